Context: an optimization exercise on an open-source flow, tuned for small area, a short achievable clock period and few clock cycles. The choices shown serve that exercise and are no tape-out recipe. The RTL was checked by simulation tests, not by an equivalence proof against the original design. The runs stand in the order in which they began. Some may have run side by side, so a run need not build on the results above it, and the first need not be the original design. The series may have gaps, and a smaller design here may also do less where the tests do not look.

<file path="design/flow/run.sh">
#!/bin/bash
# synth_recipe.tcl (not shown) runs the flow's synth.tcl, then flattens the netlist and writes it again
# the make line also repeats each setting of config.mk as NAME=value (left out here)
make -C /OpenROAD-flow-scripts/flow DESIGN_CONFIG=/design/flow/config.mk WORK_HOME=/design/flow/orfs CLKGATE_MAP_FILE= SYNTH_SCRIPT=/design/flow/synth_recipe.tcl finish
</file>
<file path="design/flow/config.mk">
export PLATFORM = sky130hd
export DESIGN_NAME = grid_maze_dfs_path_finder
export DESIGN_NICKNAME = grid_maze_dfs_path_finder
export VERILOG_FILES = /design/flow/design.v
export SDC_FILE = /design/flow/constraint.sdc
export NUM_CORES = 4
export LEC_CHECK = 0
export CAP_MARGIN = 20
export CORE_MARGIN = 2
export CORE_UTILIZATION = 40
export SLEW_MARGIN = 20
</file>
<file path="design/flow/constraint.sdc">
create_clock -name core_clock -period 7.0 [get_ports {clk}]
set_input_delay 1.4000 -clock core_clock [delete_from_list [all_inputs] [get_ports {clk}]]
set_output_delay 1.4000 -clock core_clock [all_outputs]
set_load 0.01 [all_outputs]
</file>
<file path="design/flow/design.v">
`timescale 1ns / 1ps
package gmdfs_pkg;
	localparam int GRID_ROWS  = 8;
	localparam int GRID_COLS  = 8;
	localparam int CELL_SLOTS = 64;
	localparam int IDX_W      = 6;
	localparam int SP_W       = 7;
	localparam logic CMD_LOAD = 1'b0;
	localparam logic CMD_RUN  = 1'b1;
	typedef logic [IDX_W-1:0] cell_idx_t;
	typedef enum logic [2:0] {
		ST_IDLE,
		ST_POP,
		ST_TEST,
		ST_EXPAND,
		ST_MISS,
		ST_EMIT,
		ST_PREV
	} state_t;
	typedef enum logic [1:0] {
		DIR_RIGHT,
		DIR_DOWN,
		DIR_LEFT,
		DIR_UP
	} dir_t;
	typedef struct packed {
		logic      inb;
		cell_idx_t idx;
	} neigh_t;
endpackage
`timescale 1ns / 1ps
module gmdfs_neigh (
	input  gmdfs_pkg::cell_idx_t cur,
	input  gmdfs_pkg::dir_t      dir,
	output gmdfs_pkg::neigh_t    nb
);
	logic [2:0] row;
	logic [2:0] col;
	logic [3:0] row_nx;
	logic [3:0] col_nx;
	assign row    = cur[5:3];
	assign col    = cur[2:0];
	assign row_nx = {1'b0, row} + 4'd1;
	assign col_nx = {1'b0, col} + 4'd1;
	always_comb begin
		nb.inb = 1'b0;
		nb.idx = cur;
		case (dir)
			gmdfs_pkg::DIR_RIGHT: begin
				nb.inb = col_nx < 4'(gmdfs_pkg::GRID_COLS);
				nb.idx = {row, col_nx[2:0]};
			end
			gmdfs_pkg::DIR_DOWN: begin
				nb.inb = row_nx < 4'(gmdfs_pkg::GRID_ROWS);
				nb.idx = {row_nx[2:0], col};
			end
			gmdfs_pkg::DIR_LEFT: begin
				nb.inb = col != 3'd0;
				nb.idx = {row, col - 3'd1};
			end
			gmdfs_pkg::DIR_UP: begin
				nb.inb = row != 3'd0;
				nb.idx = {row - 3'd1, col};
			end
			default: begin
				nb.inb = 1'b0;
				nb.idx = cur;
			end
		endcase
	end
endmodule
`timescale 1ns / 1ps
module grid_maze_dfs_path_finder (
	input  logic       clk,
	input  logic       arst_n,
	input  logic       item_valid,
	output logic       item_stall,
	input  logic       cmd,
	input  logic [2:0] cell_row,
	input  logic [2:0] cell_col,
	input  logic       blocked,
	output logic       result_valid,
	input  logic       result_stall,
	output logic       found,
	output logic [2:0] path_row,
	output logic [2:0] path_col,
	output logic       last
);
	gmdfs_pkg::state_t state_q;
	gmdfs_pkg::state_t state_nx;
	gmdfs_pkg::dir_t   dir_q;
	logic [gmdfs_pkg::CELL_SLOTS-1:0] wall_q;
	logic [gmdfs_pkg::CELL_SLOTS-1:0] visited_q;
	logic [gmdfs_pkg::SP_W-1:0]       sp_q;
	gmdfs_pkg::cell_idx_t             cur_q;
	gmdfs_pkg::cell_idx_t stack_mem_q [gmdfs_pkg::CELL_SLOTS];
	gmdfs_pkg::cell_idx_t prev_mem_q  [gmdfs_pkg::CELL_SLOTS];
	gmdfs_pkg::cell_idx_t stk_rd_q;
	gmdfs_pkg::cell_idx_t prev_rd_q;
	gmdfs_pkg::neigh_t nb;
	logic   item_acc;
	logic   result_acc;
	logic   load_ok;
	logic   enter;
	logic   at_goal;
	logic   at_start;
	gmdfs_pkg::cell_idx_t stk_raddr;
	logic      stk_re;
	gmdfs_neigh u_neigh (
		.cur (cur_q),
		.dir (dir_q),
		.nb  (nb)
	);
	assign item_acc   = item_valid && !item_stall;
	assign result_acc = result_valid && !result_stall;
	assign load_ok    = ({1'b0, cell_row} < 4'(gmdfs_pkg::GRID_ROWS)) &&
		({1'b0, cell_col} < 4'(gmdfs_pkg::GRID_COLS));
	assign enter      = nb.inb && !wall_q[nb.idx] && !visited_q[nb.idx];
	assign at_goal    = ({1'b0, stk_rd_q[5:3]} == 4'(gmdfs_pkg::GRID_ROWS - 1)) &&
		({1'b0, stk_rd_q[2:0]} == 4'(gmdfs_pkg::GRID_COLS - 1));
	assign at_start   = cur_q == '0;
	assign stk_raddr  = 6'(sp_q - 7'd1);
	assign stk_re     = (state_q == gmdfs_pkg::ST_POP) && (sp_q != '0);
	always_comb begin
		state_nx = state_q;
		case (state_q)
			gmdfs_pkg::ST_IDLE: begin
				if (item_acc && cmd == gmdfs_pkg::CMD_RUN) state_nx = gmdfs_pkg::ST_POP;
			end
			gmdfs_pkg::ST_POP: begin
				state_nx = (sp_q == '0) ? gmdfs_pkg::ST_MISS : gmdfs_pkg::ST_TEST;
			end
			gmdfs_pkg::ST_TEST: begin
				state_nx = at_goal ? gmdfs_pkg::ST_EMIT : gmdfs_pkg::ST_EXPAND;
			end
			gmdfs_pkg::ST_EXPAND: begin
				if (dir_q == gmdfs_pkg::DIR_UP) state_nx = gmdfs_pkg::ST_POP;
			end
			gmdfs_pkg::ST_MISS: begin
				if (result_acc) state_nx = gmdfs_pkg::ST_IDLE;
			end
			gmdfs_pkg::ST_EMIT: begin
				if (result_acc) state_nx = at_start ? gmdfs_pkg::ST_IDLE : gmdfs_pkg::ST_PREV;
			end
			gmdfs_pkg::ST_PREV: begin
				state_nx = gmdfs_pkg::ST_EMIT;
			end
			default: begin
				state_nx = gmdfs_pkg::ST_IDLE;
			end
		endcase
	end
	always_comb begin
		item_stall   = state_q != gmdfs_pkg::ST_IDLE;
		result_valid = 1'b0;
		found        = 1'b0;
		path_row     = 3'd0;
		path_col     = 3'd0;
		last         = 1'b0;
		case (state_q)
			gmdfs_pkg::ST_MISS: begin
				result_valid = 1'b1;
				last         = 1'b1;
			end
			gmdfs_pkg::ST_EMIT: begin
				result_valid = 1'b1;
				found        = 1'b1;
				path_row     = cur_q[5:3];
				path_col     = cur_q[2:0];
				last         = at_start;
			end
			default: begin
				result_valid = 1'b0;
			end
		endcase
	end
	always_ff @(posedge clk or negedge arst_n) begin
		if (!arst_n) begin
			state_q   <= gmdfs_pkg::ST_IDLE;
			dir_q     <= gmdfs_pkg::DIR_RIGHT;
			sp_q      <= '0;
			wall_q    <= '0;
			visited_q <= '0;
		end else begin
			state_q <= state_nx;
			case (state_q)
				gmdfs_pkg::ST_IDLE: begin
					if (item_acc && cmd == gmdfs_pkg::CMD_LOAD && load_ok)
						wall_q[{cell_row, cell_col}] <= blocked;
					if (item_acc && cmd == gmdfs_pkg::CMD_RUN) begin
						visited_q <= gmdfs_pkg::CELL_SLOTS'(1);
						sp_q      <= 7'd1;
					end
				end
				gmdfs_pkg::ST_POP: begin
					if (sp_q != '0) sp_q <= sp_q - 7'd1;
				end
				gmdfs_pkg::ST_TEST: begin
					dir_q <= gmdfs_pkg::DIR_RIGHT;
				end
				gmdfs_pkg::ST_EXPAND: begin
					dir_q <= gmdfs_pkg::dir_t'(dir_q + 2'd1);
					if (enter) begin
						visited_q[nb.idx] <= 1'b1;
						if (sp_q < 7'(gmdfs_pkg::CELL_SLOTS)) sp_q <= sp_q + 7'd1;
					end
				end
				default: begin
					dir_q <= dir_q;
				end
			endcase
		end
	end
	always_ff @(posedge clk) begin
		if (state_q == gmdfs_pkg::ST_TEST) cur_q <= stk_rd_q;
		else if (state_q == gmdfs_pkg::ST_PREV) cur_q <= prev_rd_q;
	end
	always_ff @(posedge clk) begin
		if (state_q == gmdfs_pkg::ST_IDLE && item_acc && cmd == gmdfs_pkg::CMD_RUN)
			stack_mem_q[0] <= '0;
		else if (state_q == gmdfs_pkg::ST_EXPAND && enter && sp_q < 7'(gmdfs_pkg::CELL_SLOTS))
			stack_mem_q[sp_q[5:0]] <= nb.idx;
		if (stk_re) stk_rd_q <= stack_mem_q[stk_raddr];
	end
	always_ff @(posedge clk) begin
		if (state_q == gmdfs_pkg::ST_EXPAND && enter) prev_mem_q[nb.idx] <= cur_q;
		if (state_q == gmdfs_pkg::ST_EMIT && result_acc) prev_rd_q <= prev_mem_q[cur_q];
	end
endmodule
</file>
==> metrics.cfg, run 1 <==
[clock_network]
cts.path.max_buffers = 3
postCtsHoldBufs = 0
cts_htree_levels = 3
root_buffer = clkbuf_16
cts-resized-gates = 0
clock-sinks = 926
clk_pin_slew_ns = 0.06
cts_tree = done
numCtsBuffers = 95
clkLatencyLatePin_ns = 0.68
cts_setup_buffers = 0

[drt]
routed_wl_um = 92120
viasPerCell = 5.866
vias = 21180
dr.pass1.iters = 6
postRouteAntennaNets = 0
wl_per_cell_um = 25.52
drt_first_iter_violations = 2150
drc = 0

[placed_design]
place_area_um2 = 41140
hpwlAfterDp_um = 57780
dpl.cell_count = 3431
finalWeightedCongestion = 0.8499
port_buffers = 21

[finish]
layout.nets = 2286
fin_cells = 3610
design_area_um2 = 44610
area_growth_pct = 13.52
post_route_cells_drive_above_1_share = 0.2722
nFillCells = 8111

[critical_path]
worstPathArrival_ns = 6.59
r2r_slack_ns = 0.68
cp_max_fo = 64
worstReg2RegEnd = stack_mem_q[49][0]
path_common_cell = buf_4
critical_path.cell_chain = inv_1, ha_1, mux2i_1, o21ai_1, nand4_1, a2111oi_0, a311o_1, nor4_4, buf_4, nand2_8, buf_4, nor3_2, buf_4
critPathKind = reg -> reg
reg2reg_depth = 13
setup.worst_path.start_class = flip-flop
required_ns = 7.26
crit_path_end_kind = flip-flop
r2r_start = cur_q[4]
slowest_delay_ns = 0.94
crit_slowest_cell = nand4_1

[floorplanning]
rows = 114
core_um2 = 96990
die_w_um = 317.4
die_y_um = 317.4
initial_utilization = 0.4051
io_pins = 22
die_area_um2 = 100800

[min_path]
hp-class = reg -> reg
whs_endpoint = visited_q[16]
hold_start = visited_q[16]
hold_depth = 2

[synth]
seq_area_frac_synth = 0.6898
syn_avg_cell_area_um2 = 17.79
async_reset_ff_frac = 0.1512
synth_cells = 2209
ys_ff_latch = 926
synth-edff-count = 786
mappedNetlistArea_um2 = 39290
yosysWarnings = 2
synth_nets = 2241
synth_ff_type = edfxtp_1
synth.distinct_cells = 74

[timing]
fin_setup_tns_ns = 0
tightest_slew_ns = 1.097
rsz0062_at_grt = no
maxSlewViolCount = 0
clock_skew_ns = 0.04901
hold_slack_ns = 0.4730
hold_viol_final = 0
fmax_mhz = 158.2
relSlewSlack = 0.2690
finalCriticalPeriod_ns = 6.321
finalSetupViolCount = 0
period_share = 0.9029

[global_routing]
grt_start_max_net_pins = 107
grt_pass1_wl_um = 140500
grt_remaining_overflow = 0
grt_pass1_vias = 21520
track_usage = 0.1819
antenna_found_initial = 1

[flow_run]
drv_cap = 0

[status]
status = complete, no violations

-- synth_stat cells, types with 6 or more instances --
master | count | area share
nand2_1 | 189 | 0.018
nand4_1 | 14 | 0.0022
and3_1 | 11 | 0.0018
a31oi_1 | 10 | 0.0016
a22o_1 | 34 | 0.0076
nor2_1 | 60 | 0.0057
nand2b_1 | 9 | 0.0014
nor4_2 | 64 | 0.020
mux4_2 | 258 | 0.15
a21oi_1 | 9 | 0.0011
xnor2_1 | 17 | 0.0038
mux2i_1 | 16 | 0.0041
edfxtp_1 | 786 | 0.60
nand3_1 | 46 | 0.0059
ha_1 | 20 | 0.0064
buf_2 | 17 | 0.0022
o21ai_0 | 56 | 0.0071
o41ai_1 | 16 | 0.0036
and2_1 | 8 | 0.0013
o31ai_1 | 28 | 0.0053
dfrtp_1 | 140 | 0.089
clkbuf_1 | 92 | 0.0088
buf_1 | 34 | 0.0032
nor4_1 | 66 | 0.011
o211ai_1 | 6 | 0.0011
buf_6 | 9 | 0.0026
mux2_2 | 22 | 0.0063
nor3_1 | 47 | 0.0060
or3_1 | 8 | 0.0013
nor2b_1 | 6 | 0.00096
a211oi_1 | 9 | 0.0017
inv_1 | 22 | 0.0021
-- stage by stage --
step,util,setup WS (ns)
2_1_floorplan,-,-1.072
3_3_place_gp,0.4241,0.8853
3_5_place_dp,0.4242,0.8734
4_1_cts,0.4576,0.9153
5_1_grt,0.4599,0.3875
6_report,0.4599,0.6795
-- worst max-delay path, delay by kind of cell, from the launching register on --
family	cells	cell delay (ns)
adder cells (fa/ha/maj)	1	0.36
buffers and inverters	4	1.32
AND/OR/NAND/NOR	4	1.43
AO/OA/AOI/OAI	3	1.83
flip-flops	1	0.72
multiplexers	1	0.14
-- cells in the final DEF (no fill, tap or decap), types with 8 or more instances in the layout --
master / netlist / final
a211oi_1: 9 / 9
a21oi_1: 9 / 9
a22o_1: 34 / 34
a31oi_1: 10 / 9
and2_1: 8 / 8
and3_1: 11 / 11
buf_4: 3 / 80
bufinv_16: 0 / 13
clkbuf_1: 92 / 16
clkbuf_16: 0 / 95
clkdlybuf4s50_1: 0 / 20
clkinv_1: 0 / 21
clkinv_2: 0 / 16
dfrtp_1: 140 / 138
edfxtp_1: 786 / 786
ha_1: 20 / 19
inv_1: 22 / 22
mux2_2: 22 / 22
mux2i_1: 16 / 16
mux4_2: 258 / 258
nand2_1: 189 / 189
nand2b_1: 9 / 9
nand3_1: 46 / 45
nand4_1: 14 / 14
nor2_1: 60 / 60
nor3_1: 47 / 40
nor4_1: 66 / 33
nor4_2: 64 / 97
o21ai_0: 56 / 56
o31ai_1: 28 / 28
o41ai_1: 16 / 16
or3_1: 8 / 8
xnor2_1: 17 / 14
-- state kept, by name, summed over array words and instances, names as in the netlist, 6 cells and up --
signal,flops
stk_rd_q,6
prev_rd_q,6
visited_q,64
sp_q,7
cur_q,6
stack_mem_q,384
wall_q,64
prev_mem_q,384
-- per-layer routing --
layer  global-route usage  share of wire
met5                    0        0.00014
met4              0.05937          0.029
met3              0.03068          0.063
met2               0.2836           0.47
met1               0.2618           0.44
-- how the worst max path moves through the flow --
stage                        start            endpoint  slack, ns
after floorplan           cur_q[4]   stack_mem_q[0][0]      -1.07
after global placement    cur_q[4]  stack_mem_q[26][0]       0.89
after detailed placement  cur_q[4]  stack_mem_q[25][0]       0.87
after CTS                 cur_q[4]  stack_mem_q[10][1]       0.92
after global routing      cur_q[4]  stack_mem_q[49][0]       0.39
final                     cur_q[4]  stack_mem_q[49][0]       0.68
-- cells by family after synthesis --
group | Yosys count | synth area share
flip-flops | 926 | 0.6898
AND/OR/NAND/NOR | 541 | 0.07849
multiplexers | 297 | 0.1588
AO/OA/AOI/OAI | 223 | 0.04191
buffers and inverters | 181 | 0.01987
XOR/XNOR | 21 | 0.004681
adder cells (fa/ha/maj) | 20 | 0.006369
-- final cells by class --
| cell class | count | area (µm²) | share of cell area |
|---|---|---|---|
| repair buffers | 104 | 847.1 | 0.01899 |
| multi-input cells | 1102 | 11710 | 0.2626 |
| flip-flops and latches | 926 | 27110 | 0.6078 |
| well taps | 1276 | 1597 | 0.03579 |
| inverters | 25 | 93.84 | 0.002104 |
| clock buffers | 114 | 2472 | 0.05543 |
| clock inverters | 62 | 770.7 | 0.01728 |
| diodes | 1 | 2.502 | 0.00005610 |
Testbench counts, summed over its fixed seeds: cycles 118,454.
Power of run 1 is not shown: the default activity estimate is doubtful for this run.
==> run 2: changes to the inputs <==
==> design/flow/design.v (replaced) <==
`timescale 1ns / 1ps
package gmdfs_pkg;
	localparam int GRID_ROWS  = 8;
	localparam int GRID_COLS  = 8;
	localparam int CELL_SLOTS = 64;
	localparam int IDX_W      = 6;
	localparam int BR_DEPTH   = CELL_SLOTS / 2;
	localparam logic CMD_LOAD = 1'b0;
	localparam logic CMD_RUN  = 1'b1;
	localparam logic [1:0] DIR_RIGHT = 2'd0;
	localparam logic [1:0] DIR_DOWN  = 2'd1;
	localparam logic [1:0] DIR_LEFT  = 2'd2;
	localparam logic [1:0] DIR_UP    = 2'd3;
endpackage
`timescale 1ns / 1ps
`timescale 1ns / 1ps
module grid_maze_dfs_path_finder (
	input  logic       clk,
	input  logic       arst_n,
	input  logic       item_valid,
	output logic       item_stall,
	input  logic       cmd,
	input  logic [2:0] cell_row,
	input  logic [2:0] cell_col,
	input  logic       blocked,
	output logic       result_valid,
	input  logic       result_stall,
	output logic       found,
	output logic [2:0] path_row,
	output logic [2:0] path_col,
	output logic       last
);
	localparam int N  = gmdfs_pkg::CELL_SLOTS;
	localparam int FD = gmdfs_pkg::BR_DEPTH - 1;    
	logic srch_q;      
	logic outm_q;      
	logic miss_q;      
	logic pend_q;      
	logic [5:0] x_q;
	logic [N-1:0] wall_q;
	logic [N-1:0] vis_q;
	logic [1:0]   par_q [N];
	logic       tos_v_q;
	logic [5:0] tos_b_q;
	logic [2:0] tos_m_q;   
	logic [4:0] fp_q;
	logic [8:0] stk_q [FD];
	logic xg;
	logic xz;
	logic expand;
	logic emit;
	logic item_acc;
	logic res_acc;
	logic done;
	logic run_acc;
	logic load_acc;
	logic start;
	assign xg     = x_q == 6'd63;
	assign xz     = x_q == 6'd0;
	assign expand = srch_q && !xg;
	assign emit   = outm_q || (srch_q && xg);
	assign result_valid = emit || miss_q;
	assign found        = !miss_q;
	assign path_row     = x_q[5:3];
	assign path_col     = x_q[2:0];
	assign last         = xz;
	assign item_stall   = expand || pend_q;
	assign item_acc = item_valid && !item_stall;
	assign res_acc  = result_valid && !result_stall;
	assign done     = res_acc && xz;
	assign run_acc  = item_acc && cmd == gmdfs_pkg::CMD_RUN;
	assign load_acc = item_acc && cmd == gmdfs_pkg::CMD_LOAD;
	assign start    = (run_acc || pend_q) && (!(emit || miss_q) || done);
	logic [N-1:0] dec;
	logic [N-1:0] free;
	logic [N-1:0] f_r;
	logic [N-1:0] f_d;
	logic [N-1:0] f_l;
	logic [N-1:0] f_u;
	logic [N-1:0] nv;
	logic [1:0]   nv_dir [N];
	for (genvar k = 0; k < N; k++) begin : g_cell
		localparam int R = k / 8;
		localparam int C = k % 8;
		logic from_l;   
		logic from_r;
		logic from_u;
		logic from_d;
		assign dec[k]  = x_q == 6'(k);
		assign free[k] = !wall_q[k] && !vis_q[k];
		assign f_r[k]  = (C != 7) ? free[(C != 7) ? k + 1 : k] : 1'b0;
		assign f_d[k]  = (R != 7) ? free[(R != 7) ? k + 8 : k] : 1'b0;
		assign f_l[k]  = (C != 0) ? free[(C != 0) ? k - 1 : k] : 1'b0;
		assign f_u[k]  = (R != 0) ? free[(R != 0) ? k - 8 : k] : 1'b0;
		assign from_l  = (C != 0) ? dec[(C != 0) ? k - 1 : k] : 1'b0;
		assign from_r  = (C != 7) ? dec[(C != 7) ? k + 1 : k] : 1'b0;
		assign from_u  = (R != 0) ? dec[(R != 0) ? k - 8 : k] : 1'b0;
		assign from_d  = (R != 7) ? dec[(R != 7) ? k + 8 : k] : 1'b0;
		assign nv[k]   = expand && free[k] && (from_l || from_r || from_u || from_d);
		assign nv_dir[k] = from_l ? gmdfs_pkg::DIR_LEFT :
			from_u ? gmdfs_pkg::DIR_UP :
			from_r ? gmdfs_pkg::DIR_RIGHT : gmdfs_pkg::DIR_DOWN;
	end
	logic c_r;
	logic c_d;
	logic c_l;
	logic c_u;
	logic any;
	logic [2:0] rem;
	logic [5:0] x_r;
	logic [5:0] x_d;
	logic [5:0] x_l;
	logic [5:0] x_u;
	logic [5:0] x_top;
	assign c_r = f_r[x_q];
	assign c_d = f_d[x_q];
	assign c_l = f_l[x_q];
	assign c_u = f_u[x_q];
	assign any = c_r || c_d || c_l || c_u;
	assign rem = {c_l && c_u, c_d && (c_l || c_u), c_r && (c_d || c_l || c_u)};
	assign x_r = {x_q[5:3], x_q[2:0] + 3'd1};
	assign x_d = {x_q[5:3] + 3'd1, x_q[2:0]};
	assign x_l = {x_q[5:3], x_q[2:0] - 3'd1};
	assign x_u = {x_q[5:3] - 3'd1, x_q[2:0]};
	assign x_top = c_u ? x_u : c_l ? x_l : c_d ? x_d : x_r;
	logic [5:0] t_nx;
	logic [2:0] tos_m_left;
	logic       push;
	logic       take;
	logic       pop;
	always_comb begin
		if (tos_m_q[2]) begin
			t_nx       = {tos_b_q[5:3], tos_b_q[2:0] - 3'd1};
			tos_m_left = {1'b0, tos_m_q[1:0]};
		end else if (tos_m_q[1]) begin
			t_nx       = {tos_b_q[5:3] + 3'd1, tos_b_q[2:0]};
			tos_m_left = {2'b00, tos_m_q[0]};
		end else begin
			t_nx       = {tos_b_q[5:3], tos_b_q[2:0] + 3'd1};
			tos_m_left = 3'b000;
		end
	end
	assign push = expand && (rem != 3'b000);
	assign take = expand && !any && tos_v_q;
	assign pop  = take && (tos_m_left == 3'b000);
	logic [1:0] pd;
	logic [5:0] x_par;
	assign pd = par_q[x_q];
	always_comb begin
		case (pd)
			gmdfs_pkg::DIR_RIGHT: x_par = {x_q[5:3], x_q[2:0] + 3'd1};
			gmdfs_pkg::DIR_DOWN:  x_par = {x_q[5:3] + 3'd1, x_q[2:0]};
			gmdfs_pkg::DIR_LEFT:  x_par = {x_q[5:3], x_q[2:0] - 3'd1};
			default:              x_par = {x_q[5:3] - 3'd1, x_q[2:0]};
		endcase
	end
	always_ff @(posedge clk or negedge arst_n) begin
		if (!arst_n) begin
			srch_q <= 1'b0;
			outm_q <= 1'b0;
			miss_q <= 1'b0;
			pend_q <= 1'b0;
		end else begin
			srch_q <= start || (expand && (any || tos_v_q));
			outm_q <= emit && !done;
			miss_q <= (expand && !any && !tos_v_q) || (miss_q && !done);
			pend_q <= (pend_q || run_acc) && !start;
		end
	end
	always_ff @(posedge clk) begin
		if (start) x_q <= 6'd0;
		else if (expand) x_q <= any ? x_top : (tos_v_q ? t_nx : 6'd0);
		else if (emit && res_acc && !xz) x_q <= x_par;
	end
	always_ff @(posedge clk or negedge arst_n) begin
		if (!arst_n) wall_q <= '0;
		else if (load_acc) wall_q[{cell_row, cell_col}] <= blocked;
	end
	always_ff @(posedge clk) begin
		if (start) vis_q <= N'(1);
		else vis_q <= vis_q | nv;
	end
	for (genvar k = 0; k < N; k++) begin : g_par
		always_ff @(posedge clk) begin
			if (nv[k]) par_q[k] <= nv_dir[k];
		end
	end
	always_ff @(posedge clk) begin
		if (start) begin
			tos_v_q <= 1'b0;
			fp_q    <= '0;
		end else if (push) begin
			tos_v_q <= 1'b1;
			tos_b_q <= x_q;
			tos_m_q <= rem;
			if (tos_v_q) fp_q <= fp_q + 5'd1;
		end else if (take) begin
			if (!pop) begin
				tos_m_q <= tos_m_left;
			end else if (fp_q != '0) begin
				{tos_b_q, tos_m_q} <= stk_q[fp_q - 5'd1];
				fp_q <= fp_q - 5'd1;
			end else begin
				tos_v_q <= 1'b0;
			end
		end
	end
	always_ff @(posedge clk) begin
		if (push && tos_v_q) stk_q[fp_q] <= {tos_b_q, tos_m_q};
	end
endmodule
==> run 2 against run 1 <==
  * Critical path depth down 4
  * Via count down 5.6%
  * Flip-flop and latch count down 367
  * Cell count down 13%
  * Worst setup slack better by 0.35 ns
  * Sequential share of layout area down 7.6 points
  * Area after synthesis down 33%
  * Clock skew up 0.0072 ns
  * Global-route usage up 9.8 points
  * First-iteration DRC count up 55%
  * Die area down 32%
  * Still clean
==> metrics.cfg, run 2 <==
[status]
status = complete, no violations

[floorplanning]
io_pins = 22
die_area_um2 = 68070
rows = 94
die_w_um = 260.9
die_y_um = 260.9
initial_utilization = 0.4030
core_um2 = 65510

[critical_path]
crit_slowest_cell = dfxtp_2
critPathBufInv = 4
required_ns = 5.60
slowest_delay_ns = 0.82
critical_path.cell_chain = buf_4, ha_1, buf_4, and3_1, nand2_1, nand2_1, buf_4, nand2b_1, clkdlybuf4s50_1
path_common_cell = buf_4
setup.worst_path.start_class = flip-flop
crit_family = buffers and inverters
cp_max_fo = 40
worstPathArrival_ns = 4.57
critPathKind = reg -> out
crit_path_end_kind = primary output

[global_routing]
track_usage = 0.2804
grt_pass1_vias = 18790
grt_pass1_wl_um = 136600
antenna_found_initial = 2
grt_remaining_overflow = 0
grt_start_max_net_pins = 74

[finish]
largest_reg_flops = 279
regArea_um2 = 15700
top_regs = stk_q: 279 flops, par_q: 127 flops
final_common_cell = edfxtp_1
nFillCells = 5971
multi_input_area_um2 = 9892
layout.nets = 2265
post_route_cells_drive_above_1_share = 0.1362
final_cell_mix = 415 x edfxtp_1, 330 x nor2_1, 262 x nand2_1
area_growth_pct = 11.75
top_register = stk_q

[timing]
finalSetupViolCount = 0
period_share = 0.8524
fin_setup_tns_ns = 0
maxSlewViolCount = 0
clock_skew_ns = 0.05623
finalCriticalPeriod_ns = 5.967
fmax_mhz = 167.6
relSlewSlack = 0.1494
hold_viol_final = 0
rsz0062_at_grt = no
tightest_slew_ns = 1.264

[drt]
drc = 0
viasPerCell = 6.347
postRouteAntennaNets = 0
routed_wl_um = 96050
wl_per_cell_um = 30.51
drt_first_iter_violations = 3343
dr.pass1.iters = 6
vias = 19980

[synth]
yosysMostFrequentCell = edfxtp_1
yosysWarnings = 3
ys_ff_latch = 559
synth_area_leaders = edfxtp_1 47%, mux4_2 6.9%, dfrtp_1 6.4%
async_reset_ff_frac = 0.1216
mappedNetlistArea_um2 = 26400
synth_top_area_frac = 0.4720
syn_avg_cell_area_um2 = 11.77
seq_area_frac_synth = 0.5941
synth.distinct_cells = 101
synth_ff_type = edfxtp_1
ys_top_cells_by_count = 415 x edfxtp_1, 332 x nor2_1, 262 x nand2_1, 107 x o21ai_0, 86 x a21oi_1
synth-edff-count = 415
yosysTopAreaCell = edfxtp_1
synth_nets = 2274
synth_cells = 2243

[clock_network]
clk_pin_slew_ns = 0.06
cts_tree = done
clkLatencyLatePin_ns = 0.68
cts_htree_levels = 2
cts-resized-gates = 0
postCtsHoldBufs = 0
numCtsBuffers = 57
cts_setup_buffers = 0
cts.path.max_buffers = 3
clock-sinks = 559
root_buffer = clkbuf_16

[min_path]
hp-class = reg -> reg

[placed_design]
finalWeightedCongestion = 1.010
port_buffers = 21
hpwlAfterDp_um = 68860

[flow_run]
drv_cap = 0

==> run 2: final cells by class <==
class,count,share of cell area
sequential,559,0.5320
multi-input combinational,1487,0.3353
clock buffer,67,0.05064
tap,864,0.03664
timing repair buffer,76,0.02095
clock inverter,41,0.01760
inverter,53,0.006743
antenna,1,0.00008482
==> run 2: routing by layer <==
layer  vias up  global-route usage  share of wire
li1       8389                   -              -
met1      9983              0.4066           0.41
met2      1391              0.4025           0.42
met3       212             0.07896           0.13
met4         4             0.09714          0.036
met5         -                   0        0.00028
==> run 2: path summary, 6_finish.rpt <==
check                                    end  cells after the start  slack [ns]      start
worst min register to register     vis_q[54]                      2        0.47  vis_q[54]
max in group asynchronous         wall_q[17]                      2        5.46     arst_n
min in group asynchronous         wall_q[49]                      2        0.95     arst_n
worst min-delay path               vis_q[54]                      2        0.47  vis_q[54]
worst max-delay path              item_stall                      9        1.03     x_q[0]
worst max register to register  stk_q[25][6]                     10        1.45     x_q[0]
==> run 2: kinds of logic (layout without fill, tap and decap cells) <==
kind of cell,count (synthesis),in the layout,synth area share
muxes,132,132,0.08986
adders and majority gates,20,20,0.009384
and+or+nand+nor,883,883,0.1527
xor gates and xnor gates,19,19,0.006303
other,0,1,0
buffers and inverters,197,237,0.03379
AOI/OAI and AO/OA,433,433,0.1139
DFF,559,559,0.5941
==> run 2: stage by stage <==
stage               area, µm²  utilization  cells  setup WS (ns)  hold slack, ns
finish                  29500       0.4503   3148          1.033          0.4707
global route            29500       0.4503   3147          1.012          0.5031
CTS                     29490       0.4502   3147          1.173          0.4713
detailed placement      27480       0.4195   3039          1.589          0.4590
global placement        27480       0.4194   3039          1.659          0.4536
floorplan               26400            -   2243          2.944          0.4411
==> run 2: worst reg2reg max path, stage by stage, from the launching register on <==
cell and delay, ns:
dfxtp_2 0.82, inv_2 0.41, mux4_2 0.47, o22ai_1 0.10, o31ai_1 0.38, and4_1 0.64
nor2_2 0.15, a22o_4 0.32, nor2_1 0.64, nand3_2 0.47, nor2_1 0.78
Testbench counts for the RTL of run 2, summed over its fixed seeds: cycles 27,963.
Power of run 2 is not shown: the default activity estimate is doubtful for this run.
==> run 3: changes to the inputs <==
--- a/design/flow/design.v
+++ b/design/flow/design.v
@@ -34,11 +34,17 @@
 	localparam int FD = gmdfs_pkg::BR_DEPTH - 1;    
 	logic srch_q;      
+	logic gw_q;        
+	logic mw_q;        
+	logic pend_q;      
+	logic sb_q;        
+	logic [5:0] x_q;
 	logic outm_q;      
 	logic miss_q;      
-	logic pend_q;      
-	logic [5:0] x_q;
+	logic ob_q;        
+	logic [5:0] y_q;
 	logic [N-1:0] wall_q;
 	logic [N-1:0] vis_q;
-	logic [1:0]   par_q [N];
+	logic [1:0]   par0_q [N];
+	logic [1:0]   par1_q [N];
 	logic       tos_v_q;
 	logic [5:0] tos_b_q;
@@ -46,8 +52,4 @@
 	logic [4:0] fp_q;
 	logic [8:0] stk_q [FD];
-	logic xg;
-	logic xz;
-	logic expand;
-	logic emit;
 	logic item_acc;
 	logic res_acc;
@@ -56,20 +58,22 @@
 	logic load_acc;
 	logic start;
-	assign xg     = x_q == 6'd63;
-	assign xz     = x_q == 6'd0;
-	assign expand = srch_q && !xg;
-	assign emit   = outm_q || (srch_q && xg);
-	assign result_valid = emit || miss_q;
-	assign found        = !miss_q;
-	assign path_row     = x_q[5:3];
-	assign path_col     = x_q[2:0];
-	assign last         = xz;
-	assign item_stall   = expand || pend_q;
+	logic out_free;
+	assign result_valid = outm_q || miss_q;
+	assign found        = outm_q;
+	assign path_row     = y_q[5:3];
+	assign path_col     = y_q[2:0];
+	assign last         = y_q == 6'd0;
+	assign item_stall   = pend_q;
 	assign item_acc = item_valid && !item_stall;
 	assign res_acc  = result_valid && !result_stall;
-	assign done     = res_acc && xz;
+	assign done     = res_acc && last;
 	assign run_acc  = item_acc && cmd == gmdfs_pkg::CMD_RUN;
 	assign load_acc = item_acc && cmd == gmdfs_pkg::CMD_LOAD;
-	assign start    = (run_acc || pend_q) && (!(emit || miss_q) || done);
+	assign start    = (run_acc || pend_q) && !(srch_q || gw_q || mw_q);
+	assign out_free = !result_valid || done;
+	logic s_cr;
+	logic s_cd;
+	assign s_cr = !wall_q[1];
+	assign s_cd = !wall_q[8];
 	logic [N-1:0] dec;
 	logic [N-1:0] free;
@@ -88,5 +92,5 @@
 		logic from_d;
 		assign dec[k]  = x_q == 6'(k);
-		assign free[k] = !wall_q[k] && !vis_q[k];
+		assign free[k] = !vis_q[k];
 		assign f_r[k]  = (C != 7) ? free[(C != 7) ? k + 1 : k] : 1'b0;
 		assign f_d[k]  = (R != 7) ? free[(R != 7) ? k + 8 : k] : 1'b0;
@@ -97,5 +101,5 @@
 		assign from_u  = (R != 0) ? dec[(R != 0) ? k - 8 : k] : 1'b0;
 		assign from_d  = (R != 7) ? dec[(R != 7) ? k + 8 : k] : 1'b0;
-		assign nv[k]   = expand && free[k] && (from_l || from_r || from_u || from_d);
+		assign nv[k]   = srch_q && free[k] && (from_l || from_r || from_u || from_d);
 		assign nv_dir[k] = from_l ? gmdfs_pkg::DIR_LEFT :
 			from_u ? gmdfs_pkg::DIR_UP :
@@ -141,16 +145,28 @@
 		end
 	end
-	assign push = expand && (rem != 3'b000);
-	assign take = expand && !any && tos_v_q;
+	assign push = srch_q && (rem != 3'b000);
+	assign take = srch_q && !any && tos_v_q;
 	assign pop  = take && (tos_m_left == 3'b000);
+	logic goal_nx;
+	logic dead;
+	logic goal_req;
+	logic miss_req;
+	logic hand_goal;
+	logic hand_miss;
+	assign goal_nx  = any ? (x_top == 6'd63) : (tos_v_q && t_nx == 6'd63);
+	assign dead     = !any && !tos_v_q;
+	assign goal_req = (srch_q && goal_nx) || gw_q;
+	assign miss_req = (srch_q && dead) || mw_q || (start && !s_cr && !s_cd);
+	assign hand_goal = goal_req && out_free;
+	assign hand_miss = miss_req && out_free;
 	logic [1:0] pd;
-	logic [5:0] x_par;
-	assign pd = par_q[x_q];
+	logic [5:0] y_par;
+	assign pd = ob_q ? par1_q[y_q] : par0_q[y_q];
 	always_comb begin
 		case (pd)
-			gmdfs_pkg::DIR_RIGHT: x_par = {x_q[5:3], x_q[2:0] + 3'd1};
-			gmdfs_pkg::DIR_DOWN:  x_par = {x_q[5:3] + 3'd1, x_q[2:0]};
-			gmdfs_pkg::DIR_LEFT:  x_par = {x_q[5:3], x_q[2:0] - 3'd1};
-			default:              x_par = {x_q[5:3] - 3'd1, x_q[2:0]};
+			gmdfs_pkg::DIR_RIGHT: y_par = {y_q[5:3], y_q[2:0] + 3'd1};
+			gmdfs_pkg::DIR_DOWN:  y_par = {y_q[5:3] + 3'd1, y_q[2:0]};
+			gmdfs_pkg::DIR_LEFT:  y_par = {y_q[5:3], y_q[2:0] - 3'd1};
+			default:              y_par = {y_q[5:3] - 3'd1, y_q[2:0]};
 		endcase
 	end
@@ -158,18 +174,35 @@
 		if (!arst_n) begin
 			srch_q <= 1'b0;
+			gw_q   <= 1'b0;
+			mw_q   <= 1'b0;
+			pend_q <= 1'b0;
 			outm_q <= 1'b0;
 			miss_q <= 1'b0;
-			pend_q <= 1'b0;
 		end else begin
-			srch_q <= start || (expand && (any || tos_v_q));
-			outm_q <= emit && !done;
-			miss_q <= (expand && !any && !tos_v_q) || (miss_q && !done);
+			srch_q <= (start && (s_cr || s_cd)) || (srch_q && !goal_nx && !dead);
+			gw_q   <= goal_req && !out_free;
+			mw_q   <= miss_req && !out_free;
 			pend_q <= (pend_q || run_acc) && !start;
-		end
-	end
-	always_ff @(posedge clk) begin
-		if (start) x_q <= 6'd0;
-		else if (expand) x_q <= any ? x_top : (tos_v_q ? t_nx : 6'd0);
-		else if (emit && res_acc && !xz) x_q <= x_par;
+			outm_q <= hand_goal || (outm_q && !done);
+			miss_q <= hand_miss || (miss_q && !done);
+		end
+	end
+	always_ff @(posedge clk) begin
+		if (start) x_q <= s_cd ? 6'd8 : 6'd1;
+		else if (srch_q) x_q <= any ? x_top : t_nx;
+	end
+	always_ff @(posedge clk) begin
+		if (hand_goal) y_q <= 6'd63;
+		else if (hand_miss) y_q <= 6'd0;
+		else if (outm_q && res_acc) y_q <= y_par;
+	end
+	always_ff @(posedge clk or negedge arst_n) begin
+		if (!arst_n) begin
+			ob_q <= 1'b0;
+			sb_q <= 1'b0;
+		end else if (hand_goal) begin
+			ob_q <= sb_q;
+			sb_q <= !sb_q;
+		end
 	end
 	always_ff @(posedge clk or negedge arst_n) begin
@@ -178,15 +211,31 @@
 	end
 	always_ff @(posedge clk) begin
-		if (start) vis_q <= N'(1);
+		if (start) vis_q <= wall_q | N'(64'h103);
 		else vis_q <= vis_q | nv;
 	end
 	for (genvar k = 0; k < N; k++) begin : g_par
+		logic       we;
+		logic [1:0] wd;
+		always_comb begin
+			we = nv[k];
+			wd = nv_dir[k];
+			if (k == 1 && start) begin
+				we = 1'b1;
+				wd = gmdfs_pkg::DIR_LEFT;
+			end else if (k == 8 && start) begin
+				we = 1'b1;
+				wd = gmdfs_pkg::DIR_UP;
+			end
+		end
 		always_ff @(posedge clk) begin
-			if (nv[k]) par_q[k] <= nv_dir[k];
+			if (we && !sb_q) par0_q[k] <= wd;
+			if (we && sb_q) par1_q[k] <= wd;
 		end
 	end
 	always_ff @(posedge clk) begin
 		if (start) begin
-			tos_v_q <= 1'b0;
+			tos_v_q <= s_cr && s_cd;
+			tos_b_q <= 6'd0;
+			tos_m_q <= 3'b001;
 			fp_q    <= '0;
 		end else if (push) begin
==> run 3 against run 2 <==
  * Still clean
  * Fmax grew 16%
  * Clock skew shrank 0.025 ns
  * Clock-buffer cell count grew 26
  * Hold slack gained 0.032 ns
  * Non-clock buffer count grew 14
  * Flip-flop and latch count grew 136
  * Worst setup slack gained 0.82 ns
  * Design area grew 22%
  * Wire length grew 22%
  * Sequential share of layout area grew 1.5 points
  * Critical endpoint is now fp_q[3]
==> metrics.cfg, run 3 <==
[drt]
postRouteAntennaNets = 0
wl_per_cell_um = 32.19
dr.pass1.iters = 6
routed_wl_um = 117600
drt_first_iter_violations = 3710
viasPerCell = 6.432
drc = 0
vias = 23490

[synth]
mappedNetlistArea_um2 = 31990
async_reset_ff_frac = 0.1022
synth_area_leaders = edfxtp_1 51%, mux4_2 6.5%, dfrtp_1 5.6%
synth_top_area_frac = 0.5069
synth.distinct_cells = 91
ys_top_cells_by_count = 540 x edfxtp_1, 273 x nor2_1, 250 x nand2_1, 138 x clkbuf_1
synth_nets = 2576
ys_ff_latch = 695
syn_avg_cell_area_um2 = 12.58
yosysWarnings = 4
seq_area_frac_synth = 0.6150
yosysMostFrequentCell = edfxtp_1
yosysTopAreaCell = edfxtp_1
synth_cells = 2543
synth-edff-count = 540
synth_ff_type = edfxtp_1

[floorplanning]
initial_utilization = 0.4043
die_w_um = 286.8
die_area_um2 = 82260
rows = 103
die_y_um = 286.8
io_pins = 22
core_um2 = 79130

[placed_design]
finalWeightedCongestion = 1.010
port_buffers = 21
hpwlAfterDp_um = 85360

[timing]
fmax_mhz = 194.1
finalSetupViolCount = 0
finalCriticalPeriod_ns = 5.151
maxSlewViolCount = 0
clock_skew_ns = 0.03145
tightest_slew_ns = 1.228
relSlewSlack = 0.1728
period_share = 0.7358
rsz0062_at_grt = no
fin_setup_tns_ns = 0
hold_viol_final = 0

[clock_network]
cts_htree_levels = 3
clkLatencyLatePin_ns = 0.64
clk_pin_slew_ns = 0.06
cts_tree = done
root_buffer = clkbuf_16
cts.path.max_buffers = 3
clock-sinks = 695
numCtsBuffers = 77
cts-resized-gates = 0
cts_setup_buffers = 0
postCtsHoldBufs = 0

[finish]
area_growth_pct = 12.46
post_route_cells_drive_above_1_share = 0.1396
layout.nets = 2572
final_common_cell = edfxtp_1
top_regs = stk_q: 279 flops, par0_q: 127 flops, par1_q: 127 flops
final_cell_mix = 540 x edfxtp_1, 273 x nor2_1, 250 x nand2_1
top_register = stk_q
largest_reg_flops = 279

[flow_run]
drv_cap = 0

[global_routing]
grt_start_max_net_pins = 84
grt_pass1_vias = 22570
grt_pass1_wl_um = 167400
grt_remaining_overflow = 0
track_usage = 0.2845
antenna_found_initial = 2

[min_path]
hp-class = reg -> reg

[critical_path]
setup.worst_path.start_class = flip-flop
critPathKind = reg -> reg
crit_path_end_kind = flip-flop
worstPathArrival_ns = 5.70
required_ns = 7.55
cp_max_fo = 27

[status]
status = complete, no violations

==> run 3: cell count changes in the layout (fill, tap and decap cells not counted), sizes merged, moves of 21 or more <==
| cell | previous run | this run |
|---|---|---|
| a22o | 5 | 73 |
| mux2i | 27 | 70 |
| o211a | 24 | 2 |
| a21oi | 88 | 109 |
| clkbuf | 67 | 93 |
| nor3b | 19 | 56 |
| edfxtp | 415 | 540 |
| nor2 | 333 | 274 |
==> run 3: logic make-up (layout without fill, tap and decap cells) <==
kind of cell | Yosys count | in the layout | share of synthesized area
other cells | 0 | 1 | 0
xor+xnor | 21 | 21 | 0.005749
simple gates | 876 | 876 | 0.1306
fa+ha+maj | 24 | 24 | 0.009660
flops | 695 | 695 | 0.6150
compound gates | 512 | 512 | 0.1106
buf+inv | 213 | 271 | 0.02734
mux | 202 | 202 | 0.1011
==> run 3: cell type report <==
type	count	area [µm²]
clock buffers	93	2079
fillers	7153	43150
flip-flops and latches	695	19680
clock inverters	48	490.5
well taps	1050	1314
multi-input cells	1635	11530
diodes	1	2.502
repair buffers	90	725.7
inverters	40	150.1
==> run 3: metrics by stage <==
stage | area [µm²] | util | cells | hold slack [ns] | setup slack, ns
floorplan | 31990 | - | 2543 | 0.4378 | 2.482
global placement | 33400 | 0.4221 | 3509 | 0.4835 | 2.084
detailed placement | 33400 | 0.4221 | 3509 | 0.4834 | 2.009
CTS | 35970 | 0.4546 | 3650 | 0.5062 | 1.999
global route | 35980 | 0.4547 | 3651 | 0.5171 | 1.620
finish | 35980 | 0.4547 | 3652 | 0.5030 | 1.849
==> run 3: worst paths after layout <==
path,from,to,slack [ns],cells past startpoint
worst max register to register,x_q[5],fp_q[3],1.85,11
worst min register to register,wall_q[38],wall_q[38],0.50,1
worst max-delay path,x_q[5],fp_q[3],1.85,11
worst min-delay path,wall_q[38],wall_q[38],0.50,1
min in group asynchronous,arst_n,wall_q[53],0.58,1
max in group asynchronous,arst_n,sb_q,5.22,2
==> run 3: layer usage <==
metal | part of all wire | wire length [µm] | track usage
met1 | 0.41 | 48140 | 0.4059
met2 | 0.42 | 49190 | 0.4053
met3 | 0.13 | 15540 | 0.09413
met4 | 0.040 | 4701 | 0.1005
met5 | 0 | 0 | 0
==> run 3: critical path, stage by stage, from the launching register on <==
cell       delay (ns)
edfxtp_1         0.86
clkinv_1         0.60
nand2_1          0.17
buf_4            0.36
a211oi_1         0.12
o32ai_2          0.36
nand2_1          0.39
or4_1            0.72
a2111oi_4        0.74
nor2_2           0.19
or3_1            0.38
a21oi_1          0.15
Testbench counts for the RTL of run 3, summed over its fixed seeds: cycles 20,037.
Power of run 3 is not shown: the default activity estimate is doubtful for this run.
==> run 4: changes to the inputs <==
--- a/design/flow/design.v
+++ b/design/flow/design.v
@@ -256,5 +256,5 @@
 	end
 	always_ff @(posedge clk) begin
-		if (push && tos_v_q) stk_q[fp_q] <= {tos_b_q, tos_m_q};
+		stk_q[fp_q] <= {tos_b_q, tos_m_q};
 	end
 endmodule
--- a/design/flow/config.mk
+++ b/design/flow/config.mk
@@ -9,3 +9,4 @@
 export CORE_MARGIN = 2
 export CORE_UTILIZATION = 40
+export SETUP_SLACK_MARGIN = 4
 export SLEW_MARGIN = 20
==> run 4 against run 3 <==
  * Global-route usage up 0.54 points
  * Clock-buffer cell count up 2
  * Via count up 4.6%
  * Area after synthesis up 0.12%
  * Cell count up 5.4%
  * Sequential share of layout area down 4.8 points
  * Non-clock buffer count up 171
  * Flip-flop and latch count unchanged
  * Critical endpoint is now y_q[2]
  * Largest cell class unchanged
  * Highest routed layer unchanged
==> metrics.cfg, run 4 <==
[status]
status = complete, no violations

[floorplanning]
initial_utilization = 0.4048
rows = 103
io_pins = 22
die_y_um = 287.0
die_area_um2 = 82360
die_w_um = 287.0
core_um2 = 79130

[drt]
drc = 0
viasPerCell = 6.384
vias = 24580
routed_wl_um = 121400
postRouteAntennaNets = 0
drt_first_iter_violations = 3739
dr.pass1.iters = 8
wl_per_cell_um = 31.54

[synth]
synth_nets = 2611
synth.distinct_cells = 99
ys_ff_latch = 695
seq_area_frac_synth = 0.6142
mappedNetlistArea_um2 = 32030
async_reset_ff_frac = 0.1022
syn_avg_cell_area_um2 = 12.42
yosysMostFrequentCell = edfxtp_1
synth_top_area_frac = 0.5063
ys_top_cells_by_count = 540 x edfxtp_1, 255 x nor2_1, 228 x nand2_1, 160 x o21ai_0, 138 x clkbuf_1
yosysTopAreaCell = edfxtp_1
synth_cells = 2579
synth_area_leaders = edfxtp_1 51%, dfrtp_1 5.5%, mux4_2 5.5%
yosysWarnings = 4
synth_ff_type = edfxtp_1
synth-edff-count = 540

[clock_network]
clk_pin_slew_ns = 0.06
cts_tree = done
cts.path.max_buffers = 3
root_buffer = clkbuf_16
clock-sinks = 695
cts_htree_levels = 3
clkLatencyLatePin_ns = 0.65
numCtsBuffers = 75

[timing]
clock_skew_ns = 0.03963
period_share = 0.5494
hold_viol_final = 0
maxSlewViolCount = 0
rsz0062_at_grt = yes
tightest_slew_ns = 1.097
fmax_mhz = 260.0
fin_setup_tns_ns = 0
relSlewSlack = 0.2619
finalSetupViolCount = 0
finalCriticalPeriod_ns = 3.846

[finish]
largest_reg_flops = 279
post_route_cells_drive_above_1_share = 0.3003
layout.nets = 2768
final_common_cell = edfxtp_1
top_register = stk_q
top_regs = stk_q: 279 flops, par0_q: 127 flops, par1_q: 127 flops
area_growth_pct = 23.28
final_cell_mix = 540 x edfxtp_1, 213 x nand2_1, 209 x nor2_1

[critical_path]
r2r_slack_ns = 3.15
critical_path.cell_chain = buf_6, buf_4, and4b_2, a222oi_1, nand2_1, nand3_2, nand4_1, o221ai_2, nand2_1, or2_4, fa_2, xnor2_1, nor2_1, xnor2_1, o21ai_1
reg2reg_depth = 15
required_ns = 7.51
r2r_start = y_q[3]
cp_max_fo = 5
crit_family = simple AND/OR/NAND/NOR gates
slowest_delay_ns = 0.57
cp_num_cells = 15
worstReg2RegEnd = y_q[2]
critPathBufInv = 2
setup.worst_path.start_class = flip-flop
crit_slowest_cell = a222oi_1
critPathKind = reg -> reg
crit_path_end_kind = flip-flop
worstPathArrival_ns = 4.35

[min_path]
whs_endpoint = vis_q[60]
hold_start = wall_q[60]
hp-class = reg -> reg
hold_depth = 2

[global_routing]
antenna_found_initial = 2
track_usage = 0.2899
grt_start_max_net_pins = 92
grt_remaining_overflow = 0
grt_pass1_wl_um = 171100
grt_pass1_vias = 23190

[flow_run]
drv_cap = 0

[placed_design]
hpwlAfterDp_um = 82130
port_buffers = 21
finalWeightedCongestion = 1.052

[run 4: cell count changes in the layout (fill, tap and decap cells not counted), moves of 31 or more]
cell	before	now
buf_6	0	31
o21ai_1	7	45
a22o_1	73	36
buf_4	70	171
nor3_2	2	47
nand2_1	250	213
nor3_1	86	36
nand3_1	60	119
nor3b_1	56	9
nor3b_2	0	44
nor2_1	273	209
[run 4: per-layer routing]
metal / global-route usage / part of all wire / vias up
met5: 0 / 0 / -
li1: - / - / 10170
met4: 0.1193 / 0.046 / 0
met3: 0.09190 / 0.13 / 304
met1: 0.4079 / 0.40 / 12340
met2: 0.4139 / 0.42 / 1763
[run 4: tightest hold or removal path, cell delays in order, from the launching register on]
cell	delay, ns
dfrtp_1	0.35
nand2_1	0.05
nand2_1	0.05
[run 4: cell type report]
type / count / area (µm²)
timing repair buffer: 261 / 2605
clock inverter: 43 / 462.9
antenna: 3 / 7.507
tap: 1050 / 1314
fill: 6854 / 39640
clock buffer: 95 / 1999
sequential: 695 / 19700
multi-input combinational: 1660 / 13210
inverter: 43 / 183.9
[run 4: worst max-delay path by stage]
stage                     startpoint         end  slack (ns)
after global placement        x_q[1]  tos_b_q[0]        2.17
after detailed placement      x_q[1]        ob_q        2.05
after global routing          y_q[3]      y_q[2]        3.13
final                         y_q[3]      y_q[2]        3.15
after floorplan               x_q[1]        ob_q        3.80
after CTS                     y_q[5]      y_q[2]        3.46
[run 4: metrics by stage]
stage	util	area, µm²	worst slack, ns	hold WS (ns)	std cells
floorplan	-	32520	3.798	0.4258	2579
global placement	0.4219	33380	2.174	0.4492	3521
detailed placement	0.4219	33390	2.054	0.4563	3521
CTS	0.4855	38410	3.463	0.4700	3798
global route	0.4989	39480	3.127	0.4980	3847
finish	0.4990	39490	3.154	0.4706	3850
[run 4: kinds of logic (layout without fill, tap and decap cells)]
logic type | after synthesis | count (layout) | synth area share
simple gates | 910 | 910 | 0.1372
flops | 695 | 695 | 0.6142
compound gates | 520 | 522 | 0.1082
buf+inv | 227 | 442 | 0.03258
mux | 185 | 185 | 0.09332
fa+ha+maj | 22 | 22 | 0.008945
xor+xnor | 20 | 21 | 0.005469
other cells | 0 | 3 | 0
[run 4: timing repair]
| item | 4_1_cts | 5_1_grt |
|---|---|---|
| setup buffers | 130 | 49 |
| cloned | 9 | 0 |
| pin swaps | 52 | 79 |
| setup endpoints to repair | 555 | 252 |
| hold buffers | 0 | 0 |
| gates resized for setup | 355 | 187 |
Testbench counts for the RTL of run 4, summed over its fixed seeds: cycles 20,037.
Power of run 4 is not shown: the default activity estimate is doubtful for this run.
==> run 5: changes to the inputs <==
--- a/design/flow/design.v
+++ b/design/flow/design.v
@@ -39,8 +39,12 @@
 	logic sb_q;        
 	logic [5:0] x_q;
+	logic [7:0] xr_q;      
+	logic [7:0] xc_q;      
 	logic outm_q;      
 	logic miss_q;      
 	logic ob_q;        
 	logic [5:0] y_q;
+	logic [7:0] yr_q;      
+	logic [7:0] yc_q;      
 	logic [N-1:0] wall_q;
 	logic [N-1:0] vis_q;
@@ -70,5 +74,5 @@
 	assign run_acc  = item_acc && cmd == gmdfs_pkg::CMD_RUN;
 	assign load_acc = item_acc && cmd == gmdfs_pkg::CMD_LOAD;
-	assign start    = (run_acc || pend_q) && !(srch_q || gw_q || mw_q);
+	assign start    = (run_acc || pend_q) && !srch_q && !((gw_q || mw_q) && !out_free);
 	assign out_free = !result_valid || done;
 	logic s_cr;
@@ -117,8 +121,18 @@
 	logic [5:0] x_u;
 	logic [5:0] x_top;
-	assign c_r = f_r[x_q];
-	assign c_d = f_d[x_q];
-	assign c_l = f_l[x_q];
-	assign c_u = f_u[x_q];
+	logic [7:0] rs_r;
+	logic [7:0] rs_d;
+	logic [7:0] rs_l;
+	logic [7:0] rs_u;
+	for (genvar r = 0; r < 8; r++) begin : g_rs
+		assign rs_r[r] = xr_q[r] && |(xc_q & f_r[r*8 +: 8]);
+		assign rs_d[r] = xr_q[r] && |(xc_q & f_d[r*8 +: 8]);
+		assign rs_l[r] = xr_q[r] && |(xc_q & f_l[r*8 +: 8]);
+		assign rs_u[r] = xr_q[r] && |(xc_q & f_u[r*8 +: 8]);
+	end
+	assign c_r = |rs_r;
+	assign c_d = |rs_d;
+	assign c_l = |rs_l;
+	assign c_u = |rs_u;
 	assign any = c_r || c_d || c_l || c_u;
 	assign rem = {c_l && c_u, c_d && (c_l || c_u), c_r && (c_d || c_l || c_u)};
@@ -150,23 +164,59 @@
 	logic goal_nx;
 	logic dead;
-	logic goal_req;
-	logic miss_req;
 	logic hand_goal;
 	logic hand_miss;
-	assign goal_nx  = any ? (x_top == 6'd63) : (tos_v_q && t_nx == 6'd63);
+	logic at_67;
+	logic at_76;
+	logic t_goal;
+	assign at_67  = xr_q[6] && xc_q[7];
+	assign at_76  = xr_q[7] && xc_q[6];
+	assign t_goal = (tos_b_q == 6'd55 && tos_m_q[1]) ||
+		(tos_b_q == 6'd62 && tos_m_q == 3'b001);
+	assign goal_nx = (at_67 && c_d && !c_l && !c_u) || (at_76 && c_r && !c_l && !c_u) ||
+		(!any && tos_v_q && t_goal);
 	assign dead     = !any && !tos_v_q;
-	assign goal_req = (srch_q && goal_nx) || gw_q;
-	assign miss_req = (srch_q && dead) || mw_q || (start && !s_cr && !s_cd);
-	assign hand_goal = goal_req && out_free;
-	assign hand_miss = miss_req && out_free;
+	assign hand_goal = gw_q && out_free;
+	assign hand_miss = mw_q && out_free;
 	logic [1:0] pd;
 	logic [5:0] y_par;
-	assign pd = ob_q ? par1_q[y_q] : par0_q[y_q];
+	logic [7:0] pr0;
+	logic [7:0] pr1;
+	logic [15:0] ysel;
+	assign ysel = {yc_q & {8{ob_q}}, yc_q & {8{!ob_q}}};
+	for (genvar r = 0; r < 8; r++) begin : g_pr
+		always_comb begin
+			pr0[r] = 1'b0;
+			pr1[r] = 1'b0;
+			for (int c = 0; c < 8; c++) begin
+				pr0[r] = pr0[r] | (ysel[c] & par0_q[r*8 + c][0]) | (ysel[8 + c] & par1_q[r*8 + c][0]);
+				pr1[r] = pr1[r] | (ysel[c] & par0_q[r*8 + c][1]) | (ysel[8 + c] & par1_q[r*8 + c][1]);
+			end
+		end
+	end
+	assign pd = {|(yr_q & pr1), |(yr_q & pr0)};
+	logic [7:0] yr_par;
+	logic [7:0] yc_par;
 	always_comb begin
 		case (pd)
-			gmdfs_pkg::DIR_RIGHT: y_par = {y_q[5:3], y_q[2:0] + 3'd1};
-			gmdfs_pkg::DIR_DOWN:  y_par = {y_q[5:3] + 3'd1, y_q[2:0]};
-			gmdfs_pkg::DIR_LEFT:  y_par = {y_q[5:3], y_q[2:0] - 3'd1};
-			default:              y_par = {y_q[5:3] - 3'd1, y_q[2:0]};
+			gmdfs_pkg::DIR_RIGHT: begin
+				y_par  = {y_q[5:3], y_q[2:0] + 3'd1};
+				yr_par = yr_q;
+				yc_par = {yc_q[6:0], 1'b0};
+			end
+			gmdfs_pkg::DIR_DOWN: begin
+				y_par  = {y_q[5:3] + 3'd1, y_q[2:0]};
+				yr_par = {yr_q[6:0], 1'b0};
+				yc_par = yc_q;
+			end
+			gmdfs_pkg::DIR_LEFT: begin
+				y_par  = {y_q[5:3], y_q[2:0] - 3'd1};
+				yr_par = yr_q;
+				yc_par = {1'b0, yc_q[7:1]};
+			end
+			default: begin
+				y_par  = {y_q[5:3] - 3'd1, y_q[2:0]};
+				yr_par = {1'b0, yr_q[7:1]};
+				yc_par = yc_q;
+			end
 		endcase
 	end
@@ -181,6 +231,6 @@
 		end else begin
 			srch_q <= (start && (s_cr || s_cd)) || (srch_q && !goal_nx && !dead);
-			gw_q   <= goal_req && !out_free;
-			mw_q   <= miss_req && !out_free;
+			gw_q   <= (srch_q && goal_nx) || (gw_q && !out_free);
+			mw_q   <= (srch_q && dead) || (start && !s_cr && !s_cd) || (mw_q && !out_free);
 			pend_q <= (pend_q || run_acc) && !start;
 			outm_q <= hand_goal || (outm_q && !done);
@@ -188,12 +238,51 @@
 		end
 	end
+	logic [7:0] xr_top;
+	logic [7:0] xc_top;
+	logic [7:0] tr_oh;
+	logic [7:0] tc_oh;
+	always_comb begin
+		if (c_u) begin
+			xr_top = {1'b0, xr_q[7:1]};
+			xc_top = xc_q;
+		end else if (c_l) begin
+			xr_top = xr_q;
+			xc_top = {1'b0, xc_q[7:1]};
+		end else if (c_d) begin
+			xr_top = {xr_q[6:0], 1'b0};
+			xc_top = xc_q;
+		end else begin
+			xr_top = xr_q;
+			xc_top = {xc_q[6:0], 1'b0};
+		end
+	end
+	assign tr_oh = 8'(1) << t_nx[5:3];
+	assign tc_oh = 8'(1) << t_nx[2:0];
 	always_ff @(posedge clk) begin
-		if (start) x_q <= s_cd ? 6'd8 : 6'd1;
-		else if (srch_q) x_q <= any ? x_top : t_nx;
+		if (start) begin
+			x_q  <= s_cd ? 6'd8 : 6'd1;
+			xr_q <= s_cd ? 8'h02 : 8'h01;
+			xc_q <= s_cd ? 8'h01 : 8'h02;
+		end else if (srch_q) begin
+			x_q  <= any ? x_top : t_nx;
+			xr_q <= any ? xr_top : tr_oh;
+			xc_q <= any ? xc_top : tc_oh;
+		end
 	end
 	always_ff @(posedge clk) begin
-		if (hand_goal) y_q <= 6'd63;
-		else if (hand_miss) y_q <= 6'd0;
-		else if (outm_q && res_acc) y_q <= y_par;
+		if (hand_goal) begin
+			y_q  <= 6'd63;
+			yr_q <= 8'h80;
+			yc_q <= 8'h80;
+		end else if (hand_miss) begin
+			y_q  <= 6'd0;
+			yr_q <= 8'h01;
+			yc_q <= 8'h01;
+		end else if (outm_q && res_acc) begin
+			y_q  <= {|(yr_par & 8'hf0), |(yr_par & 8'hcc), |(yr_par & 8'haa),
+				|(yc_par & 8'hf0), |(yc_par & 8'hcc), |(yc_par & 8'haa)};
+			yr_q <= yr_par;
+			yc_q <= yc_par;
+		end
 	end
 	always_ff @(posedge clk or negedge arst_n) begin
@@ -228,7 +317,13 @@
 			end
 		end
+		logic wb;
+		if (k == 1 || k == 8) begin : g_wb
+			assign wb = start ? (sb_q ^ hand_goal) : sb_q;
+		end else begin : g_wb
+			assign wb = sb_q;
+		end
 		always_ff @(posedge clk) begin
-			if (we && !sb_q) par0_q[k] <= wd;
-			if (we && sb_q) par1_q[k] <= wd;
+			if (we && !wb) par0_q[k] <= wd;
+			if (we && wb) par1_q[k] <= wd;
 		end
 	end
==> run 5 against run 4 <==
  * Fmax up 13%
  * Hold slack got worse by 0.0032 ns
  * First-iteration DRC count is 9.9% lower
  * Still clean on timing, DRC and antenna
  * Wire length decreased by 12%
  * Core utilization is 0.90 points lower
  * Area after synthesis is 0.73% higher
  * Synthesized cell count is 0.62% higher
  * Non-clock buffer count fell by 40
  * Via count shrank 0.24%
==> metrics.cfg, run 5 <==
[status]
status = complete, no violations

[synth]
synth_cells = 2595
synth-simple-area-share = 0.1160
synth.distinct_cells = 77
seq_area_frac_synth = 0.6346
synth_comb_area_leader = compound AO/OA/AOI/OAI gates
synth-edff-count = 556
mappedNetlistArea_um2 = 32260
synth-compound-area-share = 0.1349
synth_area_leaders = edfxtp_1 52%, dfxtp_1 6.2%, dfrtp_1 5.5%
synth-xor-area-share = 0.004615
yosysWarnings = 4
synthMuxAreaShare = 0.06817
synth_top_area_frac = 0.5175
yosysTopAreaCell = edfxtp_1
ys_ff_latch = 727
ys_top_cells_by_count = 556 x edfxtp_1, 275 x nor2_1, 249 x nand2_1, 137 x clkbuf_1, 106 x o21ai_0
yosysMostFrequentCell = edfxtp_1
syn_avg_cell_area_um2 = 12.43
synth_nets = 2626
async_reset_ff_frac = 0.09766
synth_ff_type = edfxtp_1
synth_fa_ha_area_frac = 0.007678

[clock_network]
cts.path.max_buffers = 3
clkLatencyLatePin_ns = 0.64
clock-sinks = 727
numCtsBuffers = 78
cts_tree = done
root_buffer = clkbuf_16
cts_htree_levels = 3
clk_pin_slew_ns = 0.07
postCtsHoldBufs = 0

[critical_path]
crit_path_end_kind = flip-flop
r2r_start = xc_q[3]
crit_end = tos_v_q
required_ns = 7.34
worstReg2RegEnd = tos_v_q
startpoint = xc_q[3]
critPathKind = reg -> reg
cp_max_fo = 6
worstPathArrival_ns = 3.74
setup.worst_path.start_class = flip-flop
r2r_slack_ns = 3.59
reg2reg_depth = 10

[finish]
top_register = stk_q
final_core_util = 0.4900
fin_cells = 3856
layout.nets = 2760
design_area_um2 = 39280
area_growth_pct = 21.74
final_common_cell = edfxtp_1
largest_reg_flops = 279
post_route_cells_drive_above_1_share = 0.2626
top_regs = stk_q: 279 flops, par0_q: 127 flops, par1_q: 127 flops
final_cell_mix = 556 x edfxtp_1, 232 x nand2_1, 213 x nor2_1

[global_routing]
grt_pass1_wl_um = 152500
grt_remaining_overflow = 0
track_usage = 0.2478
grt_start_max_net_pins = 96
grt_pass1_vias = 23070
antenna_found_initial = 9

[placed_design]
place_area_um2 = 33630
port_buffers = 21
dpl.cell_count = 3535
finalWeightedCongestion = 1.026
hpwlAfterDp_um = 69170

[timing]
fin_setup_tns_ns = 0
tightest_slew_ns = 1.105
hold_viol_final = 0
finalSetupViolCount = 0
clock_skew_ns = 0.03709
fmax_mhz = 293.4
period_share = 0.4869
finalCriticalPeriod_ns = 3.409
maxSlewViolCount = 0
rsz0062_at_grt = yes
relSlewSlack = 0.2608

[drt]
drc = 0
routed_wl_um = 107000
wl_per_cell_um = 27.75
postRouteAntennaNets = 0
viasPerCell = 6.359
drt_first_iter_violations = 3369
dr.pass1.iters = 9
vias = 24520

[min_path]
hp-class = reg -> reg
hold_depth = 2

[floorplanning]
die_area_um2 = 82950
io_pins = 22
die_w_um = 288.0
die_y_um = 288.0
initial_utilization = 0.4025
core_um2 = 80160
rows = 104

[flow_run]
drv_cap = 0

## run 5: through the flow
stage	setup slack (ns)	hold WS (ns)
floorplan	3.957	0.4267
global placement	2.706	0.4539
detailed placement	2.674	0.4567
CTS	3.750	0.4677
global route	3.592	0.5211
finish	3.591	0.4674
## run 5: worst min-delay path by stage
stage	end	from
after floorplan	vis_q[60]	wall_q[60]
after global placement	miss_q	miss_q
after detailed placement	miss_q	miss_q
after CTS	vis_q[55]	wall_q[55]
after global routing	wall_q[47]	wall_q[47]
final	miss_q	miss_q
## run 5: cell families after synthesis
family / Yosys count
mux: 127
fa+ha+maj: 20
flops: 727
xor+xnor: 17
simple gates: 806
compound gates: 629
buf+inv: 269
## run 5: area by class of cell
| cell class | count | area (µm²) |
|---|---|---|
| fillers | 6872 | 40880 |
| repair inverters | 6 | 47.55 |
| diodes | 5 | 12.51 |
| well taps | 1060 | 1326 |
| inverters | 89 | 381.6 |
| clock buffers | 101 | 2072 |
| flip-flops and latches | 727 | 20500 |
| repair buffers | 221 | 2191 |
| clock inverters | 41 | 381.6 |
| multi-input cells | 1606 | 12370 |
## run 5: per-layer routing
| metal | vias up | wire (µm) | GRT usage | share of wire |
|---|---|---|---|---|
| li1 | 10280 | - | - | - |
| met1 | 12160 | 42420 | 0.3427 | 0.40 |
| met2 | 1678 | 46520 | 0.3661 | 0.43 |
| met3 | 396 | 13120 | 0.07298 | 0.12 |
| met4 | 10 | 4811 | 0.09741 | 0.045 |
| met5 | - | 144 | 0.005233 | 0.0013 |
## run 5: repair_timing
item	4_1_cts	5_1_grt
cloned	9	9
endpoints found under the setup margin	575	309
gates resized for setup	232	239
pin swaps	54	82
setup buffers	89	67
## run 5: worst max-delay path, stage by stage, from the launching register on
cell      delay, ns
edfxtp_1       0.52
clkinv_4       0.16
buf_4          0.14
o22ai_1        0.06
or4_4          0.55
a222oi_1       0.34
and3_4         0.34
nand4_4        0.20
buf_6          0.18
or3_4          0.37
o211ai_1       0.23
Testbench counts for the RTL of run 5, summed over its fixed seeds: cycles 20,045.
Power of run 5 is not shown: the default activity estimate is doubtful for this run.
==> run 6: changes to the inputs <==
--- a/design/flow/config.mk
+++ b/design/flow/config.mk
@@ -8,5 +8,5 @@
 export CAP_MARGIN = 20
 export CORE_MARGIN = 2
-export CORE_UTILIZATION = 40
-export SETUP_SLACK_MARGIN = 4
+export CORE_UTILIZATION = 55
+export SETUP_SLACK_MARGIN = 4.5
 export SLEW_MARGIN = 20
==> run 6 against run 5 <==
  * Largest cell class unchanged
  * Highest routed layer unchanged
  * Global-route usage rose by 13 points
  * Core utilization grew 25 points
  * Non-clock buffer count grew 158
  * Hold slack improved by 0.028 ns
  * Worst setup slack better by 0.032 ns
  * Fmax up 0.96%
  * Synthesized cell count unchanged
  * Clock-buffer cell count unchanged
==> metrics.cfg, run 6 <==
[synth]
synthMuxAreaShare = 0.06817
synth_fa_ha_area_frac = 0.007678
yosysWarnings = 4
synth_nets = 2626
syn_avg_cell_area_um2 = 12.43
synth_ff_type = edfxtp_1
async_reset_ff_frac = 0.09766
mappedNetlistArea_um2 = 32260
synth.distinct_cells = 77
synth-edff-count = 556
ys_ff_latch = 727
synth-simple-area-share = 0.1160
ys_top_cells_by_count = 556 x edfxtp_1, 275 x nor2_1, 249 x nand2_1, 137 x clkbuf_1, 106 x o21ai_0
synth-xor-area-share = 0.004615
synth_area_leaders = edfxtp_1 52%, dfxtp_1 6.2%, dfrtp_1 5.5%
synth_top_area_frac = 0.5175
yosysMostFrequentCell = edfxtp_1
seq_area_frac_synth = 0.6346
synth-compound-area-share = 0.1349
yosysTopAreaCell = edfxtp_1
synth_comb_area_leader = compound AO/OA/AOI/OAI gates
synth_cells = 2595

[drt]
drt_first_iter_violations = 3639
drc = 0
wl_per_cell_um = 32.78
postRouteAntennaNets = 0
routed_wl_um = 121800
vias = 26120
dr.pass1.iters = 9
viasPerCell = 7.030

[global_routing]
antenna_found_initial = 1
track_usage = 0.3824
grt_remaining_overflow = 0
grt_pass1_vias = 24230
grt_start_max_net_pins = 101
grt_pass1_wl_um = 166400

[floorplanning]
initial_utilization = 0.5582
rows = 88
die_w_um = 246.2
die_y_um = 246.2
core_um2 = 57810
io_pins = 22
die_area_um2 = 60620

[critical_path]
cp_max_fo = 6
crit_path_end_kind = flip-flop
r2r_slack_ns = 3.62
worstReg2RegEnd = fp_q[2]
r2r_start = vis_q[52]
reg2reg_depth = 10
required_ns = 7.56
setup.worst_path.start_class = flip-flop
worstPathArrival_ns = 3.94
critPathKind = reg -> reg

[finish]
diodes = 0
final_cell_mix = 556 x edfxtp_1, 217 x buf_4, 214 x nand2_1
top_regs = stk_q: 279 flops, par0_q: 127 flops, par1_q: 127 flops
largest_reg_flops = 279
area_growth_pct = 32.68
post_route_cells_drive_above_1_share = 0.3959
top_register = stk_q
nFillCells = 3668
layout.nets = 2921
final_common_cell = edfxtp_1

[min_path]
hold_depth = 2
whs_endpoint = vis_q[56]
hold_start = wall_q[56]
hp-class = reg -> reg

[timing]
fin_setup_tns_ns = 0
relSlewSlack = 0.2580
maxSlewViolCount = 0
hold_viol_final = 0
finalCriticalPeriod_ns = 3.376
clock_skew_ns = 0.01970
period_share = 0.4823
fmax_mhz = 296.2
tightest_slew_ns = 1.109
rsz0062_at_grt = yes
finalSetupViolCount = 0

[flow_run]
drv_cap = 0

[placed_design]
hpwlAfterDp_um = 73130
port_buffers = 21
finalWeightedCongestion = 1.012

[clock_network]
clkLatencyLatePin_ns = 0.63
cts_tree = done
numCtsBuffers = 76
root_buffer = clkbuf_16
cts.path.max_buffers = 3
clock-sinks = 727
cts_htree_levels = 3
postCtsHoldBufs = 0
clk_pin_slew_ns = 0.07

[status]
status = complete, no violations

## run 6: per-stage QoR
| stage | area, µm² | instances | util | hold slack, ns | setup slack (ns) |
|---|---|---|---|---|---|
| after detailed placement | 33560 | 3242 | 0.5806 | 0.4825 | 2.436 |
| final | 42810 | 3715 | 0.7406 | 0.4950 | 3.624 |
| after global placement | 33550 | 3241 | 0.5805 | 0.4504 | 2.513 |
| after global routing | 42810 | 3715 | 0.7406 | 0.5270 | 3.628 |
| after floorplan | 33270 | 2595 | - | 0.4339 | 3.924 |
| after CTS | 40110 | 3602 | 0.6939 | 0.5031 | 3.721 |
## run 6: logic make-up after synthesis
kind of cell / after synthesis
mux: 127
compound gates: 629
fa+ha+maj: 20
flops: 727
xor+xnor: 17
buf+inv: 269
simple gates: 806
## run 6: layout make-up
type,count,area [µm²],share of cell area
inverter,89,392.9,0.009178
tap,765,957.2,0.02236
clock buffer,101,2122,0.04957
timing repair inverter,7,53.80,0.001257
clock inverter,37,391.6,0.009148
sequential,727,20540,0.4797
timing repair buffer,379,4189,0.09785
multi-input combinational,1610,14170,0.3309
## run 6: per-layer routing
layer | GRT usage | routed length (µm)
met1 | 0.5512 | 47090
met2 | 0.5327 | 51790
met3 | 0.1472 | 17930
met4 | 0.1241 | 4966
met5 | 0 | 13
## run 6: worst max-delay path by stage
stage | end | depth (start not counted) | slack (ns) | from
detailed placement | tos_b_q[0] | 10 | 2.44 | xc_q[2]
global route | fp_q[2] | 12 | 3.63 | xc_q[0]
finish | fp_q[2] | 10 | 3.62 | vis_q[52]
CTS | tos_v_q | 9 | 3.72 | xc_q[2]
floorplan | wall_q[16] | 7 | 3.92 | cell_row[0]
global placement | tos_m_q[1] | 10 | 2.51 | xc_q[2]
## run 6: repair_timing
action | CTS | global route
resized for setup | 615 | 373
setup buffers | 196 | 93
gates cloned | 26 | 19
endpoints found under the setup margin | 743 | 495
hold endpoints to repair | 0 | 0
pin swaps | 131 | 143
## run 6: critical path: stages (launching register included)
cell and delay, ns:
dfxtp_1 0.72, o22ai_1 0.16, or4_4 0.55, a22o_4 0.28, nor3_4 0.34, nand4_4 0.23, nor4_4 0.28, buf_4 0.21
nor2_4 0.06, or3_4 0.39, a21oi_2 0.11
Power of run 6 is not shown: the default activity estimate is doubtful for this run.
==> run 7: changes to the inputs <==
--- a/design/flow/design.v
+++ b/design/flow/design.v
@@ -82,4 +82,6 @@
 	logic [N-1:0] dec;
 	logic [N-1:0] free;
+	logic [N-1:0] dend;
+	logic [N-1:0] okc;     
 	logic [N-1:0] f_r;
 	logic [N-1:0] f_d;
@@ -97,8 +99,14 @@
 		assign dec[k]  = x_q == 6'(k);
 		assign free[k] = !vis_q[k];
-		assign f_r[k]  = (C != 7) ? free[(C != 7) ? k + 1 : k] : 1'b0;
-		assign f_d[k]  = (R != 7) ? free[(R != 7) ? k + 8 : k] : 1'b0;
-		assign f_l[k]  = (C != 0) ? free[(C != 0) ? k - 1 : k] : 1'b0;
-		assign f_u[k]  = (R != 0) ? free[(R != 0) ? k - 8 : k] : 1'b0;
+		assign dend[k] = (k != N - 1) &&
+			((C == 7) || vis_q[(C != 7) ? k + 1 : k]) &&
+			((R == 7) || vis_q[(R != 7) ? k + 8 : k]) &&
+			((C == 0) || vis_q[(C != 0) ? k - 1 : k]) &&
+			((R == 0) || vis_q[(R != 0) ? k - 8 : k]);
+		assign okc[k]  = free[k] && !dend[k];
+		assign f_r[k]  = (C != 7) ? okc[(C != 7) ? k + 1 : k] : 1'b0;
+		assign f_d[k]  = (R != 7) ? okc[(R != 7) ? k + 8 : k] : 1'b0;
+		assign f_l[k]  = (C != 0) ? okc[(C != 0) ? k - 1 : k] : 1'b0;
+		assign f_u[k]  = (R != 0) ? okc[(R != 0) ? k - 8 : k] : 1'b0;
 		assign from_l  = (C != 0) ? dec[(C != 0) ? k - 1 : k] : 1'b0;
 		assign from_r  = (C != 7) ? dec[(C != 7) ? k + 1 : k] : 1'b0;
==> run 7 against run 6 <==
  * Global-route usage fell by 0.24 points
  * Register-to-register slack improved by 0.18 ns
  * Core utilization fell by 2.3 points
  * Die area rose by 2.3%
  * First-iteration DRC count is 13% higher
  * Clock-buffer cell count fell by 2
  * Synthesized cell count increased by 5.0%
  * Non-clock buffer count decreased by 47
  * Flip-flop and latch count stayed put
  * Worst setup slack improved by 0.18 ns
  * Critical endpoint is now tos_m_q[1]
  * Highest routed layer unchanged
==> metrics.cfg, run 7 <==
[min_path]
hp-class = reg -> reg
hold_depth = 2
hold_start = wall_q[58]
whs_endpoint = vis_q[58]

[synth]
yosysMostFrequentCell = edfxtp_1
ys_top_cells_by_count = 556 x edfxtp_1, 333 x nand2_1, 224 x nor2_1, 159 x clkbuf_1, 121 x o21ai_0
seq_area_frac_synth = 0.6199
yosysWarnings = 4
synth_cells = 2724
syn_avg_cell_area_um2 = 12.13
synth.distinct_cells = 75
mappedNetlistArea_um2 = 33030
synth_nets = 2755
synth-edff-count = 556
ys_ff_latch = 727
synth_area_leaders = edfxtp_1 51%, dfxtp_1 6.1%, dfrtp_1 5.4%
async_reset_ff_frac = 0.09766
synth_ff_type = edfxtp_1
synth_top_area_frac = 0.5055
yosysTopAreaCell = edfxtp_1

[drt]
viasPerCell = 7.082
routed_wl_um = 119100
drt_first_iter_violations = 4103
drc = 0
dr.pass1.iters = 9
postRouteAntennaNets = 0
wl_per_cell_um = 31.67
vias = 26640

[timing]
relSlewSlack = 0.3208
maxSlewViolCount = 0
fin_setup_tns_ns = 0
period_share = 0.4563
fmax_mhz = 313.1
clock_skew_ns = 0.03113
hold_viol_final = 0
finalSetupViolCount = 0
finalCriticalPeriod_ns = 3.194
rsz0062_at_grt = yes
tightest_slew_ns = 1.015

[global_routing]
grt_pass1_wl_um = 173100
track_usage = 0.3800
antenna_found_initial = 1
grt_start_max_net_pins = 78
grt-busiest-layer = met1
met3_usage = 0.1274
use_met1 = 0.5573
met2_usage = 0.5405
grt_pass1_vias = 25250
grt_remaining_overflow = 0

[finish]
top_regs = stk_q: 279 flops, par0_q: 127 flops, par1_q: 127 flops
final_cell_mix = 556 x edfxtp_1, 292 x nand2_1, 212 x buf_4
fin_cells = 3761
area_growth_pct = 28.73
nFillCells = 4012
post_route_cells_drive_above_1_share = 0.3746
top_register = stk_q
layout.nets = 2956
largest_reg_flops = 279
final_common_cell = edfxtp_1

[critical_path]
cp_max_fo = 8
critPathKind = reg -> reg
critical_path.cell_chain = nand4_1, nor2b_1, a221oi_2, nand3_1, a22o_1, nor4b_4, buf_6, nand4_4, or4_4, o21a_1, a21oi_2
r2r_start = vis_q[43]
worstPathArrival_ns = 3.75
reg2reg_depth = 11
r2r_slack_ns = 3.81
crit_path_end_kind = flip-flop
crit_slowest_cell = or4_4
required_ns = 7.56
setup.worst_path.start_class = flip-flop
slowest_delay_ns = 0.63
worstReg2RegEnd = tos_m_q[1]

[placed_design]
hpwlAfterDp_um = 75240
finalWeightedCongestion = 1.031
dpl.cell_count = 3342
port_buffers = 21

[clock_network]
clock-sinks = 727
cts.path.max_buffers = 3
root_buffer = clkbuf_16
numCtsBuffers = 76
clk_pin_slew_ns = 0.06
cts_htree_levels = 3
cts_tree = done
clkLatencyLatePin_ns = 0.65
postCtsHoldBufs = 0

[floorplanning]
initial_utilization = 0.5575
die_area_um2 = 62030
rows = 89
core_um2 = 59240
io_pins = 22
die_y_um = 249.1
die_w_um = 249.1

[flow_run]
drv_cap = 0

[status]
status = complete, no violations

[run 7: routing by layer]
metal,share of wire,wire [µm]
met5,0.00010,12
met4,0.036,4289
met3,0.14,17170
met2,0.42,50480
met1,0.40,47150
[run 7: cell families (layout without fill, tap and decap cells)]
group,after synthesis,count (layout),synth area share
AND/OR/NAND/NOR,857,866,0.1189
flip-flops,727,727,0.6199
AO/OA/AOI/OAI,684,685,0.1474
buffers and inverters,290,543,0.03424
multiplexers,132,132,0.06834
adder cells (fa/ha/maj),20,20,0.007501
XOR/XNOR,14,14,0.003712
other,0,1,0
[run 7: what timing repair did]
action / 4_1_cts / 5_1_grt
endpoints found under the hold margin: 0 / 0
endpoints found under the setup margin: 690 / 533
pin swaps: 129 / 88
setup buffers: 198 / 57
gates resized for setup: 742 / 179
gates cloned: 22 / 1
[run 7: how the worst max path moves through the flow]
stage,from,slack (ns),to
final,vis_q[43],3.81,tos_m_q[1]
after global routing,yc_q[5],3.73,y_q[2]
after CTS,yc_q[5],3.90,y_q[4]
after detailed placement,xc_q[6],2.71,tos_b_q[0]
after global placement,xc_q[5],2.71,tos_b_q[2]
after floorplan,cell_col[1],4.00,wall_q[32]
[run 7: metrics by stage]
| step | hold WS, ns | setup slack [ns] | utilization | area (µm²) |
|---|---|---|---|---|
| after floorplan | 0.4277 | 3.997 | - | 34130 |
| after global routing | 0.4878 | 3.725 | 0.7176 | 42510 |
| after global placement | 0.4553 | 2.710 | 0.5788 | 34290 |
| after CTS | 0.4754 | 3.902 | 0.6974 | 41310 |
| final | 0.4699 | 3.806 | 0.7177 | 42520 |
| after detailed placement | 0.4607 | 2.712 | 0.5788 | 34290 |
[run 7: area by class of cell]
type	count	area, µm²	area share
diodes	1	2.502	0.00005886
clock buffers	99	2028	0.04770
clock inverters	41	446.7	0.01051
inverters	71	305.3	0.007180
multi-input cells	1717	14610	0.3435
flip-flops and latches	727	20680	0.4865
well taps	773	967.2	0.02275
repair buffers	332	3478	0.08181
[run 7: worst max-delay path, delay by kind of cell, from the launching register on]
family / cells / cell delay [ns]
AO/OA/AOI/OAI: 4 / 0.87
buffers and inverters: 1 / 0.17
flip-flops: 1 / 0.48
AND/OR/NAND/NOR: 6 / 1.58
Testbench counts for the RTL of run 7, summed over its fixed seeds: cycles 18,089.
Power of run 7 is not shown: the default activity estimate is doubtful for this run.
==> run 8: changes to the inputs <==
--- a/design/flow/design.v
+++ b/design/flow/design.v
@@ -37,4 +37,6 @@
 	logic mw_q;        
 	logic pend_q;      
+	logic pend2_q;     
+	logic [63:0] snap_q;
 	logic sb_q;        
 	logic [5:0] x_q;
@@ -68,5 +70,5 @@
 	assign path_col     = y_q[2:0];
 	assign last         = y_q == 6'd0;
-	assign item_stall   = pend_q;
+	assign item_stall   = pend2_q;
 	assign item_acc = item_valid && !item_stall;
 	assign res_acc  = result_valid && !result_stall;
@@ -78,6 +80,8 @@
 	logic s_cr;
 	logic s_cd;
-	assign s_cr = !wall_q[1];
-	assign s_cd = !wall_q[8];
+	logic [63:0] swall;    
+	assign swall = pend_q ? snap_q : wall_q;
+	assign s_cr = !swall[1];
+	assign s_cd = !swall[8];
 	logic [N-1:0] dec;
 	logic [N-1:0] free;
@@ -167,7 +171,19 @@
 		end
 	end
+	logic tclean;
+	logic drop;
+	logic [7:0] tr_oh;
+	logic [7:0] tc_oh;
+	assign tr_oh = 8'(1) << t_nx[5:3];
+	assign tc_oh = 8'(1) << t_nx[2:0];
+	always_comb begin
+		tclean = 1'b0;
+		for (int r = 0; r < 8; r++) tclean = tclean | (tr_oh[r] & |(tc_oh & dend[r*8 +: 8]));
+		tclean = tclean && srch_q && tos_v_q;
+	end
 	assign push = srch_q && (rem != 3'b000);
 	assign take = srch_q && !any && tos_v_q;
-	assign pop  = take && (tos_m_left == 3'b000);
+	assign drop = tclean && any && !push;
+	assign pop  = (take || drop) && (tos_m_left == 3'b000);
 	logic goal_nx;
 	logic dead;
@@ -234,5 +250,6 @@
 			gw_q   <= 1'b0;
 			mw_q   <= 1'b0;
-			pend_q <= 1'b0;
+			pend_q  <= 1'b0;
+			pend2_q <= 1'b0;
 			outm_q <= 1'b0;
 			miss_q <= 1'b0;
@@ -241,5 +258,6 @@
 			gw_q   <= (srch_q && goal_nx) || (gw_q && !out_free);
 			mw_q   <= (srch_q && dead) || (start && !s_cr && !s_cd) || (mw_q && !out_free);
-			pend_q <= (pend_q || run_acc) && !start;
+			pend_q  <= start ? (pend_q && (pend2_q || run_acc)) : (pend_q || run_acc);
+			pend2_q <= !start && pend_q && (pend2_q || run_acc);
 			outm_q <= hand_goal || (outm_q && !done);
 			miss_q <= hand_miss || (miss_q && !done);
@@ -248,6 +266,4 @@
 	logic [7:0] xr_top;
 	logic [7:0] xc_top;
-	logic [7:0] tr_oh;
-	logic [7:0] tc_oh;
 	always_comb begin
 		if (c_u) begin
@@ -265,6 +281,4 @@
 		end
 	end
-	assign tr_oh = 8'(1) << t_nx[5:3];
-	assign tc_oh = 8'(1) << t_nx[2:0];
 	always_ff @(posedge clk) begin
 		if (start) begin
@@ -303,4 +317,7 @@
 		end
 	end
+	always_ff @(posedge clk) begin
+		if (start ? pend_q : !pend_q) snap_q <= wall_q;
+	end
 	always_ff @(posedge clk or negedge arst_n) begin
 		if (!arst_n) wall_q <= '0;
@@ -308,5 +325,5 @@
 	end
 	always_ff @(posedge clk) begin
-		if (start) vis_q <= wall_q | N'(64'h103);
+		if (start) vis_q <= swall | N'(64'h103);
 		else vis_q <= vis_q | nv;
 	end
@@ -346,6 +363,6 @@
 			tos_b_q <= x_q;
 			tos_m_q <= rem;
-			if (tos_v_q) fp_q <= fp_q + 5'd1;
-		end else if (take) begin
+			if (tos_v_q && !(tclean && tos_m_left == 3'b000)) fp_q <= fp_q + 5'd1;
+		end else if (take || drop) begin
 			if (!pop) begin
 				tos_m_q <= tos_m_left;
@@ -359,5 +376,5 @@
 	end
 	always_ff @(posedge clk) begin
-		stk_q[fp_q] <= {tos_b_q, tos_m_q};
+		stk_q[fp_q] <= {tos_b_q, tclean ? tos_m_left : tos_m_q};
 	end
 endmodule
--- a/design/flow/config.mk
+++ b/design/flow/config.mk
@@ -8,5 +8,5 @@
 export CAP_MARGIN = 20
 export CORE_MARGIN = 2
-export CORE_UTILIZATION = 55
-export SETUP_SLACK_MARGIN = 4.5
+export CORE_UTILIZATION = 40
+export SETUP_SLACK_MARGIN = 4
 export SLEW_MARGIN = 20
==> run 8 against run 7 <==
  * Cell count rose by 22%
  * Non-clock buffer count rose by 13
  * Synthesized cell count rose by 16%
  * Wire length rose by 12%
  * First-iteration DRC count rose by 22%
  * Core utilization fell by 22 points
  * Fmax fell by 12%
  * Clock-buffer cell count rose by 10
  * Register-to-register slack got worse by 0.42 ns
  * Clock skew rose by 0.0036 ns
  * Worst setup slack got worse by 0.42 ns
  * Design area rose by 8.3%
  * Critical endpoint is now stk_q[1][0]
  * Largest cell class unchanged
==> metrics.cfg, run 8 <==
[status]
status = complete, no violations

[min_path]
hp-class = reg -> reg
whs_endpoint = snap_q[14]
hold_start = wall_q[14]
hold_depth = 0

[finish]
layout.nets = 3357
post_route_cells_drive_above_1_share = 0.2869
largest_reg_flops = 279
final_cell_mix = 619 x edfxtp_1, 381 x nand2_1, 229 x buf_4
design_area_um2 = 46060
final_common_cell = edfxtp_1
area_growth_pct = 24.43
fin_cells = 4577
regArea_um2 = 22660
multi_input_area_um2 = 15320
diodes = 0
top_regs = stk_q: 279 flops, par0_q: 127 flops, par1_q: 127 flops
nFillCells = 7828
top_register = stk_q

[floorplanning]
core_um2 = 91660
die_y_um = 308.2
rows = 111
initial_utilization = 0.4038
die_area_um2 = 94990
die_w_um = 308.2
io_pins = 22

[placed_design]
port_buffers = 21
place_area_um2 = 38070
finalWeightedCongestion = 0.9807
dpl.cell_count = 4126
hpwlAfterDp_um = 81980

[drt]
wl_per_cell_um = 29.25
viasPerCell = 6.522
drt_first_iter_violations = 5012
dr.pass1.iters = 12
drc = 0
postRouteAntennaNets = 0
routed_wl_um = 133900
vias = 29850

[critical_path]
startpoint = tos_b_q[0]
crit_path_end_kind = flip-flop
r2r_slack_ns = 3.38
critPathKind = reg -> reg
cp_max_fo = 7
critical_path.cell_chain = inv_6, ha_4, buf_12, mux2i_4, mux2_4, mux4_2, and3_4, o31ai_4, nor4_4, buf_6, buf_4, buf_6, nor2_4, buf_12, a21boi_4, clkbuf_16
worstReg2RegEnd = stk_q[1][0]
setup.worst_path.start_class = flip-flop
required_ns = 7.41
crit_slowest_cell = mux4_2
slowest_delay_ns = 0.52
critPathBufInv = 7
crit_family = multiplexers
r2r_start = tos_b_q[0]
reg2reg_depth = 16
worstPathArrival_ns = 4.02

[clock_network]
root_buffer = clkbuf_16
cts_tree = done
clock-sinks = 791
clkLatencyLatePin_ns = 0.67
cts.path.max_buffers = 3
clk_pin_slew_ns = 0.06
cts_htree_levels = 3
numCtsBuffers = 84

[synth]
yosysTopAreaCell = edfxtp_1
synth_area_leaders = edfxtp_1 50%, dfxtp_1 5.4%, dfrtp_1 4.9%
synth.distinct_cells = 87
ys_top_cells_by_count = 619 x edfxtp_1, 406 x nand2_1, 234 x nor2_1, 178 x clkbuf_1, 165 x o21ai_0
synth-edff-count = 619
synth_top_area_frac = 0.5022
yosysWarnings = 4
mappedNetlistArea_um2 = 37020
synth_nets = 3183
yosysMostFrequentCell = edfxtp_1
synth_cells = 3151
async_reset_ff_frac = 0.09102
seq_area_frac_synth = 0.6049
synth_ff_type = edfxtp_1
syn_avg_cell_area_um2 = 11.75
ys_ff_latch = 791

[timing]
fin_setup_tns_ns = 0
finalCriticalPeriod_ns = 3.617
hold_viol_final = 0
maxSlewViolCount = 0
relSlewSlack = 0.1606
period_share = 0.5167
finalSetupViolCount = 0
clock_skew_ns = 0.03472
fmax_mhz = 276.5
rsz0062_at_grt = yes
hold_slack_ns = 0.4701
tightest_slew_ns = 1.248

[global_routing]
grt_pass1_wl_um = 187400
grt_start_max_net_pins = 66
grt_remaining_overflow = 0
track_usage = 0.2685
antenna_found_initial = 4
grt_pass1_vias = 27290

[flow_run]
drv_cap = 0

-- run 8: how the worst max path moves through the flow --
stage,end,slack [ns],depth (start not counted)
final,stk_q[1][0],3.38,16
after global routing,tos_b_q[1],3.32,15
after CTS,fp_q[2],3.53,13
after detailed placement,snap_q[5],2.11,7
after global placement,snap_q[25],2.13,7
after floorplan,fp_q[2],3.54,15
-- run 8: cells by family (layout without fill, tap and decap cells) --
logic type / count (synthesis) / after routing / share of synthesized area
flip-flops: 791 / 791 / 0.6049
XOR/XNOR: 16 / 17 / 0.003989
AND/OR/NAND/NOR: 1097 / 1102 / 0.1429
AO/OA/AOI/OAI: 720 / 726 / 0.1318
buffers and inverters: 315 / 543 / 0.03505
multiplexers: 190 / 190 / 0.07406
adder cells (fa/ha/maj): 22 / 22 / 0.007301
-- run 8: stage by stage --
| stage | utilization | setup WS, ns |
|---|---|---|
| 2_1_floorplan | - | 3.538 |
| 3_3_place_gp | 0.4152 | 2.129 |
| 3_5_place_dp | 0.4153 | 2.112 |
| 4_1_cts | 0.4782 | 3.528 |
| 5_1_grt | 0.5025 | 3.322 |
| 6_report | 0.5025 | 3.383 |
-- run 8: final cells by class --
type,count,area share
Sequential cell,791,0.4920
Multi-Input combinational cell,2057,0.3327
Timing Repair Buffer,345,0.07805
Clock buffer,109,0.04855
Tap cell,1186,0.03222
Clock inverter,43,0.01138
Inverter,44,0.004618
Timing Repair inverter,2,0.0004890
-- run 8: timing repair --
item,4_1_cts,5_1_grt
hold endpoints to repair,0,0
resized for setup,385,277
pin swaps,65,86
hold buffers,0,0
gates cloned,18,13
setup buffers,168,100
setup endpoints to repair,736,503
-- run 8: worst reg2reg max path, delay by kind of cell, from the launching register on --
kind / cells / cell delay [ns]
buffers and inverters: 7 / 0.95
AOI/OAI and AO/OA: 2 / 0.36
DFF: 1 / 0.42
muxes: 3 / 1.01
and+or+nand+nor: 3 / 0.40
adders and majority gates: 1 / 0.27
-- run 8: per-layer routing --
metal  global-route usage  vias up  share of wire
met5                    0        -        0.00028
met4              0.08985        6          0.045
met3              0.08562      502           0.14
met2               0.3913     2158           0.42
met1               0.3778    14720           0.39
li1                     -    12470              -
Testbench counts for the RTL of run 8, summed over its fixed seeds: cycles 16,426.
Power of run 8 is not shown: the default activity estimate is doubtful for this run.
==> run 9: changes to the inputs <==
--- a/design/flow/design.v
+++ b/design/flow/design.v
@@ -37,6 +37,4 @@
 	logic mw_q;        
 	logic pend_q;      
-	logic pend2_q;     
-	logic [63:0] snap_q;
 	logic sb_q;        
 	logic [5:0] x_q;
@@ -47,4 +45,6 @@
 	logic ob_q;        
 	logic [5:0] y_q;
+	logic rv_q;        
+	logic last_q;      
 	logic [7:0] yr_q;      
 	logic [7:0] yc_q;      
@@ -65,10 +65,10 @@
 	logic start;
 	logic out_free;
-	assign result_valid = outm_q || miss_q;
+	assign result_valid = rv_q;
 	assign found        = outm_q;
 	assign path_row     = y_q[5:3];
 	assign path_col     = y_q[2:0];
-	assign last         = y_q == 6'd0;
-	assign item_stall   = pend2_q;
+	assign last         = last_q;
+	assign item_stall   = pend_q;
 	assign item_acc = item_valid && !item_stall;
 	assign res_acc  = result_valid && !result_stall;
@@ -80,8 +80,6 @@
 	logic s_cr;
 	logic s_cd;
-	logic [63:0] swall;    
-	assign swall = pend_q ? snap_q : wall_q;
-	assign s_cr = !swall[1];
-	assign s_cd = !swall[8];
+	assign s_cr = !wall_q[1] && !(wall_q[2] && wall_q[9]);
+	assign s_cd = !wall_q[8] && !(wall_q[16] && wall_q[9]);
 	logic [N-1:0] dec;
 	logic [N-1:0] free;
@@ -171,19 +169,7 @@
 		end
 	end
-	logic tclean;
-	logic drop;
-	logic [7:0] tr_oh;
-	logic [7:0] tc_oh;
-	assign tr_oh = 8'(1) << t_nx[5:3];
-	assign tc_oh = 8'(1) << t_nx[2:0];
-	always_comb begin
-		tclean = 1'b0;
-		for (int r = 0; r < 8; r++) tclean = tclean | (tr_oh[r] & |(tc_oh & dend[r*8 +: 8]));
-		tclean = tclean && srch_q && tos_v_q;
-	end
 	assign push = srch_q && (rem != 3'b000);
 	assign take = srch_q && !any && tos_v_q;
-	assign drop = tclean && any && !push;
-	assign pop  = (take || drop) && (tos_m_left == 3'b000);
+	assign pop  = take && (tos_m_left == 3'b000);
 	logic goal_nx;
 	logic dead;
@@ -250,20 +236,22 @@
 			gw_q   <= 1'b0;
 			mw_q   <= 1'b0;
-			pend_q  <= 1'b0;
-			pend2_q <= 1'b0;
+			pend_q <= 1'b0;
 			outm_q <= 1'b0;
 			miss_q <= 1'b0;
+			rv_q   <= 1'b0;
 		end else begin
 			srch_q <= (start && (s_cr || s_cd)) || (srch_q && !goal_nx && !dead);
 			gw_q   <= (srch_q && goal_nx) || (gw_q && !out_free);
 			mw_q   <= (srch_q && dead) || (start && !s_cr && !s_cd) || (mw_q && !out_free);
-			pend_q  <= start ? (pend_q && (pend2_q || run_acc)) : (pend_q || run_acc);
-			pend2_q <= !start && pend_q && (pend2_q || run_acc);
+			pend_q <= (pend_q || run_acc) && !start;
 			outm_q <= hand_goal || (outm_q && !done);
 			miss_q <= hand_miss || (miss_q && !done);
+			rv_q   <= hand_goal || hand_miss || (rv_q && !done);
 		end
 	end
 	logic [7:0] xr_top;
 	logic [7:0] xc_top;
+	logic [7:0] tr_oh;
+	logic [7:0] tc_oh;
 	always_comb begin
 		if (c_u) begin
@@ -281,4 +269,6 @@
 		end
 	end
+	assign tr_oh = 8'(1) << t_nx[5:3];
+	assign tc_oh = 8'(1) << t_nx[2:0];
 	always_ff @(posedge clk) begin
 		if (start) begin
@@ -286,5 +276,5 @@
 			xr_q <= s_cd ? 8'h02 : 8'h01;
 			xc_q <= s_cd ? 8'h01 : 8'h02;
-		end else if (srch_q) begin
+		end else begin
 			x_q  <= any ? x_top : t_nx;
 			xr_q <= any ? xr_top : tr_oh;
@@ -295,8 +285,10 @@
 		if (hand_goal) begin
 			y_q  <= 6'd63;
+			last_q <= 1'b0;
 			yr_q <= 8'h80;
 			yc_q <= 8'h80;
 		end else if (hand_miss) begin
 			y_q  <= 6'd0;
+			last_q <= 1'b1;
 			yr_q <= 8'h01;
 			yc_q <= 8'h01;
@@ -305,4 +297,5 @@
 				|(yc_par & 8'hf0), |(yc_par & 8'hcc), |(yc_par & 8'haa)};
 			yr_q <= yr_par;
+			last_q <= yr_par[0] && yc_par[0];
 			yc_q <= yc_par;
 		end
@@ -317,7 +310,4 @@
 		end
 	end
-	always_ff @(posedge clk) begin
-		if (start ? pend_q : !pend_q) snap_q <= wall_q;
-	end
 	always_ff @(posedge clk or negedge arst_n) begin
 		if (!arst_n) wall_q <= '0;
@@ -325,5 +315,5 @@
 	end
 	always_ff @(posedge clk) begin
-		if (start) vis_q <= swall | N'(64'h103);
+		if (start) vis_q <= wall_q | N'(64'h103);
 		else vis_q <= vis_q | nv;
 	end
@@ -363,6 +353,6 @@
 			tos_b_q <= x_q;
 			tos_m_q <= rem;
-			if (tos_v_q && !(tclean && tos_m_left == 3'b000)) fp_q <= fp_q + 5'd1;
-		end else if (take || drop) begin
+			if (tos_v_q) fp_q <= fp_q + 5'd1;
+		end else if (take) begin
 			if (!pop) begin
 				tos_m_q <= tos_m_left;
@@ -376,5 +366,5 @@
 	end
 	always_ff @(posedge clk) begin
-		stk_q[fp_q] <= {tos_b_q, tclean ? tos_m_left : tos_m_q};
+		stk_q[fp_q] <= {tos_b_q, tos_m_q};
 	end
 endmodule
==> run 9 against run 8 <==
  * Fmax grew 11%
  * Cell count shrank 12%
  * Non-clock buffer count shrank 97
  * Die area shrank 9.8%
  * First-iteration DRC count shrank 30%
  * Design area shrank 11%
  * Hold slack gained 0.014 ns
  * Clock-buffer cell count shrank 7
  * Synthesized cell count shrank 12%
  * Register-to-register slack gained 0.35 ns
  * Critical path depth shrank 9
  * Critical path type unchanged
  * Critical endpoint is now par0_q[38][1]
  * Largest cell class unchanged
==> metrics.cfg, run 9 <==
[status]
status = complete, no violations

[floorplanning]
initial_utilization = 0.4050
io_pins = 22
rows = 105
core_um2 = 82370
die_w_um = 292.8
die_y_um = 292.8
die_area_um2 = 85720

[min_path]
hp-class = reg -> reg

[finish]
top_regs = stk_q: 279 flops, par0_q: 127 flops, par1_q: 127 flops
diodes = 0
multi_input_area_um2 = 13350
layout.nets = 2913
final_common_cell = edfxtp_1
final_cell_mix = 556 x edfxtp_1, 294 x nand2_1, 239 x nor2_1
top_register = stk_q
final_core_util = 0.4974
largest_reg_flops = 279
post_route_cells_drive_above_1_share = 0.2795
area_growth_pct = 22.82
regArea_um2 = 20720
fin_cells = 4022
nFillCells = 6961

[synth]
synth_ff_type = edfxtp_1
ys_ff_latch = 728
ys_top_cells_by_count = 556 x edfxtp_1, 313 x nand2_1, 284 x nor2_1, 132 x clkbuf_1, 123 x a21oi_1
mappedNetlistArea_um2 = 33360
synth_area_leaders = edfxtp_1 50%, dfxtp_1 6.1%, dfrtp_1 5.3%
yosysMostFrequentCell = edfxtp_1
synth_nets = 2799
syn_avg_cell_area_um2 = 12.05
synth_cells = 2768
synth.distinct_cells = 85
yosysTopAreaCell = edfxtp_1
synth_top_area_frac = 0.5005
synth-edff-count = 556
yosysWarnings = 4
seq_area_frac_synth = 0.6144
async_reset_ff_frac = 0.09753

[critical_path]
crit_slowest_cell = o21ai_0
setup.worst_path.start_class = flip-flop
critPathKind = reg -> reg
critPathBufInv = 1
worstPathArrival_ns = 3.62
cp_max_fo = 9
slowest_delay_ns = 0.68
crit_family = compound AO/OA/AOI/OAI gates
required_ns = 7.36
crit_path_end_kind = flip-flop
critical_path.cell_chain = inv_1, ha_2, and3_2, a21oi_2, nor2_1, o21ai_0, nor3_1

[clock_network]
clock-sinks = 728
numCtsBuffers = 82
clk_pin_slew_ns = 0.06
cts_htree_levels = 3
cts_tree = done
root_buffer = clkbuf_16
clkLatencyLatePin_ns = 0.67
cts.path.max_buffers = 3

[timing]
rsz0062_at_grt = yes
hold_viol_final = 0
maxSlewViolCount = 0
finalSetupViolCount = 0
finalCriticalPeriod_ns = 3.262
relSlewSlack = 0.2182
fmax_mhz = 306.5
tightest_slew_ns = 1.173
period_share = 0.4661
clock_skew_ns = 0.06574
fin_setup_tns_ns = 0

[drt]
vias = 26000
viasPerCell = 6.464
drc = 0
postRouteAntennaNets = 0
drt_first_iter_violations = 3504
wl_per_cell_um = 29.38
routed_wl_um = 118200
dr.pass1.iters = 7

[placed_design]
finalWeightedCongestion = 0.9731
dpl.cell_count = 3670
hpwlAfterDp_um = 75640
port_buffers = 21

[global_routing]
grt_pass1_wl_um = 167800
grt_remaining_overflow = 0
antenna_found_initial = 0
grt_start_max_net_pins = 97
track_usage = 0.2647
grt_pass1_vias = 24470

[flow_run]
drv_cap = 0

run 9: logic make-up (layout without fill, tap and decap cells):
kind of cell | count (synthesis) | after routing | share of synthesized area
compound gates | 691 | 694 | 0.1470
xor+xnor | 15 | 16 | 0.003938
fa+ha+maj | 20 | 20 | 0.007427
buf+inv | 273 | 447 | 0.03394
flops | 728 | 728 | 0.6144
mux | 137 | 137 | 0.06958
simple gates | 904 | 910 | 0.1237
run 9: final timing paths:
kind	from	end	slack, ns	cells after the start
max	x_q[0]	par0_q[38][1]	3.74	7
min	wall_q[59]	vis_q[59]	0.48	2
max reg2reg	x_q[0]	par0_q[38][1]	3.74	7
min reg2reg	wall_q[59]	vis_q[59]	0.48	2
max in group asynchronous	arst_n	ob_q	5.30	2
min in group asynchronous	arst_n	pend_q	0.68	1
run 9: layout make-up:
cell class                 instances  area share
multi-input combinational       1777      0.3259
clock buffer                     102     0.05390
sequential                       728      0.5058
timing repair buffer             248     0.06355
tap                             1070     0.03268
clock inverter                    52     0.01386
inverter                          45    0.004336
run 9: worst register-to-register path, stage by stage (launching register included):
cell      delay [ns]
edfxtp_1        0.49
inv_1           0.17
ha_2            0.32
and3_2          0.36
a21oi_2         0.54
nor2_1          0.22
o21ai_0         0.68
nor3_1          0.20
run 9: metrics by stage:
step	setup WS (ns)	hold WS, ns	instance area [µm²]
floorplan	4.002	0.4267	33470
global placement	2.471	0.4655	34330
finish	3.738	0.4842	40970
CTS	3.765	0.4801	39180
detailed placement	2.430	0.4649	34330
global route	3.774	0.5213	40970
run 9: per-layer routing:
metal / part of all wire / GRT usage
met1: 0.39 / 0.3683
met5: 0 / 0
met4: 0.046 / 0.1093
met3: 0.12 / 0.06214
met2: 0.44 / 0.3990
run 9: timing repair:
item | 4_1_cts | 5_1_grt
pin swaps | 35 | 71
hold buffers | 0 | 0
endpoints found under the setup margin | 427 | 354
endpoints found under the hold margin | 0 | 0
cloned | 12 | 8
setup buffers | 112 | 65
gates resized for setup | 265 | 264
Testbench counts for the RTL of run 9, summed over its fixed seeds: cycles 18,071.
Power of run 9 is not shown: the default activity estimate is doubtful for this run.
==> run 10: changes to the inputs <==
--- a/design/flow/design.v
+++ b/design/flow/design.v
@@ -38,7 +38,7 @@
 	logic pend_q;      
 	logic sb_q;        
-	logic [5:0] x_q;
 	logic [7:0] xr_q;      
 	logic [7:0] xc_q;      
+	logic [5:0] x_bin;     
 	logic outm_q;      
 	logic miss_q;      
@@ -99,5 +99,5 @@
 		logic from_u;
 		logic from_d;
-		assign dec[k]  = x_q == 6'(k);
+		assign dec[k]  = xr_q[R] && xc_q[C];
 		assign free[k] = !vis_q[k];
 		assign dend[k] = (k != N - 1) &&
@@ -126,9 +126,4 @@
 	logic any;
 	logic [2:0] rem;
-	logic [5:0] x_r;
-	logic [5:0] x_d;
-	logic [5:0] x_l;
-	logic [5:0] x_u;
-	logic [5:0] x_top;
 	logic [7:0] rs_r;
 	logic [7:0] rs_d;
@@ -147,9 +142,6 @@
 	assign any = c_r || c_d || c_l || c_u;
 	assign rem = {c_l && c_u, c_d && (c_l || c_u), c_r && (c_d || c_l || c_u)};
-	assign x_r = {x_q[5:3], x_q[2:0] + 3'd1};
-	assign x_d = {x_q[5:3] + 3'd1, x_q[2:0]};
-	assign x_l = {x_q[5:3], x_q[2:0] - 3'd1};
-	assign x_u = {x_q[5:3] - 3'd1, x_q[2:0]};
-	assign x_top = c_u ? x_u : c_l ? x_l : c_d ? x_d : x_r;
+	assign x_bin = {|(xr_q & 8'hf0), |(xr_q & 8'hcc), |(xr_q & 8'haa),
+		|(xc_q & 8'hf0), |(xc_q & 8'hcc), |(xc_q & 8'haa)};
 	logic [5:0] t_nx;
 	logic [2:0] tos_m_left;
@@ -273,9 +265,7 @@
 	always_ff @(posedge clk) begin
 		if (start) begin
-			x_q  <= s_cd ? 6'd8 : 6'd1;
 			xr_q <= s_cd ? 8'h02 : 8'h01;
 			xc_q <= s_cd ? 8'h01 : 8'h02;
 		end else begin
-			x_q  <= any ? x_top : t_nx;
 			xr_q <= any ? xr_top : tr_oh;
 			xc_q <= any ? xc_top : tc_oh;
@@ -351,5 +341,5 @@
 		end else if (push) begin
 			tos_v_q <= 1'b1;
-			tos_b_q <= x_q;
+			tos_b_q <= x_bin;
 			tos_m_q <= rem;
 			if (tos_v_q) fp_q <= fp_q + 5'd1;
==> run 10 against run 9 <==
  * Core utilization is 2.1 points lower
  * Wire length is 7.4% lower
  * First-iteration DRC count is 18% higher
==> metrics.cfg, run 10 <==
[drt]
drt_first_iter_violations = 4137
wl_per_cell_um = 27.50
drc = 0
routed_wl_um = 109400
dr.pass1.iters = 13
postRouteAntennaNets = 0
viasPerCell = 6.407
vias = 25480

[clock_network]
clkLatencyLatePin_ns = 0.65
postCtsHoldBufs = 0
clk_pin_slew_ns = 0.06
cts_tree = done
root_buffer = clkbuf_16
clock-sinks = 722
numCtsBuffers = 74
cts_htree_levels = 3
cts.path.max_buffers = 3

[finish]
top_regs = stk_q: 279 flops, par0_q: 127 flops, par1_q: 127 flops
largest_reg_flops = 279
diodes = 0
top_register = stk_q
layout.nets = 2869
fin_cells = 3977
final_common_cell = edfxtp_1
final_cell_mix = 550 x edfxtp_1, 381 x nand2_1, 163 x nor2_1
area_growth_pct = 18.14
post_route_cells_drive_above_1_share = 0.2098
nFillCells = 7205

[critical_path]
worstPathArrival_ns = 3.58
slowest_delay_ns = 0.49
setup.worst_path.start_class = flip-flop
cp_max_fo = 7
crit_path_end_kind = flip-flop
critPathBufInv = 2
critPathKind = reg -> reg
required_ns = 7.51
crit_slowest_cell = or4_4
r2r_slack_ns = 3.93
critical_path.cell_chain = buf_12, mux2i_4, nor2b_2, o41ai_4, o21ai_2, buf_4, or4_4, mux2_2, mux2i_1, and3_1, o21ai_1
crit_family = simple AND/OR/NAND/NOR gates

[global_routing]
track_usage = 0.2478
grt_remaining_overflow = 0
grt_start_max_net_pins = 66
antenna_found_initial = 3
grt_pass1_vias = 24120
grt_pass1_wl_um = 158300

[placed_design]
hpwlAfterDp_um = 71140
port_buffers = 21
dpl.cell_count = 3704
finalWeightedCongestion = 0.9774

[timing]
relSlewSlack = 0.3202
finalCriticalPeriod_ns = 3.069
hold_viol_final = 0
clock_skew_ns = 0.04122
period_share = 0.4385
maxSlewViolCount = 0
finalSetupViolCount = 0
rsz0062_at_grt = yes
fin_setup_tns_ns = 0
fmax_mhz = 325.8
tightest_slew_ns = 1.016

[synth]
ys_ff_latch = 722
synth-simple-area-share = 0.1193
synth_comb_area_leader = compound AO/OA/AOI/OAI gates
synth_area_leaders = edfxtp_1 50%, dfxtp_1 6.1%, dfrtp_1 5.4%
synth_top_area_frac = 0.5005
synth-edff-count = 550
synth_ff_type = edfxtp_1
mappedNetlistArea_um2 = 33000
async_reset_ff_frac = 0.09834
synth.distinct_cells = 71
seq_area_frac_synth = 0.6156
synth_nets = 2818
syn_avg_cell_area_um2 = 11.81
yosysTopAreaCell = edfxtp_1
synth-compound-area-share = 0.1482
yosysWarnings = 4
ys_top_cells_by_count = 550 x edfxtp_1, 392 x nand2_1, 188 x nor2_1, 146 x nor3_1, 143 x clkbuf_1
synth_fa_ha_area_frac = 0.004550
synth-xor-area-share = 0.003185
synth_cells = 2794
synthMuxAreaShare = 0.06874
yosysMostFrequentCell = edfxtp_1

[floorplanning]
die_area_um2 = 84820
die_y_um = 291.2
die_w_um = 291.2
io_pins = 22
rows = 105
core_um2 = 81850
initial_utilization = 0.4032

[min_path]
hp-class = reg -> reg

[flow_run]
drv_cap = 0

[status]
status = complete, no violations

run 10: changes by cell type after synthesis, sizes merged, moves of 9 or more:
cell / before / now
nor2: 286 / 188
nand2: 315 / 393
o21ai: 123 / 110
nor3: 93 / 147
a21o: 1 / 47
a32oi: 8 / 19
a22oi: 118 / 106
or4: 1 / 10
nand3: 47 / 56
nor3b: 46 / 0
inv: 43 / 100
run 10: final timing paths:
path                       depth (start not counted)  startpoint     end
setup / recovery                                  11        ob_q  y_q[2]
hold / removal                                     2      y_q[0]  y_q[0]
setup reg to reg                                  11        ob_q  y_q[2]
hold reg to reg                                    2      y_q[0]  y_q[0]
max in group asynchronous                          2      arst_n  srch_q
min in group asynchronous                          1      arst_n    sb_q
run 10: layout make-up:
type,count,area (µm²),area share
Clock inverter,48,585.6,0.01502
Clock buffer,90,1936,0.04965
Multi-Input combinational cell,1750,12260,0.3144
Inverter,100,382.9,0.009820
Tap cell,1070,1339,0.03434
Timing Repair Buffer,197,2008,0.05151
Sequential cell,722,20480,0.5252
run 10: routing by layer:
layer	wire (µm)	part of all wire	vias to the layer above	global-route usage
met2	46570	0.43	1873	0.3565
met5	38	0.00035	-	0
met3	15630	0.14	340	0.08078
li1	-	-	10760	-
met4	3982	0.036	6	0.07557
met1	43160	0.39	12500	0.3552
run 10: repair_timing:
| item | in CTS | in global routing |
|---|---|---|
| pin swaps | 21 | 44 |
| hold endpoints to repair | 0 | 0 |
| gates cloned | 6 | 9 |
| endpoints found under the setup margin | 346 | 153 |
| setup buffers | 50 | 70 |
| resized for setup | 210 | 124 |
run 10: per-stage QoR:
stage	hold WS, ns	instance area [µm²]	setup WS [ns]	util
floorplan	0.4378	33140	3.951	-
global placement	0.4698	34060	2.583	0.4162
detailed placement	0.4743	34060	2.524	0.4162
CTS	0.4737	37830	3.918	0.4622
global route	0.5216	38990	3.894	0.4764
finish	0.4831	38990	3.931	0.4764
run 10: worst min-delay path, stage by stage, from the launching register on:
cell	delay, ns
dfxtp_1	0.31
nand3_1	0.06
nand3_1	0.07
run 10: kinds of logic after synthesis:
kind of cell	after synthesis
adders and majority gates	12
xor gates and xnor gates	12
DFF	722
AOI/OAI and AO/OA	695
and+or+nand+nor	891
buffers and inverters	330
muxes	132
Testbench counts for the RTL of run 10, summed over its fixed seeds: cycles 18,071.
Power of run 10 is not shown: the default activity estimate is doubtful for this run.
==> run 11: changes to the inputs <==
--- a/design/flow/config.mk
+++ b/design/flow/config.mk
@@ -8,5 +8,5 @@
 export CAP_MARGIN = 20
 export CORE_MARGIN = 2
-export CORE_UTILIZATION = 40
+export CORE_UTILIZATION = 50
 export SETUP_SLACK_MARGIN = 4
 export SLEW_MARGIN = 20
==> run 11 against run 10 <==
  * Fmax fell by 1.4%
  * Area after synthesis is the same
  * Cell count fell by 5.0%
  * Global-route usage rose by 7.0 points
  * Clock-buffer cell count increased by 9
  * Sequential share of layout area fell by 0.29 points
  * Non-clock buffer count fell by 5
  * Flip-flop and latch count is the same
  * Core utilization grew 12 points
  * Synthesized cell count unchanged
  * Clock skew is 0.0079 ns lower
  * Critical endpoint is now y_q[1]
  * Largest cell class unchanged
  * Highest routed layer unchanged
==> metrics.cfg, run 11 <==
[placed_design]
finalWeightedCongestion = 0.9247
place_area_um2 = 33840
hpwlAfterDp_um = 70240
port_buffers = 21

[synth]
synth_cells = 2794
syn_avg_cell_area_um2 = 11.81
synth.distinct_cells = 71
synth_nets = 2818
yosysWarnings = 4
synth_top_area_frac = 0.5005
yosysMostFrequentCell = edfxtp_1
synth-edff-count = 550
synth_area_leaders = edfxtp_1 50%, dfxtp_1 6.1%, dfrtp_1 5.4%
synth_ff_type = edfxtp_1
ys_top_cells_by_count = 550 x edfxtp_1, 392 x nand2_1, 188 x nor2_1, 146 x nor3_1, 143 x clkbuf_1
yosysTopAreaCell = edfxtp_1
ys_ff_latch = 722
async_reset_ff_frac = 0.09834
seq_area_frac_synth = 0.6156
mappedNetlistArea_um2 = 33000

[global_routing]
antenna_found_initial = 1
grt_pass1_wl_um = 159500
grt_start_max_net_pins = 61
grt_pass1_vias = 23970
track_usage = 0.3180
grt_remaining_overflow = 0

[timing]
relSlewSlack = 0.2398
hold_slack_ns = 0.4860
fin_setup_tns_ns = 0
finalSetupViolCount = 0
tightest_slew_ns = 1.136
hold_viol_final = 0
clock_skew_ns = 0.03335
period_share = 0.4447
fmax_mhz = 321.2
rsz0062_at_grt = yes
finalCriticalPeriod_ns = 3.113
maxSlewViolCount = 0

[critical_path]
crit_path_end_kind = flip-flop
critPathKind = reg -> reg
required_ns = 7.50
setup.worst_path.start_class = flip-flop
cp_max_fo = 36
worstPathArrival_ns = 3.62
r2r_slack_ns = 3.89

[floorplanning]
die_w_um = 260.9
rows = 94
core_um2 = 65510
die_y_um = 260.9
initial_utilization = 0.5038
die_area_um2 = 68070
io_pins = 22

[clock_network]
root_buffer = clkbuf_16
clock-sinks = 722
postCtsHoldBufs = 0
clk_pin_slew_ns = 0.06
clkLatencyLatePin_ns = 0.64
cts.path.max_buffers = 3
cts_htree_levels = 3
numCtsBuffers = 79
cts_tree = done

[finish]
final_cell_mix = 550 x edfxtp_1, 377 x nand2_1, 157 x nor2_1
top_register = stk_q
final_common_cell = edfxtp_1
post_route_cells_drive_above_1_share = 0.2159
area_growth_pct = 18.63
largest_reg_flops = 279
nFillCells = 5139
design_area_um2 = 39150
top_regs = stk_q: 279 flops, par0_q: 127 flops, par1_q: 127 flops
layout.nets = 2871

[drt]
viasPerCell = 6.759
dr.pass1.iters = 8
top_layer = met5
drc = 0
dr_wl_met2_um = 47930
postRouteAntennaNets = 0
drt_first_iter_violations = 3843
wl_met1_um = 45050
met3_length_um = 13800
vias = 25540
wl_per_cell_um = 29.38
routed_wl_um = 111000

[flow_run]
drv_cap = 0

[min_path]
hp-class = reg -> reg

[status]
status = complete, no violations

[run 11: cell counts after synthesis]
Identical to the previous run, type by type.
[run 11: critical path, stage by stage (launching register included)]
cell      delay (ns)
dfxtp_1         0.30
buf_6           0.23
a222oi_1        0.53
nand4_1         0.21
nand3_2         0.18
nand3_1         0.22
or4_4           0.54
or4_4           0.44
a221oi_2        0.22
o21ai_1         0.09
[run 11: layout make-up]
cell class / count / area [µm²] / area share
antenna: 1 / 2.502 / 0.00006392
clock inverter: 49 / 611.8 / 0.01563
clock buffer: 99 / 2165 / 0.05529
tap: 864 / 1081 / 0.02761
multi-input combinational: 1752 / 12390 / 0.3166
inverter: 100 / 382.9 / 0.009779
timing repair buffer: 192 / 2066 / 0.05276
sequential: 722 / 20450 / 0.5223
[run 11: cells by family after synthesis]
family	synth area share
fa+ha+maj	0.004549
buf+inv	0.04049
mux	0.06874
flops	0.6156
xor+xnor	0.003185
compound gates	0.1482
simple gates	0.1193
[run 11: worst paths after layout]
check	startpoint	cells past startpoint	end
min in group asynchronous	arst_n	1	wall_q[49]
max in group asynchronous	arst_n	2	ob_q
min	wall_q[55]	2	vis_q[55]
min reg2reg	wall_q[55]	2	vis_q[55]
max	yc_q[3]	9	y_q[1]
max reg2reg	yc_q[3]	9	y_q[1]
[run 11: per-layer routing]
| layer | vias up | global-route usage |
|---|---|---|
| li1 | 10790 | - |
| met1 | 12710 | 0.4730 |
| met2 | 1725 | 0.4637 |
| met3 | 316 | 0.07595 |
| met4 | 4 | 0.09635 |
| met5 | - | 0 |
[run 11: metrics by stage]
| step | std cells | utilization | setup slack, ns |
|---|---|---|---|
| 4_1_cts | 3708 | 0.5774 | 3.946 |
| 5_1_grt | 3778 | 0.5976 | 3.777 |
| 3_5_place_dp | 3501 | 0.5165 | 2.752 |
| 6_report | 3779 | 0.5976 | 3.887 |
| 3_3_place_gp | 3499 | 0.5162 | 2.741 |
| 2_1_floorplan | 2794 | - | 3.951 |
[run 11: timing repair]
item	4_1_cts	5_1_grt
pin swaps	25	51
setup buffers	49	59
resized for setup	176	174
gates cloned	10	11
setup endpoints to repair	337	210
Power of run 11 is not shown: the default activity estimate is doubtful for this run.
==> run 12: changes to the inputs <==
--- a/design/flow/config.mk
+++ b/design/flow/config.mk
@@ -8,5 +8,5 @@
 export CAP_MARGIN = 20
 export CORE_MARGIN = 2
-export CORE_UTILIZATION = 50
-export SETUP_SLACK_MARGIN = 4
+export CORE_UTILIZATION = 45
+export SETUP_SLACK_MARGIN = 4.2
 export SLEW_MARGIN = 20
==> run 12 against run 11 <==
  * Still clean
  * Area after synthesis is the same
  * Wire length increased by 1.6%
  * Global-route usage shrank 2.3 points
  * Via count up 0.32%
  * Worst setup slack got worse by 0.14 ns
  * Clock-buffer cell count grew 1
  * Critical path depth rose by 4
  * Hold slack got worse by 0.0084 ns
==> metrics.cfg, run 12 <==
[critical_path]
slowest_delay_ns = 0.60
r2r_start = yc_q[5]
path_common_cell = nand2_1
critical_path.cell_chain = buf_12, a22o_1, a221oi_2, nand3_1, o211ai_1, nand2_1, buf_6, buf_4, or4_4, nand2_1, nor3_1, o211a_1, o21ai_1
critPathKind = reg -> reg
startpoint = yc_q[5]
crit_slowest_cell = or4_4
required_ns = 7.57
cp_max_fo = 6
crit_path_end_kind = flip-flop
setup.worst_path.start_class = flip-flop
worstPathArrival_ns = 3.82

[drt]
drt_first_iter_violations = 4420
postRouteAntennaNets = 0
viasPerCell = 6.610
vias = 25630
wl_per_cell_um = 29.09
drc = 0
dr.pass1.iters = 8
routed_wl_um = 112800

[finish]
top_register = stk_q
layout.nets = 2885
post_route_cells_drive_above_1_share = 0.2269
area_growth_pct = 18.81
largest_reg_flops = 279
nFillCells = 6052
regArea_um2 = 20440
final_common_cell = edfxtp_1
multi_input_area_um2 = 12630
top_regs = stk_q: 279 flops, par0_q: 127 flops, par1_q: 127 flops
final_cell_mix = 550 x edfxtp_1, 376 x nand2_1, 155 x nor2_1

[timing]
period_share = 0.4648
hold_viol_final = 0
rsz0062_at_grt = yes
maxSlewViolCount = 0
relSlewSlack = 0.2156
tightest_slew_ns = 1.172
finalCriticalPeriod_ns = 3.254
clock_skew_ns = 0.03323
finalSetupViolCount = 0
fin_setup_tns_ns = 0
fmax_mhz = 307.4

[synth]
synth_ff_type = edfxtp_1
ys_ff_latch = 722
synth_cells = 2794
yosysWarnings = 4
yosysTopAreaCell = edfxtp_1
async_reset_ff_frac = 0.09834
synth_area_leaders = edfxtp_1 50%, dfxtp_1 6.1%, dfrtp_1 5.4%
mappedNetlistArea_um2 = 33000
syn_avg_cell_area_um2 = 11.81
seq_area_frac_synth = 0.6156
synth.distinct_cells = 71
synth_top_area_frac = 0.5005
synth_nets = 2818
yosysMostFrequentCell = edfxtp_1
synth-edff-count = 550
ys_top_cells_by_count = 550 x edfxtp_1, 392 x nand2_1, 188 x nor2_1, 146 x nor3_1, 143 x clkbuf_1

[min_path]
hp-class = reg -> reg
hold_start = wall_q[61]

[placed_design]
port_buffers = 21
hpwlAfterDp_um = 71700
finalWeightedCongestion = 0.9715

[clock_network]
postCtsHoldBufs = 0
clock-sinks = 722
root_buffer = clkbuf_16
clk_pin_slew_ns = 0.06
cts_htree_levels = 3
clkLatencyLatePin_ns = 0.64
cts.path.max_buffers = 3
cts_tree = done
numCtsBuffers = 76

[global_routing]
grt_pass1_wl_um = 164100
grt_remaining_overflow = 0
grt_start_max_net_pins = 83
grt_pass1_vias = 24700
antenna_found_initial = 0
track_usage = 0.2950

[floorplanning]
io_pins = 22
die_area_um2 = 75520
core_um2 = 72830
die_y_um = 274.8
die_w_um = 274.8
initial_utilization = 0.4531
rows = 99

[flow_run]
drv_cap = 0

[status]
status = complete, no violations

==> run 12: cell count changes in the layout (fill, tap and decap cells not counted), moves of 7 or more <==
| cell | previous run | this run |
|---|---|---|
| bufinv_16 | 12 | 0 |
| dfxtp_2 | 34 | 41 |
| clkbuf_1 | 11 | 20 |
| dlygate4sd2_1 | 1 | 12 |
| buf_6 | 18 | 33 |
| clkdlybuf4s50_1 | 16 | 6 |
| a21oi_1 | 112 | 104 |
==> run 12: repair_timing <==
item                                    CTS  global route
gates cloned                             17             2
endpoints found under the setup margin  350           185
resized for setup                       265           114
setup buffers                            98            25
pin swaps                                62            40
==> run 12: area by class of cell <==
class | instances | area share
Sequential cell | 722 | 0.5214
Multi-Input combinational cell | 1753 | 0.3221
Timing Repair Buffer | 208 | 0.05709
Clock buffer | 100 | 0.05217
Tap cell | 959 | 0.03060
Inverter | 100 | 0.009956
Clock inverter | 34 | 0.006669
Antenna cell | 1 | 0.00006382
==> run 12: kinds of logic after synthesis <==
| logic type | Yosys count | synth area share |
|---|---|---|
| and+or+nand+nor | 891 | 0.1193 |
| DFF | 722 | 0.6156 |
| AOI/OAI and AO/OA | 695 | 0.1482 |
| buffers and inverters | 330 | 0.04049 |
| muxes | 132 | 0.06874 |
| xor gates and xnor gates | 12 | 0.003185 |
| adders and majority gates | 12 | 0.004549 |
==> run 12: critical path, delay by kind of cell (launching register included) <==
| family | cells | cell delay, ns |
|---|---|---|
| compound gates | 5 | 1.24 |
| flops | 1 | 0.35 |
| simple gates | 5 | 1.16 |
| buf+inv | 3 | 0.44 |
==> run 12: worst paths after layout <==
check	to	slack (ns)	cells after the start
min reg2reg	vis_q[61]	0.48	2
max in group asynchronous	pend_q	5.23	2
min	vis_q[61]	0.48	2
max	y_q[4]	3.75	13
max reg2reg	y_q[4]	3.75	13
min in group asynchronous	mw_q	0.60	1
==> run 12: metal layers <==
layer | global-route usage | vias to the layer above | wire, µm
met4 | 0.09175 | 0 | 3658
met3 | 0.09819 | 308 | 15840
met2 | 0.4214 | 1895 | 47740
met1 | 0.4258 | 12620 | 45540
met5 | 0 | - | 0
li1 | - | 10800 | -
==> run 12: through the flow <==
stage               instances  utilization  hold slack [ns]  worst slack [ns]  area, µm²
global placement         3599       0.4682           0.4639             2.943      34100
detailed placement       3599       0.4683           0.4655             2.884      34110
CTS                      3848       0.5277           0.4801             3.806      38430
finish                   3877       0.5383           0.4776             3.746      39210
floorplan                2794            -           0.4378             4.149      33300
global route             3876       0.5383           0.5023             3.679      39210
Power of run 12 is not shown: the default activity estimate is doubtful for this run.
==> run 13: changes to the inputs <==
--- a/design/flow/config.mk
+++ b/design/flow/config.mk
@@ -8,5 +8,6 @@
 export CAP_MARGIN = 20
 export CORE_MARGIN = 2
-export CORE_UTILIZATION = 45
-export SETUP_SLACK_MARGIN = 4.2
+export CORE_UTILIZATION = 40
+export SETUP_SLACK_MARGIN = 4
 export SLEW_MARGIN = 20
+export TNS_END_PERCENT = 100
==> run 13 against run 12 <==
  * Via count fell by 0.56%
  * Core utilization down 6.2 points
  * Synthesized cell count unchanged
  * Global-route usage down 4.7 points
==> metrics.cfg, run 13 <==
[critical_path]
cp_max_fo = 7
crit_path_end_kind = flip-flop
r2r_slack_ns = 3.93
critPathKind = reg -> reg
worstPathArrival_ns = 3.58
setup.worst_path.start_class = flip-flop
required_ns = 7.51
reg2reg_depth = 11
worstReg2RegEnd = y_q[2]
r2r_start = ob_q

[floorplanning]
die_area_um2 = 84820
rows = 105
initial_utilization = 0.4032
core_um2 = 81850
io_pins = 22
die_w_um = 291.2
die_y_um = 291.2

[timing]
finalWorstSetupSlack_ns = 3.931
finalSetupViolCount = 0
clock_skew_ns = 0.04122
relSlewSlack = 0.3202
fin_setup_tns_ns = 0
fmax_mhz = 325.8
period_share = 0.4385
tightest_slew_ns = 1.016
rsz0062_at_grt = yes
maxSlewViolCount = 0
finalCriticalPeriod_ns = 3.069
hold_viol_final = 0

[finish]
fin_cells = 3977
diodes = 0
top_regs = stk_q: 279 flops, par0_q: 127 flops, par1_q: 127 flops
final_common_cell = edfxtp_1
nFillCells = 7205
post_route_cells_drive_above_1_share = 0.2098
area_growth_pct = 18.14
top_register = stk_q
final_cell_mix = 550 x edfxtp_1, 381 x nand2_1, 163 x nor2_1
largest_reg_flops = 279
layout.nets = 2869

[synth]
yosysMostFrequentCell = edfxtp_1
seq_area_frac_synth = 0.6156
mappedNetlistArea_um2 = 33000
yosysWarnings = 4
ys_top_cells_by_count = 550 x edfxtp_1, 392 x nand2_1, 188 x nor2_1, 146 x nor3_1, 143 x clkbuf_1
yosysTopAreaCell = edfxtp_1
synth_area_leaders = edfxtp_1 50%, dfxtp_1 6.1%, dfrtp_1 5.4%
synth_nets = 2818
syn_avg_cell_area_um2 = 11.81
synth_ff_type = edfxtp_1
synth.distinct_cells = 71
async_reset_ff_frac = 0.09834
synth-edff-count = 550
synth_cells = 2794
ys_ff_latch = 722
synth_top_area_frac = 0.5005

[placed_design]
dpl.cell_count = 3704
hpwlAfterDp_um = 71140
finalWeightedCongestion = 0.9774
dp_worst_setup_slack_ns = 2.524
port_buffers = 21

[drt]
postRouteAntennaNets = 0
drc = 0
wl_per_cell_um = 27.50
drt_first_iter_violations = 4137
dr.pass1.iters = 13
routed_wl_um = 109400
vias = 25480
viasPerCell = 6.407

[min_path]
hold_depth = 2
whs_endpoint = y_q[0]
hold_start = y_q[0]
hp-class = reg -> reg

[clock_network]
clkLatencyLatePin_ns = 0.65
numCtsBuffers = 74
clock-sinks = 722
cts_tree = done
cts_htree_levels = 3
cts.path.max_buffers = 3
clk_pin_slew_ns = 0.06
root_buffer = clkbuf_16

[global_routing]
grt_pass1_wl_um = 158300
grt_start_max_net_pins = 66
grt_pass1_vias = 24120
track_usage = 0.2478
antenna_found_initial = 3
grt_remaining_overflow = 0

[flow_run]
drv_cap = 0

[status]
status = complete, no violations

run 13: cell counts after synthesis:
Identical to the previous run, type by type.
run 13: worst max path at each step:
stage                             from            to  slack, ns  cells after the start
after floorplan            cell_col[0]    wall_q[33]       3.95                     10
after global placement    result_stall  par0_q[8][0]       2.58                      7
after detailed placement    item_valid  par0_q[8][1]       2.52                      7
after CTS                         ob_q        y_q[2]       3.92                     11
after global routing           yc_q[6]        y_q[1]       3.89                     12
final                             ob_q        y_q[2]       3.93                     11
run 13: metrics by stage:
step,util,cell area [µm²],hold WS [ns]
after floorplan,-,33140,0.4378
after global placement,0.4162,34060,0.4698
after detailed placement,0.4162,34060,0.4743
after CTS,0.4622,37830,0.4737
after global routing,0.4764,38990,0.5216
final,0.4764,38990,0.4831
run 13: timing repair:
action,4_1_cts,5_1_grt
setup buffers,50,70
gates resized for setup,210,124
pin swaps,21,44
cloned,6,9
setup endpoints to repair,346,153
hold endpoints to repair,0,0
hold buffers,0,0
run 13: metal layers:
layer / up-vias / part of all wire / global-route usage
met4: 6 / 0.036 / 0.07557
li1: 10760 / - / -
met2: 1873 / 0.43 / 0.3565
met3: 340 / 0.14 / 0.08078
met5: - / 0.00035 / 0
met1: 12500 / 0.39 / 0.3552
run 13: logic make-up (layout without fill, tap and decap cells):
group / after synthesis / in the layout / share of synthesized area
simple gates: 891 / 898 / 0.1193
flops: 722 / 722 / 0.6156
compound gates: 695 / 696 / 0.1482
buf+inv: 330 / 435 / 0.04049
mux: 132 / 132 / 0.06874
fa+ha+maj: 12 / 12 / 0.004549
xor+xnor: 12 / 12 / 0.003185
run 13: layout make-up:
cell class | count | area [µm²] | share of cell area
clock buffer | 90 | 1936 | 0.04965
tap | 1070 | 1339 | 0.03434
sequential | 722 | 20480 | 0.5252
multi-input combinational | 1750 | 12260 | 0.3144
timing repair buffer | 197 | 2008 | 0.05151
inverter | 100 | 382.9 | 0.009820
clock inverter | 48 | 585.6 | 0.01502
run 13: critical path: stages, from the launching register on:
cell and delay [ns]:
dfrtp_2 0.46, buf_12 0.18, mux2i_4 0.24, nor2b_2 0.07, o41ai_4 0.46, o21ai_2 0.12
buf_4 0.18, or4_4 0.49, mux2_2 0.32, mux2i_1 0.16, and3_1 0.18, o21ai_1 0.06
Power of run 13 is not shown: the default activity estimate is doubtful for this run.
==> run 14: changes to the inputs <==
--- a/design/flow/config.mk
+++ b/design/flow/config.mk
@@ -9,5 +9,5 @@
 export CORE_MARGIN = 2
 export CORE_UTILIZATION = 40
+export PLACE_DENSITY = 0.7
 export SETUP_SLACK_MARGIN = 4
 export SLEW_MARGIN = 20
-export TNS_END_PERCENT = 100
==> run 14 against run 13 <==
  * Critical endpoint is now tos_b_q[1]
  * Still clean
  * Cell count barely moved
  * Die area did not move
  * Critical path type unchanged
  * Worst setup slack got worse by 0.10 ns
==> metrics.cfg, run 14 <==
[status]
status = complete, no violations

[drt]
drt_first_iter_violations = 4337
wl_per_cell_um = 26.46
dr.pass1.iters = 12
viasPerCell = 6.465
drc = 0
postRouteAntennaNets = 0
vias = 25690
routed_wl_um = 105200

[critical_path]
required_ns = 7.58
setup.worst_path.start_class = flip-flop
cp_max_fo = 7
crit_slowest_cell = a22oi_2
critical_path.cell_chain = buf_6, buf_12, buf_4, a22oi_1, nand4_1, a22oi_2, and4b_4, and4_4, nand2_8, mux2_4, a21oi_2
worstPathArrival_ns = 3.75
critPathKind = reg -> reg
crit_path_end_kind = flip-flop
slowest_delay_ns = 0.48

[synth]
syn_avg_cell_area_um2 = 11.81
async_reset_ff_frac = 0.09834
synth_ff_type = edfxtp_1
synth_cells = 2794
synth_nets = 2818
seq_area_frac_synth = 0.6156
synth_top_area_frac = 0.5005
yosysWarnings = 4
synth.distinct_cells = 71
synth-edff-count = 550
mappedNetlistArea_um2 = 33000
yosysMostFrequentCell = edfxtp_1
synth_area_leaders = edfxtp_1 50%, dfxtp_1 6.1%, dfrtp_1 5.4%
ys_top_cells_by_count = 550 x edfxtp_1, 392 x nand2_1, 188 x nor2_1, 146 x nor3_1, 143 x clkbuf_1
ys_ff_latch = 722
yosysTopAreaCell = edfxtp_1

[floorplanning]
initial_utilization = 0.4032
rows = 105
die_area_um2 = 84820
core_um2 = 81850
die_y_um = 291.2
die_w_um = 291.2
io_pins = 22

[finish]
final_cell_mix = 550 x edfxtp_1, 380 x nand2_1, 165 x nor2_1
top_regs = stk_q: 279 flops, par0_q: 127 flops, par1_q: 127 flops
nFillCells = 6929
largest_reg_flops = 279
layout.nets = 2863
post_route_cells_drive_above_1_share = 0.2139
final_common_cell = edfxtp_1
area_growth_pct = 19.24
top_register = stk_q

[placed_design]
finalWeightedCongestion = 0.9802
hpwlAfterDp_um = 64440
port_buffers = 21

[timing]
finalSetupViolCount = 0
maxSlewViolCount = 0
finalCriticalPeriod_ns = 3.172
period_share = 0.4531
hold_viol_final = 0
fmax_mhz = 315.3
rsz0062_at_grt = yes
clock_skew_ns = 0.02812
tightest_slew_ns = 0.9699
relSlewSlack = 0.3510
fin_setup_tns_ns = 0

[clock_network]
clk_pin_slew_ns = 0.06
cts_tree = done
cts.path.max_buffers = 3
clock-sinks = 722
postCtsHoldBufs = 0
cts_htree_levels = 3
clkLatencyLatePin_ns = 0.65
numCtsBuffers = 76
root_buffer = clkbuf_16

[flow_run]
drv_cap = 0

[global_routing]
track_usage = 0.2335
grt_start_max_net_pins = 117
grt_remaining_overflow = 0
antenna_found_initial = 7
grt_pass1_wl_um = 151100
grt_pass1_vias = 23800

[min_path]
hp-class = reg -> reg

## run 14: cell counts after synthesis
No cell type changed its count.
## run 14: worst paths after layout
check                         from    endpoint  slack, ns  cells past startpoint
max reg2reg                xc_q[0]  tos_b_q[1]       3.83                     11
min in group asynchronous   arst_n        ob_q       0.60                      1
max in group asynchronous   arst_n      pend_q       5.22                      2
max                        xc_q[0]  tos_b_q[1]       3.83                     11
min                           sb_q        ob_q       0.48                      2
min reg2reg                   sb_q        ob_q       0.48                      2
## run 14: layout make-up
| type | instances | area (µm²) | area share |
|---|---|---|---|
| Sequential cell | 722 | 20450 | 0.5197 |
| Multi-Input combinational cell | 1748 | 12270 | 0.3119 |
| Timing Repair Buffer | 191 | 2163 | 0.05498 |
| Clock buffer | 97 | 2083 | 0.05294 |
| Tap cell | 1070 | 1339 | 0.03402 |
| Clock inverter | 45 | 656.9 | 0.01669 |
| Inverter | 100 | 382.9 | 0.009730 |
| Antenna cell | 1 | 2.502 | 0.00006359 |
## run 14: what timing repair did
action                     4_1_cts  5_1_grt
cloned                           8       11
resized for setup              183      167
pin swaps                       20       47
setup endpoints to repair      344      176
setup buffers                   48       58
## run 14: logic make-up (layout without fill, tap and decap cells)
family	after synthesis	after routing	synth area share
other	0	1	0
flip-flops	722	722	0.6156
XOR/XNOR	12	12	0.003185
AO/OA/AOI/OAI	695	695	0.1482
AND/OR/NAND/NOR	891	897	0.1193
adder cells (fa/ha/maj)	12	12	0.004549
multiplexers	132	132	0.06874
buffers and inverters	330	433	0.04049
## run 14: per-layer routing
layer | share of wire | GRT usage | routed length, µm
met5 | 0.00065 | 0 | 68
met3 | 0.14 | 0.06627 | 14940
met1 | 0.38 | 0.3228 | 39470
met2 | 0.43 | 0.3486 | 45660
met4 | 0.048 | 0.08935 | 5024
## run 14: per-stage QoR
stage	setup WS, ns	instances	hold slack, ns	area, µm²	util
after floorplan	3.951	2794	0.4378	33140	-
after global placement	2.772	3706	0.4660	34070	0.4163
after detailed placement	2.754	3706	0.4684	34070	0.4163
after CTS	3.907	3904	0.4837	38090	0.4654
after global routing	3.739	3973	0.5134	39350	0.4807
final	3.828	3974	0.4844	39350	0.4808
## run 14: critical path, delay by kind of cell, from the launching register on
family                 cells  cell delay [ns]
AOI/OAI and AO/OA          3             0.79
and+or+nand+nor            4             1.11
buffers and inverters      3             0.43
muxes                      1             0.34
DFF                        1             0.41
Power of run 14 is not shown: the default activity estimate is doubtful for this run.
==> run 15: changes to the inputs <==
--- a/design/flow/config.mk
+++ b/design/flow/config.mk
@@ -8,6 +8,5 @@
 export CAP_MARGIN = 20
 export CORE_MARGIN = 2
-export CORE_UTILIZATION = 40
-export PLACE_DENSITY = 0.7
+export CORE_UTILIZATION = 35
 export SETUP_SLACK_MARGIN = 4
 export SLEW_MARGIN = 20
==> run 15 against run 14 <==
  * Largest cell class unchanged
  * Design area fell by 0.17%
  * Still clean on timing, DRC and antenna
  * Highest routed layer unchanged
  * Via count fell by 3.1%
  * Clock-buffer cell count rose by 9
  * Clock skew hardly changed
  * Flip-flop and latch count unchanged
  * Hold slack improved by 0.0013 ns
  * Fmax is 0.82% higher
  * Area after synthesis stayed put
  * Register-to-register slack improved by 0.03 ns
  * Non-clock buffer count decreased by 6
  * Worst setup slack better by 0.026 ns
==> metrics.cfg, run 15 <==
[global_routing]
grt_start_max_net_pins = 92
grt_remaining_overflow = 0
grt_pass1_vias = 23610
grt_pass1_wl_um = 154800
antenna_found_initial = 6
track_usage = 0.2099

[drt]
vias = 24910
drc = 0
dr.pass1.iters = 9
postRouteAntennaNets = 0
routed_wl_um = 107700
viasPerCell = 5.995
wl_per_cell_um = 25.93
drt_first_iter_violations = 3942

[finish]
final_common_cell = edfxtp_1
layout.nets = 2858
post_route_cells_drive_above_1_share = 0.2035
nFillCells = 8640
final_core_util = 0.4209
area_growth_pct = 19.03
final_cell_mix = 550 x edfxtp_1, 380 x nand2_1, 162 x nor2_1
top_register = stk_q
largest_reg_flops = 279
top_regs = stk_q: 279 flops, par0_q: 127 flops, par1_q: 127 flops
fin_cells = 4154

[min_path]
hp-class = reg -> reg
hold_depth = 2
whs_endpoint = vis_q[13]
hold_start = wall_q[13]

[synth]
async_reset_ff_frac = 0.09834
synth_area_leaders = edfxtp_1 50%, dfxtp_1 6.1%, dfrtp_1 5.4%
synth.distinct_cells = 71
synth_top_area_frac = 0.5005
yosysMostFrequentCell = edfxtp_1
synth_nets = 2818
seq_area_frac_synth = 0.6156
synth-edff-count = 550
yosysTopAreaCell = edfxtp_1
ys_ff_latch = 722
syn_avg_cell_area_um2 = 11.81
mappedNetlistArea_um2 = 33000
ys_top_cells_by_count = 550 x edfxtp_1, 392 x nand2_1, 188 x nor2_1, 146 x nor3_1, 143 x clkbuf_1
synth_ff_type = edfxtp_1
synth_cells = 2794
yosysWarnings = 4

[critical_path]
reg2reg_depth = 10
crit_family = compound AO/OA/AOI/OAI gates
worstReg2RegEnd = y_q[1]
worstPathArrival_ns = 3.68
critical_path.cell_chain = buf_12, buf_4, a222oi_1, nand3_1, a32o_1, a211oi_4, nand3_2, or4_4, a221oi_2, o21ai_1
required_ns = 7.53
crit_path_end_kind = flip-flop
crit_slowest_cell = or4_4
r2r_start = yc_q[3]
cp_max_fo = 6
slowest_delay_ns = 0.52
critPathBufInv = 2
setup.worst_path.start_class = flip-flop
critPathKind = reg -> reg
r2r_slack_ns = 3.85

[timing]
clock_skew_ns = 0.02853
relSlewSlack = 0.3243
maxSlewViolCount = 0
finalSetupViolCount = 0
period_share = 0.4495
rsz0062_at_grt = yes
fin_setup_tns_ns = 0
tightest_slew_ns = 1.010
hold_slack_ns = 0.4857
hold_viol_final = 0
finalCriticalPeriod_ns = 3.146
fmax_mhz = 317.8

[floorplanning]
core_um2 = 93330
initial_utilization = 0.3536
rows = 112
io_pins = 22
die_w_um = 311.1
die_area_um2 = 96760
die_y_um = 311.1

[clock_network]
numCtsBuffers = 78
cts_htree_levels = 3
cts_tree = done
root_buffer = clkbuf_16
clkLatencyLatePin_ns = 0.65
clk_pin_slew_ns = 0.06
clock-sinks = 722
postCtsHoldBufs = 0
cts.path.max_buffers = 3

[placed_design]
dpl.cell_count = 3892
hpwlAfterDp_um = 68030
port_buffers = 21
finalWeightedCongestion = 0.9208

[flow_run]
drv_cap = 0

[status]
status = complete, no violations

==> run 15: cell types whose count changed in the layout (fill, tap and decap cells not counted), sizes merged, moves of 3 or more <==
cell / delta
clkbuf: +14
buf: -8
inv: +3
clkinvlp: -6
bufinv: -5
bufbuf: -4
==> run 15: tightest hold or removal path, stage by stage (launching register included) <==
cell and delay, ns:
dfrtp_1 0.36, nand2_1 0.05, o21ai_0 0.06
==> run 15: cell type report <==
| class | count | area (µm²) | area share |
|---|---|---|---|
| flip-flops and latches | 722 | 20450 | 0.5207 |
| multi-input cells | 1747 | 12240 | 0.3117 |
| repair buffers | 185 | 2095 | 0.05332 |
| clock buffers | 106 | 2087 | 0.05313 |
| well taps | 1254 | 1569 | 0.03994 |
| clock inverters | 39 | 452.9 | 0.01153 |
| inverters | 100 | 379.1 | 0.009651 |
| diodes | 1 | 2.502 | 0.00006370 |
==> run 15: repair_timing <==
action                                  CTS  global route
endpoints found under the setup margin  334           191
pin swaps                                19            56
setup buffers                            32            63
cloned                                    5            16
gates resized for setup                 179           157
==> run 15: how the worst max path moves through the flow <==
stage               depth (start not counted)    endpoint         start
floorplan                                  10  wall_q[33]   cell_col[0]
global placement                            6   vis_q[61]  result_stall
detailed placement                          6   vis_q[33]  result_stall
CTS                                        13      y_q[4]       yc_q[5]
global route                               10      y_q[1]       yc_q[3]
finish                                     10      y_q[1]       yc_q[3]
==> run 15: per-stage QoR <==
stage	setup slack, ns	cell area [µm²]
2_1_floorplan	3.951	33140
3_3_place_gp	2.945	34320
3_5_place_dp	2.894	34320
4_1_cts	3.887	37880
5_1_grt	3.809	39280
6_report	3.854	39280
==> run 15: cells by family after synthesis <==
kind of cell	after synthesis	share of synthesized area
buffers and inverters	330	0.04049
muxes	132	0.06874
and+or+nand+nor	891	0.1193
DFF	722	0.6156
adders and majority gates	12	0.004549
AOI/OAI and AO/OA	695	0.1482
xor gates and xnor gates	12	0.003185
==> run 15: layer usage <==
| layer | vias to the layer above | part of all wire | GRT usage |
|---|---|---|---|
| met5 | - | 0.00068 | 0 |
| met4 | 12 | 0.035 | 0.06906 |
| met3 | 284 | 0.12 | 0.05792 |
| met2 | 1562 | 0.44 | 0.3171 |
| met1 | 12290 | 0.40 | 0.2915 |
| li1 | 10750 | - | - |
Power of run 15 is not shown: the default activity estimate is doubtful for this run.

separate check: timing with driven ports:
The results above use ideal ports. As a check the final layouts listed here were re-extracted and re-timed, cells and wires unchanged. Step 1: set_driving_cell puts a clkbuf_16 on clk and a buf_2 on each other input, an assumption about the parent block. Step 2, shift: input delay + t, output delay - t, t = (earliest + latest rising clock arrival at the registers) / 2. This alone moves slack from input paths to output paths. Slacks: ideal ports / drivers / drivers and shift; pairs: ideal ports / drivers.
| run | t (ns) | setup slack, ns | hold WS [ns] | clock arrival spread, ns |
|---|---|---|---|---|
| run 1 | 0.718 | 0.679 / 0.679 / 0.679 | 0.473 / 0.473 / 0.473 | 0.049 / 0.049 |
| run 2 | 0.717 | 1.033 / 0.965 / 1.453 | 0.471 / 0.471 / 0.471 | 0.058 / 0.059 |
| run 3 | 0.692 | 1.849 / 1.849 / 1.849 | 0.503 / 0.503 / 0.503 | 0.033 / 0.033 |
| run 4 | 0.688 | 3.154 / 3.154 / 3.154 | 0.471 / 0.471 / 0.471 | 0.039 / 0.040 |
| run 5 | 0.697 | 3.591 / 3.591 / 3.434 | 0.467 / 0.467 / 0.467 | 0.040 / 0.039 |
| run 6 | 0.684 | 3.624 / 3.624 / 3.588 | 0.495 / 0.495 / 0.495 | 0.022 / 0.023 |
| run 7 | 0.697 | 3.806 / 3.806 / 3.647 | 0.470 / 0.470 / 0.470 | 0.032 / 0.032 |
| run 8 | 0.712 | 3.383 / 3.383 / 3.322 | 0.470 / 0.470 / 0.470 | 0.034 / 0.035 |
| run 9 | 0.702 | 3.738 / 3.738 / 3.349 | 0.484 / 0.484 / 0.484 | 0.075 / 0.074 |
| run 10 | 0.698 | 3.931 / 3.931 / 3.434 | 0.483 / 0.483 / 0.483 | 0.042 / 0.042 |
| run 11 | 0.694 | 3.887 / 3.887 / 3.396 | 0.486 / 0.486 / 0.486 | 0.034 / 0.034 |
| run 12 | 0.689 | 3.746 / 3.746 / 3.433 | 0.478 / 0.478 / 0.478 | 0.035 / 0.035 |
| run 13 | 0.698 | 3.931 / 3.931 / 3.434 | 0.483 / 0.483 / 0.483 | 0.042 / 0.042 |
| run 14 | 0.701 | 3.828 / 3.828 / 3.329 | 0.484 / 0.484 / 0.484 | 0.029 / 0.029 |
| run 15 | 0.705 | 3.854 / 3.854 / 3.411 | 0.486 / 0.486 / 0.486 | 0.037 / 0.036 |
After both steps every run listed still meets setup and hold. The setup slack of run 14, which loses most, moves by 0.000 ns with the drivers and by -0.499 ns with both steps.
